Context: an optimization exercise on an open-source flow, tuned for a short achievable clock period and few clock cycles per item. The choices shown serve that exercise and are no tape-out recipe. Where RTL was checked, it was by simulation tests only, not by an equivalence proof against the original. The runs stand in the order in which they began. Some may have run side by side, so a run need not build on the results above it, and the first need not be the original design. The series may have gaps, and a smaller design here may also do less where the tests do not look. No functional check of the RTL was part of runs 4, 5 and 8. No activity file was given, so power comes from the tool's default toggle rates.

==> design.v <==
package jtp_pkg;
    localparam int POS_BITS_DEF  = 18;
    localparam int FRAC_BITS_DEF = 16;
    localparam int TICK_W        = 16;
    localparam int CNT_W         = 18;
    localparam int BND_W         = 19;
    localparam int CFG_IDX_W     = 3;
    localparam int PHASE_W       = 3;
    localparam int CROUCH_TICKS_RST  = 300;
    localparam int LIFT_TICKS_RST    = 100;
    localparam int LAND_TICKS_RST    = 100;
    localparam int FLIGHT_TICKS_RST  = 300;
    localparam int CROUCH_HEIGHT_RST = -9830;
    localparam int FLIGHT_HEIGHT_RST = -16384;
    localparam int RISE_HEIGHT_RST   = -13107;
    localparam int BACK_DISTANCE_RST = 3277;
    typedef enum logic [CFG_IDX_W-1:0] {
        CFG_CROUCH_TICKS,
        CFG_LIFT_TICKS,
        CFG_LAND_TICKS,
        CFG_FLIGHT_TICKS,
        CFG_CROUCH_HEIGHT,
        CFG_FLIGHT_HEIGHT,
        CFG_RISE_HEIGHT,
        CFG_BACK_DISTANCE
    } t_cfg_idx;
    typedef enum logic [PHASE_W-1:0] {
        PH_CROUCH,
        PH_LIFT,
        PH_HOLD,
        PH_LAND,
        PH_RISE,
        PH_IDLE
    } t_phase;
    typedef enum logic [3:0] {
        S_IDLE,
        S_DECODE,
        S_PHASE,
        S_DIV,
        S_MUL1,
        S_MUL2,
        S_MULX,
        S_MULZ,
        S_FIN,
        S_PUT
    } t_state;
    typedef enum logic [2:0] {
        MUL_NONE,
        MUL_PP,
        MUL_QG,
        MUL_X,
        MUL_Z
    } t_mul_op;
    typedef struct packed {
        logic    load_in;
        logic    decode;
        logic    classify;
        logic    div_step;
        t_mul_op mul_op;
        logic    fin;
        logic    load_out;
    } t_dp_cmd;
    typedef struct packed {
        logic skip;
    } t_dp_sts;
endpackage
import jtp_pkg::*;
module jtp_ctrl #(
    parameter int FRAC_BITS = FRAC_BITS_DEF
) (
    input  logic    i_clk,
    input  logic    i_rst_n,
    input  logic    i_in_valid,
    output logic    o_in_stall,
    output logic    o_out_valid,
    input  logic    i_out_stall,
    input  jtp_pkg::t_dp_sts i_sts,
    output jtp_pkg::t_dp_cmd o_cmd
);
    localparam int DCW = $clog2(FRAC_BITS);
    jtp_pkg::t_state         r_state, n_state;
    logic [DCW-1:0] r_div_cnt, n_div_cnt;
    logic           r_out_valid, n_out_valid;
    logic           w_out_free;
    assign w_out_free = !r_out_valid || !i_out_stall;
    always_ff @(posedge i_clk) begin
        if (!i_rst_n) begin
            r_state     <= S_IDLE;
            r_div_cnt   <= '0;
            r_out_valid <= 1'b0;
        end else begin
            r_state     <= n_state;
            r_div_cnt   <= n_div_cnt;
            r_out_valid <= n_out_valid;
        end
    end
    always_comb begin
        n_state    = r_state;
        n_div_cnt  = r_div_cnt;
        o_in_stall = 1'b1;
        o_cmd      = '0;
        case (r_state)
            S_IDLE: begin
                o_in_stall = 1'b0;
                if (i_in_valid) begin
                    o_cmd.load_in = 1'b1;
                    n_state       = S_DECODE;
                end
            end
            S_DECODE: begin
                o_cmd.decode = 1'b1;
                n_state      = i_sts.skip ? S_PUT : S_PHASE;
            end
            S_PHASE: begin
                o_cmd.classify = 1'b1;
                n_div_cnt      = '0;
                n_state        = S_DIV;
            end
            S_DIV: begin
                o_cmd.div_step = 1'b1;
                n_div_cnt      = r_div_cnt + DCW'(1);
                if (r_div_cnt == DCW'(FRAC_BITS - 1)) begin
                    n_state = S_MUL1;
                end
            end
            S_MUL1: begin
                o_cmd.mul_op = MUL_PP;
                n_state      = S_MUL2;
            end
            S_MUL2: begin
                o_cmd.mul_op = MUL_QG;
                n_state      = S_MULX;
            end
            S_MULX: begin
                o_cmd.mul_op = MUL_X;
                n_state      = S_MULZ;
            end
            S_MULZ: begin
                o_cmd.mul_op = MUL_Z;
                n_state      = S_FIN;
            end
            S_FIN: begin
                o_cmd.fin = 1'b1;
                n_state   = S_PUT;
            end
            S_PUT: begin
                if (w_out_free) begin
                    o_cmd.load_out = 1'b1;
                    n_state        = S_IDLE;
                end
            end
            default: begin
                n_state = S_IDLE;
            end
        endcase
    end
    assign n_out_valid = o_cmd.load_out ? 1'b1 : (r_out_valid && i_out_stall);
    assign o_out_valid = r_out_valid;
endmodule
import jtp_pkg::*;
module jtp_datapath #(
    parameter int POS_BITS  = POS_BITS_DEF,
    parameter int FRAC_BITS = FRAC_BITS_DEF,
    parameter int CFG_W     = (POS_BITS > TICK_W) ? POS_BITS : TICK_W
) (
    input  logic                       i_clk,
    input  logic                       i_rst_n,
    input  logic                       i_cfg_wr_en,
    input  logic [CFG_IDX_W-1:0]       i_cfg_addr,
    input  logic [CFG_W-1:0]           i_cfg_wr_data,
    input  logic                       i_command,
    input  logic signed [POS_BITS-1:0] i_start_height,
    input  jtp_pkg::t_dp_cmd                    i_cmd,
    output jtp_pkg::t_dp_sts                    o_sts,
    output logic signed [POS_BITS-1:0] o_target_x,
    output logic signed [POS_BITS-1:0] o_target_z,
    output logic [PHASE_W-1:0]         o_phase
);
    localparam int SW = FRAC_BITS + 1;
    localparam int GW = FRAC_BITS + 2;
    localparam int AW = (POS_BITS + 2 > FRAC_BITS + 3) ? POS_BITS + 2 : FRAC_BITS + 3;
    localparam int BW = FRAC_BITS + 3;
    localparam int PW = AW + BW;
    localparam logic [SW-1:0] ONE       = SW'(1) << FRAC_BITS;
    localparam logic [GW-1:0] THREE_ONE = GW'(3) << FRAC_BITS;
    logic [TICK_W-1:0]          r_crouch_ticks, r_lift_ticks, r_land_ticks, r_flight_ticks;
    logic signed [POS_BITS-1:0] r_crouch_h, r_flight_h, r_rise_h, r_back_d;
    logic [CNT_W-1:0]           r_tick;
    logic signed [POS_BITS-1:0] r_entry, r_held_x, r_held_z;
    logic signed [BND_W-1:0]    r_b_lift, r_b_hold, r_b_fall;
    logic [CNT_W-1:0]           r_total;
    logic                       r_cmd_bit;
    logic signed [POS_BITS-1:0] r_height;
    jtp_pkg::t_phase                     r_res_phase;
    logic [TICK_W:0]            r_rem;
    logic [TICK_W-1:0]          r_den;
    logic [FRAC_BITS-1:0]       r_quo;
    logic                       r_sat;
    logic signed [POS_BITS-1:0] r_ax, r_az;
    logic signed [POS_BITS:0]   r_dx, r_dz;
    logic signed [PW-1:0]       r_prod;
    logic [SW-1:0]              r_s;
    logic signed [POS_BITS-1:0] r_x_new;
    logic signed [POS_BITS-1:0] r_out_x, r_out_z;
    jtp_pkg::t_phase                     r_out_phase;
    logic signed [BND_W-1:0]    w_c, w_l, w_d, w_f, w_t;
    jtp_pkg::t_phase                     n_phase;
    logic [TICK_W:0]            n_num;
    logic [TICK_W-1:0]          n_den;
    logic signed [POS_BITS-1:0] n_ax, n_bx, n_az, n_bz;
    logic                       n_sat;
    logic [TICK_W:0]            w_rem2;
    logic                       w_ge;
    logic [SW-1:0]              w_p, w_q;
    logic [GW-1:0]              w_g;
    logic signed [AW-1:0]       w_mul_a;
    logic signed [BW-1:0]       w_mul_b;
    logic signed [PW-1:0]       w_prod;
    assign w_c = $signed(BND_W'(r_crouch_ticks));
    assign w_l = $signed(BND_W'(r_lift_ticks));
    assign w_d = $signed(BND_W'(r_land_ticks));
    assign w_f = $signed(BND_W'(r_flight_ticks));
    assign w_t = $signed(BND_W'(r_tick));
    assign o_sts.skip = !r_cmd_bit || (r_tick >= r_total);
    always_comb begin
        n_phase = PH_RISE;
        n_num   = (TICK_W+1)'(w_t - r_b_fall);
        n_den   = r_crouch_ticks;
        n_ax    = '0;
        n_bx    = '0;
        n_az    = r_crouch_h;
        n_bz    = r_rise_h;
        if (w_t < w_c) begin
            n_phase = PH_CROUCH;
            n_num   = (TICK_W+1)'(w_t);
            n_den   = r_crouch_ticks;
            n_az    = r_entry;
            n_bz    = r_crouch_h;
        end else if (w_t < r_b_lift) begin
            n_phase = PH_LIFT;
            n_num   = (TICK_W+1)'(w_t - w_c);
            n_den   = r_lift_ticks;
            n_bx    = r_back_d;
            n_az    = r_crouch_h;
            n_bz    = r_flight_h;
        end else if (w_t < r_b_hold) begin
            n_phase = PH_HOLD;
            n_num   = '0;
            n_den   = '0;
            n_ax    = r_back_d;
            n_bx    = r_back_d;
            n_az    = r_flight_h;
            n_bz    = r_flight_h;
        end else if (w_t < r_b_fall) begin
            n_phase = PH_LAND;
            n_num   = (TICK_W+1)'(w_t - r_b_hold);
            n_den   = r_land_ticks;
            n_ax    = r_back_d;
            n_az    = r_flight_h;
            n_bz    = r_crouch_h;
        end
        n_sat = (n_den == '0) || (n_num >= {1'b0, n_den});
    end
    assign w_rem2 = {r_rem[TICK_W-1:0], 1'b0};
    assign w_ge   = (w_rem2 >= {1'b0, r_den});
    assign w_p    = r_sat ? ONE : {1'b0, r_quo};
    assign w_g    = THREE_ONE - {w_p, 1'b0};
    assign w_q    = r_prod[FRAC_BITS +: SW];
    always_comb begin
        w_mul_a = '0;
        w_mul_b = '0;
        case (i_cmd.mul_op)
            MUL_PP: begin
                w_mul_a = $signed(AW'(w_p));
                w_mul_b = $signed(BW'(w_p));
            end
            MUL_QG: begin
                w_mul_a = $signed(AW'(w_g));
                w_mul_b = $signed(BW'(w_q));
            end
            MUL_X: begin
                w_mul_a = AW'(r_dx);
                w_mul_b = $signed(BW'(w_q));
            end
            MUL_Z: begin
                w_mul_a = AW'(r_dz);
                w_mul_b = $signed(BW'(r_s));
            end
            default: begin
                w_mul_a = '0;
                w_mul_b = '0;
            end
        endcase
    end
    assign w_prod = PW'(w_mul_a) * PW'(w_mul_b);
    always_ff @(posedge i_clk) begin
        if (!i_rst_n) begin
            r_crouch_ticks <= TICK_W'(CROUCH_TICKS_RST);
            r_lift_ticks   <= TICK_W'(LIFT_TICKS_RST);
            r_land_ticks   <= TICK_W'(LAND_TICKS_RST);
            r_flight_ticks <= TICK_W'(FLIGHT_TICKS_RST);
            r_crouch_h     <= POS_BITS'(CROUCH_HEIGHT_RST);
            r_flight_h     <= POS_BITS'(FLIGHT_HEIGHT_RST);
            r_rise_h       <= POS_BITS'(RISE_HEIGHT_RST);
            r_back_d       <= POS_BITS'(BACK_DISTANCE_RST);
            r_tick         <= '0;
            r_entry        <= '0;
            r_held_x       <= '0;
            r_held_z       <= '0;
        end else begin
            if (i_cfg_wr_en) begin
                case (i_cfg_addr)
                    CFG_CROUCH_TICKS:  r_crouch_ticks <= i_cfg_wr_data[TICK_W-1:0];
                    CFG_LIFT_TICKS:    r_lift_ticks   <= i_cfg_wr_data[TICK_W-1:0];
                    CFG_LAND_TICKS:    r_land_ticks   <= i_cfg_wr_data[TICK_W-1:0];
                    CFG_FLIGHT_TICKS:  r_flight_ticks <= i_cfg_wr_data[TICK_W-1:0];
                    CFG_CROUCH_HEIGHT: r_crouch_h     <= i_cfg_wr_data[POS_BITS-1:0];
                    CFG_FLIGHT_HEIGHT: r_flight_h     <= i_cfg_wr_data[POS_BITS-1:0];
                    CFG_RISE_HEIGHT:   r_rise_h       <= i_cfg_wr_data[POS_BITS-1:0];
                    CFG_BACK_DISTANCE: r_back_d       <= i_cfg_wr_data[POS_BITS-1:0];
                    default: ;
                endcase
            end
            if (i_cmd.decode) begin
                if (!r_cmd_bit) begin
                    r_entry <= r_height;
                    r_tick  <= '0;
                end else if (r_tick < r_total) begin
                    r_tick <= r_tick + CNT_W'(1);
                end
            end
            if (i_cmd.fin) begin
                r_held_x <= r_x_new;
                r_held_z <= r_az + r_prod[FRAC_BITS +: POS_BITS];
            end
        end
    end
    always_ff @(posedge i_clk) begin
        r_b_lift <= w_c + w_l;
        r_b_fall <= w_c + w_f;
        r_b_hold <= w_c + w_f - w_d;
        r_total  <= CNT_W'(r_crouch_ticks) + CNT_W'(r_crouch_ticks) + CNT_W'(r_flight_ticks);
        if (i_cmd.load_in) begin
            r_cmd_bit <= i_command;
            r_height  <= i_start_height;
        end
        if (i_cmd.decode) begin
            r_res_phase <= PH_IDLE;
        end
        if (i_cmd.classify) begin
            r_res_phase <= n_phase;
            r_rem       <= n_num;
            r_den       <= n_den;
            r_sat       <= n_sat;
            r_quo       <= '0;
            r_ax        <= n_ax;
            r_az        <= n_az;
            r_dx        <= (POS_BITS+1)'(n_bx) - (POS_BITS+1)'(n_ax);
            r_dz        <= (POS_BITS+1)'(n_bz) - (POS_BITS+1)'(n_az);
        end
        if (i_cmd.div_step) begin
            r_rem <= w_ge ? (w_rem2 - {1'b0, r_den}) : w_rem2;
            r_quo <= {r_quo[FRAC_BITS-2:0], w_ge};
        end
        if (i_cmd.mul_op != MUL_NONE) begin
            r_prod <= w_prod;
        end
        if (i_cmd.mul_op == MUL_X) begin
            r_s <= w_q;
        end
        if (i_cmd.mul_op == MUL_Z) begin
            r_x_new <= r_ax + r_prod[FRAC_BITS +: POS_BITS];
        end
        if (i_cmd.load_out) begin
            r_out_x     <= r_held_x;
            r_out_z     <= r_held_z;
            r_out_phase <= r_res_phase;
        end
    end
    assign o_target_x = r_out_x;
    assign o_target_z = r_out_z;
    assign o_phase    = r_out_phase;
endmodule
import jtp_pkg::*;
module jump_trajectory_profiler_top #(
    parameter int POS_BITS  = POS_BITS_DEF,
    parameter int FRAC_BITS = FRAC_BITS_DEF,
    localparam int CFG_W    = (POS_BITS > TICK_W) ? POS_BITS : TICK_W
) (
    input  logic                       i_clk,
    input  logic                       i_rst_n,
    input  logic                       i_cfg_wr_en,
    input  logic [CFG_IDX_W-1:0]       i_cfg_addr,
    input  logic [CFG_W-1:0]           i_cfg_wr_data,
    input  logic                       i_in_valid,
    output logic                       o_in_stall,
    input  logic                       i_command,
    input  logic signed [POS_BITS-1:0] i_start_height,
    output logic                       o_out_valid,
    input  logic                       i_out_stall,
    output logic signed [POS_BITS-1:0] o_target_x,
    output logic signed [POS_BITS-1:0] o_target_z,
    output logic [PHASE_W-1:0]         o_phase
);
    jtp_pkg::t_dp_cmd w_cmd;
    jtp_pkg::t_dp_sts w_sts;
    jtp_ctrl #(
        .FRAC_BITS (FRAC_BITS)
    ) u_ctrl (
        .i_clk       (i_clk),
        .i_rst_n     (i_rst_n),
        .i_in_valid  (i_in_valid),
        .o_in_stall  (o_in_stall),
        .o_out_valid (o_out_valid),
        .i_out_stall (i_out_stall),
        .i_sts       (w_sts),
        .o_cmd       (w_cmd)
    );
    jtp_datapath #(
        .POS_BITS  (POS_BITS),
        .FRAC_BITS (FRAC_BITS),
        .CFG_W     (CFG_W)
    ) u_datapath (
        .i_clk          (i_clk),
        .i_rst_n        (i_rst_n),
        .i_cfg_wr_en    (i_cfg_wr_en),
        .i_cfg_addr     (i_cfg_addr),
        .i_cfg_wr_data  (i_cfg_wr_data),
        .i_command      (i_command),
        .i_start_height (i_start_height),
        .i_cmd          (w_cmd),
        .o_sts          (w_sts),
        .o_target_x     (o_target_x),
        .o_target_z     (o_target_z),
        .o_phase        (o_phase)
    );
endmodule
==> run.sh <==
#!/bin/bash
# synth_recipe.tcl (not shown) runs the flow's synth.tcl, then flattens the netlist and writes it again
# the make line also repeats each setting of config.mk as NAME=value (left out here)
make -C /OpenROAD-flow-scripts/flow DESIGN_CONFIG=/design/flow/config.mk WORK_HOME=/design/flow/orfs CLKGATE_MAP_FILE= SYNTH_SCRIPT=/design/flow/synth_recipe.tcl finish
==> config.mk <==
export PLATFORM = sky130hd
export DESIGN_NAME = jump_trajectory_profiler_top
export DESIGN_NICKNAME = jump_trajectory_profiler_top
export VERILOG_FILES = /design/flow/design.v
export SDC_FILE = /design/flow/constraint.sdc
export NUM_CORES = 4
export LEC_CHECK = 0
export CAP_MARGIN = 20
export CORE_MARGIN = 2
export CORE_UTILIZATION = 40
export SLEW_MARGIN = 20
==> constraint.sdc <==
create_clock -name core_clock -period 10.0 [get_ports {i_clk}]
set_input_delay 2.0000 -clock core_clock [delete_from_list [all_inputs] [get_ports {i_clk}]]
set_output_delay 2.0000 -clock core_clock [all_outputs]
set_load 0.01 [all_outputs]
==> impl_metrics.json, run 1 <==
{
  "cts_made_buffers": 55,
  "synth_ff_type": "dfxtp_1",
  "cp_max_fo": 20,
  "hold_viol": 0,
  "grt_first_pass_wirelength_um": 192000,
  "synth.distinct_cells": 85,
  "grt.total_usage": 0.232,
  "required_ns": 10.39,
  "cts.htree.levels": 2,
  "fin_nets": 5424,
  "post-route-drc-count": 0,
  "die-area_um2": 107000,
  "seq_area_frac_synth": 0.308,
  "diodes": 0,
  "dp_hpwl_um": 96200,
  "clock-sinks": 524,
  "drtPass1Iterations": 5,
  "regToRegSetupSlack_ns": 1.0,
  "synth_most_common_cell": "nand2_1",
  "cts_setup_buffers": 0,
  "synth_warnings": 2,
  "clock_latency_ns": 0.66,
  "total_power_mw": 6.33,
  "cts_hold_buf": 0,
  "detail-route-antenna-nets": 0,
  "antenna_found_initial": 3,
  "setup_viol": 0,
  "p_per_area_nw_per_um2": 138,
  "grt_overflow": 0,
  "io_buffers": 85,
  "crit_top_cell": "fa_1",
  "root_buffer": "clkbuf_16",
  "worst_path_max_delay_cell": "edfxtp_1",
  "synth_top_area_frac": 0.170,
  "cp.arrival_ns": 9.39,
  "syn_area_per_cell_um2": 8.91,
  "slew_viol_final": 0,
  "period_minus_slack_ns": 9.00,
  "drtIter0Drc": 3009,
  "yosys.area.top_type": "edfxtp_1",
  "slew_headroom": 0.207,
  "finalCritPeriodShare": 0.900,
  "die_w_um": 327,
  "rsz0062_at_grt": "no",
  "clk_pin_slew_ns": 0.06,
  "crit_path_end_kind": "flip-flop",
  "max-clock-path-buffers": 3,
  "fmax_mhz": 111,
  "syn_to_final_growth_pct": 10.2,
  "status": "no timing/DRC/antenna violations",
  "syn_inst": 4686,
  "grt_max_degree": 111,
  "fin_skew_ns": 0.0400,
  "synthTopCellsByArea": "edfxtp_1 (17%), fa_1 (15%), dfxtp_1 (14%)",
  "fp.dieH_um": 327,
  "p_leak_nw": 20.3,
  "vias_per_cell": 5.44,
  "fillers": 10100,
  "hold_class": "flip-flop to flip-flop",
  "whs_ns": 0.390,
  "wirelength_um": 125000,
  "core_um2": 103000,
  "wire_per_inst_um": 20.4,
  "vias": 33400,
  "async_flop_share": 0,
  "path_class": "flip-flop to flip-flop",
  "synth_seq_cells": 524,
  "synth_area_um2": 41800,
  "slowest_delay_ns": 0.71,
  "maxCapViolations": 0,
  "gp_congestion": 0.912,
  "io_pins": 86,
  "num_rows": 118,
  "ir_drop_mv": 0.134,
  "timing.setup.tns_ns": 0,
  "initial_core_util": 0.403,
  "tightest_slew_ns": 1.18,
  "ctsResizeCount": 0,
  "synth_edf_count": 237,
  "synth_common_cells": "nand2_1 (650), inv_1 (583), nor2_1 (434)",
  "drive_above_1_share": 0.0508,
  "cts_tree": "built",
  "grt_pass1_vias": 32100,
  "cp-start-kind": "flip-flop"
}
power by group:
group          total (mW)  switching, mW  internal [mW]
Clock                2.04          0.907           1.13
Combinational        1.57           1.02          0.557
Sequential           2.72          0.202           2.52
cell families after synthesis:
family	synth area share
AND/OR/NAND/NOR	0.166
AO/OA/AOI/OAI	0.145
buffers and inverters	0.0724
adder cells (fa/ha/maj)	0.255
flip-flops	0.308
XOR/XNOR	0.0401
multiplexers	0.0134
cell usage in the layout (no fill, tap or decap), drive strengths merged, types with 17 or more instances in the layout:
master / count
a211oi: 31
a21boi: 139
a21o: 82
a21oi: 246
a221oi: 21
a31oi: 29
and2: 44
and3: 56
buf: 86
clkbuf: 75
clkdlybuf4s50: 84
clkinv: 21
dfxtp: 287
edfxtp: 237
fa: 315
ha: 348
inv: 588
mux2i: 49
nand2: 650
nand2b: 37
nand3: 130
nand4: 31
nor2: 435
nor2b: 33
nor3: 59
nor4: 17
o211ai: 26
o21ai: 140
o21bai: 17
o22ai: 23
or2: 19
or3: 29
xnor2: 129
xor2: 62
worst max-delay path: cells and delay by family, from the launching register on:
kind | cells | cell delay, ns
XOR/XNOR | 1 | 0.08
buffers and inverters | 4 | 0.53
AND/OR/NAND/NOR | 5 | 1.39
adder cells (fa/ha/maj) | 8 | 3.56
AO/OA/AOI/OAI | 11 | 2.50
flip-flops | 1 | 0.71
metal layers:
layer  share of wire  vias to the layer above  track usage
met3           0.077                      190       0.0309
met1            0.46                    16200        0.344
met5               0                        -            0
li1                -                    15800            -
met4           0.026                        0       0.0609
met2            0.43                     1214        0.356
path summary, 6_finish.rpt:
check | startpoint | endpoint | cells past startpoint
worst max-delay path | u_datapath.r_sat | u_datapath.r_prod[32] | 29
worst min-delay path | u_datapath.r_flight_ticks[0] | u_datapath.r_total[0] | 0
worst max register to register | u_datapath.r_sat | u_datapath.r_prod[32] | 29
worst min register to register | u_datapath.r_flight_ticks[0] | u_datapath.r_total[0] | 0
cell type report:
class                           count  area, µm²  share of cell area
Tap cell                         1380       1730              0.0375
Inverter                          586       2200              0.0478
Sequential cell                   524      12900               0.280
Multi-Input combinational cell   3379      26000               0.564
Clock buffer                       75       1530              0.0333
Clock inverter                     27        239             0.00519
Timing Repair Buffer              170       1500              0.0327
through the flow:
step / utilization / setup slack, ns / instances / area (µm²)
final: 0.445 / 0.995 / 6141 / 46000
after global routing: 0.445 / 0.520 / 6141 / 46000
after CTS: 0.444 / 1.07 / 6140 / 46000
after detailed placement: 0.427 / 1.07 / 6038 / 44200
after global placement: 0.427 / 1.24 / 6038 / 44200
after floorplan: - / 2.07 / 4686 / 41800
Testbench counts, summed over its fixed seeds: cycles 191,726, items 7,934.
==> run 2: changes to the inputs <==
==> design.v (replaced) <==
package jtp_pkg;
    localparam int POS_BITS_DEF  = 18;
    localparam int FRAC_BITS_DEF = 16;
    localparam int TICK_W        = 16;
    localparam int CNT_W         = 18;
    localparam int BND_W         = 19;
    localparam int CFG_IDX_W     = 3;
    localparam int PHASE_W       = 3;
    localparam int CROUCH_TICKS_RST  = 300;
    localparam int LIFT_TICKS_RST    = 100;
    localparam int LAND_TICKS_RST    = 100;
    localparam int FLIGHT_TICKS_RST  = 300;
    localparam int CROUCH_HEIGHT_RST = -9830;
    localparam int FLIGHT_HEIGHT_RST = -16384;
    localparam int RISE_HEIGHT_RST   = -13107;
    localparam int BACK_DISTANCE_RST = 3277;
    typedef enum logic [CFG_IDX_W-1:0] {
        CFG_CROUCH_TICKS,
        CFG_LIFT_TICKS,
        CFG_LAND_TICKS,
        CFG_FLIGHT_TICKS,
        CFG_CROUCH_HEIGHT,
        CFG_FLIGHT_HEIGHT,
        CFG_RISE_HEIGHT,
        CFG_BACK_DISTANCE
    } t_cfg_idx;
    typedef enum logic [PHASE_W-1:0] {
        PH_CROUCH,
        PH_LIFT,
        PH_HOLD,
        PH_LAND,
        PH_RISE,
        PH_IDLE
    } t_phase;
    typedef enum logic [3:0] {
        S_IDLE,
        S_DECODE,
        S_PHASE,
        S_DIV,
        S_MUL1,
        S_MUL2,
        S_MULX,
        S_MULZ,
        S_FIN,
        S_PUT
    } t_state;
    typedef enum logic [2:0] {
        MUL_NONE,
        MUL_PP,
        MUL_QG,
        MUL_X,
        MUL_Z
    } t_mul_op;
    typedef struct packed {
        logic    load_in;
        logic    decode;
        logic    classify;
        logic    div_step;
        t_mul_op mul_op;
        logic    fin;
        logic    load_out;
    } t_dp_cmd;
    typedef struct packed {
        logic skip;
    } t_dp_sts;
endpackage
import jtp_pkg::*;
module jump_trajectory_profiler_top #(
    parameter int POS_BITS  = POS_BITS_DEF,
    parameter int FRAC_BITS = FRAC_BITS_DEF,
    localparam int CFG_W    = (POS_BITS > TICK_W) ? POS_BITS : TICK_W
) (
    input  logic                       i_clk,
    input  logic                       i_rst_n,
    input  logic                       i_cfg_wr_en,
    input  logic [CFG_IDX_W-1:0]       i_cfg_addr,
    input  logic [CFG_W-1:0]           i_cfg_wr_data,
    input  logic                       i_in_valid,
    output logic                       o_in_stall,
    input  logic                       i_command,
    input  logic signed [POS_BITS-1:0] i_start_height,
    output logic                       o_out_valid,
    input  logic                       i_out_stall,
    output logic signed [POS_BITS-1:0] o_target_x,
    output logic signed [POS_BITS-1:0] o_target_z,
    output logic [PHASE_W-1:0]         o_phase
);
    localparam int CAP = 13;    
    localparam int FAW = 4;
    logic r_rst_d;       
    always_ff @(posedge i_clk) r_rst_d <= !i_rst_n;
    logic [15:0] r_c, r_l, r_d, r_f;
    logic [17:0] r_ch, r_fh, r_rh, r_bd;
    always_ff @(posedge i_clk) begin
        if (i_cfg_wr_en && i_cfg_addr == 3'd0) r_c  <= i_cfg_wr_data[15:0];
        else if (r_rst_d)                      r_c  <= 16'(CROUCH_TICKS_RST);
        if (i_cfg_wr_en && i_cfg_addr == 3'd1) r_l  <= i_cfg_wr_data[15:0];
        else if (r_rst_d)                      r_l  <= 16'(LIFT_TICKS_RST);
        if (i_cfg_wr_en && i_cfg_addr == 3'd2) r_d  <= i_cfg_wr_data[15:0];
        else if (r_rst_d)                      r_d  <= 16'(LAND_TICKS_RST);
        if (i_cfg_wr_en && i_cfg_addr == 3'd3) r_f  <= i_cfg_wr_data[15:0];
        else if (r_rst_d)                      r_f  <= 16'(FLIGHT_TICKS_RST);
        if (i_cfg_wr_en && i_cfg_addr == 3'd4) r_ch <= i_cfg_wr_data[17:0];
        else if (r_rst_d)                      r_ch <= 18'(CROUCH_HEIGHT_RST);
        if (i_cfg_wr_en && i_cfg_addr == 3'd5) r_fh <= i_cfg_wr_data[17:0];
        else if (r_rst_d)                      r_fh <= 18'(FLIGHT_HEIGHT_RST);
        if (i_cfg_wr_en && i_cfg_addr == 3'd6) r_rh <= i_cfg_wr_data[17:0];
        else if (r_rst_d)                      r_rh <= 18'(RISE_HEIGHT_RST);
        if (i_cfg_wr_en && i_cfg_addr == 3'd7) r_bd <= i_cfg_wr_data[17:0];
        else if (r_rst_d)                      r_bd <= 18'(BACK_DISTANCE_RST);
    end
    logic [17:0] r_total;
    logic [18:0] r_cm1, r_blm1, r_bhm1, r_bfm1;
    logic [19:0] r_kc [1:15], r_kl [1:15], r_kd [1:15];
    logic [18:0] r_dz_lift, r_dz_land, r_dz_rise, r_ndx_land;
    always_ff @(posedge i_clk) begin
        r_total <= 18'(r_c) + 18'(r_c) + 18'(r_f);
        r_cm1   <= 19'(r_c) - 19'd1;
        r_blm1  <= 19'(r_c) + 19'(r_l) - 19'd1;
        r_bhm1  <= 19'(r_c) + 19'(r_f) - 19'(r_d) - 19'd1;
        r_bfm1  <= 19'(r_c) + 19'(r_f) - 19'd1;
        for (int k = 1; k <= 15; k++) begin
            r_kc[k] <= 20'(r_c) * 20'(k);
            r_kl[k] <= 20'(r_l) * 20'(k);
            r_kd[k] <= 20'(r_d) * 20'(k);
        end
        r_dz_lift  <= {r_fh[17], r_fh} - {r_ch[17], r_ch};
        r_dz_land  <= {r_ch[17], r_ch} - {r_fh[17], r_fh};
        r_dz_rise  <= {r_rh[17], r_rh} - {r_ch[17], r_ch};
        r_ndx_land <= 19'd0 - {r_bd[17], r_bd};
    end
    logic       r_stall, r_ov;
    logic [5:0] r_cnt, n_cnt;
    logic       w_acc, w_take, w_rst_any;
    assign w_acc     = i_in_valid && !r_stall;
    assign w_take    = r_ov && !i_out_stall;
    assign w_rst_any = !i_rst_n || r_rst_d;
    always_comb begin
        n_cnt = r_cnt;
        if (w_acc && !w_take) n_cnt = r_cnt + 6'd1;
        if (!w_acc && w_take) n_cnt = r_cnt - 6'd1;
        if (w_rst_any) n_cnt = '0;
    end
    always_ff @(posedge i_clk) begin
        r_cnt   <= n_cnt;
        r_stall <= w_rst_any || i_cfg_wr_en || (n_cnt >= 6'(CAP));
    end
    assign o_in_stall = r_stall;
    logic [17:0] r_tick, r_entry;
    logic        w_lt;
    logic [17:0] w_tp1;
    assign w_lt  = r_tick < r_total;
    assign w_tp1 = r_tick + 18'd1;
    always_ff @(posedge i_clk) begin
        if (r_rst_d) begin
            r_tick  <= '0;
            r_entry <= '0;
        end else if (w_acc) begin
            if (!i_command) begin
                r_tick  <= '0;
                r_entry <= i_start_height;
            end else if (w_lt) begin
                r_tick <= w_tp1;
            end
        end
    end
    logic [18:0] w_yc, w_yl, w_yh, w_yf;
    assign w_yc = {1'b0, r_tick} - r_cm1;
    assign w_yl = {1'b0, r_tick} - r_blm1;
    assign w_yh = {1'b0, r_tick} - r_bhm1;
    assign w_yf = {1'b0, r_tick} - r_bfm1;
    logic [2:0]  w_ph;
    logic [16:0] w_num;
    logic [19:0] w_m [1:15];
    always_comb begin
        w_ph  = 3'd4;
        w_num = w_yf[16:0];
        for (int k = 1; k <= 15; k++) w_m[k] = r_kc[k];
        if (w_yc[18]) begin
            w_ph  = 3'd0;
            w_num = w_tp1[16:0];
        end else if (w_yl[18]) begin
            w_ph  = 3'd1;
            w_num = w_yc[16:0];
            for (int k = 1; k <= 15; k++) w_m[k] = r_kl[k];
        end else if (w_yh[18]) begin
            w_ph  = 3'd2;
            w_num = '0;
            for (int k = 1; k <= 15; k++) w_m[k] = '0;
        end else if (w_yf[18]) begin
            w_ph  = 3'd3;
            w_num = w_yh[16:0];
            for (int k = 1; k <= 15; k++) w_m[k] = r_kd[k];
        end
    end
    logic        s1_v, s1_skip;
    logic [2:0]  s1_ph;
    logic [17:0] s1_entry;
    logic [16:0] s1_num;
    logic [19:0] s1_m [1:15];
    always_ff @(posedge i_clk) begin
        s1_v     <= w_acc && !r_rst_d;
        s1_skip  <= !i_command || !w_lt;
        s1_ph    <= w_ph;
        s1_entry <= r_entry;
        s1_num   <= w_num;
        for (int k = 1; k <= 15; k++) s1_m[k] <= w_m[k];
    end
    logic [0:0] d1_v;
    logic [0:0] d1_skip;
    logic [2:0] d1_ph;
    logic [17:0] d1_entry;
    always_ff @(posedge i_clk) begin
        d1_v <= s1_v & !r_rst_d;
        d1_skip <= s1_skip;
        d1_ph <= s1_ph;
        d1_entry <= s1_entry;
    end
    logic [19:0] d1_m [1:15];
    always_ff @(posedge i_clk) for (int k = 1; k <= 15; k++) d1_m[k] <= s1_m[k];
    logic d1_sat;
    always_ff @(posedge i_clk) d1_sat <= (s1_num >= {1'b0, s1_m[1][15:0]}) || (s1_m[1][19:16] != 4'd0);
    logic [19:0] d1_rs;
    assign d1_rs = {s1_num[15:0], 4'b0};
    logic [15:0] d1_ge;
    logic [20:0] d1_df [0:15];
    assign d1_ge[0] = 1'b1;
    assign d1_df[0] = {1'b0, d1_rs};
    assign d1_df[1] = {1'b0, d1_rs} - 21'(s1_m[1]);
    assign d1_ge[1] = !d1_df[1][20];
    assign d1_df[2] = {1'b0, d1_rs} - 21'(s1_m[2]);
    assign d1_ge[2] = !d1_df[2][20];
    assign d1_df[3] = {1'b0, d1_rs} - 21'(s1_m[3]);
    assign d1_ge[3] = !d1_df[3][20];
    assign d1_df[4] = {1'b0, d1_rs} - 21'(s1_m[4]);
    assign d1_ge[4] = !d1_df[4][20];
    assign d1_df[5] = {1'b0, d1_rs} - 21'(s1_m[5]);
    assign d1_ge[5] = !d1_df[5][20];
    assign d1_df[6] = {1'b0, d1_rs} - 21'(s1_m[6]);
    assign d1_ge[6] = !d1_df[6][20];
    assign d1_df[7] = {1'b0, d1_rs} - 21'(s1_m[7]);
    assign d1_ge[7] = !d1_df[7][20];
    assign d1_df[8] = {1'b0, d1_rs} - 21'(s1_m[8]);
    assign d1_ge[8] = !d1_df[8][20];
    assign d1_df[9] = {1'b0, d1_rs} - 21'(s1_m[9]);
    assign d1_ge[9] = !d1_df[9][20];
    assign d1_df[10] = {1'b0, d1_rs} - 21'(s1_m[10]);
    assign d1_ge[10] = !d1_df[10][20];
    assign d1_df[11] = {1'b0, d1_rs} - 21'(s1_m[11]);
    assign d1_ge[11] = !d1_df[11][20];
    assign d1_df[12] = {1'b0, d1_rs} - 21'(s1_m[12]);
    assign d1_ge[12] = !d1_df[12][20];
    assign d1_df[13] = {1'b0, d1_rs} - 21'(s1_m[13]);
    assign d1_ge[13] = !d1_df[13][20];
    assign d1_df[14] = {1'b0, d1_rs} - 21'(s1_m[14]);
    assign d1_ge[14] = !d1_df[14][20];
    assign d1_df[15] = {1'b0, d1_rs} - 21'(s1_m[15]);
    assign d1_ge[15] = !d1_df[15][20];
    logic [15:0] d1_rem_n;
    logic [3:0] d1_dig_n;
    always_comb begin
        d1_rem_n = '0;
        d1_dig_n = '0;
        for (int k = 0; k <= 15; k++) begin
            if (d1_ge[k] && (k == 15 || !d1_ge[k == 15 ? k : k + 1])) begin
                d1_rem_n = d1_rem_n | d1_df[k][15:0];
                d1_dig_n = d1_dig_n | 4'(k);
            end
        end
    end
    logic [15:0] d1_rem;
    always_ff @(posedge i_clk) d1_rem <= d1_rem_n;
    logic [3:0] d1_quo;
    always_ff @(posedge i_clk) d1_quo <= d1_dig_n;
    logic [0:0] d2_v;
    logic [0:0] d2_skip;
    logic [2:0] d2_ph;
    logic [17:0] d2_entry;
    always_ff @(posedge i_clk) begin
        d2_v <= d1_v & !r_rst_d;
        d2_skip <= d1_skip;
        d2_ph <= d1_ph;
        d2_entry <= d1_entry;
    end
    logic [19:0] d2_m [1:15];
    always_ff @(posedge i_clk) for (int k = 1; k <= 15; k++) d2_m[k] <= d1_m[k];
    logic d2_sat;
    always_ff @(posedge i_clk) d2_sat <= d1_sat;
    logic [19:0] d2_rs;
    assign d2_rs = {d1_rem, 4'b0};
    logic [15:0] d2_ge;
    logic [20:0] d2_df [0:15];
    assign d2_ge[0] = 1'b1;
    assign d2_df[0] = {1'b0, d2_rs};
    assign d2_df[1] = {1'b0, d2_rs} - 21'(d1_m[1]);
    assign d2_ge[1] = !d2_df[1][20];
    assign d2_df[2] = {1'b0, d2_rs} - 21'(d1_m[2]);
    assign d2_ge[2] = !d2_df[2][20];
    assign d2_df[3] = {1'b0, d2_rs} - 21'(d1_m[3]);
    assign d2_ge[3] = !d2_df[3][20];
    assign d2_df[4] = {1'b0, d2_rs} - 21'(d1_m[4]);
    assign d2_ge[4] = !d2_df[4][20];
    assign d2_df[5] = {1'b0, d2_rs} - 21'(d1_m[5]);
    assign d2_ge[5] = !d2_df[5][20];
    assign d2_df[6] = {1'b0, d2_rs} - 21'(d1_m[6]);
    assign d2_ge[6] = !d2_df[6][20];
    assign d2_df[7] = {1'b0, d2_rs} - 21'(d1_m[7]);
    assign d2_ge[7] = !d2_df[7][20];
    assign d2_df[8] = {1'b0, d2_rs} - 21'(d1_m[8]);
    assign d2_ge[8] = !d2_df[8][20];
    assign d2_df[9] = {1'b0, d2_rs} - 21'(d1_m[9]);
    assign d2_ge[9] = !d2_df[9][20];
    assign d2_df[10] = {1'b0, d2_rs} - 21'(d1_m[10]);
    assign d2_ge[10] = !d2_df[10][20];
    assign d2_df[11] = {1'b0, d2_rs} - 21'(d1_m[11]);
    assign d2_ge[11] = !d2_df[11][20];
    assign d2_df[12] = {1'b0, d2_rs} - 21'(d1_m[12]);
    assign d2_ge[12] = !d2_df[12][20];
    assign d2_df[13] = {1'b0, d2_rs} - 21'(d1_m[13]);
    assign d2_ge[13] = !d2_df[13][20];
    assign d2_df[14] = {1'b0, d2_rs} - 21'(d1_m[14]);
    assign d2_ge[14] = !d2_df[14][20];
    assign d2_df[15] = {1'b0, d2_rs} - 21'(d1_m[15]);
    assign d2_ge[15] = !d2_df[15][20];
    logic [15:0] d2_rem_n;
    logic [3:0] d2_dig_n;
    always_comb begin
        d2_rem_n = '0;
        d2_dig_n = '0;
        for (int k = 0; k <= 15; k++) begin
            if (d2_ge[k] && (k == 15 || !d2_ge[k == 15 ? k : k + 1])) begin
                d2_rem_n = d2_rem_n | d2_df[k][15:0];
                d2_dig_n = d2_dig_n | 4'(k);
            end
        end
    end
    logic [15:0] d2_rem;
    always_ff @(posedge i_clk) d2_rem <= d2_rem_n;
    logic [7:0] d2_quo;
    always_ff @(posedge i_clk) d2_quo <= {d1_quo, d2_dig_n};
    logic [0:0] d3_v;
    logic [0:0] d3_skip;
    logic [2:0] d3_ph;
    logic [17:0] d3_entry;
    always_ff @(posedge i_clk) begin
        d3_v <= d2_v & !r_rst_d;
        d3_skip <= d2_skip;
        d3_ph <= d2_ph;
        d3_entry <= d2_entry;
    end
    logic [19:0] d3_m [1:15];
    always_ff @(posedge i_clk) for (int k = 1; k <= 15; k++) d3_m[k] <= d2_m[k];
    logic d3_sat;
    always_ff @(posedge i_clk) d3_sat <= d2_sat;
    logic [19:0] d3_rs;
    assign d3_rs = {d2_rem, 4'b0};
    logic [15:0] d3_ge;
    logic [20:0] d3_df [0:15];
    assign d3_ge[0] = 1'b1;
    assign d3_df[0] = {1'b0, d3_rs};
    assign d3_df[1] = {1'b0, d3_rs} - 21'(d2_m[1]);
    assign d3_ge[1] = !d3_df[1][20];
    assign d3_df[2] = {1'b0, d3_rs} - 21'(d2_m[2]);
    assign d3_ge[2] = !d3_df[2][20];
    assign d3_df[3] = {1'b0, d3_rs} - 21'(d2_m[3]);
    assign d3_ge[3] = !d3_df[3][20];
    assign d3_df[4] = {1'b0, d3_rs} - 21'(d2_m[4]);
    assign d3_ge[4] = !d3_df[4][20];
    assign d3_df[5] = {1'b0, d3_rs} - 21'(d2_m[5]);
    assign d3_ge[5] = !d3_df[5][20];
    assign d3_df[6] = {1'b0, d3_rs} - 21'(d2_m[6]);
    assign d3_ge[6] = !d3_df[6][20];
    assign d3_df[7] = {1'b0, d3_rs} - 21'(d2_m[7]);
    assign d3_ge[7] = !d3_df[7][20];
    assign d3_df[8] = {1'b0, d3_rs} - 21'(d2_m[8]);
    assign d3_ge[8] = !d3_df[8][20];
    assign d3_df[9] = {1'b0, d3_rs} - 21'(d2_m[9]);
    assign d3_ge[9] = !d3_df[9][20];
    assign d3_df[10] = {1'b0, d3_rs} - 21'(d2_m[10]);
    assign d3_ge[10] = !d3_df[10][20];
    assign d3_df[11] = {1'b0, d3_rs} - 21'(d2_m[11]);
    assign d3_ge[11] = !d3_df[11][20];
    assign d3_df[12] = {1'b0, d3_rs} - 21'(d2_m[12]);
    assign d3_ge[12] = !d3_df[12][20];
    assign d3_df[13] = {1'b0, d3_rs} - 21'(d2_m[13]);
    assign d3_ge[13] = !d3_df[13][20];
    assign d3_df[14] = {1'b0, d3_rs} - 21'(d2_m[14]);
    assign d3_ge[14] = !d3_df[14][20];
    assign d3_df[15] = {1'b0, d3_rs} - 21'(d2_m[15]);
    assign d3_ge[15] = !d3_df[15][20];
    logic [15:0] d3_rem_n;
    logic [3:0] d3_dig_n;
    always_comb begin
        d3_rem_n = '0;
        d3_dig_n = '0;
        for (int k = 0; k <= 15; k++) begin
            if (d3_ge[k] && (k == 15 || !d3_ge[k == 15 ? k : k + 1])) begin
                d3_rem_n = d3_rem_n | d3_df[k][15:0];
                d3_dig_n = d3_dig_n | 4'(k);
            end
        end
    end
    logic [15:0] d3_rem;
    always_ff @(posedge i_clk) d3_rem <= d3_rem_n;
    logic [11:0] d3_quo;
    always_ff @(posedge i_clk) d3_quo <= {d2_quo, d3_dig_n};
    logic [0:0] d4_v;
    logic [0:0] d4_skip;
    logic [2:0] d4_ph;
    logic [17:0] d4_entry;
    always_ff @(posedge i_clk) begin
        d4_v <= d3_v & !r_rst_d;
        d4_skip <= d3_skip;
        d4_ph <= d3_ph;
        d4_entry <= d3_entry;
    end
    logic [19:0] d4_m [1:15];
    always_ff @(posedge i_clk) for (int k = 1; k <= 15; k++) d4_m[k] <= d3_m[k];
    logic d4_sat;
    always_ff @(posedge i_clk) d4_sat <= d3_sat;
    logic [19:0] d4_rs;
    assign d4_rs = {d3_rem, 4'b0};
    logic [15:0] d4_ge;
    logic [20:0] d4_df [0:15];
    assign d4_ge[0] = 1'b1;
    assign d4_df[0] = {1'b0, d4_rs};
    assign d4_df[1] = {1'b0, d4_rs} - 21'(d3_m[1]);
    assign d4_ge[1] = !d4_df[1][20];
    assign d4_df[2] = {1'b0, d4_rs} - 21'(d3_m[2]);
    assign d4_ge[2] = !d4_df[2][20];
    assign d4_df[3] = {1'b0, d4_rs} - 21'(d3_m[3]);
    assign d4_ge[3] = !d4_df[3][20];
    assign d4_df[4] = {1'b0, d4_rs} - 21'(d3_m[4]);
    assign d4_ge[4] = !d4_df[4][20];
    assign d4_df[5] = {1'b0, d4_rs} - 21'(d3_m[5]);
    assign d4_ge[5] = !d4_df[5][20];
    assign d4_df[6] = {1'b0, d4_rs} - 21'(d3_m[6]);
    assign d4_ge[6] = !d4_df[6][20];
    assign d4_df[7] = {1'b0, d4_rs} - 21'(d3_m[7]);
    assign d4_ge[7] = !d4_df[7][20];
    assign d4_df[8] = {1'b0, d4_rs} - 21'(d3_m[8]);
    assign d4_ge[8] = !d4_df[8][20];
    assign d4_df[9] = {1'b0, d4_rs} - 21'(d3_m[9]);
    assign d4_ge[9] = !d4_df[9][20];
    assign d4_df[10] = {1'b0, d4_rs} - 21'(d3_m[10]);
    assign d4_ge[10] = !d4_df[10][20];
    assign d4_df[11] = {1'b0, d4_rs} - 21'(d3_m[11]);
    assign d4_ge[11] = !d4_df[11][20];
    assign d4_df[12] = {1'b0, d4_rs} - 21'(d3_m[12]);
    assign d4_ge[12] = !d4_df[12][20];
    assign d4_df[13] = {1'b0, d4_rs} - 21'(d3_m[13]);
    assign d4_ge[13] = !d4_df[13][20];
    assign d4_df[14] = {1'b0, d4_rs} - 21'(d3_m[14]);
    assign d4_ge[14] = !d4_df[14][20];
    assign d4_df[15] = {1'b0, d4_rs} - 21'(d3_m[15]);
    assign d4_ge[15] = !d4_df[15][20];
    logic [15:0] d4_rem_n;
    logic [3:0] d4_dig_n;
    always_comb begin
        d4_rem_n = '0;
        d4_dig_n = '0;
        for (int k = 0; k <= 15; k++) begin
            if (d4_ge[k] && (k == 15 || !d4_ge[k == 15 ? k : k + 1])) begin
                d4_rem_n = d4_rem_n | d4_df[k][15:0];
                d4_dig_n = d4_dig_n | 4'(k);
            end
        end
    end
    logic [15:0] d4_rem;
    always_ff @(posedge i_clk) d4_rem <= d4_rem_n;
    logic [15:0] d4_quo;
    always_ff @(posedge i_clk) d4_quo <= {d3_quo, d4_dig_n};
    logic [0:0] m1a_v;
    logic [0:0] m1a_skip;
    logic [2:0] m1a_ph;
    logic [17:0] m1a_entry;
    logic [0:0] m1a_sat;
    always_ff @(posedge i_clk) begin
        m1a_v <= d4_v & !r_rst_d;
        m1a_skip <= d4_skip;
        m1a_ph <= d4_ph;
        m1a_entry <= d4_entry;
        m1a_sat <= d4_sat;
    end
    logic [15:0] m1_p;
    assign m1_p = d4_quo;
    logic [31:0] m1_pp0;
    assign m1_pp0 = 32'({16{m1_p[0]}} & m1_p) << 0;
    logic [31:0] m1_pp1;
    assign m1_pp1 = 32'({16{m1_p[1]}} & m1_p) << 1;
    logic [31:0] m1_pp2;
    assign m1_pp2 = 32'({16{m1_p[2]}} & m1_p) << 2;
    logic [31:0] m1_pp3;
    assign m1_pp3 = 32'({16{m1_p[3]}} & m1_p) << 3;
    logic [31:0] m1_pp4;
    assign m1_pp4 = 32'({16{m1_p[4]}} & m1_p) << 4;
    logic [31:0] m1_pp5;
    assign m1_pp5 = 32'({16{m1_p[5]}} & m1_p) << 5;
    logic [31:0] m1_pp6;
    assign m1_pp6 = 32'({16{m1_p[6]}} & m1_p) << 6;
    logic [31:0] m1_pp7;
    assign m1_pp7 = 32'({16{m1_p[7]}} & m1_p) << 7;
    logic [31:0] m1_pp8;
    assign m1_pp8 = 32'({16{m1_p[8]}} & m1_p) << 8;
    logic [31:0] m1_pp9;
    assign m1_pp9 = 32'({16{m1_p[9]}} & m1_p) << 9;
    logic [31:0] m1_pp10;
    assign m1_pp10 = 32'({16{m1_p[10]}} & m1_p) << 10;
    logic [31:0] m1_pp11;
    assign m1_pp11 = 32'({16{m1_p[11]}} & m1_p) << 11;
    logic [31:0] m1_pp12;
    assign m1_pp12 = 32'({16{m1_p[12]}} & m1_p) << 12;
    logic [31:0] m1_pp13;
    assign m1_pp13 = 32'({16{m1_p[13]}} & m1_p) << 13;
    logic [31:0] m1_pp14;
    assign m1_pp14 = 32'({16{m1_p[14]}} & m1_p) << 14;
    logic [31:0] m1_pp15;
    assign m1_pp15 = 32'({16{m1_p[15]}} & m1_p) << 15;
    logic [31:0] m1_s1, m1_c2;
    assign m1_s1 = m1_pp0 ^ m1_pp1 ^ m1_pp2;
    assign m1_c2 = 32'({((m1_pp0 & m1_pp1) | (m1_pp0 & m1_pp2) | (m1_pp1 & m1_pp2)), 1'b0});
    logic [31:0] m1_s3, m1_c4;
    assign m1_s3 = m1_pp3 ^ m1_pp4 ^ m1_pp5;
    assign m1_c4 = 32'({((m1_pp3 & m1_pp4) | (m1_pp3 & m1_pp5) | (m1_pp4 & m1_pp5)), 1'b0});
    logic [31:0] m1_s5, m1_c6;
    assign m1_s5 = m1_pp6 ^ m1_pp7 ^ m1_pp8;
    assign m1_c6 = 32'({((m1_pp6 & m1_pp7) | (m1_pp6 & m1_pp8) | (m1_pp7 & m1_pp8)), 1'b0});
    logic [31:0] m1_s7, m1_c8;
    assign m1_s7 = m1_pp9 ^ m1_pp10 ^ m1_pp11;
    assign m1_c8 = 32'({((m1_pp9 & m1_pp10) | (m1_pp9 & m1_pp11) | (m1_pp10 & m1_pp11)), 1'b0});
    logic [31:0] m1_s9, m1_c10;
    assign m1_s9 = m1_pp12 ^ m1_pp13 ^ m1_pp14;
    assign m1_c10 = 32'({((m1_pp12 & m1_pp13) | (m1_pp12 & m1_pp14) | (m1_pp13 & m1_pp14)), 1'b0});
    logic [31:0] m1_s11, m1_c12;
    assign m1_s11 = m1_s1 ^ m1_c2 ^ m1_s3;
    assign m1_c12 = 32'({((m1_s1 & m1_c2) | (m1_s1 & m1_s3) | (m1_c2 & m1_s3)), 1'b0});
    logic [31:0] m1_s13, m1_c14;
    assign m1_s13 = m1_c4 ^ m1_s5 ^ m1_c6;
    assign m1_c14 = 32'({((m1_c4 & m1_s5) | (m1_c4 & m1_c6) | (m1_s5 & m1_c6)), 1'b0});
    logic [31:0] m1_s15, m1_c16;
    assign m1_s15 = m1_s7 ^ m1_c8 ^ m1_s9;
    assign m1_c16 = 32'({((m1_s7 & m1_c8) | (m1_s7 & m1_s9) | (m1_c8 & m1_s9)), 1'b0});
    logic [31:0] m1_s17, m1_c18;
    assign m1_s17 = m1_s11 ^ m1_c12 ^ m1_s13;
    assign m1_c18 = 32'({((m1_s11 & m1_c12) | (m1_s11 & m1_s13) | (m1_c12 & m1_s13)), 1'b0});
    logic [31:0] m1_s19, m1_c20;
    assign m1_s19 = m1_c14 ^ m1_s15 ^ m1_c16;
    assign m1_c20 = 32'({((m1_c14 & m1_s15) | (m1_c14 & m1_c16) | (m1_s15 & m1_c16)), 1'b0});
    logic [31:0] m1_s21, m1_c22;
    assign m1_s21 = m1_s17 ^ m1_c18 ^ m1_s19;
    assign m1_c22 = 32'({((m1_s17 & m1_c18) | (m1_s17 & m1_s19) | (m1_c18 & m1_s19)), 1'b0});
    logic [31:0] m1_s23, m1_c24;
    assign m1_s23 = m1_c20 ^ m1_c10 ^ m1_pp15;
    assign m1_c24 = 32'({((m1_c20 & m1_c10) | (m1_c20 & m1_pp15) | (m1_c10 & m1_pp15)), 1'b0});
    logic [31:0] m1r_q25;
    always_ff @(posedge i_clk) m1r_q25 <= m1_s21;
    logic [31:0] m1r_q26;
    always_ff @(posedge i_clk) m1r_q26 <= m1_c22;
    logic [31:0] m1r_q27;
    always_ff @(posedge i_clk) m1r_q27 <= m1_s23;
    logic [31:0] m1r_q28;
    always_ff @(posedge i_clk) m1r_q28 <= m1_c24;
    logic [17:0] m1a_g;
    always_ff @(posedge i_clk) m1a_g <= 18'd196608 - {1'b0, m1_p, 1'b0};
    logic [0:0] m1b_v;
    logic [0:0] m1b_skip;
    logic [2:0] m1b_ph;
    logic [17:0] m1b_entry;
    logic [0:0] m1b_sat;
    logic [17:0] m1b_g;
    always_ff @(posedge i_clk) begin
        m1b_v <= m1a_v & !r_rst_d;
        m1b_skip <= m1a_skip;
        m1b_ph <= m1a_ph;
        m1b_entry <= m1a_entry;
        m1b_sat <= m1a_sat;
        m1b_g <= m1a_g;
    end
    logic [31:0] m1b_s29, m1b_c30;
    assign m1b_s29 = m1r_q25 ^ m1r_q26 ^ m1r_q27;
    assign m1b_c30 = 32'({((m1r_q25 & m1r_q26) | (m1r_q25 & m1r_q27) | (m1r_q26 & m1r_q27)), 1'b0});
    logic [31:0] m1b_s31, m1b_c32;
    assign m1b_s31 = m1b_s29 ^ m1b_c30 ^ m1r_q28;
    assign m1b_c32 = 32'({((m1b_s29 & m1b_c30) | (m1b_s29 & m1r_q28) | (m1b_c30 & m1r_q28)), 1'b0});
    logic [31:0] m1_sum;
    assign m1_sum = m1b_s31 + m1b_c32;
    logic [15:0] m1b_q;
    always_ff @(posedge i_clk) m1b_q <= m1_sum[31:16];
    logic [0:0] m2a_v;
    logic [0:0] m2a_skip;
    logic [2:0] m2a_ph;
    logic [17:0] m2a_entry;
    logic [0:0] m2a_sat;
    always_ff @(posedge i_clk) begin
        m2a_v <= m1b_v & !r_rst_d;
        m2a_skip <= m1b_skip;
        m2a_ph <= m1b_ph;
        m2a_entry <= m1b_entry;
        m2a_sat <= m1b_sat;
    end
    logic [33:0] m2_pp0;
    assign m2_pp0 = 34'({18{m1b_q[0]}} & m1b_g) << 0;
    logic [33:0] m2_pp1;
    assign m2_pp1 = 34'({18{m1b_q[1]}} & m1b_g) << 1;
    logic [33:0] m2_pp2;
    assign m2_pp2 = 34'({18{m1b_q[2]}} & m1b_g) << 2;
    logic [33:0] m2_pp3;
    assign m2_pp3 = 34'({18{m1b_q[3]}} & m1b_g) << 3;
    logic [33:0] m2_pp4;
    assign m2_pp4 = 34'({18{m1b_q[4]}} & m1b_g) << 4;
    logic [33:0] m2_pp5;
    assign m2_pp5 = 34'({18{m1b_q[5]}} & m1b_g) << 5;
    logic [33:0] m2_pp6;
    assign m2_pp6 = 34'({18{m1b_q[6]}} & m1b_g) << 6;
    logic [33:0] m2_pp7;
    assign m2_pp7 = 34'({18{m1b_q[7]}} & m1b_g) << 7;
    logic [33:0] m2_pp8;
    assign m2_pp8 = 34'({18{m1b_q[8]}} & m1b_g) << 8;
    logic [33:0] m2_pp9;
    assign m2_pp9 = 34'({18{m1b_q[9]}} & m1b_g) << 9;
    logic [33:0] m2_pp10;
    assign m2_pp10 = 34'({18{m1b_q[10]}} & m1b_g) << 10;
    logic [33:0] m2_pp11;
    assign m2_pp11 = 34'({18{m1b_q[11]}} & m1b_g) << 11;
    logic [33:0] m2_pp12;
    assign m2_pp12 = 34'({18{m1b_q[12]}} & m1b_g) << 12;
    logic [33:0] m2_pp13;
    assign m2_pp13 = 34'({18{m1b_q[13]}} & m1b_g) << 13;
    logic [33:0] m2_pp14;
    assign m2_pp14 = 34'({18{m1b_q[14]}} & m1b_g) << 14;
    logic [33:0] m2_pp15;
    assign m2_pp15 = 34'({18{m1b_q[15]}} & m1b_g) << 15;
    logic [33:0] m2_s33, m2_c34;
    assign m2_s33 = m2_pp0 ^ m2_pp1 ^ m2_pp2;
    assign m2_c34 = 34'({((m2_pp0 & m2_pp1) | (m2_pp0 & m2_pp2) | (m2_pp1 & m2_pp2)), 1'b0});
    logic [33:0] m2_s35, m2_c36;
    assign m2_s35 = m2_pp3 ^ m2_pp4 ^ m2_pp5;
    assign m2_c36 = 34'({((m2_pp3 & m2_pp4) | (m2_pp3 & m2_pp5) | (m2_pp4 & m2_pp5)), 1'b0});
    logic [33:0] m2_s37, m2_c38;
    assign m2_s37 = m2_pp6 ^ m2_pp7 ^ m2_pp8;
    assign m2_c38 = 34'({((m2_pp6 & m2_pp7) | (m2_pp6 & m2_pp8) | (m2_pp7 & m2_pp8)), 1'b0});
    logic [33:0] m2_s39, m2_c40;
    assign m2_s39 = m2_pp9 ^ m2_pp10 ^ m2_pp11;
    assign m2_c40 = 34'({((m2_pp9 & m2_pp10) | (m2_pp9 & m2_pp11) | (m2_pp10 & m2_pp11)), 1'b0});
    logic [33:0] m2_s41, m2_c42;
    assign m2_s41 = m2_pp12 ^ m2_pp13 ^ m2_pp14;
    assign m2_c42 = 34'({((m2_pp12 & m2_pp13) | (m2_pp12 & m2_pp14) | (m2_pp13 & m2_pp14)), 1'b0});
    logic [33:0] m2_s43, m2_c44;
    assign m2_s43 = m2_s33 ^ m2_c34 ^ m2_s35;
    assign m2_c44 = 34'({((m2_s33 & m2_c34) | (m2_s33 & m2_s35) | (m2_c34 & m2_s35)), 1'b0});
    logic [33:0] m2_s45, m2_c46;
    assign m2_s45 = m2_c36 ^ m2_s37 ^ m2_c38;
    assign m2_c46 = 34'({((m2_c36 & m2_s37) | (m2_c36 & m2_c38) | (m2_s37 & m2_c38)), 1'b0});
    logic [33:0] m2_s47, m2_c48;
    assign m2_s47 = m2_s39 ^ m2_c40 ^ m2_s41;
    assign m2_c48 = 34'({((m2_s39 & m2_c40) | (m2_s39 & m2_s41) | (m2_c40 & m2_s41)), 1'b0});
    logic [33:0] m2_s49, m2_c50;
    assign m2_s49 = m2_s43 ^ m2_c44 ^ m2_s45;
    assign m2_c50 = 34'({((m2_s43 & m2_c44) | (m2_s43 & m2_s45) | (m2_c44 & m2_s45)), 1'b0});
    logic [33:0] m2_s51, m2_c52;
    assign m2_s51 = m2_c46 ^ m2_s47 ^ m2_c48;
    assign m2_c52 = 34'({((m2_c46 & m2_s47) | (m2_c46 & m2_c48) | (m2_s47 & m2_c48)), 1'b0});
    logic [33:0] m2_s53, m2_c54;
    assign m2_s53 = m2_s49 ^ m2_c50 ^ m2_s51;
    assign m2_c54 = 34'({((m2_s49 & m2_c50) | (m2_s49 & m2_s51) | (m2_c50 & m2_s51)), 1'b0});
    logic [33:0] m2_s55, m2_c56;
    assign m2_s55 = m2_c52 ^ m2_c42 ^ m2_pp15;
    assign m2_c56 = 34'({((m2_c52 & m2_c42) | (m2_c52 & m2_pp15) | (m2_c42 & m2_pp15)), 1'b0});
    logic [33:0] m2r_q57;
    always_ff @(posedge i_clk) m2r_q57 <= m2_s53;
    logic [33:0] m2r_q58;
    always_ff @(posedge i_clk) m2r_q58 <= m2_c54;
    logic [33:0] m2r_q59;
    always_ff @(posedge i_clk) m2r_q59 <= m2_s55;
    logic [33:0] m2r_q60;
    always_ff @(posedge i_clk) m2r_q60 <= m2_c56;
    logic [0:0] m2b_v;
    logic [0:0] m2b_skip;
    logic [2:0] m2b_ph;
    logic [17:0] m2b_entry;
    logic [0:0] m2b_sat;
    always_ff @(posedge i_clk) begin
        m2b_v <= m2a_v & !r_rst_d;
        m2b_skip <= m2a_skip;
        m2b_ph <= m2a_ph;
        m2b_entry <= m2a_entry;
        m2b_sat <= m2a_sat;
    end
    logic [33:0] m2b_s61, m2b_c62;
    assign m2b_s61 = m2r_q57 ^ m2r_q58 ^ m2r_q59;
    assign m2b_c62 = 34'({((m2r_q57 & m2r_q58) | (m2r_q57 & m2r_q59) | (m2r_q58 & m2r_q59)), 1'b0});
    logic [33:0] m2b_s63, m2b_c64;
    assign m2b_s63 = m2b_s61 ^ m2b_c62 ^ m2r_q60;
    assign m2b_c64 = 34'({((m2b_s61 & m2b_c62) | (m2b_s61 & m2r_q60) | (m2b_c62 & m2r_q60)), 1'b0});
    logic [33:0] m2_sum;
    assign m2_sum = m2b_s63 + m2b_c64;
    logic [15:0] m2b_s;
    always_ff @(posedge i_clk) m2b_s <= m2_sum[31:16];
    logic [18:0] m2_dx, m2_dz;
    logic [17:0] m2_ax, m2_az, m2_bx, m2_bz;
    always_comb begin
        m2_dx = '0; m2_ax = '0; m2_bx = '0;
        m2_dz = r_dz_rise; m2_az = r_ch; m2_bz = r_rh;
        case (m2a_ph)
            3'd0: begin m2_dz = {r_ch[17], r_ch} - {m2a_entry[17], m2a_entry}; m2_az = m2a_entry; m2_bz = r_ch; end
            3'd1: begin m2_dx = {r_bd[17], r_bd}; m2_bx = r_bd; m2_dz = r_dz_lift; m2_az = r_ch; m2_bz = r_fh; end
            3'd2: begin m2_ax = r_bd; m2_bx = r_bd; m2_dz = '0; m2_az = r_fh; m2_bz = r_fh; end
            3'd3: begin m2_dx = r_ndx_land; m2_ax = r_bd; m2_dz = r_dz_land; m2_az = r_fh; m2_bz = r_ch; end
            default: ;
        endcase
    end
    logic [18:0] m2b_dx, m2b_dz;
    logic [17:0] m2b_ax, m2b_az, m2b_bx, m2b_bz;
    always_ff @(posedge i_clk) begin
        m2b_dx <= m2_dx; m2b_dz <= m2_dz; m2b_ax <= m2_ax; m2b_az <= m2_az; m2b_bx <= m2_bx; m2b_bz <= m2_bz;
    end
    logic [0:0] m3a_v;
    logic [0:0] m3a_skip;
    logic [2:0] m3a_ph;
    logic [17:0] m3a_entry;
    logic [0:0] m3a_sat;
    always_ff @(posedge i_clk) begin
        m3a_v <= m2b_v & !r_rst_d;
        m3a_skip <= m2b_skip;
        m3a_ph <= m2b_ph;
        m3a_entry <= m2b_entry;
        m3a_sat <= m2b_sat;
    end
    logic [17:0] m3a_bx, m3a_bz;
    always_ff @(posedge i_clk) begin m3a_bx <= m2b_bx; m3a_bz <= m2b_bz; end
    logic [33:0] m3x_pp0;
    assign m3x_pp0 = ({34{m2b_s[0]}} & {{15{m2b_dx[18]}}, m2b_dx}) << 0;
    logic [33:0] m3x_pp1;
    assign m3x_pp1 = ({34{m2b_s[1]}} & {{15{m2b_dx[18]}}, m2b_dx}) << 1;
    logic [33:0] m3x_pp2;
    assign m3x_pp2 = ({34{m2b_s[2]}} & {{15{m2b_dx[18]}}, m2b_dx}) << 2;
    logic [33:0] m3x_pp3;
    assign m3x_pp3 = ({34{m2b_s[3]}} & {{15{m2b_dx[18]}}, m2b_dx}) << 3;
    logic [33:0] m3x_pp4;
    assign m3x_pp4 = ({34{m2b_s[4]}} & {{15{m2b_dx[18]}}, m2b_dx}) << 4;
    logic [33:0] m3x_pp5;
    assign m3x_pp5 = ({34{m2b_s[5]}} & {{15{m2b_dx[18]}}, m2b_dx}) << 5;
    logic [33:0] m3x_pp6;
    assign m3x_pp6 = ({34{m2b_s[6]}} & {{15{m2b_dx[18]}}, m2b_dx}) << 6;
    logic [33:0] m3x_pp7;
    assign m3x_pp7 = ({34{m2b_s[7]}} & {{15{m2b_dx[18]}}, m2b_dx}) << 7;
    logic [33:0] m3x_pp8;
    assign m3x_pp8 = ({34{m2b_s[8]}} & {{15{m2b_dx[18]}}, m2b_dx}) << 8;
    logic [33:0] m3x_pp9;
    assign m3x_pp9 = ({34{m2b_s[9]}} & {{15{m2b_dx[18]}}, m2b_dx}) << 9;
    logic [33:0] m3x_pp10;
    assign m3x_pp10 = ({34{m2b_s[10]}} & {{15{m2b_dx[18]}}, m2b_dx}) << 10;
    logic [33:0] m3x_pp11;
    assign m3x_pp11 = ({34{m2b_s[11]}} & {{15{m2b_dx[18]}}, m2b_dx}) << 11;
    logic [33:0] m3x_pp12;
    assign m3x_pp12 = ({34{m2b_s[12]}} & {{15{m2b_dx[18]}}, m2b_dx}) << 12;
    logic [33:0] m3x_pp13;
    assign m3x_pp13 = ({34{m2b_s[13]}} & {{15{m2b_dx[18]}}, m2b_dx}) << 13;
    logic [33:0] m3x_pp14;
    assign m3x_pp14 = ({34{m2b_s[14]}} & {{15{m2b_dx[18]}}, m2b_dx}) << 14;
    logic [33:0] m3x_pp15;
    assign m3x_pp15 = ({34{m2b_s[15]}} & {{15{m2b_dx[18]}}, m2b_dx}) << 15;
    logic [33:0] m3x_ppa;
    assign m3x_ppa = {m2b_ax, 16'b0};
    logic [33:0] m3x_s65, m3x_c66;
    assign m3x_s65 = m3x_pp0 ^ m3x_pp1 ^ m3x_pp2;
    assign m3x_c66 = 34'({((m3x_pp0 & m3x_pp1) | (m3x_pp0 & m3x_pp2) | (m3x_pp1 & m3x_pp2)), 1'b0});
    logic [33:0] m3x_s67, m3x_c68;
    assign m3x_s67 = m3x_pp3 ^ m3x_pp4 ^ m3x_pp5;
    assign m3x_c68 = 34'({((m3x_pp3 & m3x_pp4) | (m3x_pp3 & m3x_pp5) | (m3x_pp4 & m3x_pp5)), 1'b0});
    logic [33:0] m3x_s69, m3x_c70;
    assign m3x_s69 = m3x_pp6 ^ m3x_pp7 ^ m3x_pp8;
    assign m3x_c70 = 34'({((m3x_pp6 & m3x_pp7) | (m3x_pp6 & m3x_pp8) | (m3x_pp7 & m3x_pp8)), 1'b0});
    logic [33:0] m3x_s71, m3x_c72;
    assign m3x_s71 = m3x_pp9 ^ m3x_pp10 ^ m3x_pp11;
    assign m3x_c72 = 34'({((m3x_pp9 & m3x_pp10) | (m3x_pp9 & m3x_pp11) | (m3x_pp10 & m3x_pp11)), 1'b0});
    logic [33:0] m3x_s73, m3x_c74;
    assign m3x_s73 = m3x_pp12 ^ m3x_pp13 ^ m3x_pp14;
    assign m3x_c74 = 34'({((m3x_pp12 & m3x_pp13) | (m3x_pp12 & m3x_pp14) | (m3x_pp13 & m3x_pp14)), 1'b0});
    logic [33:0] m3x_s75, m3x_c76;
    assign m3x_s75 = m3x_s65 ^ m3x_c66 ^ m3x_s67;
    assign m3x_c76 = 34'({((m3x_s65 & m3x_c66) | (m3x_s65 & m3x_s67) | (m3x_c66 & m3x_s67)), 1'b0});
    logic [33:0] m3x_s77, m3x_c78;
    assign m3x_s77 = m3x_c68 ^ m3x_s69 ^ m3x_c70;
    assign m3x_c78 = 34'({((m3x_c68 & m3x_s69) | (m3x_c68 & m3x_c70) | (m3x_s69 & m3x_c70)), 1'b0});
    logic [33:0] m3x_s79, m3x_c80;
    assign m3x_s79 = m3x_s71 ^ m3x_c72 ^ m3x_s73;
    assign m3x_c80 = 34'({((m3x_s71 & m3x_c72) | (m3x_s71 & m3x_s73) | (m3x_c72 & m3x_s73)), 1'b0});
    logic [33:0] m3x_s81, m3x_c82;
    assign m3x_s81 = m3x_c74 ^ m3x_pp15 ^ m3x_ppa;
    assign m3x_c82 = 34'({((m3x_c74 & m3x_pp15) | (m3x_c74 & m3x_ppa) | (m3x_pp15 & m3x_ppa)), 1'b0});
    logic [33:0] m3x_s83, m3x_c84;
    assign m3x_s83 = m3x_s75 ^ m3x_c76 ^ m3x_s77;
    assign m3x_c84 = 34'({((m3x_s75 & m3x_c76) | (m3x_s75 & m3x_s77) | (m3x_c76 & m3x_s77)), 1'b0});
    logic [33:0] m3x_s85, m3x_c86;
    assign m3x_s85 = m3x_c78 ^ m3x_s79 ^ m3x_c80;
    assign m3x_c86 = 34'({((m3x_c78 & m3x_s79) | (m3x_c78 & m3x_c80) | (m3x_s79 & m3x_c80)), 1'b0});
    logic [33:0] m3x_s87, m3x_c88;
    assign m3x_s87 = m3x_s83 ^ m3x_c84 ^ m3x_s85;
    assign m3x_c88 = 34'({((m3x_s83 & m3x_c84) | (m3x_s83 & m3x_s85) | (m3x_c84 & m3x_s85)), 1'b0});
    logic [33:0] m3x_s89, m3x_c90;
    assign m3x_s89 = m3x_c86 ^ m3x_s81 ^ m3x_c82;
    assign m3x_c90 = 34'({((m3x_c86 & m3x_s81) | (m3x_c86 & m3x_c82) | (m3x_s81 & m3x_c82)), 1'b0});
    logic [33:0] m3xr_q91;
    always_ff @(posedge i_clk) m3xr_q91 <= m3x_s87;
    logic [33:0] m3xr_q92;
    always_ff @(posedge i_clk) m3xr_q92 <= m3x_c88;
    logic [33:0] m3xr_q93;
    always_ff @(posedge i_clk) m3xr_q93 <= m3x_s89;
    logic [33:0] m3xr_q94;
    always_ff @(posedge i_clk) m3xr_q94 <= m3x_c90;
    logic [33:0] m3z_pp0;
    assign m3z_pp0 = ({34{m2b_s[0]}} & {{15{m2b_dz[18]}}, m2b_dz}) << 0;
    logic [33:0] m3z_pp1;
    assign m3z_pp1 = ({34{m2b_s[1]}} & {{15{m2b_dz[18]}}, m2b_dz}) << 1;
    logic [33:0] m3z_pp2;
    assign m3z_pp2 = ({34{m2b_s[2]}} & {{15{m2b_dz[18]}}, m2b_dz}) << 2;
    logic [33:0] m3z_pp3;
    assign m3z_pp3 = ({34{m2b_s[3]}} & {{15{m2b_dz[18]}}, m2b_dz}) << 3;
    logic [33:0] m3z_pp4;
    assign m3z_pp4 = ({34{m2b_s[4]}} & {{15{m2b_dz[18]}}, m2b_dz}) << 4;
    logic [33:0] m3z_pp5;
    assign m3z_pp5 = ({34{m2b_s[5]}} & {{15{m2b_dz[18]}}, m2b_dz}) << 5;
    logic [33:0] m3z_pp6;
    assign m3z_pp6 = ({34{m2b_s[6]}} & {{15{m2b_dz[18]}}, m2b_dz}) << 6;
    logic [33:0] m3z_pp7;
    assign m3z_pp7 = ({34{m2b_s[7]}} & {{15{m2b_dz[18]}}, m2b_dz}) << 7;
    logic [33:0] m3z_pp8;
    assign m3z_pp8 = ({34{m2b_s[8]}} & {{15{m2b_dz[18]}}, m2b_dz}) << 8;
    logic [33:0] m3z_pp9;
    assign m3z_pp9 = ({34{m2b_s[9]}} & {{15{m2b_dz[18]}}, m2b_dz}) << 9;
    logic [33:0] m3z_pp10;
    assign m3z_pp10 = ({34{m2b_s[10]}} & {{15{m2b_dz[18]}}, m2b_dz}) << 10;
    logic [33:0] m3z_pp11;
    assign m3z_pp11 = ({34{m2b_s[11]}} & {{15{m2b_dz[18]}}, m2b_dz}) << 11;
    logic [33:0] m3z_pp12;
    assign m3z_pp12 = ({34{m2b_s[12]}} & {{15{m2b_dz[18]}}, m2b_dz}) << 12;
    logic [33:0] m3z_pp13;
    assign m3z_pp13 = ({34{m2b_s[13]}} & {{15{m2b_dz[18]}}, m2b_dz}) << 13;
    logic [33:0] m3z_pp14;
    assign m3z_pp14 = ({34{m2b_s[14]}} & {{15{m2b_dz[18]}}, m2b_dz}) << 14;
    logic [33:0] m3z_pp15;
    assign m3z_pp15 = ({34{m2b_s[15]}} & {{15{m2b_dz[18]}}, m2b_dz}) << 15;
    logic [33:0] m3z_ppa;
    assign m3z_ppa = {m2b_az, 16'b0};
    logic [33:0] m3z_s95, m3z_c96;
    assign m3z_s95 = m3z_pp0 ^ m3z_pp1 ^ m3z_pp2;
    assign m3z_c96 = 34'({((m3z_pp0 & m3z_pp1) | (m3z_pp0 & m3z_pp2) | (m3z_pp1 & m3z_pp2)), 1'b0});
    logic [33:0] m3z_s97, m3z_c98;
    assign m3z_s97 = m3z_pp3 ^ m3z_pp4 ^ m3z_pp5;
    assign m3z_c98 = 34'({((m3z_pp3 & m3z_pp4) | (m3z_pp3 & m3z_pp5) | (m3z_pp4 & m3z_pp5)), 1'b0});
    logic [33:0] m3z_s99, m3z_c100;
    assign m3z_s99 = m3z_pp6 ^ m3z_pp7 ^ m3z_pp8;
    assign m3z_c100 = 34'({((m3z_pp6 & m3z_pp7) | (m3z_pp6 & m3z_pp8) | (m3z_pp7 & m3z_pp8)), 1'b0});
    logic [33:0] m3z_s101, m3z_c102;
    assign m3z_s101 = m3z_pp9 ^ m3z_pp10 ^ m3z_pp11;
    assign m3z_c102 = 34'({((m3z_pp9 & m3z_pp10) | (m3z_pp9 & m3z_pp11) | (m3z_pp10 & m3z_pp11)), 1'b0});
    logic [33:0] m3z_s103, m3z_c104;
    assign m3z_s103 = m3z_pp12 ^ m3z_pp13 ^ m3z_pp14;
    assign m3z_c104 = 34'({((m3z_pp12 & m3z_pp13) | (m3z_pp12 & m3z_pp14) | (m3z_pp13 & m3z_pp14)), 1'b0});
    logic [33:0] m3z_s105, m3z_c106;
    assign m3z_s105 = m3z_s95 ^ m3z_c96 ^ m3z_s97;
    assign m3z_c106 = 34'({((m3z_s95 & m3z_c96) | (m3z_s95 & m3z_s97) | (m3z_c96 & m3z_s97)), 1'b0});
    logic [33:0] m3z_s107, m3z_c108;
    assign m3z_s107 = m3z_c98 ^ m3z_s99 ^ m3z_c100;
    assign m3z_c108 = 34'({((m3z_c98 & m3z_s99) | (m3z_c98 & m3z_c100) | (m3z_s99 & m3z_c100)), 1'b0});
    logic [33:0] m3z_s109, m3z_c110;
    assign m3z_s109 = m3z_s101 ^ m3z_c102 ^ m3z_s103;
    assign m3z_c110 = 34'({((m3z_s101 & m3z_c102) | (m3z_s101 & m3z_s103) | (m3z_c102 & m3z_s103)), 1'b0});
    logic [33:0] m3z_s111, m3z_c112;
    assign m3z_s111 = m3z_c104 ^ m3z_pp15 ^ m3z_ppa;
    assign m3z_c112 = 34'({((m3z_c104 & m3z_pp15) | (m3z_c104 & m3z_ppa) | (m3z_pp15 & m3z_ppa)), 1'b0});
    logic [33:0] m3z_s113, m3z_c114;
    assign m3z_s113 = m3z_s105 ^ m3z_c106 ^ m3z_s107;
    assign m3z_c114 = 34'({((m3z_s105 & m3z_c106) | (m3z_s105 & m3z_s107) | (m3z_c106 & m3z_s107)), 1'b0});
    logic [33:0] m3z_s115, m3z_c116;
    assign m3z_s115 = m3z_c108 ^ m3z_s109 ^ m3z_c110;
    assign m3z_c116 = 34'({((m3z_c108 & m3z_s109) | (m3z_c108 & m3z_c110) | (m3z_s109 & m3z_c110)), 1'b0});
    logic [33:0] m3z_s117, m3z_c118;
    assign m3z_s117 = m3z_s113 ^ m3z_c114 ^ m3z_s115;
    assign m3z_c118 = 34'({((m3z_s113 & m3z_c114) | (m3z_s113 & m3z_s115) | (m3z_c114 & m3z_s115)), 1'b0});
    logic [33:0] m3z_s119, m3z_c120;
    assign m3z_s119 = m3z_c116 ^ m3z_s111 ^ m3z_c112;
    assign m3z_c120 = 34'({((m3z_c116 & m3z_s111) | (m3z_c116 & m3z_c112) | (m3z_s111 & m3z_c112)), 1'b0});
    logic [33:0] m3zr_q121;
    always_ff @(posedge i_clk) m3zr_q121 <= m3z_s117;
    logic [33:0] m3zr_q122;
    always_ff @(posedge i_clk) m3zr_q122 <= m3z_c118;
    logic [33:0] m3zr_q123;
    always_ff @(posedge i_clk) m3zr_q123 <= m3z_s119;
    logic [33:0] m3zr_q124;
    always_ff @(posedge i_clk) m3zr_q124 <= m3z_c120;
    logic [0:0] m3b_v;
    logic [0:0] m3b_skip;
    logic [2:0] m3b_ph;
    logic [17:0] m3b_entry;
    always_ff @(posedge i_clk) begin
        m3b_v <= m3a_v & !r_rst_d;
        m3b_skip <= m3a_skip;
        m3b_ph <= m3a_ph;
        m3b_entry <= m3a_entry;
    end
    logic [33:0] m3bx_s125, m3bx_c126;
    assign m3bx_s125 = m3xr_q91 ^ m3xr_q92 ^ m3xr_q93;
    assign m3bx_c126 = 34'({((m3xr_q91 & m3xr_q92) | (m3xr_q91 & m3xr_q93) | (m3xr_q92 & m3xr_q93)), 1'b0});
    logic [33:0] m3bx_s127, m3bx_c128;
    assign m3bx_s127 = m3bx_s125 ^ m3bx_c126 ^ m3xr_q94;
    assign m3bx_c128 = 34'({((m3bx_s125 & m3bx_c126) | (m3bx_s125 & m3xr_q94) | (m3bx_c126 & m3xr_q94)), 1'b0});
    logic [33:0] m3x_sum;
    assign m3x_sum = m3bx_s127 + m3bx_c128;
    logic [17:0] m3b_x;
    always_ff @(posedge i_clk) m3b_x <= m3a_sat ? m3a_bx : m3x_sum[33:16];
    logic [33:0] m3bz_s129, m3bz_c130;
    assign m3bz_s129 = m3zr_q121 ^ m3zr_q122 ^ m3zr_q123;
    assign m3bz_c130 = 34'({((m3zr_q121 & m3zr_q122) | (m3zr_q121 & m3zr_q123) | (m3zr_q122 & m3zr_q123)), 1'b0});
    logic [33:0] m3bz_s131, m3bz_c132;
    assign m3bz_s131 = m3bz_s129 ^ m3bz_c130 ^ m3zr_q124;
    assign m3bz_c132 = 34'({((m3bz_s129 & m3bz_c130) | (m3bz_s129 & m3zr_q124) | (m3bz_c130 & m3zr_q124)), 1'b0});
    logic [33:0] m3z_sum;
    assign m3z_sum = m3bz_s131 + m3bz_c132;
    logic [17:0] m3b_z;
    always_ff @(posedge i_clk) m3b_z <= m3a_sat ? m3a_bz : m3z_sum[33:16];
    logic [17:0] r_held_x, r_held_z;
    always_ff @(posedge i_clk) begin
        if (r_rst_d) begin
            r_held_x <= '0;
            r_held_z <= '0;
        end else if (m3b_v && !m3b_skip) begin
            r_held_x <= m3b_x;
            r_held_z <= m3b_z;
        end
    end
    logic [38:0] w_res;
    logic        w_res_v;
    assign w_res   = m3b_skip ? {r_held_x, r_held_z, 3'd5} : {m3b_x, m3b_z, m3b_ph};
    assign w_res_v = m3b_v && !r_rst_d;
    logic [38:0]    r_q [0:(1<<FAW)-1];
    logic [FAW-1:0] r_wp, r_rp;
    logic           r_ne;           
    logic [FAW:0]   r_fc;
    logic           w_free, w_load;
    logic [FAW:0]   n_fc;
    assign w_free = !r_ov || !i_out_stall;
    assign w_load = w_free && (r_ne || w_res_v);
    always_comb begin
        n_fc = r_fc;
        if (w_res_v && !w_load) n_fc = r_fc + 1'b1;
        if (!w_res_v && w_load) n_fc = r_fc - 1'b1;
    end
    always_ff @(posedge i_clk) begin
        if (w_res_v) r_q[r_wp] <= w_res;
    end
    always_ff @(posedge i_clk) begin
        if (w_rst_any) begin
            r_wp <= '0;
            r_rp <= '0;
            r_fc <= '0;
            r_ne <= 1'b0;
            r_ov <= 1'b0;
        end else begin
            if (w_res_v) r_wp <= r_wp + 1'b1;
            if (w_load)  r_rp <= r_rp + 1'b1;
            r_fc <= n_fc;
            r_ne <= (n_fc != '0);
            if (w_free) r_ov <= r_ne || w_res_v;
        end
    end
    logic [38:0] r_out;
    always_ff @(posedge i_clk) begin
        if (w_free) r_out <= r_ne ? r_q[r_rp] : w_res;
    end
    assign o_out_valid = r_ov;
    assign o_target_x  = r_out[38:21];
    assign o_target_z  = r_out[20:3];
    assign o_phase     = r_out[2:0];
endmodule
==> impl_metrics.json, run 2 <==
{
  "fin_nets": 20600,
  "crit_path_end_kind": "flip-flop",
  "period_minus_slack_ns": 5.87,
  "antenna_found_initial": 25,
  "syn_area_per_cell_um2": 10.5,
  "drive_above_1_share": 0.0696,
  "fp.dieH_um": 678,
  "grt_max_degree": 73,
  "setup_viol": 0,
  "finalCritPeriodShare": 0.587,
  "clk_pin_slew_ns": 0.06,
  "syn_inst": 17300,
  "synth_top_area_frac": 0.236,
  "core_um2": 452000,
  "seq_area_frac_synth": 0.368,
  "cts_tree": "built",
  "fillers": 42300,
  "status": "no timing/DRC/antenna violations",
  "cts_setup_buffers": 0,
  "grt_first_pass_wirelength_um": 824000,
  "rsz0062_at_grt": "no",
  "cp_max_fo": 69,
  "clock_latency_ns": 1.01,
  "cp-start-kind": "flip-flop",
  "synth_seq_cells": 2937,
  "wirelength_um": 557000,
  "fin_skew_ns": 0.125,
  "vias": 128000,
  "slew_viol_final": 0,
  "yosys.area.top_type": "dfxtp_1",
  "r2r_cells": 16,
  "pre_cts_ws_ns": 4.35,
  "die-area_um2": 459000,
  "path_class": "flip-flop to flip-flop",
  "required_ns": 10.85,
  "final_cell_mix": "inv_1 (2377), dfxtp_1 (2127), ha_1 (1859)",
  "async_flop_share": 0,
  "die_w_um": 678,
  "syn_to_final_growth_pct": 11.2,
  "root_buffer": "clkbuf_16",
  "initial_core_util": 0.401,
  "regMostFlops": "r_q",
  "p_leak_nw": 89.4,
  "grt_pass1_vias": 125000,
  "cts.htree.levels": 5,
  "synth_most_common_cell": "inv_1",
  "cts_made_buffers": 334,
  "final_common_cell": "inv_1",
  "clock-sinks": 2937,
  "p_per_area_nw_per_um2": 268,
  "num_rows": 247,
  "grt_overflow": 0,
  "synthTopCellsByArea": "dfxtp_1 (24%), fa_1 (13%), edfxtp_1 (13%)",
  "synth_ff_type": "dfxtp_1",
  "grt.total_usage": 0.238,
  "io_buffers": 85,
  "synth_edf_count": 799,
  "gp_congestion": 0.997,
  "max-clock-path-buffers": 4,
  "drtIter0Drc": 12700,
  "io_pins": 86,
  "timing.setup.tns_ns": 0,
  "dp_hpwl_um": 428000,
  "hold_viol": 0,
  "detail-route-antenna-nets": 0,
  "tightest_slew_ns": 1.23,
  "synth_common_cells": "inv_1 (2377), dfxtp_1 (2138), ha_1 (1859)",
  "drtPass1Iterations": 11,
  "cp.arrival_ns": 6.72,
  "vias_per_cell": 5.39,
  "hold_depth": 0,
  "maxCapViolations": 0,
  "post-route-drc-count": 0,
  "hold_class": "flip-flop to flip-flop",
  "ctsResizeCount": 0,
  "final.setup.worst_slack_ns": 4.13,
  "post-route-util": 0.446,
  "synth_area_um2": 181000,
  "synth_warnings": 14,
  "fmax_mhz": 170,
  "largest_reg_flops": 624,
  "cts_hold_buf": 0,
  "ir_drop_mv": 0.280,
  "slew_headroom": 0.179,
  "synth.distinct_cells": 100,
  "total_power_mw": 54.1,
  "wire_per_inst_um": 23.4
}
run 2: changes by cell type after synthesis, moves of 270 or more:
cell | before | now
nor2_1 | 434 | 757
dfxtp_1 | 287 | 2138
edfxtp_1 | 237 | 799
nand2_1 | 650 | 973
a21oi_1 | 244 | 771
inv_1 | 583 | 2377
ha_1 | 348 | 1859
a21o_1 | 82 | 352
o21ai_0 | 126 | 536
and2_1 | 44 | 878
fa_1 | 315 | 1221
xnor2_1 | 129 | 761
run 2: where the power goes:
part | total, mW | leakage [nW] | switching, mW | internal [mW]
logic | 25.7 | 57.9 | 15.2 | 10.5
registers | 15.5 | 25.8 | 1.43 | 14.1
clock network | 12.8 | 5.63 | 5.36 | 7.48
run 2: final timing paths:
| kind | start | endpoint | slack [ns] |
|---|---|---|---|
| setup reg to reg | r_tick[0] | s1_m[15][10] | 4.13 |
| hold / removal | m1a_g[12] | m1b_g[12] | 0.31 |
| hold reg to reg | m1a_g[12] | m1b_g[12] | 0.31 |
| setup / recovery | r_tick[0] | s1_m[15][10] | 4.13 |
run 2: cells by family after synthesis:
family | share of synthesized area
AOI/OAI and AO/OA | 0.117
xor gates and xnor gates | 0.0516
adders and majority gates | 0.263
buffers and inverters | 0.0585
DFF | 0.368
muxes | 0.0310
and+or+nand+nor | 0.111
run 2: worst max-delay path, cell delays in order (launching register included):
cell and delay [ns]:
dfxtp_1 0.45, inv_1 0.13, ha_1 0.23, fa_1 0.40
nor2b_1 0.17, o31ai_1 0.16, a211oi_1 0.47, nor2_1 0.18
a31oi_1 0.21, a21oi_1 0.11, o21ai_1 0.35, xnor2_2 0.33
a21oi_4 0.64, buf_4 0.63, buf_4 0.77, a222oi_1 0.29
inv_1 0.09
run 2: metrics by stage:
stage | instances | area [µm²] | hold slack (ns)
after floorplan | 17300 | 181000 | 0.310
after global routing | 23700 | 202000 | 0.321
final | 23800 | 202000 | 0.313
after detailed placement | 23100 | 190000 | 0.312
after global placement | 23100 | 190000 | 0.310
after CTS | 23700 | 202000 | 0.295
run 2: area by class of cell:
cell class,count,area (µm²),area share
Inverter,2377,8920,0.0442
Tap cell,5976,7480,0.0371
Multi-Input combinational cell,11500,104000,0.517
Antenna cell,21,52.6,0.000261
Timing Repair Buffer,307,2520,0.0125
Sequential cell,2937,66800,0.331
Clock inverter,180,2220,0.0110
Clock buffer,439,9400,0.0466
run 2: routing by layer:
| layer | GRT usage | wire length (µm) |
|---|---|---|
| met1 | 0.335 | 249000 |
| met2 | 0.372 | 247000 |
| met3 | 0.0328 | 37300 |
| met4 | 0.0877 | 23900 |
| met5 | 0 | 44 |
Testbench counts for the RTL of run 2, summed over its fixed seeds: cycles 8,374, items 7,934.
==> run 3: changes to the inputs <==
==> flow/run.sh (new file) <==
#!/bin/bash
set -euo pipefail
MARGIN=$(cat flow/margin.txt)
bash standard.sh SETUP_SLACK_MARGIN=$MARGIN finish > standard_flow.log 2>&1
==> flow/margin.txt (new file) <==
6.0
==> standard.sh (new file) <==
#!/bin/bash
# synth_recipe.tcl (not shown) runs the flow's synth.tcl, then flattens the netlist and writes it again
# the make line also repeats each setting of config.mk as NAME=value (left out here)
make -C /OpenROAD-flow-scripts/flow DESIGN_CONFIG=/design/flow/config.mk WORK_HOME=/design/flow/orfs CLKGATE_MAP_FILE= SYNTH_SCRIPT=/design/flow/synth_recipe.tcl "${@:-finish}"
removed: run.sh
==> impl_metrics.json, run 3 <==
{
  "status": "no timing/DRC/antenna violations",
  "die_w_um": 678,
  "rsz0062_at_grt": "yes",
  "gp_congestion": 0.982,
  "pwr-share-clk": 0.232,
  "grt_max_degree": 66,
  "cts_made_buffers": 327,
  "p_per_area_nw_per_um2": 262,
  "num_rows": 247,
  "grt_overflow": 0,
  "ir_drop_mv": 0.250,
  "cp_max_fo": 4,
  "grt.total_usage": 0.239,
  "seq_area_frac_synth": 0.368,
  "setup_viol": 0,
  "synth_warnings": 14,
  "p_leak_nw": 92.0,
  "grt_pass1_vias": 127000,
  "synthTopCellsByArea": "dfxtp_1 (24%), fa_1 (13%), edfxtp_1 (13%)",
  "clock-sinks": 2937,
  "p_sw_mw": 22.2,
  "io_buffers": 85,
  "synth.distinct_cells": 100,
  "required_ns": 10.88,
  "fmax_mhz": 237,
  "cp-start-kind": "flip-flop",
  "syn_to_final_growth_pct": 14.9,
  "fin_skew_ns": 0.110,
  "fin_nets": 20900,
  "antenna_found_initial": 33,
  "final_cell_mix": "inv_1 (2349), dfxtp_1 (2074), ha_1 (1800)",
  "yosys.area.top_type": "dfxtp_1",
  "synth_ff_type": "dfxtp_1",
  "synth_common_cells": "inv_1 (2377), dfxtp_1 (2138), ha_1 (1859)",
  "finalCritPeriodShare": 0.422,
  "hold_class": "flip-flop to flip-flop",
  "post-route-drc-count": 0,
  "cp.arrival_ns": 5.09,
  "synth_area_um2": 181000,
  "cts_tree": "built",
  "tightest_slew_ns": 1.14,
  "total_power_mw": 54.7,
  "drive_above_1_share": 0.117,
  "drtPass1Iterations": 9,
  "period_minus_slack_ns": 4.22,
  "fp.dieH_um": 678,
  "p_sw_frac": 0.406,
  "slew_viol_final": 0,
  "synth_top_area_frac": 0.236,
  "maxCapViolations": 0,
  "seq_power_share": 0.285,
  "dp_hpwl_um": 421000,
  "initial_core_util": 0.401,
  "vias": 130000,
  "drtIter0Drc": 12000,
  "async_flop_share": 0,
  "path_class": "flip-flop to flip-flop",
  "final_common_cell": "inv_1",
  "slew_headroom": 0.239,
  "synth_seq_cells": 2937,
  "synth_edf_count": 799,
  "die-area_um2": 459000,
  "crit_path_end_kind": "flip-flop",
  "clk_pin_slew_ns": 0.07,
  "largest_reg_flops": 624,
  "grt_first_pass_wirelength_um": 831000,
  "synth_most_common_cell": "inv_1",
  "wire_per_inst_um": 23.6,
  "whs_ns": 0.287,
  "cts_hold_buf": 0,
  "max-clock-path-buffers": 4,
  "post-route-util": 0.461,
  "syn_inst": 17300,
  "pre_cts_ws_ns": 4.40,
  "power_frac_comb": 0.483,
  "regMostFlops": "r_q",
  "root_buffer": "clkbuf_16",
  "syn_area_per_cell_um2": 10.5,
  "final.setup.worst_slack_ns": 5.78,
  "clock_latency_ns": 1.01,
  "detail-route-antenna-nets": 0,
  "io_pins": 86,
  "cts.htree.levels": 5,
  "wirelength_um": 567000,
  "hold_viol": 0,
  "internal-power_mw": 32.5,
  "vias_per_cell": 5.41,
  "core_um2": 452000,
  "timing.setup.tns_ns": 0
}
[run 3: logic make-up after synthesis]
kind of cell    Yosys count  synth area share
compound gates         3128             0.117
xor+xnor               1068            0.0516
fa+ha+maj              3080             0.263
buf+inv                2809            0.0585
flops                  2937             0.368
mux                     306            0.0310
simple gates           3935             0.111
[run 3: critical path: stages (launching register included)]
cell      delay (ns)
edfxtp_1        0.53
fa_1            0.61
inv_2           0.05
fa_1            0.51
inv_2           0.06
fa_2            0.33
a21o_1          0.20
a21oi_2         0.18
o21bai_1        0.10
a21oi_2         0.20
o21bai_2        0.12
a41o_1          0.26
o41ai_4         0.40
o21ai_2         0.14
o21a_1          0.21
nor2_2          0.09
xnor2_1         0.11
[run 3: metrics by stage]
stage | area (µm²) | std cells
after floorplan | 182000 | 17300
after global placement | 190000 | 23100
after detailed placement | 190000 | 23100
after CTS | 205000 | 23900
after global routing | 208000 | 24100
final | 208000 | 24100
[run 3: metal layers]
metal	vias to the layer above	global-route usage	share of wire
met1	64400	0.335	0.44
met2	4609	0.366	0.43
met5	-	0	0.00022
li1	60300	-	-
met4	18	0.110	0.054
met3	997	0.0337	0.070
[run 3: power by group through the flow]
| stage | clock, mW | combinational, mW | sequential (mW) |
|---|---|---|---|
| 6_report | 12.7 | 26.4 | 15.6 |
| 5_1_grt | 13.4 | 29.8 | 15.7 |
| 4_1_cts | 12.9 | 25.9 | 15.6 |
| 3_5_place_dp | 0 | 25.4 | 15.9 |
| 3_3_place_gp | 0 | 25.0 | 15.8 |
| 2_1_floorplan | 0 | 18.2 | 15.1 |
[run 3: final cells by class]
class                           count  area, µm²
Tap cell                         5976       7480
Antenna cell                       15       37.5
Clock inverter                    176       2340
Sequential cell                  2937      66900
Clock buffer                      418       8930
Multi-Input combinational cell  11500     108000
Fill cell                       41800     244000
Timing Repair Buffer              648       6050
Inverter                         2377       8970
[run 3: final timing paths]
| check | cells after the start | end | from | slack, ns |
|---|---|---|---|---|
| min reg2reg | 0 | m1a_entry[0] | d4_entry[0] | 0.29 |
| min | 0 | m1a_entry[0] | d4_entry[0] | 0.29 |
| max reg2reg | 16 | r_kd[15][18] | r_d[1] | 5.78 |
| max | 16 | r_kd[15][18] | r_d[1] | 5.78 |
[run 3: timing repair]
action                                  in CTS  in global routing
cloned                                      16                 12
setup buffers                              164                160
pin swaps                                  157                299
gates resized for setup                    443                434
endpoints found under the setup margin     411                342
==> run 4: changes to the inputs <==
==> design.v (replaced) <==
package jtp_pkg;
    localparam int POS_BITS_DEF  = 18;
    localparam int FRAC_BITS_DEF = 16;
    localparam int TICK_W        = 16;
    localparam int CNT_W         = 18;
    localparam int BND_W         = 19;
    localparam int CFG_IDX_W     = 3;
    localparam int PHASE_W       = 3;
    localparam int CROUCH_TICKS_RST  = 300;
    localparam int LIFT_TICKS_RST    = 100;
    localparam int LAND_TICKS_RST    = 100;
    localparam int FLIGHT_TICKS_RST  = 300;
    localparam int CROUCH_HEIGHT_RST = -9830;
    localparam int FLIGHT_HEIGHT_RST = -16384;
    localparam int RISE_HEIGHT_RST   = -13107;
    localparam int BACK_DISTANCE_RST = 3277;
    typedef enum logic [CFG_IDX_W-1:0] {
        CFG_CROUCH_TICKS,
        CFG_LIFT_TICKS,
        CFG_LAND_TICKS,
        CFG_FLIGHT_TICKS,
        CFG_CROUCH_HEIGHT,
        CFG_FLIGHT_HEIGHT,
        CFG_RISE_HEIGHT,
        CFG_BACK_DISTANCE
    } t_cfg_idx;
    typedef enum logic [PHASE_W-1:0] {
        PH_CROUCH,
        PH_LIFT,
        PH_HOLD,
        PH_LAND,
        PH_RISE,
        PH_IDLE
    } t_phase;
    typedef enum logic [3:0] {
        S_IDLE,
        S_DECODE,
        S_PHASE,
        S_DIV,
        S_MUL1,
        S_MUL2,
        S_MULX,
        S_MULZ,
        S_FIN,
        S_PUT
    } t_state;
    typedef enum logic [2:0] {
        MUL_NONE,
        MUL_PP,
        MUL_QG,
        MUL_X,
        MUL_Z
    } t_mul_op;
    typedef struct packed {
        logic    load_in;
        logic    decode;
        logic    classify;
        logic    div_step;
        t_mul_op mul_op;
        logic    fin;
        logic    load_out;
    } t_dp_cmd;
    typedef struct packed {
        logic skip;
    } t_dp_sts;
endpackage
import jtp_pkg::*;
module jump_trajectory_profiler_top #(
    parameter int POS_BITS  = POS_BITS_DEF,
    parameter int FRAC_BITS = FRAC_BITS_DEF,
    localparam int CFG_W    = (POS_BITS > TICK_W) ? POS_BITS : TICK_W
) (
    input  logic                       i_clk,
    input  logic                       i_rst_n,
    input  logic                       i_cfg_wr_en,
    input  logic [CFG_IDX_W-1:0]       i_cfg_addr,
    input  logic [CFG_W-1:0]           i_cfg_wr_data,
    input  logic                       i_in_valid,
    output logic                       o_in_stall,
    input  logic                       i_command,
    input  logic signed [POS_BITS-1:0] i_start_height,
    output logic                       o_out_valid,
    input  logic                       i_out_stall,
    output logic signed [POS_BITS-1:0] o_target_x,
    output logic signed [POS_BITS-1:0] o_target_z,
    output logic [PHASE_W-1:0]         o_phase
);
    localparam int CAP = 18;    
    localparam int FAW = 5;
    localparam int FD  = 17;     
    logic r_rst_d, r_rst_d2;    
    logic r_wr_d;               
    always_ff @(posedge i_clk) begin
        r_rst_d  <= !i_rst_n;
        r_rst_d2 <= r_rst_d;
        r_wr_d   <= i_cfg_wr_en;
    end
    logic [15:0] r_c, r_l, r_d, r_f;
    logic [17:0] r_ch, r_fh, r_rh, r_bd;
    always_ff @(posedge i_clk) begin
        if (i_cfg_wr_en && i_cfg_addr == 3'd0) r_c  <= i_cfg_wr_data[15:0];
        else if (r_rst_d)                      r_c  <= 16'(CROUCH_TICKS_RST);
        if (i_cfg_wr_en && i_cfg_addr == 3'd1) r_l  <= i_cfg_wr_data[15:0];
        else if (r_rst_d)                      r_l  <= 16'(LIFT_TICKS_RST);
        if (i_cfg_wr_en && i_cfg_addr == 3'd2) r_d  <= i_cfg_wr_data[15:0];
        else if (r_rst_d)                      r_d  <= 16'(LAND_TICKS_RST);
        if (i_cfg_wr_en && i_cfg_addr == 3'd3) r_f  <= i_cfg_wr_data[15:0];
        else if (r_rst_d)                      r_f  <= 16'(FLIGHT_TICKS_RST);
        if (i_cfg_wr_en && i_cfg_addr == 3'd4) r_ch <= i_cfg_wr_data[17:0];
        else if (r_rst_d)                      r_ch <= 18'(CROUCH_HEIGHT_RST);
        if (i_cfg_wr_en && i_cfg_addr == 3'd5) r_fh <= i_cfg_wr_data[17:0];
        else if (r_rst_d)                      r_fh <= 18'(FLIGHT_HEIGHT_RST);
        if (i_cfg_wr_en && i_cfg_addr == 3'd6) r_rh <= i_cfg_wr_data[17:0];
        else if (r_rst_d)                      r_rh <= 18'(RISE_HEIGHT_RST);
        if (i_cfg_wr_en && i_cfg_addr == 3'd7) r_bd <= i_cfg_wr_data[17:0];
        else if (r_rst_d)                      r_bd <= 18'(BACK_DISTANCE_RST);
    end
    logic [16:0] r_cf, r_cl;      
    always_ff @(posedge i_clk) begin
        r_cf <= {1'b0, r_c} + {1'b0, r_f};
        r_cl <= {1'b0, r_c} + {1'b0, r_l};
    end
    logic [17:0] r_total;
    logic [18:0] r_cm1, r_blm1, r_bhm1, r_bfm1;
    logic [18:0] r_dz_lift, r_dz_land, r_dz_rise, r_ndx_land;
    always_ff @(posedge i_clk) begin
        r_total    <= {r_c, 1'b0} + 18'(r_f);
        r_cm1      <= 19'(r_c) - 19'd1;
        r_blm1     <= 19'(r_cl) - 19'd1;
        r_bhm1     <= 19'(r_cf) + ~{3'b0, r_d};
        r_bfm1     <= 19'(r_cf) - 19'd1;
        r_dz_lift  <= {r_fh[17], r_fh} - {r_ch[17], r_ch};
        r_dz_land  <= {r_ch[17], r_ch} - {r_fh[17], r_fh};
        r_dz_rise  <= {r_rh[17], r_rh} - {r_ch[17], r_ch};
        r_ndx_land <= 19'd0 - {r_bd[17], r_bd};
    end
    logic [19:0] r_kc [1:7];
    logic [19:0] w_xc;
    assign w_xc = 20'(r_c);
    logic [19:0] w_c3a, w_c3b;
    assign w_c3a = (w_xc << 1);
    assign w_c3b = (w_xc << 0);
    logic [10:0] r_c3_lo;
    logic [19:0] r_c3;
    always_ff @(posedge i_clk) begin
        r_c3_lo <= {1'b0, w_c3a[9:0]} + {1'b0, w_c3b[9:0]} + 11'(0);
        r_c3    <= {w_c3a[19:10] + w_c3b[19:10] + 10'(r_c3_lo[10]), r_c3_lo[9:0]};
    end
    logic [19:0] w_c5a, w_c5b;
    assign w_c5a = (w_xc << 2);
    assign w_c5b = (w_xc << 0);
    logic [10:0] r_c5_lo;
    logic [19:0] r_c5;
    always_ff @(posedge i_clk) begin
        r_c5_lo <= {1'b0, w_c5a[9:0]} + {1'b0, w_c5b[9:0]} + 11'(0);
        r_c5    <= {w_c5a[19:10] + w_c5b[19:10] + 10'(r_c5_lo[10]), r_c5_lo[9:0]};
    end
    logic [19:0] w_c7a, w_c7b;
    assign w_c7a = (w_xc << 3);
    assign w_c7b = ~(w_xc << 0);
    logic [10:0] r_c7_lo;
    logic [19:0] r_c7;
    always_ff @(posedge i_clk) begin
        r_c7_lo <= {1'b0, w_c7a[9:0]} + {1'b0, w_c7b[9:0]} + 11'(1);
        r_c7    <= {w_c7a[19:10] + w_c7b[19:10] + 10'(r_c7_lo[10]), r_c7_lo[9:0]};
    end
    assign r_kc[1] = w_xc;
    assign r_kc[2] = w_xc << 1;
    assign r_kc[3] = r_c3;
    assign r_kc[4] = w_xc << 2;
    assign r_kc[5] = r_c5;
    assign r_kc[6] = r_c3 << 1;
    assign r_kc[7] = r_c7;
    logic [19:0] r_kl [1:7];
    logic [19:0] w_xl;
    assign w_xl = 20'(r_l);
    logic [19:0] w_l3a, w_l3b;
    assign w_l3a = (w_xl << 1);
    assign w_l3b = (w_xl << 0);
    logic [10:0] r_l3_lo;
    logic [19:0] r_l3;
    always_ff @(posedge i_clk) begin
        r_l3_lo <= {1'b0, w_l3a[9:0]} + {1'b0, w_l3b[9:0]} + 11'(0);
        r_l3    <= {w_l3a[19:10] + w_l3b[19:10] + 10'(r_l3_lo[10]), r_l3_lo[9:0]};
    end
    logic [19:0] w_l5a, w_l5b;
    assign w_l5a = (w_xl << 2);
    assign w_l5b = (w_xl << 0);
    logic [10:0] r_l5_lo;
    logic [19:0] r_l5;
    always_ff @(posedge i_clk) begin
        r_l5_lo <= {1'b0, w_l5a[9:0]} + {1'b0, w_l5b[9:0]} + 11'(0);
        r_l5    <= {w_l5a[19:10] + w_l5b[19:10] + 10'(r_l5_lo[10]), r_l5_lo[9:0]};
    end
    logic [19:0] w_l7a, w_l7b;
    assign w_l7a = (w_xl << 3);
    assign w_l7b = ~(w_xl << 0);
    logic [10:0] r_l7_lo;
    logic [19:0] r_l7;
    always_ff @(posedge i_clk) begin
        r_l7_lo <= {1'b0, w_l7a[9:0]} + {1'b0, w_l7b[9:0]} + 11'(1);
        r_l7    <= {w_l7a[19:10] + w_l7b[19:10] + 10'(r_l7_lo[10]), r_l7_lo[9:0]};
    end
    assign r_kl[1] = w_xl;
    assign r_kl[2] = w_xl << 1;
    assign r_kl[3] = r_l3;
    assign r_kl[4] = w_xl << 2;
    assign r_kl[5] = r_l5;
    assign r_kl[6] = r_l3 << 1;
    assign r_kl[7] = r_l7;
    logic [19:0] r_kd [1:7];
    logic [19:0] w_xd;
    assign w_xd = 20'(r_d);
    logic [19:0] w_d3a, w_d3b;
    assign w_d3a = (w_xd << 1);
    assign w_d3b = (w_xd << 0);
    logic [10:0] r_d3_lo;
    logic [19:0] r_d3;
    always_ff @(posedge i_clk) begin
        r_d3_lo <= {1'b0, w_d3a[9:0]} + {1'b0, w_d3b[9:0]} + 11'(0);
        r_d3    <= {w_d3a[19:10] + w_d3b[19:10] + 10'(r_d3_lo[10]), r_d3_lo[9:0]};
    end
    logic [19:0] w_d5a, w_d5b;
    assign w_d5a = (w_xd << 2);
    assign w_d5b = (w_xd << 0);
    logic [10:0] r_d5_lo;
    logic [19:0] r_d5;
    always_ff @(posedge i_clk) begin
        r_d5_lo <= {1'b0, w_d5a[9:0]} + {1'b0, w_d5b[9:0]} + 11'(0);
        r_d5    <= {w_d5a[19:10] + w_d5b[19:10] + 10'(r_d5_lo[10]), r_d5_lo[9:0]};
    end
    logic [19:0] w_d7a, w_d7b;
    assign w_d7a = (w_xd << 3);
    assign w_d7b = ~(w_xd << 0);
    logic [10:0] r_d7_lo;
    logic [19:0] r_d7;
    always_ff @(posedge i_clk) begin
        r_d7_lo <= {1'b0, w_d7a[9:0]} + {1'b0, w_d7b[9:0]} + 11'(1);
        r_d7    <= {w_d7a[19:10] + w_d7b[19:10] + 10'(r_d7_lo[10]), r_d7_lo[9:0]};
    end
    assign r_kd[1] = w_xd;
    assign r_kd[2] = w_xd << 1;
    assign r_kd[3] = r_d3;
    assign r_kd[4] = w_xd << 2;
    assign r_kd[5] = r_d5;
    assign r_kd[6] = r_d3 << 1;
    assign r_kd[7] = r_d7;
    logic       r_stall, r_ov;
    logic [4:0] r_cnt, n_cnt, w_cnt_up, w_cnt_dn;
    assign w_cnt_up = r_cnt + 5'd1;
    assign w_cnt_dn = r_cnt - 5'd1;
    logic       w_acc, w_take, w_rst_any;
    assign w_acc     = i_in_valid && !r_stall;
    assign w_take    = r_ov && !i_out_stall;
    assign w_rst_any = !i_rst_n || r_rst_d;
    logic w_full;
    always_comb begin
        w_full = r_cnt >= 5'(CAP);
        if (w_acc && !w_take) w_full = r_cnt >= 5'(CAP - 1);
        if (!w_acc && w_take) w_full = r_cnt >= 5'(CAP + 1);
    end
    always_comb begin
        n_cnt = r_cnt;
        if (w_acc && !w_take) n_cnt = w_cnt_up;
        if (!w_acc && w_take) n_cnt = w_cnt_dn;
        if (w_rst_any) n_cnt = '0;
    end
    always_ff @(posedge i_clk) begin
        r_cnt   <= n_cnt;
        r_stall <= w_rst_any || r_rst_d2 || i_cfg_wr_en || r_wr_d || w_full;
    end
    assign o_in_stall = r_stall;
    logic [17:0] r_tick, r_entry;
    logic        w_lt;
    logic [17:0] w_tp1;
    assign w_lt  = r_tick < r_total;
    assign w_tp1 = r_tick + 18'd1;
    always_ff @(posedge i_clk) begin
        if (r_rst_d) begin
            r_tick  <= '0;
            r_entry <= '0;
        end else if (w_acc) begin
            if (!i_command) begin
                r_tick  <= '0;
                r_entry <= i_start_height;
            end else if (w_lt) begin
                r_tick <= w_tp1;
            end
        end
    end
    logic [18:0] w_yc, w_yl, w_yh, w_yf;
    assign w_yc = {1'b0, r_tick} - r_cm1;
    assign w_yl = {1'b0, r_tick} - r_blm1;
    assign w_yh = {1'b0, r_tick} - r_bhm1;
    assign w_yf = {1'b0, r_tick} - r_bfm1;
    logic [2:0]  w_ph, w_sel;       
    logic [16:0] w_num;
    always_comb begin
        w_ph  = 3'd4;
        w_num = w_yf[16:0];
        w_sel = 3'b001;
        if (w_yc[18]) begin
            w_ph  = 3'd0;
            w_num = w_tp1[16:0];
        end else if (w_yl[18]) begin
            w_ph  = 3'd1;
            w_num = w_yc[16:0];
            w_sel = 3'b010;
        end else if (w_yh[18]) begin
            w_ph  = 3'd2;            
            w_num = '0;
            w_sel = 3'b000;
        end else if (w_yf[18]) begin
            w_ph  = 3'd3;
            w_num = w_yh[16:0];
            w_sel = 3'b100;
        end
    end
    logic        s1_v, s1_skip;
    logic [2:0]  s1_ph, s1_sel;
    logic [17:0] s1_entry;
    logic [16:0] s1_num;
    logic [15:0] s1_den;
    always_ff @(posedge i_clk) begin
        s1_v     <= w_acc && !r_rst_d;
        s1_skip  <= !i_command || !w_lt;
        s1_ph    <= w_ph;
        s1_sel   <= w_sel;
        s1_entry <= r_entry;
        s1_num   <= w_num;
        s1_den   <= ({16{w_sel[0]}} & r_c) | ({16{w_sel[1]}} & r_l) | ({16{w_sel[2]}} & r_d);
    end
    logic [0:0] s2_v;
    logic [0:0] s2_skip;
    logic [2:0] s2_ph;
    logic [17:0] s2_entry;
    always_ff @(posedge i_clk) begin
        s2_v <= s1_v && !r_rst_d;
        s2_skip <= s1_skip;
        s2_ph <= s1_ph;
        s2_entry <= s1_entry;
    end
    logic [19:0] s2_mo1;
    logic [19:0] s2_mo3;
    logic [19:0] s2_mo5;
    logic [19:0] s2_mo7;
    logic [16:0] s2_num;
    logic        s2_sat;
    always_ff @(posedge i_clk) begin
        s2_num <= s1_num;
        s2_sat <= s1_num >= {1'b0, s1_den};
        s2_mo1 <= ({20{s1_sel[0]}} & r_kc[1]) | ({20{s1_sel[1]}} & r_kl[1]) | ({20{s1_sel[2]}} & r_kd[1]);
        s2_mo3 <= ({20{s1_sel[0]}} & r_kc[3]) | ({20{s1_sel[1]}} & r_kl[3]) | ({20{s1_sel[2]}} & r_kd[3]);
        s2_mo5 <= ({20{s1_sel[0]}} & r_kc[5]) | ({20{s1_sel[1]}} & r_kl[5]) | ({20{s1_sel[2]}} & r_kd[5]);
        s2_mo7 <= ({20{s1_sel[0]}} & r_kc[7]) | ({20{s1_sel[1]}} & r_kl[7]) | ({20{s1_sel[2]}} & r_kd[7]);
    end
    logic [0:0] d1_v;
    logic [0:0] d1_skip;
    logic [2:0] d1_ph;
    logic [17:0] d1_entry;
    logic [19:0] d1_mo1;
    logic [19:0] d1_mo3;
    logic [19:0] d1_mo5;
    logic [19:0] d1_mo7;
    always_ff @(posedge i_clk) begin
        d1_v <= s2_v && !r_rst_d;
        d1_skip <= s2_skip;
        d1_ph <= s2_ph;
        d1_entry <= s2_entry;
        d1_mo1 <= s2_mo1;
        d1_mo3 <= s2_mo3;
        d1_mo5 <= s2_mo5;
        d1_mo7 <= s2_mo7;
    end
    logic [19:0] d1_mk [1:7];
    assign d1_mk[1] = s2_mo1 << 0;
    assign d1_mk[2] = s2_mo1 << 1;
    assign d1_mk[3] = s2_mo3 << 0;
    assign d1_mk[4] = s2_mo1 << 2;
    assign d1_mk[5] = s2_mo5 << 0;
    assign d1_mk[6] = s2_mo3 << 1;
    assign d1_mk[7] = s2_mo7 << 0;
    logic d1_sat;
    always_ff @(posedge i_clk) d1_sat <= s2_sat;
    logic [18:0] d1_rs;
    assign d1_rs = {s2_num[15:0], 3'b0};
    logic [7:0] d1_ge;
    logic [19:0] d1_df [0:7];
    assign d1_ge[0] = 1'b1;
    assign d1_df[0] = {1'b0, d1_rs};
    assign d1_df[1] = {1'b0, d1_rs} - 20'(d1_mk[1]);
    assign d1_ge[1] = !d1_df[1][19];
    assign d1_df[2] = {1'b0, d1_rs} - 20'(d1_mk[2]);
    assign d1_ge[2] = !d1_df[2][19];
    assign d1_df[3] = {1'b0, d1_rs} - 20'(d1_mk[3]);
    assign d1_ge[3] = !d1_df[3][19];
    assign d1_df[4] = {1'b0, d1_rs} - 20'(d1_mk[4]);
    assign d1_ge[4] = !d1_df[4][19];
    assign d1_df[5] = {1'b0, d1_rs} - 20'(d1_mk[5]);
    assign d1_ge[5] = !d1_df[5][19];
    assign d1_df[6] = {1'b0, d1_rs} - 20'(d1_mk[6]);
    assign d1_ge[6] = !d1_df[6][19];
    assign d1_df[7] = {1'b0, d1_rs} - 20'(d1_mk[7]);
    assign d1_ge[7] = !d1_df[7][19];
    logic [15:0] d1_rem_n;
    logic [2:0] d1_dig_n;
    always_comb begin
        d1_rem_n = d1_df[7][15:0] & {16{d1_ge[7]}};
        d1_dig_n = {3{d1_ge[7]}};
        for (int k = 0; k < 7; k++) begin
            if (d1_ge[k] && !d1_ge[k + 1]) begin
                d1_rem_n = d1_rem_n | d1_df[k][15:0];
                d1_dig_n = d1_dig_n | 3'(k);
            end
        end
    end
    logic [15:0] d1_rem;
    always_ff @(posedge i_clk) d1_rem <= d1_rem_n;
    logic [2:0] d1_quo;
    always_ff @(posedge i_clk) d1_quo <= d1_dig_n;
    logic [0:0] d2_v;
    logic [0:0] d2_skip;
    logic [2:0] d2_ph;
    logic [17:0] d2_entry;
    logic [19:0] d2_mo1;
    logic [19:0] d2_mo3;
    logic [19:0] d2_mo5;
    logic [19:0] d2_mo7;
    always_ff @(posedge i_clk) begin
        d2_v <= d1_v && !r_rst_d;
        d2_skip <= d1_skip;
        d2_ph <= d1_ph;
        d2_entry <= d1_entry;
        d2_mo1 <= d1_mo1;
        d2_mo3 <= d1_mo3;
        d2_mo5 <= d1_mo5;
        d2_mo7 <= d1_mo7;
    end
    logic [19:0] d2_mk [1:7];
    assign d2_mk[1] = d1_mo1 << 0;
    assign d2_mk[2] = d1_mo1 << 1;
    assign d2_mk[3] = d1_mo3 << 0;
    assign d2_mk[4] = d1_mo1 << 2;
    assign d2_mk[5] = d1_mo5 << 0;
    assign d2_mk[6] = d1_mo3 << 1;
    assign d2_mk[7] = d1_mo7 << 0;
    logic d2_sat;
    always_ff @(posedge i_clk) d2_sat <= d1_sat;
    logic [18:0] d2_rs;
    assign d2_rs = {d1_rem, 3'b0};
    logic [7:0] d2_ge;
    logic [19:0] d2_df [0:7];
    assign d2_ge[0] = 1'b1;
    assign d2_df[0] = {1'b0, d2_rs};
    assign d2_df[1] = {1'b0, d2_rs} - 20'(d2_mk[1]);
    assign d2_ge[1] = !d2_df[1][19];
    assign d2_df[2] = {1'b0, d2_rs} - 20'(d2_mk[2]);
    assign d2_ge[2] = !d2_df[2][19];
    assign d2_df[3] = {1'b0, d2_rs} - 20'(d2_mk[3]);
    assign d2_ge[3] = !d2_df[3][19];
    assign d2_df[4] = {1'b0, d2_rs} - 20'(d2_mk[4]);
    assign d2_ge[4] = !d2_df[4][19];
    assign d2_df[5] = {1'b0, d2_rs} - 20'(d2_mk[5]);
    assign d2_ge[5] = !d2_df[5][19];
    assign d2_df[6] = {1'b0, d2_rs} - 20'(d2_mk[6]);
    assign d2_ge[6] = !d2_df[6][19];
    assign d2_df[7] = {1'b0, d2_rs} - 20'(d2_mk[7]);
    assign d2_ge[7] = !d2_df[7][19];
    logic [15:0] d2_rem_n;
    logic [2:0] d2_dig_n;
    always_comb begin
        d2_rem_n = d2_df[7][15:0] & {16{d2_ge[7]}};
        d2_dig_n = {3{d2_ge[7]}};
        for (int k = 0; k < 7; k++) begin
            if (d2_ge[k] && !d2_ge[k + 1]) begin
                d2_rem_n = d2_rem_n | d2_df[k][15:0];
                d2_dig_n = d2_dig_n | 3'(k);
            end
        end
    end
    logic [15:0] d2_rem;
    always_ff @(posedge i_clk) d2_rem <= d2_rem_n;
    logic [5:0] d2_quo;
    always_ff @(posedge i_clk) d2_quo <= {d1_quo, d2_dig_n};
    logic [31:0] d2_t_1;
    assign d2_t_1 = 32'({4{d1_quo[0]}} & {1'b0, d1_quo[2:0]}) << 26;
    logic [31:0] d2_t_2;
    assign d2_t_2 = 32'({4{d1_quo[1]}} & {1'b0, d1_quo[2:0]}) << 27;
    logic [31:0] d2_t_3;
    assign d2_t_3 = 32'({4{d1_quo[2]}} & {1'b0, d1_quo[2:0]}) << 28;
    logic [31:0] d2_sq_s_4, d2_sq_c_5;
    assign d2_sq_s_4 = d2_t_1 ^ d2_t_2 ^ d2_t_3;
    assign d2_sq_c_5 = 32'({((d2_t_1 & d2_t_2) | (d2_t_1 & d2_t_3) | (d2_t_2 & d2_t_3)), 1'b0});
    logic [31:0] d2_sqr_q_6;
    always_ff @(posedge i_clk) d2_sqr_q_6 <= d2_sq_s_4;
    logic [31:0] d2_sqr_q_7;
    always_ff @(posedge i_clk) d2_sqr_q_7 <= d2_sq_c_5;
    logic [0:0] d3_v;
    logic [0:0] d3_skip;
    logic [2:0] d3_ph;
    logic [17:0] d3_entry;
    logic [19:0] d3_mo1;
    logic [19:0] d3_mo3;
    logic [19:0] d3_mo5;
    logic [19:0] d3_mo7;
    always_ff @(posedge i_clk) begin
        d3_v <= d2_v && !r_rst_d;
        d3_skip <= d2_skip;
        d3_ph <= d2_ph;
        d3_entry <= d2_entry;
        d3_mo1 <= d2_mo1;
        d3_mo3 <= d2_mo3;
        d3_mo5 <= d2_mo5;
        d3_mo7 <= d2_mo7;
    end
    logic [19:0] d3_mk [1:7];
    assign d3_mk[1] = d2_mo1 << 0;
    assign d3_mk[2] = d2_mo1 << 1;
    assign d3_mk[3] = d2_mo3 << 0;
    assign d3_mk[4] = d2_mo1 << 2;
    assign d3_mk[5] = d2_mo5 << 0;
    assign d3_mk[6] = d2_mo3 << 1;
    assign d3_mk[7] = d2_mo7 << 0;
    logic d3_sat;
    always_ff @(posedge i_clk) d3_sat <= d2_sat;
    logic [18:0] d3_rs;
    assign d3_rs = {d2_rem, 3'b0};
    logic [7:0] d3_ge;
    logic [19:0] d3_df [0:7];
    assign d3_ge[0] = 1'b1;
    assign d3_df[0] = {1'b0, d3_rs};
    assign d3_df[1] = {1'b0, d3_rs} - 20'(d3_mk[1]);
    assign d3_ge[1] = !d3_df[1][19];
    assign d3_df[2] = {1'b0, d3_rs} - 20'(d3_mk[2]);
    assign d3_ge[2] = !d3_df[2][19];
    assign d3_df[3] = {1'b0, d3_rs} - 20'(d3_mk[3]);
    assign d3_ge[3] = !d3_df[3][19];
    assign d3_df[4] = {1'b0, d3_rs} - 20'(d3_mk[4]);
    assign d3_ge[4] = !d3_df[4][19];
    assign d3_df[5] = {1'b0, d3_rs} - 20'(d3_mk[5]);
    assign d3_ge[5] = !d3_df[5][19];
    assign d3_df[6] = {1'b0, d3_rs} - 20'(d3_mk[6]);
    assign d3_ge[6] = !d3_df[6][19];
    assign d3_df[7] = {1'b0, d3_rs} - 20'(d3_mk[7]);
    assign d3_ge[7] = !d3_df[7][19];
    logic [15:0] d3_rem_n;
    logic [2:0] d3_dig_n;
    always_comb begin
        d3_rem_n = d3_df[7][15:0] & {16{d3_ge[7]}};
        d3_dig_n = {3{d3_ge[7]}};
        for (int k = 0; k < 7; k++) begin
            if (d3_ge[k] && !d3_ge[k + 1]) begin
                d3_rem_n = d3_rem_n | d3_df[k][15:0];
                d3_dig_n = d3_dig_n | 3'(k);
            end
        end
    end
    logic [15:0] d3_rem;
    always_ff @(posedge i_clk) d3_rem <= d3_rem_n;
    logic [8:0] d3_quo;
    always_ff @(posedge i_clk) d3_quo <= {d2_quo, d3_dig_n};
    logic [31:0] d3_t_8;
    assign d3_t_8 = 32'({7{d2_quo[0]}} & {d2_quo[5:3], 1'b0, d2_quo[2:0]}) << 20;
    logic [31:0] d3_t_9;
    assign d3_t_9 = 32'({7{d2_quo[1]}} & {d2_quo[5:3], 1'b0, d2_quo[2:0]}) << 21;
    logic [31:0] d3_t_10;
    assign d3_t_10 = 32'({7{d2_quo[2]}} & {d2_quo[5:3], 1'b0, d2_quo[2:0]}) << 22;
    logic [31:0] d3_sq_s_11, d3_sq_c_12;
    assign d3_sq_s_11 = d2_sqr_q_6 ^ d2_sqr_q_7 ^ d3_t_8;
    assign d3_sq_c_12 = 32'({((d2_sqr_q_6 & d2_sqr_q_7) | (d2_sqr_q_6 & d3_t_8) | (d2_sqr_q_7 & d3_t_8)), 1'b0});
    logic [31:0] d3_sq_s_13, d3_sq_c_14;
    assign d3_sq_s_13 = d3_sq_s_11 ^ d3_sq_c_12 ^ d3_t_9;
    assign d3_sq_c_14 = 32'({((d3_sq_s_11 & d3_sq_c_12) | (d3_sq_s_11 & d3_t_9) | (d3_sq_c_12 & d3_t_9)), 1'b0});
    logic [31:0] d3_sq_s_15, d3_sq_c_16;
    assign d3_sq_s_15 = d3_sq_s_13 ^ d3_sq_c_14 ^ d3_t_10;
    assign d3_sq_c_16 = 32'({((d3_sq_s_13 & d3_sq_c_14) | (d3_sq_s_13 & d3_t_10) | (d3_sq_c_14 & d3_t_10)), 1'b0});
    logic [31:0] d3_sqr_q_17;
    always_ff @(posedge i_clk) d3_sqr_q_17 <= d3_sq_s_15;
    logic [31:0] d3_sqr_q_18;
    always_ff @(posedge i_clk) d3_sqr_q_18 <= d3_sq_c_16;
    logic [0:0] d4_v;
    logic [0:0] d4_skip;
    logic [2:0] d4_ph;
    logic [17:0] d4_entry;
    logic [19:0] d4_mo1;
    logic [19:0] d4_mo3;
    logic [19:0] d4_mo5;
    logic [19:0] d4_mo7;
    always_ff @(posedge i_clk) begin
        d4_v <= d3_v && !r_rst_d;
        d4_skip <= d3_skip;
        d4_ph <= d3_ph;
        d4_entry <= d3_entry;
        d4_mo1 <= d3_mo1;
        d4_mo3 <= d3_mo3;
        d4_mo5 <= d3_mo5;
        d4_mo7 <= d3_mo7;
    end
    logic [19:0] d4_mk [1:7];
    assign d4_mk[1] = d3_mo1 << 0;
    assign d4_mk[2] = d3_mo1 << 1;
    assign d4_mk[3] = d3_mo3 << 0;
    assign d4_mk[4] = d3_mo1 << 2;
    assign d4_mk[5] = d3_mo5 << 0;
    assign d4_mk[6] = d3_mo3 << 1;
    assign d4_mk[7] = d3_mo7 << 0;
    logic d4_sat;
    always_ff @(posedge i_clk) d4_sat <= d3_sat;
    logic [18:0] d4_rs;
    assign d4_rs = {d3_rem, 3'b0};
    logic [7:0] d4_ge;
    logic [19:0] d4_df [0:7];
    assign d4_ge[0] = 1'b1;
    assign d4_df[0] = {1'b0, d4_rs};
    assign d4_df[1] = {1'b0, d4_rs} - 20'(d4_mk[1]);
    assign d4_ge[1] = !d4_df[1][19];
    assign d4_df[2] = {1'b0, d4_rs} - 20'(d4_mk[2]);
    assign d4_ge[2] = !d4_df[2][19];
    assign d4_df[3] = {1'b0, d4_rs} - 20'(d4_mk[3]);
    assign d4_ge[3] = !d4_df[3][19];
    assign d4_df[4] = {1'b0, d4_rs} - 20'(d4_mk[4]);
    assign d4_ge[4] = !d4_df[4][19];
    assign d4_df[5] = {1'b0, d4_rs} - 20'(d4_mk[5]);
    assign d4_ge[5] = !d4_df[5][19];
    assign d4_df[6] = {1'b0, d4_rs} - 20'(d4_mk[6]);
    assign d4_ge[6] = !d4_df[6][19];
    assign d4_df[7] = {1'b0, d4_rs} - 20'(d4_mk[7]);
    assign d4_ge[7] = !d4_df[7][19];
    logic [15:0] d4_rem_n;
    logic [2:0] d4_dig_n;
    always_comb begin
        d4_rem_n = d4_df[7][15:0] & {16{d4_ge[7]}};
        d4_dig_n = {3{d4_ge[7]}};
        for (int k = 0; k < 7; k++) begin
            if (d4_ge[k] && !d4_ge[k + 1]) begin
                d4_rem_n = d4_rem_n | d4_df[k][15:0];
                d4_dig_n = d4_dig_n | 3'(k);
            end
        end
    end
    logic [15:0] d4_rem;
    always_ff @(posedge i_clk) d4_rem <= d4_rem_n;
    logic [11:0] d4_quo;
    always_ff @(posedge i_clk) d4_quo <= {d3_quo, d4_dig_n};
    logic [31:0] d4_t_19;
    assign d4_t_19 = 32'({10{d3_quo[0]}} & {d3_quo[8:3], 1'b0, d3_quo[2:0]}) << 14;
    logic [31:0] d4_t_20;
    assign d4_t_20 = 32'({10{d3_quo[1]}} & {d3_quo[8:3], 1'b0, d3_quo[2:0]}) << 15;
    logic [31:0] d4_t_21;
    assign d4_t_21 = 32'({10{d3_quo[2]}} & {d3_quo[8:3], 1'b0, d3_quo[2:0]}) << 16;
    logic [31:0] d4_sq_s_22, d4_sq_c_23;
    assign d4_sq_s_22 = d3_sqr_q_17 ^ d3_sqr_q_18 ^ d4_t_19;
    assign d4_sq_c_23 = 32'({((d3_sqr_q_17 & d3_sqr_q_18) | (d3_sqr_q_17 & d4_t_19) | (d3_sqr_q_18 & d4_t_19)), 1'b0});
    logic [31:0] d4_sq_s_24, d4_sq_c_25;
    assign d4_sq_s_24 = d4_sq_s_22 ^ d4_sq_c_23 ^ d4_t_20;
    assign d4_sq_c_25 = 32'({((d4_sq_s_22 & d4_sq_c_23) | (d4_sq_s_22 & d4_t_20) | (d4_sq_c_23 & d4_t_20)), 1'b0});
    logic [31:0] d4_sq_s_26, d4_sq_c_27;
    assign d4_sq_s_26 = d4_sq_s_24 ^ d4_sq_c_25 ^ d4_t_21;
    assign d4_sq_c_27 = 32'({((d4_sq_s_24 & d4_sq_c_25) | (d4_sq_s_24 & d4_t_21) | (d4_sq_c_25 & d4_t_21)), 1'b0});
    logic [31:0] d4_sqr_q_28;
    always_ff @(posedge i_clk) d4_sqr_q_28 <= d4_sq_s_26;
    logic [31:0] d4_sqr_q_29;
    always_ff @(posedge i_clk) d4_sqr_q_29 <= d4_sq_c_27;
    logic [0:0] d5_v;
    logic [0:0] d5_skip;
    logic [2:0] d5_ph;
    logic [17:0] d5_entry;
    logic [19:0] d5_mo1;
    logic [19:0] d5_mo3;
    logic [19:0] d5_mo5;
    logic [19:0] d5_mo7;
    always_ff @(posedge i_clk) begin
        d5_v <= d4_v && !r_rst_d;
        d5_skip <= d4_skip;
        d5_ph <= d4_ph;
        d5_entry <= d4_entry;
        d5_mo1 <= d4_mo1;
        d5_mo3 <= d4_mo3;
        d5_mo5 <= d4_mo5;
        d5_mo7 <= d4_mo7;
    end
    logic [19:0] d5_mk [1:3];
    assign d5_mk[1] = d4_mo1 << 0;
    assign d5_mk[2] = d4_mo1 << 1;
    assign d5_mk[3] = d4_mo3 << 0;
    logic d5_sat;
    always_ff @(posedge i_clk) d5_sat <= d4_sat;
    logic [17:0] d5_rs;
    assign d5_rs = {d4_rem, 2'b0};
    logic [3:0] d5_ge;
    logic [18:0] d5_df [0:3];
    assign d5_ge[0] = 1'b1;
    assign d5_df[0] = {1'b0, d5_rs};
    assign d5_df[1] = {1'b0, d5_rs} - 19'(d5_mk[1]);
    assign d5_ge[1] = !d5_df[1][18];
    assign d5_df[2] = {1'b0, d5_rs} - 19'(d5_mk[2]);
    assign d5_ge[2] = !d5_df[2][18];
    assign d5_df[3] = {1'b0, d5_rs} - 19'(d5_mk[3]);
    assign d5_ge[3] = !d5_df[3][18];
    logic [15:0] d5_rem_n;
    logic [1:0] d5_dig_n;
    always_comb begin
        d5_rem_n = d5_df[3][15:0] & {16{d5_ge[3]}};
        d5_dig_n = {2{d5_ge[3]}};
        for (int k = 0; k < 3; k++) begin
            if (d5_ge[k] && !d5_ge[k + 1]) begin
                d5_rem_n = d5_rem_n | d5_df[k][15:0];
                d5_dig_n = d5_dig_n | 2'(k);
            end
        end
    end
    logic [15:0] d5_rem;
    always_ff @(posedge i_clk) d5_rem <= d5_rem_n;
    logic [13:0] d5_quo;
    always_ff @(posedge i_clk) d5_quo <= {d4_quo, d5_dig_n};
    logic [31:0] d5_t_30;
    assign d5_t_30 = 32'({13{d4_quo[0]}} & {d4_quo[11:3], 1'b0, d4_quo[2:0]}) << 8;
    logic [31:0] d5_t_31;
    assign d5_t_31 = 32'({13{d4_quo[1]}} & {d4_quo[11:3], 1'b0, d4_quo[2:0]}) << 9;
    logic [31:0] d5_t_32;
    assign d5_t_32 = 32'({13{d4_quo[2]}} & {d4_quo[11:3], 1'b0, d4_quo[2:0]}) << 10;
    logic [31:0] d5_sq_s_33, d5_sq_c_34;
    assign d5_sq_s_33 = d4_sqr_q_28 ^ d4_sqr_q_29 ^ d5_t_30;
    assign d5_sq_c_34 = 32'({((d4_sqr_q_28 & d4_sqr_q_29) | (d4_sqr_q_28 & d5_t_30) | (d4_sqr_q_29 & d5_t_30)), 1'b0});
    logic [31:0] d5_sq_s_35, d5_sq_c_36;
    assign d5_sq_s_35 = d5_sq_s_33 ^ d5_sq_c_34 ^ d5_t_31;
    assign d5_sq_c_36 = 32'({((d5_sq_s_33 & d5_sq_c_34) | (d5_sq_s_33 & d5_t_31) | (d5_sq_c_34 & d5_t_31)), 1'b0});
    logic [31:0] d5_sq_s_37, d5_sq_c_38;
    assign d5_sq_s_37 = d5_sq_s_35 ^ d5_sq_c_36 ^ d5_t_32;
    assign d5_sq_c_38 = 32'({((d5_sq_s_35 & d5_sq_c_36) | (d5_sq_s_35 & d5_t_32) | (d5_sq_c_36 & d5_t_32)), 1'b0});
    logic [31:0] d5_sqr_q_39;
    always_ff @(posedge i_clk) d5_sqr_q_39 <= d5_sq_s_37;
    logic [31:0] d5_sqr_q_40;
    always_ff @(posedge i_clk) d5_sqr_q_40 <= d5_sq_c_38;
    logic [0:0] d6_v;
    logic [0:0] d6_skip;
    logic [2:0] d6_ph;
    logic [17:0] d6_entry;
    logic [19:0] d6_mo1;
    logic [19:0] d6_mo3;
    logic [19:0] d6_mo5;
    logic [19:0] d6_mo7;
    always_ff @(posedge i_clk) begin
        d6_v <= d5_v && !r_rst_d;
        d6_skip <= d5_skip;
        d6_ph <= d5_ph;
        d6_entry <= d5_entry;
        d6_mo1 <= d5_mo1;
        d6_mo3 <= d5_mo3;
        d6_mo5 <= d5_mo5;
        d6_mo7 <= d5_mo7;
    end
    logic [19:0] d6_mk [1:3];
    assign d6_mk[1] = d5_mo1 << 0;
    assign d6_mk[2] = d5_mo1 << 1;
    assign d6_mk[3] = d5_mo3 << 0;
    logic d6_sat;
    always_ff @(posedge i_clk) d6_sat <= d5_sat;
    logic [17:0] d6_rs;
    assign d6_rs = {d5_rem, 2'b0};
    logic [3:0] d6_ge;
    logic [18:0] d6_df [0:3];
    assign d6_ge[0] = 1'b1;
    assign d6_df[0] = {1'b0, d6_rs};
    assign d6_df[1] = {1'b0, d6_rs} - 19'(d6_mk[1]);
    assign d6_ge[1] = !d6_df[1][18];
    assign d6_df[2] = {1'b0, d6_rs} - 19'(d6_mk[2]);
    assign d6_ge[2] = !d6_df[2][18];
    assign d6_df[3] = {1'b0, d6_rs} - 19'(d6_mk[3]);
    assign d6_ge[3] = !d6_df[3][18];
    logic [15:0] d6_rem_n;
    logic [1:0] d6_dig_n;
    always_comb begin
        d6_rem_n = d6_df[3][15:0] & {16{d6_ge[3]}};
        d6_dig_n = {2{d6_ge[3]}};
        for (int k = 0; k < 3; k++) begin
            if (d6_ge[k] && !d6_ge[k + 1]) begin
                d6_rem_n = d6_rem_n | d6_df[k][15:0];
                d6_dig_n = d6_dig_n | 2'(k);
            end
        end
    end
    logic [15:0] d6_rem;
    always_ff @(posedge i_clk) d6_rem <= d6_rem_n;
    logic [15:0] d6_quo;
    always_ff @(posedge i_clk) d6_quo <= {d5_quo, d6_dig_n};
    logic [31:0] d6_t_41;
    assign d6_t_41 = 32'({15{d5_quo[0]}} & {d5_quo[13:2], 1'b0, d5_quo[1:0]}) << 4;
    logic [31:0] d6_t_42;
    assign d6_t_42 = 32'({15{d5_quo[1]}} & {d5_quo[13:2], 1'b0, d5_quo[1:0]}) << 5;
    logic [31:0] d6_sq_s_43, d6_sq_c_44;
    assign d6_sq_s_43 = d5_sqr_q_39 ^ d5_sqr_q_40 ^ d6_t_41;
    assign d6_sq_c_44 = 32'({((d5_sqr_q_39 & d5_sqr_q_40) | (d5_sqr_q_39 & d6_t_41) | (d5_sqr_q_40 & d6_t_41)), 1'b0});
    logic [31:0] d6_sq_s_45, d6_sq_c_46;
    assign d6_sq_s_45 = d6_sq_s_43 ^ d6_sq_c_44 ^ d6_t_42;
    assign d6_sq_c_46 = 32'({((d6_sq_s_43 & d6_sq_c_44) | (d6_sq_s_43 & d6_t_42) | (d6_sq_c_44 & d6_t_42)), 1'b0});
    logic [31:0] d6_sqr_q_47;
    always_ff @(posedge i_clk) d6_sqr_q_47 <= d6_sq_s_45;
    logic [31:0] d6_sqr_q_48;
    always_ff @(posedge i_clk) d6_sqr_q_48 <= d6_sq_c_46;
    logic [0:0] m1a_v;
    logic [0:0] m1a_skip;
    logic [2:0] m1a_ph;
    logic [17:0] m1a_entry;
    logic [0:0] m1a_sat;
    always_ff @(posedge i_clk) begin
        m1a_v <= d6_v && !r_rst_d;
        m1a_skip <= d6_skip;
        m1a_ph <= d6_ph;
        m1a_entry <= d6_entry;
        m1a_sat <= d6_sat;
    end
    logic [31:0] m1a_t_49;
    assign m1a_t_49 = 32'({17{d6_quo[0]}} & {d6_quo[15:2], 1'b0, d6_quo[1:0]}) << 0;
    logic [31:0] m1a_t_50;
    assign m1a_t_50 = 32'({17{d6_quo[1]}} & {d6_quo[15:2], 1'b0, d6_quo[1:0]}) << 1;
    logic [31:0] m1_sq_s_51, m1_sq_c_52;
    assign m1_sq_s_51 = d6_sqr_q_47 ^ d6_sqr_q_48 ^ m1a_t_49;
    assign m1_sq_c_52 = 32'({((d6_sqr_q_47 & d6_sqr_q_48) | (d6_sqr_q_47 & m1a_t_49) | (d6_sqr_q_48 & m1a_t_49)), 1'b0});
    logic [31:0] m1_sq_s_53, m1_sq_c_54;
    assign m1_sq_s_53 = m1_sq_s_51 ^ m1_sq_c_52 ^ m1a_t_50;
    assign m1_sq_c_54 = 32'({((m1_sq_s_51 & m1_sq_c_52) | (m1_sq_s_51 & m1a_t_50) | (m1_sq_c_52 & m1a_t_50)), 1'b0});
    logic [31:0] m1r_q_55;
    always_ff @(posedge i_clk) m1r_q_55 <= m1_sq_s_53;
    logic [31:0] m1r_q_56;
    always_ff @(posedge i_clk) m1r_q_56 <= m1_sq_c_54;
    logic [17:0] m1a_g;
    always_ff @(posedge i_clk) m1a_g <= 18'd196608 - {1'b0, d6_quo, 1'b0};
    logic [0:0] m1_v;
    logic [0:0] m1_skip;
    logic [2:0] m1_ph;
    logic [17:0] m1_entry;
    logic [0:0] m1_sat;
    logic [17:0] m1_g;
    always_ff @(posedge i_clk) begin
        m1_v <= m1a_v && !r_rst_d;
        m1_skip <= m1a_skip;
        m1_ph <= m1a_ph;
        m1_entry <= m1a_entry;
        m1_sat <= m1a_sat;
        m1_g <= m1a_g;
    end
    logic [31:0] m1_p2;
    assign m1_p2 = m1r_q_55 + m1r_q_56;
    logic [15:0] m1_q;
    always_ff @(posedge i_clk) m1_q <= m1_p2[31:16];
    logic [0:0] m2a_v;
    logic [0:0] m2a_skip;
    logic [2:0] m2a_ph;
    logic [17:0] m2a_entry;
    logic [0:0] m2a_sat;
    always_ff @(posedge i_clk) begin
        m2a_v <= m1_v && !r_rst_d;
        m2a_skip <= m1_skip;
        m2a_ph <= m1_ph;
        m2a_entry <= m1_entry;
        m2a_sat <= m1_sat;
    end
    logic [18:0] m2a_dzc;      
    always_ff @(posedge i_clk) m2a_dzc <= {r_ch[17], r_ch} - {m1_entry[17], m1_entry};
    logic [33:0] m2_pp0;
    assign m2_pp0 = 34'({18{m1_q[0]}} & m1_g) << 0;
    logic [33:0] m2_pp1;
    assign m2_pp1 = 34'({18{m1_q[1]}} & m1_g) << 1;
    logic [33:0] m2_pp2;
    assign m2_pp2 = 34'({18{m1_q[2]}} & m1_g) << 2;
    logic [33:0] m2_pp3;
    assign m2_pp3 = 34'({18{m1_q[3]}} & m1_g) << 3;
    logic [33:0] m2_pp4;
    assign m2_pp4 = 34'({18{m1_q[4]}} & m1_g) << 4;
    logic [33:0] m2_pp5;
    assign m2_pp5 = 34'({18{m1_q[5]}} & m1_g) << 5;
    logic [33:0] m2_pp6;
    assign m2_pp6 = 34'({18{m1_q[6]}} & m1_g) << 6;
    logic [33:0] m2_pp7;
    assign m2_pp7 = 34'({18{m1_q[7]}} & m1_g) << 7;
    logic [33:0] m2_pp8;
    assign m2_pp8 = 34'({18{m1_q[8]}} & m1_g) << 8;
    logic [33:0] m2_pp9;
    assign m2_pp9 = 34'({18{m1_q[9]}} & m1_g) << 9;
    logic [33:0] m2_pp10;
    assign m2_pp10 = 34'({18{m1_q[10]}} & m1_g) << 10;
    logic [33:0] m2_pp11;
    assign m2_pp11 = 34'({18{m1_q[11]}} & m1_g) << 11;
    logic [33:0] m2_pp12;
    assign m2_pp12 = 34'({18{m1_q[12]}} & m1_g) << 12;
    logic [33:0] m2_pp13;
    assign m2_pp13 = 34'({18{m1_q[13]}} & m1_g) << 13;
    logic [33:0] m2_pp14;
    assign m2_pp14 = 34'({18{m1_q[14]}} & m1_g) << 14;
    logic [33:0] m2_pp15;
    assign m2_pp15 = 34'({18{m1_q[15]}} & m1_g) << 15;
    logic [33:0] m2_s_57, m2_c_58;
    assign m2_s_57 = m2_pp0 ^ m2_pp1 ^ m2_pp2;
    assign m2_c_58 = 34'({((m2_pp0 & m2_pp1) | (m2_pp0 & m2_pp2) | (m2_pp1 & m2_pp2)), 1'b0});
    logic [33:0] m2_s_59, m2_c_60;
    assign m2_s_59 = m2_pp3 ^ m2_pp4 ^ m2_pp5;
    assign m2_c_60 = 34'({((m2_pp3 & m2_pp4) | (m2_pp3 & m2_pp5) | (m2_pp4 & m2_pp5)), 1'b0});
    logic [33:0] m2_s_61, m2_c_62;
    assign m2_s_61 = m2_pp6 ^ m2_pp7 ^ m2_pp8;
    assign m2_c_62 = 34'({((m2_pp6 & m2_pp7) | (m2_pp6 & m2_pp8) | (m2_pp7 & m2_pp8)), 1'b0});
    logic [33:0] m2_s_63, m2_c_64;
    assign m2_s_63 = m2_pp9 ^ m2_pp10 ^ m2_pp11;
    assign m2_c_64 = 34'({((m2_pp9 & m2_pp10) | (m2_pp9 & m2_pp11) | (m2_pp10 & m2_pp11)), 1'b0});
    logic [33:0] m2_s_65, m2_c_66;
    assign m2_s_65 = m2_pp12 ^ m2_pp13 ^ m2_pp14;
    assign m2_c_66 = 34'({((m2_pp12 & m2_pp13) | (m2_pp12 & m2_pp14) | (m2_pp13 & m2_pp14)), 1'b0});
    logic [33:0] m2_s_67, m2_c_68;
    assign m2_s_67 = m2_s_57 ^ m2_c_58 ^ m2_s_59;
    assign m2_c_68 = 34'({((m2_s_57 & m2_c_58) | (m2_s_57 & m2_s_59) | (m2_c_58 & m2_s_59)), 1'b0});
    logic [33:0] m2_s_69, m2_c_70;
    assign m2_s_69 = m2_c_60 ^ m2_s_61 ^ m2_c_62;
    assign m2_c_70 = 34'({((m2_c_60 & m2_s_61) | (m2_c_60 & m2_c_62) | (m2_s_61 & m2_c_62)), 1'b0});
    logic [33:0] m2_s_71, m2_c_72;
    assign m2_s_71 = m2_s_63 ^ m2_c_64 ^ m2_s_65;
    assign m2_c_72 = 34'({((m2_s_63 & m2_c_64) | (m2_s_63 & m2_s_65) | (m2_c_64 & m2_s_65)), 1'b0});
    logic [33:0] m2_s_73, m2_c_74;
    assign m2_s_73 = m2_s_67 ^ m2_c_68 ^ m2_s_69;
    assign m2_c_74 = 34'({((m2_s_67 & m2_c_68) | (m2_s_67 & m2_s_69) | (m2_c_68 & m2_s_69)), 1'b0});
    logic [33:0] m2_s_75, m2_c_76;
    assign m2_s_75 = m2_c_70 ^ m2_s_71 ^ m2_c_72;
    assign m2_c_76 = 34'({((m2_c_70 & m2_s_71) | (m2_c_70 & m2_c_72) | (m2_s_71 & m2_c_72)), 1'b0});
    logic [33:0] m2_s_77, m2_c_78;
    assign m2_s_77 = m2_s_73 ^ m2_c_74 ^ m2_s_75;
    assign m2_c_78 = 34'({((m2_s_73 & m2_c_74) | (m2_s_73 & m2_s_75) | (m2_c_74 & m2_s_75)), 1'b0});
    logic [33:0] m2_s_79, m2_c_80;
    assign m2_s_79 = m2_c_76 ^ m2_c_66 ^ m2_pp15;
    assign m2_c_80 = 34'({((m2_c_76 & m2_c_66) | (m2_c_76 & m2_pp15) | (m2_c_66 & m2_pp15)), 1'b0});
    logic [33:0] m2r_q_81;
    always_ff @(posedge i_clk) m2r_q_81 <= m2_s_77;
    logic [33:0] m2r_q_82;
    always_ff @(posedge i_clk) m2r_q_82 <= m2_c_78;
    logic [33:0] m2r_q_83;
    always_ff @(posedge i_clk) m2r_q_83 <= m2_s_79;
    logic [33:0] m2r_q_84;
    always_ff @(posedge i_clk) m2r_q_84 <= m2_c_80;
    logic [0:0] m2x_v;
    logic [0:0] m2x_skip;
    logic [2:0] m2x_ph;
    logic [17:0] m2x_entry;
    logic [0:0] m2x_sat;
    logic [18:0] m2x_dzc;
    always_ff @(posedge i_clk) begin
        m2x_v <= m2a_v && !r_rst_d;
        m2x_skip <= m2a_skip;
        m2x_ph <= m2a_ph;
        m2x_entry <= m2a_entry;
        m2x_sat <= m2a_sat;
        m2x_dzc <= m2a_dzc;
    end
    logic [33:0] m2x_s_85, m2x_c_86;
    assign m2x_s_85 = m2r_q_81 ^ m2r_q_82 ^ m2r_q_83;
    assign m2x_c_86 = 34'({((m2r_q_81 & m2r_q_82) | (m2r_q_81 & m2r_q_83) | (m2r_q_82 & m2r_q_83)), 1'b0});
    logic [33:0] m2x_s_87, m2x_c_88;
    assign m2x_s_87 = m2x_s_85 ^ m2x_c_86 ^ m2r_q_84;
    assign m2x_c_88 = 34'({((m2x_s_85 & m2x_c_86) | (m2x_s_85 & m2r_q_84) | (m2x_c_86 & m2r_q_84)), 1'b0});
    logic [33:0] m2xr_q_89;
    always_ff @(posedge i_clk) m2xr_q_89 <= m2x_s_87;
    logic [33:0] m2xr_q_90;
    always_ff @(posedge i_clk) m2xr_q_90 <= m2x_c_88;
    logic [0:0] m2b_v;
    logic [0:0] m2b_skip;
    logic [2:0] m2b_ph;
    logic [17:0] m2b_entry;
    logic [0:0] m2b_sat;
    always_ff @(posedge i_clk) begin
        m2b_v <= m2x_v && !r_rst_d;
        m2b_skip <= m2x_skip;
        m2b_ph <= m2x_ph;
        m2b_entry <= m2x_entry;
        m2b_sat <= m2x_sat;
    end
    logic [33:0] m2_sum;
    assign m2_sum = m2xr_q_89 + m2xr_q_90;
    logic [15:0] m2b_s;
    always_ff @(posedge i_clk) m2b_s <= m2_sum[31:16];
    logic [18:0] m2_dx, m2_dz;
    logic [17:0] m2_ax, m2_az, m2_bx, m2_bz;
    always_comb begin
        m2_dx = '0; m2_ax = '0; m2_bx = '0;
        m2_dz = r_dz_rise; m2_az = r_ch; m2_bz = r_rh;
        case (m2x_ph)
            3'd0: begin m2_dz = m2x_dzc; m2_az = m2x_entry; m2_bz = r_ch; end
            3'd1: begin m2_dx = {r_bd[17], r_bd}; m2_bx = r_bd; m2_dz = r_dz_lift; m2_az = r_ch; m2_bz = r_fh; end
            3'd2: begin m2_ax = r_bd; m2_bx = r_bd; m2_dz = '0; m2_az = r_fh; m2_bz = r_fh; end
            3'd3: begin m2_dx = r_ndx_land; m2_ax = r_bd; m2_dz = r_dz_land; m2_az = r_fh; m2_bz = r_ch; end
            default: ;
        endcase
    end
    logic [18:0] m2b_dx, m2b_dz;
    logic [17:0] m2b_ax, m2b_az, m2b_bx, m2b_bz;
    always_ff @(posedge i_clk) begin
        m2b_dx <= m2_dx; m2b_dz <= m2_dz; m2b_ax <= m2_ax; m2b_az <= m2_az; m2b_bx <= m2_bx; m2b_bz <= m2_bz;
    end
    logic [0:0] m3a_v;
    logic [0:0] m3a_skip;
    logic [2:0] m3a_ph;
    logic [0:0] m3a_sat;
    always_ff @(posedge i_clk) begin
        m3a_v <= m2b_v && !r_rst_d;
        m3a_skip <= m2b_skip;
        m3a_ph <= m2b_ph;
        m3a_sat <= m2b_sat;
    end
    logic [17:0] m3a_bx, m3a_bz;
    always_ff @(posedge i_clk) begin m3a_bx <= m2b_bx; m3a_bz <= m2b_bz; end
    logic [33:0] m3x_pp0;
    assign m3x_pp0 = ({34{m2b_s[0]}} & {{15{m2b_dx[18]}}, m2b_dx}) << 0;
    logic [33:0] m3x_pp1;
    assign m3x_pp1 = ({34{m2b_s[1]}} & {{15{m2b_dx[18]}}, m2b_dx}) << 1;
    logic [33:0] m3x_pp2;
    assign m3x_pp2 = ({34{m2b_s[2]}} & {{15{m2b_dx[18]}}, m2b_dx}) << 2;
    logic [33:0] m3x_pp3;
    assign m3x_pp3 = ({34{m2b_s[3]}} & {{15{m2b_dx[18]}}, m2b_dx}) << 3;
    logic [33:0] m3x_pp4;
    assign m3x_pp4 = ({34{m2b_s[4]}} & {{15{m2b_dx[18]}}, m2b_dx}) << 4;
    logic [33:0] m3x_pp5;
    assign m3x_pp5 = ({34{m2b_s[5]}} & {{15{m2b_dx[18]}}, m2b_dx}) << 5;
    logic [33:0] m3x_pp6;
    assign m3x_pp6 = ({34{m2b_s[6]}} & {{15{m2b_dx[18]}}, m2b_dx}) << 6;
    logic [33:0] m3x_pp7;
    assign m3x_pp7 = ({34{m2b_s[7]}} & {{15{m2b_dx[18]}}, m2b_dx}) << 7;
    logic [33:0] m3x_pp8;
    assign m3x_pp8 = ({34{m2b_s[8]}} & {{15{m2b_dx[18]}}, m2b_dx}) << 8;
    logic [33:0] m3x_pp9;
    assign m3x_pp9 = ({34{m2b_s[9]}} & {{15{m2b_dx[18]}}, m2b_dx}) << 9;
    logic [33:0] m3x_pp10;
    assign m3x_pp10 = ({34{m2b_s[10]}} & {{15{m2b_dx[18]}}, m2b_dx}) << 10;
    logic [33:0] m3x_pp11;
    assign m3x_pp11 = ({34{m2b_s[11]}} & {{15{m2b_dx[18]}}, m2b_dx}) << 11;
    logic [33:0] m3x_pp12;
    assign m3x_pp12 = ({34{m2b_s[12]}} & {{15{m2b_dx[18]}}, m2b_dx}) << 12;
    logic [33:0] m3x_pp13;
    assign m3x_pp13 = ({34{m2b_s[13]}} & {{15{m2b_dx[18]}}, m2b_dx}) << 13;
    logic [33:0] m3x_pp14;
    assign m3x_pp14 = ({34{m2b_s[14]}} & {{15{m2b_dx[18]}}, m2b_dx}) << 14;
    logic [33:0] m3x_pp15;
    assign m3x_pp15 = ({34{m2b_s[15]}} & {{15{m2b_dx[18]}}, m2b_dx}) << 15;
    logic [33:0] m3x_ppa;
    assign m3x_ppa = {m2b_ax, 16'b0};
    logic [33:0] m3x_s_91, m3x_c_92;
    assign m3x_s_91 = m3x_pp0 ^ m3x_pp1 ^ m3x_pp2;
    assign m3x_c_92 = 34'({((m3x_pp0 & m3x_pp1) | (m3x_pp0 & m3x_pp2) | (m3x_pp1 & m3x_pp2)), 1'b0});
    logic [33:0] m3x_s_93, m3x_c_94;
    assign m3x_s_93 = m3x_pp3 ^ m3x_pp4 ^ m3x_pp5;
    assign m3x_c_94 = 34'({((m3x_pp3 & m3x_pp4) | (m3x_pp3 & m3x_pp5) | (m3x_pp4 & m3x_pp5)), 1'b0});
    logic [33:0] m3x_s_95, m3x_c_96;
    assign m3x_s_95 = m3x_pp6 ^ m3x_pp7 ^ m3x_pp8;
    assign m3x_c_96 = 34'({((m3x_pp6 & m3x_pp7) | (m3x_pp6 & m3x_pp8) | (m3x_pp7 & m3x_pp8)), 1'b0});
    logic [33:0] m3x_s_97, m3x_c_98;
    assign m3x_s_97 = m3x_pp9 ^ m3x_pp10 ^ m3x_pp11;
    assign m3x_c_98 = 34'({((m3x_pp9 & m3x_pp10) | (m3x_pp9 & m3x_pp11) | (m3x_pp10 & m3x_pp11)), 1'b0});
    logic [33:0] m3x_s_99, m3x_c_100;
    assign m3x_s_99 = m3x_pp12 ^ m3x_pp13 ^ m3x_pp14;
    assign m3x_c_100 = 34'({((m3x_pp12 & m3x_pp13) | (m3x_pp12 & m3x_pp14) | (m3x_pp13 & m3x_pp14)), 1'b0});
    logic [33:0] m3x_s_101, m3x_c_102;
    assign m3x_s_101 = m3x_s_91 ^ m3x_c_92 ^ m3x_s_93;
    assign m3x_c_102 = 34'({((m3x_s_91 & m3x_c_92) | (m3x_s_91 & m3x_s_93) | (m3x_c_92 & m3x_s_93)), 1'b0});
    logic [33:0] m3x_s_103, m3x_c_104;
    assign m3x_s_103 = m3x_c_94 ^ m3x_s_95 ^ m3x_c_96;
    assign m3x_c_104 = 34'({((m3x_c_94 & m3x_s_95) | (m3x_c_94 & m3x_c_96) | (m3x_s_95 & m3x_c_96)), 1'b0});
    logic [33:0] m3x_s_105, m3x_c_106;
    assign m3x_s_105 = m3x_s_97 ^ m3x_c_98 ^ m3x_s_99;
    assign m3x_c_106 = 34'({((m3x_s_97 & m3x_c_98) | (m3x_s_97 & m3x_s_99) | (m3x_c_98 & m3x_s_99)), 1'b0});
    logic [33:0] m3x_s_107, m3x_c_108;
    assign m3x_s_107 = m3x_c_100 ^ m3x_pp15 ^ m3x_ppa;
    assign m3x_c_108 = 34'({((m3x_c_100 & m3x_pp15) | (m3x_c_100 & m3x_ppa) | (m3x_pp15 & m3x_ppa)), 1'b0});
    logic [33:0] m3x_s_109, m3x_c_110;
    assign m3x_s_109 = m3x_s_101 ^ m3x_c_102 ^ m3x_s_103;
    assign m3x_c_110 = 34'({((m3x_s_101 & m3x_c_102) | (m3x_s_101 & m3x_s_103) | (m3x_c_102 & m3x_s_103)), 1'b0});
    logic [33:0] m3x_s_111, m3x_c_112;
    assign m3x_s_111 = m3x_c_104 ^ m3x_s_105 ^ m3x_c_106;
    assign m3x_c_112 = 34'({((m3x_c_104 & m3x_s_105) | (m3x_c_104 & m3x_c_106) | (m3x_s_105 & m3x_c_106)), 1'b0});
    logic [33:0] m3x_s_113, m3x_c_114;
    assign m3x_s_113 = m3x_s_109 ^ m3x_c_110 ^ m3x_s_111;
    assign m3x_c_114 = 34'({((m3x_s_109 & m3x_c_110) | (m3x_s_109 & m3x_s_111) | (m3x_c_110 & m3x_s_111)), 1'b0});
    logic [33:0] m3x_s_115, m3x_c_116;
    assign m3x_s_115 = m3x_c_112 ^ m3x_s_107 ^ m3x_c_108;
    assign m3x_c_116 = 34'({((m3x_c_112 & m3x_s_107) | (m3x_c_112 & m3x_c_108) | (m3x_s_107 & m3x_c_108)), 1'b0});
    logic [33:0] m3xr_q_117;
    always_ff @(posedge i_clk) m3xr_q_117 <= m3x_s_113;
    logic [33:0] m3xr_q_118;
    always_ff @(posedge i_clk) m3xr_q_118 <= m3x_c_114;
    logic [33:0] m3xr_q_119;
    always_ff @(posedge i_clk) m3xr_q_119 <= m3x_s_115;
    logic [33:0] m3xr_q_120;
    always_ff @(posedge i_clk) m3xr_q_120 <= m3x_c_116;
    logic [33:0] m3z_pp0;
    assign m3z_pp0 = ({34{m2b_s[0]}} & {{15{m2b_dz[18]}}, m2b_dz}) << 0;
    logic [33:0] m3z_pp1;
    assign m3z_pp1 = ({34{m2b_s[1]}} & {{15{m2b_dz[18]}}, m2b_dz}) << 1;
    logic [33:0] m3z_pp2;
    assign m3z_pp2 = ({34{m2b_s[2]}} & {{15{m2b_dz[18]}}, m2b_dz}) << 2;
    logic [33:0] m3z_pp3;
    assign m3z_pp3 = ({34{m2b_s[3]}} & {{15{m2b_dz[18]}}, m2b_dz}) << 3;
    logic [33:0] m3z_pp4;
    assign m3z_pp4 = ({34{m2b_s[4]}} & {{15{m2b_dz[18]}}, m2b_dz}) << 4;
    logic [33:0] m3z_pp5;
    assign m3z_pp5 = ({34{m2b_s[5]}} & {{15{m2b_dz[18]}}, m2b_dz}) << 5;
    logic [33:0] m3z_pp6;
    assign m3z_pp6 = ({34{m2b_s[6]}} & {{15{m2b_dz[18]}}, m2b_dz}) << 6;
    logic [33:0] m3z_pp7;
    assign m3z_pp7 = ({34{m2b_s[7]}} & {{15{m2b_dz[18]}}, m2b_dz}) << 7;
    logic [33:0] m3z_pp8;
    assign m3z_pp8 = ({34{m2b_s[8]}} & {{15{m2b_dz[18]}}, m2b_dz}) << 8;
    logic [33:0] m3z_pp9;
    assign m3z_pp9 = ({34{m2b_s[9]}} & {{15{m2b_dz[18]}}, m2b_dz}) << 9;
    logic [33:0] m3z_pp10;
    assign m3z_pp10 = ({34{m2b_s[10]}} & {{15{m2b_dz[18]}}, m2b_dz}) << 10;
    logic [33:0] m3z_pp11;
    assign m3z_pp11 = ({34{m2b_s[11]}} & {{15{m2b_dz[18]}}, m2b_dz}) << 11;
    logic [33:0] m3z_pp12;
    assign m3z_pp12 = ({34{m2b_s[12]}} & {{15{m2b_dz[18]}}, m2b_dz}) << 12;
    logic [33:0] m3z_pp13;
    assign m3z_pp13 = ({34{m2b_s[13]}} & {{15{m2b_dz[18]}}, m2b_dz}) << 13;
    logic [33:0] m3z_pp14;
    assign m3z_pp14 = ({34{m2b_s[14]}} & {{15{m2b_dz[18]}}, m2b_dz}) << 14;
    logic [33:0] m3z_pp15;
    assign m3z_pp15 = ({34{m2b_s[15]}} & {{15{m2b_dz[18]}}, m2b_dz}) << 15;
    logic [33:0] m3z_ppa;
    assign m3z_ppa = {m2b_az, 16'b0};
    logic [33:0] m3z_s_121, m3z_c_122;
    assign m3z_s_121 = m3z_pp0 ^ m3z_pp1 ^ m3z_pp2;
    assign m3z_c_122 = 34'({((m3z_pp0 & m3z_pp1) | (m3z_pp0 & m3z_pp2) | (m3z_pp1 & m3z_pp2)), 1'b0});
    logic [33:0] m3z_s_123, m3z_c_124;
    assign m3z_s_123 = m3z_pp3 ^ m3z_pp4 ^ m3z_pp5;
    assign m3z_c_124 = 34'({((m3z_pp3 & m3z_pp4) | (m3z_pp3 & m3z_pp5) | (m3z_pp4 & m3z_pp5)), 1'b0});
    logic [33:0] m3z_s_125, m3z_c_126;
    assign m3z_s_125 = m3z_pp6 ^ m3z_pp7 ^ m3z_pp8;
    assign m3z_c_126 = 34'({((m3z_pp6 & m3z_pp7) | (m3z_pp6 & m3z_pp8) | (m3z_pp7 & m3z_pp8)), 1'b0});
    logic [33:0] m3z_s_127, m3z_c_128;
    assign m3z_s_127 = m3z_pp9 ^ m3z_pp10 ^ m3z_pp11;
    assign m3z_c_128 = 34'({((m3z_pp9 & m3z_pp10) | (m3z_pp9 & m3z_pp11) | (m3z_pp10 & m3z_pp11)), 1'b0});
    logic [33:0] m3z_s_129, m3z_c_130;
    assign m3z_s_129 = m3z_pp12 ^ m3z_pp13 ^ m3z_pp14;
    assign m3z_c_130 = 34'({((m3z_pp12 & m3z_pp13) | (m3z_pp12 & m3z_pp14) | (m3z_pp13 & m3z_pp14)), 1'b0});
    logic [33:0] m3z_s_131, m3z_c_132;
    assign m3z_s_131 = m3z_s_121 ^ m3z_c_122 ^ m3z_s_123;
    assign m3z_c_132 = 34'({((m3z_s_121 & m3z_c_122) | (m3z_s_121 & m3z_s_123) | (m3z_c_122 & m3z_s_123)), 1'b0});
    logic [33:0] m3z_s_133, m3z_c_134;
    assign m3z_s_133 = m3z_c_124 ^ m3z_s_125 ^ m3z_c_126;
    assign m3z_c_134 = 34'({((m3z_c_124 & m3z_s_125) | (m3z_c_124 & m3z_c_126) | (m3z_s_125 & m3z_c_126)), 1'b0});
    logic [33:0] m3z_s_135, m3z_c_136;
    assign m3z_s_135 = m3z_s_127 ^ m3z_c_128 ^ m3z_s_129;
    assign m3z_c_136 = 34'({((m3z_s_127 & m3z_c_128) | (m3z_s_127 & m3z_s_129) | (m3z_c_128 & m3z_s_129)), 1'b0});
    logic [33:0] m3z_s_137, m3z_c_138;
    assign m3z_s_137 = m3z_c_130 ^ m3z_pp15 ^ m3z_ppa;
    assign m3z_c_138 = 34'({((m3z_c_130 & m3z_pp15) | (m3z_c_130 & m3z_ppa) | (m3z_pp15 & m3z_ppa)), 1'b0});
    logic [33:0] m3z_s_139, m3z_c_140;
    assign m3z_s_139 = m3z_s_131 ^ m3z_c_132 ^ m3z_s_133;
    assign m3z_c_140 = 34'({((m3z_s_131 & m3z_c_132) | (m3z_s_131 & m3z_s_133) | (m3z_c_132 & m3z_s_133)), 1'b0});
    logic [33:0] m3z_s_141, m3z_c_142;
    assign m3z_s_141 = m3z_c_134 ^ m3z_s_135 ^ m3z_c_136;
    assign m3z_c_142 = 34'({((m3z_c_134 & m3z_s_135) | (m3z_c_134 & m3z_c_136) | (m3z_s_135 & m3z_c_136)), 1'b0});
    logic [33:0] m3z_s_143, m3z_c_144;
    assign m3z_s_143 = m3z_s_139 ^ m3z_c_140 ^ m3z_s_141;
    assign m3z_c_144 = 34'({((m3z_s_139 & m3z_c_140) | (m3z_s_139 & m3z_s_141) | (m3z_c_140 & m3z_s_141)), 1'b0});
    logic [33:0] m3z_s_145, m3z_c_146;
    assign m3z_s_145 = m3z_c_142 ^ m3z_s_137 ^ m3z_c_138;
    assign m3z_c_146 = 34'({((m3z_c_142 & m3z_s_137) | (m3z_c_142 & m3z_c_138) | (m3z_s_137 & m3z_c_138)), 1'b0});
    logic [33:0] m3zr_q_147;
    always_ff @(posedge i_clk) m3zr_q_147 <= m3z_s_143;
    logic [33:0] m3zr_q_148;
    always_ff @(posedge i_clk) m3zr_q_148 <= m3z_c_144;
    logic [33:0] m3zr_q_149;
    always_ff @(posedge i_clk) m3zr_q_149 <= m3z_s_145;
    logic [33:0] m3zr_q_150;
    always_ff @(posedge i_clk) m3zr_q_150 <= m3z_c_146;
    logic [0:0] m3x_v;
    logic [0:0] m3x_skip;
    logic [2:0] m3x_ph;
    logic [0:0] m3x_sat;
    logic [17:0] m3x_bx;
    logic [17:0] m3x_bz;
    always_ff @(posedge i_clk) begin
        m3x_v <= m3a_v && !r_rst_d;
        m3x_skip <= m3a_skip;
        m3x_ph <= m3a_ph;
        m3x_sat <= m3a_sat;
        m3x_bx <= m3a_bx;
        m3x_bz <= m3a_bz;
    end
    logic [33:0] m3xx_s_151, m3xx_c_152;
    assign m3xx_s_151 = m3xr_q_117 ^ m3xr_q_118 ^ m3xr_q_119;
    assign m3xx_c_152 = 34'({((m3xr_q_117 & m3xr_q_118) | (m3xr_q_117 & m3xr_q_119) | (m3xr_q_118 & m3xr_q_119)), 1'b0});
    logic [33:0] m3xx_s_153, m3xx_c_154;
    assign m3xx_s_153 = m3xx_s_151 ^ m3xx_c_152 ^ m3xr_q_120;
    assign m3xx_c_154 = 34'({((m3xx_s_151 & m3xx_c_152) | (m3xx_s_151 & m3xr_q_120) | (m3xx_c_152 & m3xr_q_120)), 1'b0});
    logic [33:0] m3xxr_q_155;
    always_ff @(posedge i_clk) m3xxr_q_155 <= m3xx_s_153;
    logic [33:0] m3xxr_q_156;
    always_ff @(posedge i_clk) m3xxr_q_156 <= m3xx_c_154;
    logic [33:0] m3xz_s_157, m3xz_c_158;
    assign m3xz_s_157 = m3zr_q_147 ^ m3zr_q_148 ^ m3zr_q_149;
    assign m3xz_c_158 = 34'({((m3zr_q_147 & m3zr_q_148) | (m3zr_q_147 & m3zr_q_149) | (m3zr_q_148 & m3zr_q_149)), 1'b0});
    logic [33:0] m3xz_s_159, m3xz_c_160;
    assign m3xz_s_159 = m3xz_s_157 ^ m3xz_c_158 ^ m3zr_q_150;
    assign m3xz_c_160 = 34'({((m3xz_s_157 & m3xz_c_158) | (m3xz_s_157 & m3zr_q_150) | (m3xz_c_158 & m3zr_q_150)), 1'b0});
    logic [33:0] m3xzr_q_161;
    always_ff @(posedge i_clk) m3xzr_q_161 <= m3xz_s_159;
    logic [33:0] m3xzr_q_162;
    always_ff @(posedge i_clk) m3xzr_q_162 <= m3xz_c_160;
    logic [0:0] m3b_v;
    logic [0:0] m3b_skip;
    logic [2:0] m3b_ph;
    always_ff @(posedge i_clk) begin
        m3b_v <= m3x_v && !r_rst_d;
        m3b_skip <= m3x_skip;
        m3b_ph <= m3x_ph;
    end
    logic [33:0] m3x_sum;
    assign m3x_sum = m3xxr_q_155 + m3xxr_q_156;
    logic [17:0] w_x;
    always_ff @(posedge i_clk) w_x <= m3x_sat ? m3x_bx : m3x_sum[33:16];
    logic [33:0] m3z_sum;
    assign m3z_sum = m3xzr_q_161 + m3xzr_q_162;
    logic [17:0] w_z;
    always_ff @(posedge i_clk) w_z <= m3x_sat ? m3x_bz : m3z_sum[33:16];
    logic [17:0] r_held_x, r_held_z;
    logic        w_res_v;
    logic [38:0] w_res;
    assign w_res_v = m3b_v && !r_rst_d;
    assign w_res   = m3b_skip ? {r_held_x, r_held_z, 3'd5} : {w_x, w_z, m3b_ph};
    always_ff @(posedge i_clk) begin
        if (r_rst_d) begin
            r_held_x <= '0;
            r_held_z <= '0;
        end else if (m3b_v && !m3b_skip) begin
            r_held_x <= w_x;
            r_held_z <= w_z;
        end
    end
    logic [38:0]    r_q [0:FD-1];
    logic [FAW-1:0] r_wp, r_rp;
    logic           r_ne;           
    logic [FAW:0]   r_fc, n_fc, w_fc_up, w_fc_dn;
    logic           n_ne, w_fc_gt1;
    assign w_fc_up  = r_fc + 1'b1;
    assign w_fc_dn  = r_fc - 1'b1;
    assign w_fc_gt1 = r_fc > (FAW+1)'(1);
    logic           w_free, w_load;
    assign w_free = !r_ov || !i_out_stall;
    assign w_load = w_free && (r_ne || w_res_v);
    always_comb begin
        n_fc = r_fc;
        n_ne = r_ne;
        if (w_res_v && !w_load) begin n_fc = w_fc_up; n_ne = 1'b1; end
        if (!w_res_v && w_load) begin n_fc = w_fc_dn; n_ne = w_fc_gt1; end
    end
    always_ff @(posedge i_clk) begin
        if (w_res_v) r_q[r_wp] <= w_res;
    end
    always_ff @(posedge i_clk) begin
        if (w_rst_any) begin
            r_wp <= '0;
            r_rp <= '0;
            r_fc <= '0;
            r_ne <= 1'b0;
            r_ov <= 1'b0;
        end else begin
            if (w_res_v) r_wp <= (r_wp == FAW'(FD - 1)) ? '0 : r_wp + 1'b1;
            if (w_load)  r_rp <= (r_rp == FAW'(FD - 1)) ? '0 : r_rp + 1'b1;
            r_fc <= n_fc;
            r_ne <= n_ne;
            if (w_free) r_ov <= r_ne || w_res_v;
        end
    end
    logic [38:0] r_out, r_out_b, w_out_n;
    assign w_out_n = r_ne ? r_q[r_rp] : w_res;
    always_ff @(posedge i_clk) begin
        r_out   <= w_free ? w_out_n : r_out_b;
        r_out_b <= w_free ? w_out_n : r_out;
    end
    assign o_out_valid = r_ov;
    assign o_target_x  = r_out[38:21];
    assign o_target_z  = r_out[20:3];
    assign o_phase     = r_out[2:0];
endmodule
==> flow/run.sh (replaced) <==
#!/bin/bash
set -euo pipefail
read -r -a ARGS < flow/make_args.txt
bash standard.sh "${ARGS[@]}" finish > standard_flow.log 2>&1
==> flow/make_args.txt (new file) <==
SETUP_SLACK_MARGIN=6.9 CTS_CLUSTER_SIZE=25 CTS_CLUSTER_DIAMETER=100 MATCH_CELL_FOOTPRINT=0
removed: flow/margin.txt
==> impl_metrics.json, run 4 <==
{
  "status": "no timing/DRC/antenna violations",
  "synth_common_cells": "dfxtp_1 (2446), inv_1 (1642), ha_1 (1255)",
  "syn_inst": 14400,
  "slowest_delay_ns": 0.42,
  "grt_max_degree": 77,
  "antenna_found_initial": 24,
  "synth_comb_area_leader": "adder cells",
  "num_rows": 233,
  "p_leak_nw": 76.1,
  "vias_per_cell": 5.23,
  "cts_tree": "built",
  "final_common_cell": "dfxtp_1",
  "place_area_um2": 169000,
  "max-clock-path-buffers": 4,
  "synth-adder-area-share": 0.212,
  "wirelength_um": 427000,
  "yosys.area.top_type": "dfxtp_1",
  "fin_skew_ns": 0.0796,
  "fp.dieH_um": 640,
  "cp_top_family": "flip-flops",
  "root_buffer": "clkbuf_16",
  "wire_per_inst_um": 21.2,
  "layout.cells.non_filler": 20100,
  "post-route-drc-count": 0,
  "synthTopCellsByArea": "dfxtp_1 (30%), edfxtp_1 (15%), fa_1 (12%)",
  "maxCapViolations": 0,
  "grt_first_pass_wirelength_um": 635000,
  "fmax_mhz": 288,
  "rsz0062_at_grt": "yes",
  "synth_area_um2": 162000,
  "path_class": "flip-flop to output port",
  "clock_latency_ns": 0.94,
  "p_per_area_nw_per_um2": 276,
  "post-route-util": 0.452,
  "synth.area.mux_share": 0.0357,
  "dp_hpwl_um": 297000,
  "initial_core_util": 0.402,
  "synth.distinct_cells": 109,
  "cts.htree.levels": 4,
  "syn_to_final_growth_pct": 12.6,
  "timing.setup.tns_ns": 0,
  "synth_xor_area_frac": 0.0430,
  "setup_viol": 0,
  "required_ns": 8.00,
  "synth_edf_count": 799,
  "die_w_um": 640,
  "grt.total_usage": 0.202,
  "drtIter0Drc": 8306,
  "die-area_um2": 409000,
  "cp-start-kind": "flip-flop",
  "core_um2": 402000,
  "syn_area_per_cell_um2": 11.2,
  "hold_viol": 0,
  "synth_most_common_cell": "dfxtp_1",
  "regMostFlops": "r_q",
  "synth_ff_type": "dfxtp_1",
  "detail-route-antenna-nets": 0,
  "finalCritPeriodShare": 0.347,
  "final_cell_area_um2": 182000,
  "crit_path_end_kind": "output port",
  "total_power_mw": 50.1,
  "clk_pin_slew_ns": 0.10,
  "hold_class": "flip-flop to flip-flop",
  "io_pins": 86,
  "seq_area_frac_synth": 0.452,
  "grt_pass1_vias": 104000,
  "grt_overflow": 0,
  "vias": 105000,
  "async_flop_share": 0,
  "placed_cells": 19400,
  "io_buffers": 85,
  "fillers": 37200,
  "cp.arrival_ns": 1.47,
  "gp_congestion": 0.911,
  "path_buf_inv": 1,
  "path_cells": "buf_6",
  "ir_drop_mv": 0.446,
  "synth_seq_cells": 3245,
  "drive_above_1_share": 0.130,
  "period_minus_slack_ns": 3.47,
  "largest_reg_flops": 663,
  "slew_viol_final": 0,
  "slew_headroom": 0.279,
  "yosys.area_share.simple": 0.109,
  "tightest_slew_ns": 1.08,
  "final_cell_mix": "dfxtp_1 (2190), inv_1 (1595), ha_1 (1209)",
  "cts_hold_buf": 0,
  "clock-sinks": 3245,
  "fin_nets": 17000,
  "worst_path_max_delay_cell": "dfxtp_4",
  "drtPass1Iterations": 13,
  "cts_made_buffers": 161,
  "cp_max_fo": 2,
  "synth_warnings": 16,
  "synth_compound_area_frac": 0.0997,
  "synth_top_area_frac": 0.303
}
-- run 4: layer usage --
layer | GRT usage | part of all wire | vias up
li1 | - | - | 49800
met1 | 0.281 | 0.45 | 52100
met2 | 0.328 | 0.46 | 2722
met3 | 0.0228 | 0.055 | 617
met4 | 0.0631 | 0.036 | 0
met5 | 0 | 0 | -
-- run 4: final timing paths --
| check | slack (ns) | endpoint | depth (start not counted) | from |
|---|---|---|---|---|
| hold / removal | 0.31 | m2x_entry[13] | 0 | m2a_entry[13] |
| hold reg to reg | 0.31 | m2x_entry[13] | 0 | m2a_entry[13] |
| setup reg to reg | 6.54 | s1_den[0] | 16 | r_tick[0] |
| setup / recovery | 6.53 | o_target_z[3] | 1 | r_out[6] |
-- run 4: final cells by class --
class	instances	area [µm²]	share of cell area
multi-input combinational	9072	84200	0.463
tap	5287	6620	0.0364
antenna	19	47.5	0.000261
sequential	3245	73600	0.404
inverter	1643	6200	0.0341
clock inverter	33	509	0.00280
clock buffer	209	4260	0.0234
timing repair buffer	620	6530	0.0359
-- run 4: power breakdown --
| group | internal [mW] | leakage [nW] | switching, mW |
|---|---|---|---|
| Clock | 3.18 | 2.30 | 4.34 |
| Combinational | 11.3 | 46.2 | 13.7 |
| Sequential | 15.9 | 27.6 | 1.69 |
-- run 4: what timing repair did --
item	CTS	global route
pin swaps	173	299
resized for setup	935	495
gates cloned	19	20
endpoints found under the setup margin	704	726
setup buffers	231	167
-- run 4: stage by stage --
step                setup WS, ns  hold WS [ns]
global route                6.43         0.321
global placement            4.82         0.309
detailed placement          4.88         0.312
finish                      6.53         0.308
CTS                         6.46         0.318
floorplan                   6.34         0.310
-- run 4: cell families after synthesis --
logic type	Yosys count
compound gates	2373
xor+xnor	793
fa+ha+maj	2183
buf+inv	2059
flops	3245
mux	327
other cells	1
simple gates	3388
==> run 5: changes to the inputs <==
==> flow/make_args.txt (replaced) <==
SETUP_SLACK_MARGIN=6.9 CTS_CLUSTER_SIZE=25 CTS_CLUSTER_DIAMETER=100 MATCH_CELL_FOOTPRINT=0 CORE_UTILIZATION=55
==> impl_metrics.json, run 5 <==
{
  "status": "no timing/DRC/antenna violations",
  "syn_to_final_growth_pct": 12.2,
  "seq_area_frac_synth": 0.452,
  "cp.arrival_ns": 1.50,
  "setup_viol": 0,
  "crit_path_end_kind": "output port",
  "clock_latency_ns": 0.93,
  "r2r_cells": 15,
  "grt_pass1_vias": 110000,
  "synth_most_common_cell": "dfxtp_1",
  "die-area_um2": 298000,
  "cts_tree": "built",
  "root_buffer": "clkbuf_16",
  "timing.setup.tns_ns": 0,
  "fmax_mhz": 286,
  "path_class": "flip-flop to output port",
  "rsz0062_at_grt": "yes",
  "gp_congestion": 0.939,
  "synth_top_area_frac": 0.303,
  "max-clock-path-buffers": 4,
  "synth_common_cells": "dfxtp_1 (2446), inv_1 (1642), ha_1 (1255)",
  "slew_headroom": 0.204,
  "synth_area_um2": 162000,
  "die_w_um": 546,
  "worstReg2RegEnd": "s1_den[1]",
  "layout.cells.non_filler": 18800,
  "initial_core_util": 0.554,
  "crit_path_end": "o_target_z[13]",
  "fp.dieH_um": 546,
  "clock-sinks": 3245,
  "yosys.area.top_type": "dfxtp_1",
  "final_cell_mix": "dfxtp_1 (2178), inv_1 (1562), ha_1 (1199)",
  "grt_max_degree": 77,
  "slowest_delay_ns": 0.44,
  "p_leak_nw": 76.4,
  "pwr-share-clk": 0.147,
  "critPathLaunch": "r_out[16]",
  "synth_seq_cells": 3245,
  "period_minus_slack_ns": 3.50,
  "drtPass1Iterations": 8,
  "tightest_slew_ns": 1.18,
  "worst_path_max_delay_cell": "dfxtp_4",
  "largest_reg_flops": 663,
  "fin_nets": 17000,
  "syn_area_per_cell_um2": 11.2,
  "antenna_found_initial": 24,
  "path_buf_inv": 1,
  "core_um2": 292000,
  "cp-start-kind": "flip-flop",
  "cts.htree.levels": 4,
  "cts_made_buffers": 164,
  "hp-start": "m3a_bx[15]",
  "slew_viol_final": 0,
  "cp_top_family": "flip-flops",
  "p_sw_frac": 0.403,
  "total_power_mw": 51.6,
  "grt.total_usage": 0.299,
  "hold_class": "flip-flop to flip-flop",
  "path_depth": 1,
  "final_common_cell": "dfxtp_1",
  "synth_ff_type": "dfxtp_1",
  "regMostFlops": "r_q",
  "synth_edf_count": 799,
  "hold_viol": 0,
  "io_pins": 86,
  "path_cells": "buf_6",
  "grt_overflow": 0,
  "synth_warnings": 16,
  "drtIter0Drc": 8948,
  "ir_drop_mv": 0.672,
  "async_flop_share": 0,
  "required_ns": 8.00,
  "io_buffers": 85,
  "wirelength_um": 459000,
  "regToRegSetupSlack_ns": 6.61,
  "cp_max_fo": 2,
  "maxCapViolations": 0,
  "synthTopCellsByArea": "dfxtp_1 (30%), edfxtp_1 (15%), fa_1 (12%)",
  "placed_cells": 18000,
  "p_sw_mw": 20.8,
  "post-route-drc-count": 0,
  "power_frac_comb": 0.509,
  "wire_per_inst_um": 24.4,
  "seq_power_share": 0.343,
  "detail-route-antenna-nets": 0,
  "dp_hpwl_um": 315000,
  "vias_per_cell": 5.77,
  "num_rows": 198,
  "p_per_area_nw_per_um2": 285,
  "r2r-start": "r_tick[0]",
  "syn_inst": 14400,
  "finalCritPeriodShare": 0.350,
  "grt_first_pass_wirelength_um": 678000,
  "clk_pin_slew_ns": 0.10,
  "synth.distinct_cells": 109,
  "vias": 108000,
  "fin_skew_ns": 0.0907,
  "internal-power_mw": 30.8,
  "drive_above_1_share": 0.141
}
-- run 5: cell counts after synthesis --
Identical to the previous run, type by type.
-- run 5: cell families after synthesis --
group / after synthesis / share of synthesized area
AO/OA/AOI/OAI: 2373 / 0.0997
XOR/XNOR: 793 / 0.0430
adder cells (fa/ha/maj): 2183 / 0.212
buffers and inverters: 2059 / 0.0484
flip-flops: 3245 / 0.452
multiplexers: 327 / 0.0357
other: 1 / 0.0000232
AND/OR/NAND/NOR: 3388 / 0.109
-- run 5: power groups by stage --
stage               Sequential [mW]  Clock [mW]  Combinational, mW
floorplan                      16.9           0               16.3
global placement               17.9           0               21.7
detailed placement             18.0           0               22.3
CTS                            17.7        7.80               24.7
global route                   17.9        8.25               29.6
finish                         17.7        7.61               26.3
-- run 5: worst min path at each step --
| stage | to | slack (ns) | cells past startpoint |
|---|---|---|---|
| after CTS | m3x_bx[15] | 0.28 | 0 |
| after global placement | m1a_ph[0] | 0.31 | 0 |
| final | m3x_bx[15] | 0.28 | 0 |
| after detailed placement | d1_entry[1] | 0.31 | 0 |
| after global routing | m3x_bx[15] | 0.30 | 0 |
| after floorplan | d1_entry[0] | 0.31 | 0 |
-- run 5: timing repair --
action | CTS | global route
gates resized for setup | 1055 | 597
setup buffers | 262 | 145
setup endpoints to repair | 1218 | 793
hold buffers | 0 | 0
cloned | 46 | 22
pin swaps | 222 | 360
-- run 5: metal layers --
layer | vias to the layer above | global-route usage | share of wire
li1 | 49800 | - | -
met1 | 54100 | 0.412 | 0.43
met2 | 3536 | 0.487 | 0.46
met5 | - | 0 | 0.00012
met4 | 8 | 0.110 | 0.047
met3 | 823 | 0.0352 | 0.063
-- run 5: stage by stage --
stage | hold slack (ns) | area [µm²] | util | setup WS, ns
after global placement | 0.310 | 167000 | 0.571 | 5.23
final | 0.278 | 181000 | 0.622 | 6.50
after CTS | 0.284 | 178000 | 0.609 | 6.41
after detailed placement | 0.312 | 167000 | 0.572 | 5.34
after floorplan | 0.310 | 162000 | - | 6.34
after global routing | 0.299 | 181000 | 0.622 | 6.44
-- run 5: final cells by class --
| type | instances | area (µm²) |
|---|---|---|
| sequential | 3245 | 73500 |
| antenna | 19 | 47.5 |
| inverter | 1643 | 6200 |
| clock buffer | 226 | 4430 |
| tap | 3900 | 4880 |
| multi-input combinational | 9088 | 84900 |
| clock inverter | 37 | 505 |
| fill | 23400 | 110000 |
| timing repair buffer | 615 | 6790 |
==> run 6: changes to the inputs <==
--- a/design.v
+++ b/design.v
@@ -137,32 +137,11 @@
     logic [19:0] r_kc [1:7];
     logic [19:0] w_xc;
     assign w_xc = 20'(r_c);
-    logic [19:0] w_c3a, w_c3b;
-    assign w_c3a = (w_xc << 1);
-    assign w_c3b = (w_xc << 0);
-    logic [10:0] r_c3_lo;
-    logic [19:0] r_c3;
-    always_ff @(posedge i_clk) begin
-        r_c3_lo <= {1'b0, w_c3a[9:0]} + {1'b0, w_c3b[9:0]} + 11'(0);
-        r_c3    <= {w_c3a[19:10] + w_c3b[19:10] + 10'(r_c3_lo[10]), r_c3_lo[9:0]};
-    end
-    logic [19:0] w_c5a, w_c5b;
-    assign w_c5a = (w_xc << 2);
-    assign w_c5b = (w_xc << 0);
-    logic [10:0] r_c5_lo;
-    logic [19:0] r_c5;
-    always_ff @(posedge i_clk) begin
-        r_c5_lo <= {1'b0, w_c5a[9:0]} + {1'b0, w_c5b[9:0]} + 11'(0);
-        r_c5    <= {w_c5a[19:10] + w_c5b[19:10] + 10'(r_c5_lo[10]), r_c5_lo[9:0]};
-    end
-    logic [19:0] w_c7a, w_c7b;
-    assign w_c7a = (w_xc << 3);
-    assign w_c7b = ~(w_xc << 0);
-    logic [10:0] r_c7_lo;
-    logic [19:0] r_c7;
+    logic [19:0] r_c3, r_c5, r_c7;
     always_ff @(posedge i_clk) begin
-        r_c7_lo <= {1'b0, w_c7a[9:0]} + {1'b0, w_c7b[9:0]} + 11'(1);
-        r_c7    <= {w_c7a[19:10] + w_c7b[19:10] + 10'(r_c7_lo[10]), r_c7_lo[9:0]};
+        r_c3 <= (w_xc << 1) + w_xc;
+        r_c5 <= (w_xc << 2) + w_xc;
+        r_c7 <= (w_xc << 3) - w_xc;
     end
     assign r_kc[1] = w_xc;
     assign r_kc[2] = w_xc << 1;
@@ -174,32 +153,11 @@
     logic [19:0] r_kl [1:7];
     logic [19:0] w_xl;
     assign w_xl = 20'(r_l);
-    logic [19:0] w_l3a, w_l3b;
-    assign w_l3a = (w_xl << 1);
-    assign w_l3b = (w_xl << 0);
-    logic [10:0] r_l3_lo;
-    logic [19:0] r_l3;
-    always_ff @(posedge i_clk) begin
-        r_l3_lo <= {1'b0, w_l3a[9:0]} + {1'b0, w_l3b[9:0]} + 11'(0);
-        r_l3    <= {w_l3a[19:10] + w_l3b[19:10] + 10'(r_l3_lo[10]), r_l3_lo[9:0]};
-    end
-    logic [19:0] w_l5a, w_l5b;
-    assign w_l5a = (w_xl << 2);
-    assign w_l5b = (w_xl << 0);
-    logic [10:0] r_l5_lo;
-    logic [19:0] r_l5;
-    always_ff @(posedge i_clk) begin
-        r_l5_lo <= {1'b0, w_l5a[9:0]} + {1'b0, w_l5b[9:0]} + 11'(0);
-        r_l5    <= {w_l5a[19:10] + w_l5b[19:10] + 10'(r_l5_lo[10]), r_l5_lo[9:0]};
-    end
-    logic [19:0] w_l7a, w_l7b;
-    assign w_l7a = (w_xl << 3);
-    assign w_l7b = ~(w_xl << 0);
-    logic [10:0] r_l7_lo;
-    logic [19:0] r_l7;
+    logic [19:0] r_l3, r_l5, r_l7;
     always_ff @(posedge i_clk) begin
-        r_l7_lo <= {1'b0, w_l7a[9:0]} + {1'b0, w_l7b[9:0]} + 11'(1);
-        r_l7    <= {w_l7a[19:10] + w_l7b[19:10] + 10'(r_l7_lo[10]), r_l7_lo[9:0]};
+        r_l3 <= (w_xl << 1) + w_xl;
+        r_l5 <= (w_xl << 2) + w_xl;
+        r_l7 <= (w_xl << 3) - w_xl;
     end
     assign r_kl[1] = w_xl;
     assign r_kl[2] = w_xl << 1;
@@ -211,32 +169,11 @@
     logic [19:0] r_kd [1:7];
     logic [19:0] w_xd;
     assign w_xd = 20'(r_d);
-    logic [19:0] w_d3a, w_d3b;
-    assign w_d3a = (w_xd << 1);
-    assign w_d3b = (w_xd << 0);
-    logic [10:0] r_d3_lo;
-    logic [19:0] r_d3;
-    always_ff @(posedge i_clk) begin
-        r_d3_lo <= {1'b0, w_d3a[9:0]} + {1'b0, w_d3b[9:0]} + 11'(0);
-        r_d3    <= {w_d3a[19:10] + w_d3b[19:10] + 10'(r_d3_lo[10]), r_d3_lo[9:0]};
-    end
-    logic [19:0] w_d5a, w_d5b;
-    assign w_d5a = (w_xd << 2);
-    assign w_d5b = (w_xd << 0);
-    logic [10:0] r_d5_lo;
-    logic [19:0] r_d5;
-    always_ff @(posedge i_clk) begin
-        r_d5_lo <= {1'b0, w_d5a[9:0]} + {1'b0, w_d5b[9:0]} + 11'(0);
-        r_d5    <= {w_d5a[19:10] + w_d5b[19:10] + 10'(r_d5_lo[10]), r_d5_lo[9:0]};
-    end
-    logic [19:0] w_d7a, w_d7b;
-    assign w_d7a = (w_xd << 3);
-    assign w_d7b = ~(w_xd << 0);
-    logic [10:0] r_d7_lo;
-    logic [19:0] r_d7;
+    logic [19:0] r_d3, r_d5, r_d7;
     always_ff @(posedge i_clk) begin
-        r_d7_lo <= {1'b0, w_d7a[9:0]} + {1'b0, w_d7b[9:0]} + 11'(1);
-        r_d7    <= {w_d7a[19:10] + w_d7b[19:10] + 10'(r_d7_lo[10]), r_d7_lo[9:0]};
+        r_d3 <= (w_xd << 1) + w_xd;
+        r_d5 <= (w_xd << 2) + w_xd;
+        r_d7 <= (w_xd << 3) - w_xd;
     end
     assign r_kd[1] = w_xd;
     assign r_kd[2] = w_xd << 1;
@@ -246,9 +183,7 @@
     assign r_kd[6] = r_d3 << 1;
     assign r_kd[7] = r_d7;
     logic       r_stall, r_ov;
-    logic [4:0] r_cnt, n_cnt, w_cnt_up, w_cnt_dn;
-    assign w_cnt_up = r_cnt + 5'd1;
-    assign w_cnt_dn = r_cnt - 5'd1;
+    logic [4:0] r_cnt, n_cnt;
     logic       w_acc, w_take, w_rst_any;
     assign w_acc     = i_in_valid && !r_stall;
     assign w_take    = r_ov && !i_out_stall;
@@ -261,8 +196,8 @@
     end
     always_comb begin
         n_cnt = r_cnt;
-        if (w_acc && !w_take) n_cnt = w_cnt_up;
-        if (!w_acc && w_take) n_cnt = w_cnt_dn;
+        if (w_acc && !w_take) n_cnt = r_cnt + 5'd1;
+        if (!w_acc && w_take) n_cnt = r_cnt - 5'd1;
         if (w_rst_any) n_cnt = '0;
     end
     always_ff @(posedge i_clk) begin
@@ -320,7 +255,6 @@
     logic [2:0]  s1_ph, s1_sel;
     logic [17:0] s1_entry;
     logic [16:0] s1_num;
-    logic [15:0] s1_den;
     always_ff @(posedge i_clk) begin
         s1_v     <= w_acc && !r_rst_d;
         s1_skip  <= !i_command || !w_lt;
@@ -328,7 +262,6 @@
         s1_sel   <= w_sel;
         s1_entry <= r_entry;
         s1_num   <= w_num;
-        s1_den   <= ({16{w_sel[0]}} & r_c) | ({16{w_sel[1]}} & r_l) | ({16{w_sel[2]}} & r_d);
     end
     logic [0:0] s2_v;
     logic [0:0] s2_skip;
@@ -346,9 +279,11 @@
     logic [19:0] s2_mo7;
     logic [16:0] s2_num;
     logic        s2_sat;
+    logic [15:0] w_den;
+    assign w_den = ({16{s1_sel[0]}} & r_c) | ({16{s1_sel[1]}} & r_l) | ({16{s1_sel[2]}} & r_d);
     always_ff @(posedge i_clk) begin
         s2_num <= s1_num;
-        s2_sat <= s1_num >= {1'b0, s1_den};
+        s2_sat <= s1_num >= {1'b0, w_den};
         s2_mo1 <= ({20{s1_sel[0]}} & r_kc[1]) | ({20{s1_sel[1]}} & r_kl[1]) | ({20{s1_sel[2]}} & r_kd[1]);
         s2_mo3 <= ({20{s1_sel[0]}} & r_kc[3]) | ({20{s1_sel[1]}} & r_kl[3]) | ({20{s1_sel[2]}} & r_kd[3]);
         s2_mo5 <= ({20{s1_sel[0]}} & r_kc[5]) | ({20{s1_sel[1]}} & r_kl[5]) | ({20{s1_sel[2]}} & r_kd[5]);
@@ -1233,19 +1168,14 @@
     logic [38:0]    r_q [0:FD-1];
     logic [FAW-1:0] r_wp, r_rp;
     logic           r_ne;           
-    logic [FAW:0]   r_fc, n_fc, w_fc_up, w_fc_dn;
-    logic           n_ne, w_fc_gt1;
-    assign w_fc_up  = r_fc + 1'b1;
-    assign w_fc_dn  = r_fc - 1'b1;
-    assign w_fc_gt1 = r_fc > (FAW+1)'(1);
+    logic [FAW:0]   r_fc, n_fc;
     logic           w_free, w_load;
     assign w_free = !r_ov || !i_out_stall;
     assign w_load = w_free && (r_ne || w_res_v);
     always_comb begin
         n_fc = r_fc;
-        n_ne = r_ne;
-        if (w_res_v && !w_load) begin n_fc = w_fc_up; n_ne = 1'b1; end
-        if (!w_res_v && w_load) begin n_fc = w_fc_dn; n_ne = w_fc_gt1; end
+        if (w_res_v && !w_load) n_fc = r_fc + 1'b1;
+        if (!w_res_v && w_load) n_fc = r_fc - 1'b1;
     end
     always_ff @(posedge i_clk) begin
         if (w_res_v) r_q[r_wp] <= w_res;
@@ -1261,16 +1191,13 @@
             if (w_res_v) r_wp <= (r_wp == FAW'(FD - 1)) ? '0 : r_wp + 1'b1;
             if (w_load)  r_rp <= (r_rp == FAW'(FD - 1)) ? '0 : r_rp + 1'b1;
             r_fc <= n_fc;
-            r_ne <= n_ne;
+            r_ne <= (n_fc != '0);
             if (w_free) r_ov <= r_ne || w_res_v;
         end
     end
-    logic [38:0] r_out, r_out_b, w_out_n;
+    logic [38:0] r_out, w_out_n;
     assign w_out_n = r_ne ? r_q[r_rp] : w_res;
-    always_ff @(posedge i_clk) begin
-        r_out   <= w_free ? w_out_n : r_out_b;
-        r_out_b <= w_free ? w_out_n : r_out;
-    end
+    always_ff @(posedge i_clk) r_out <= ({39{w_free}} & w_out_n) | ({39{!w_free}} & r_out);
     assign o_out_valid = r_ov;
     assign o_target_x  = r_out[38:21];
     assign o_target_z  = r_out[20:3];
==> flow/make_args.txt (replaced) <==
SETUP_SLACK_MARGIN=6.9 CTS_CLUSTER_SIZE=30 CTS_CLUSTER_DIAMETER=120
==> impl_metrics.json, run 6 <==
{
  "worst_path_max_delay_cell": "edfxtp_1",
  "antenna_found_initial": 35,
  "whs_ns": 0.235,
  "use_met1": 0.280,
  "synth_edf_count": 838,
  "cts_tree": "built",
  "vias_per_cell": 5.21,
  "post-route-drc-count": 0,
  "largest_reg_flops": 663,
  "die-area_um2": 396000,
  "syn_inst": 13800,
  "synth_seq_cells": 3100,
  "hold_viol": 0,
  "slew_headroom": 0.277,
  "wirelength_um": 425000,
  "grt_use_met3": 0.0176,
  "maxCapViolations": 0,
  "status": "no timing/DRC/antenna violations",
  "grt-busiest-layer": "met2",
  "grt_max_degree": 147,
  "cp_max_fo": 1,
  "tightest_slew_ns": 1.08,
  "gp_congestion": 0.898,
  "clock_latency_ns": 1.02,
  "drtIter0Drc": 8453,
  "seq_area_frac_synth": 0.451,
  "synth_most_common_cell": "dfxtp_1",
  "fillers": 35800,
  "path_buf_inv": 1,
  "ir_drop_mv": 0.195,
  "drive_above_1_share": 0.160,
  "crit_path_end_kind": "output port",
  "finalCritPeriodShare": 0.363,
  "grt_pass1_vias": 101000,
  "clock-sinks": 3100,
  "p_per_area_nw_per_um2": 246,
  "synth_common_cells": "dfxtp_1 (2262), inv_1 (1547), ha_1 (1259)",
  "slowest_delay_ns": 0.51,
  "synth.distinct_cells": 93,
  "path_class": "flip-flop to output port",
  "rsz0062_at_grt": "yes",
  "cp-start-kind": "flip-flop",
  "pwr-share-clk": 0.145,
  "hold_class": "flip-flop to flip-flop",
  "synthTopCellsByArea": "dfxtp_1 (29%), edfxtp_1 (16%), fa_1 (12%)",
  "fmax_mhz": 276,
  "num_rows": 229,
  "seq_power_share": 0.380,
  "die_w_um": 629,
  "dp_hpwl_um": 293000,
  "root_buffer": "clkbuf_16",
  "p_sw_mw": 17.1,
  "clk_pin_slew_ns": 0.11,
  "synth_top_area_frac": 0.290,
  "cp_top_family": "flip-flops",
  "required_ns": 8.00,
  "p_sw_frac": 0.389,
  "core_um2": 389000,
  "period_minus_slack_ns": 3.63,
  "yosys.area.top_type": "dfxtp_1",
  "io_pins": 86,
  "fin_skew_ns": 0.122,
  "io_buffers": 85,
  "cp.arrival_ns": 1.63,
  "internal-power_mw": 26.9,
  "vias": 102000,
  "fin_nets": 16600,
  "grt_overflow": 0,
  "final_cell_mix": "dfxtp_1 (2034), inv_1 (1487), ha_1 (1171)",
  "setup_viol": 0,
  "slew_viol_final": 0,
  "p_leak_nw": 75.0,
  "path_cells": "buf_2",
  "fp.dieH_um": 629,
  "cts.htree.levels": 3,
  "synth_warnings": 16,
  "syn_to_final_growth_pct": 14.4,
  "timing.setup.tns_ns": 0,
  "regMostFlops": "r_q",
  "detail-route-antenna-nets": 0,
  "grtUsageMet2": 0.349,
  "grt_first_pass_wirelength_um": 627000,
  "power_frac_comb": 0.474,
  "async_flop_share": 0,
  "max-clock-path-buffers": 4,
  "final_common_cell": "dfxtp_1",
  "placed_cells": 18800,
  "synth_ff_type": "dfxtp_1",
  "grt.total_usage": 0.206,
  "syn_area_per_cell_um2": 11.3,
  "layout.cells.non_filler": 19700,
  "cts_made_buffers": 123,
  "synth_area_um2": 156000,
  "wire_per_inst_um": 21.6,
  "drtPass1Iterations": 7,
  "initial_core_util": 0.402
}
## run 6: cell types whose count changed in the layout (fill, tap and decap cells not counted), moves of 56 or more
cell | before | now
and2_4 | 95 | 28
dfxtp_1 | 2178 | 2034
inv_1 | 1562 | 1487
clkbuf_16 | 191 | 135
a21oi_1 | 593 | 494
buf_4 | 316 | 503
a211oi_1 | 117 | 30
o21ai_2 | 25 | 93
## run 6: through the flow
stage	instance area, µm²	worst slack [ns]	util	total power, mW
finish	179000	6.37	0.459	43.9
global route	179000	6.32	0.459	47.5
CTS	175000	6.29	0.449	43.2
detailed placement	163000	5.19	0.420	34.8
global placement	163000	5.17	0.420	34.4
floorplan	157000	6.44	-	29.3
## run 6: final timing paths
kind                                 from              to  slack [ns]  cells after the start
worst max-delay path            r_out[35]  o_target_x[14]        6.37                      1
worst max register to register     r_l[1]     r_kl[3][16]        6.59                     16
worst min-delay path               d3_sat          d4_sat        0.23                      0
worst min register to register     d3_sat          d4_sat        0.23                      0
## run 6: layer usage
metal / share of wire / wire length (µm)
met5: 0.000033 / 14
met4: 0.040 / 16800
met3: 0.049 / 20900
met2: 0.47 / 201000
met1: 0.44 / 186000
## run 6: layout make-up
type	instances	area, µm²	share of cell area
multi-input combinational	8809	83800	0.469
sequential	3100	71000	0.397
timing repair buffer	819	7940	0.0444
tap	5197	6500	0.0364
inverter	1548	5880	0.0329
clock buffer	167	3270	0.0183
clock inverter	21	334	0.00187
antenna	6	15.0	0.0000840
## run 6: timing repair
| action | CTS | global route |
|---|---|---|
| pin swaps | 435 | 494 |
| gates resized for setup | 1323 | 570 |
| setup buffers | 404 | 205 |
| endpoints found under the hold margin | 0 | 0 |
| cloned | 21 | 17 |
| hold buffers | 0 | 0 |
| setup endpoints to repair | 1021 | 534 |
## run 6: power groups by stage
stage               clock network [mW]  logic (mW)  registers (mW)
finish                            6.38        20.8            16.7
floorplan                            0        13.3            16.0
global route                      6.98        23.6            16.9
global placement                     0        17.4            17.0
detailed placement                   0        17.8            17.0
CTS                               6.59        19.9            16.7
## run 6: logic make-up (layout without fill, tap and decap cells)
kind of cell,Yosys count,after routing,synth area share
AND/OR/NAND/NOR,3317,3323,0.110
flip-flops,3100,3100,0.451
AO/OA/AOI/OAI,2220,2220,0.0954
adder cells (fa/ha/maj),2169,2169,0.217
buffers and inverters,1930,2555,0.0465
XOR/XNOR,793,793,0.0444
multiplexers,302,302,0.0354
other,1,8,0.0000240
## run 6: worst register-to-register path: stages (launching register included)
cell,delay [ns]
edfxtp_1,0.48
buf_6,0.16
buf_6,0.11
clkinvlp_4,0.08
buf_6,0.10
ha_4,0.19
a21o_1,0.17
a21oi_2,0.14
nand2b_4,0.16
a21boi_4,0.06
o311a_1,0.34
o21a_1,0.22
o21a_1,0.22
o211a_1,0.23
o21a_1,0.23
o21a_1,0.22
o311ai_2,0.21
Testbench counts for the RTL of run 6, summed over its fixed seeds: cycles 8,518, items 7,934.
==> run 7: changes to the inputs <==
--- a/design.v
+++ b/design.v
@@ -137,11 +137,32 @@
     logic [19:0] r_kc [1:7];
     logic [19:0] w_xc;
     assign w_xc = 20'(r_c);
-    logic [19:0] r_c3, r_c5, r_c7;
+    logic [19:0] w_c3a, w_c3b;
+    assign w_c3a = (w_xc << 1);
+    assign w_c3b = (w_xc << 0);
+    logic [10:0] r_c3_lo;
+    logic [19:0] r_c3;
+    always_ff @(posedge i_clk) begin
+        r_c3_lo <= {1'b0, w_c3a[9:0]} + {1'b0, w_c3b[9:0]} + 11'(0);
+        r_c3    <= {w_c3a[19:10] + w_c3b[19:10] + 10'(r_c3_lo[10]), r_c3_lo[9:0]};
+    end
+    logic [19:0] w_c5a, w_c5b;
+    assign w_c5a = (w_xc << 2);
+    assign w_c5b = (w_xc << 0);
+    logic [10:0] r_c5_lo;
+    logic [19:0] r_c5;
+    always_ff @(posedge i_clk) begin
+        r_c5_lo <= {1'b0, w_c5a[9:0]} + {1'b0, w_c5b[9:0]} + 11'(0);
+        r_c5    <= {w_c5a[19:10] + w_c5b[19:10] + 10'(r_c5_lo[10]), r_c5_lo[9:0]};
+    end
+    logic [19:0] w_c7a, w_c7b;
+    assign w_c7a = (w_xc << 3);
+    assign w_c7b = ~(w_xc << 0);
+    logic [10:0] r_c7_lo;
+    logic [19:0] r_c7;
     always_ff @(posedge i_clk) begin
-        r_c3 <= (w_xc << 1) + w_xc;
-        r_c5 <= (w_xc << 2) + w_xc;
-        r_c7 <= (w_xc << 3) - w_xc;
+        r_c7_lo <= {1'b0, w_c7a[9:0]} + {1'b0, w_c7b[9:0]} + 11'(1);
+        r_c7    <= {w_c7a[19:10] + w_c7b[19:10] + 10'(r_c7_lo[10]), r_c7_lo[9:0]};
     end
     assign r_kc[1] = w_xc;
     assign r_kc[2] = w_xc << 1;
@@ -153,11 +174,32 @@
     logic [19:0] r_kl [1:7];
     logic [19:0] w_xl;
     assign w_xl = 20'(r_l);
-    logic [19:0] r_l3, r_l5, r_l7;
+    logic [19:0] w_l3a, w_l3b;
+    assign w_l3a = (w_xl << 1);
+    assign w_l3b = (w_xl << 0);
+    logic [10:0] r_l3_lo;
+    logic [19:0] r_l3;
+    always_ff @(posedge i_clk) begin
+        r_l3_lo <= {1'b0, w_l3a[9:0]} + {1'b0, w_l3b[9:0]} + 11'(0);
+        r_l3    <= {w_l3a[19:10] + w_l3b[19:10] + 10'(r_l3_lo[10]), r_l3_lo[9:0]};
+    end
+    logic [19:0] w_l5a, w_l5b;
+    assign w_l5a = (w_xl << 2);
+    assign w_l5b = (w_xl << 0);
+    logic [10:0] r_l5_lo;
+    logic [19:0] r_l5;
+    always_ff @(posedge i_clk) begin
+        r_l5_lo <= {1'b0, w_l5a[9:0]} + {1'b0, w_l5b[9:0]} + 11'(0);
+        r_l5    <= {w_l5a[19:10] + w_l5b[19:10] + 10'(r_l5_lo[10]), r_l5_lo[9:0]};
+    end
+    logic [19:0] w_l7a, w_l7b;
+    assign w_l7a = (w_xl << 3);
+    assign w_l7b = ~(w_xl << 0);
+    logic [10:0] r_l7_lo;
+    logic [19:0] r_l7;
     always_ff @(posedge i_clk) begin
-        r_l3 <= (w_xl << 1) + w_xl;
-        r_l5 <= (w_xl << 2) + w_xl;
-        r_l7 <= (w_xl << 3) - w_xl;
+        r_l7_lo <= {1'b0, w_l7a[9:0]} + {1'b0, w_l7b[9:0]} + 11'(1);
+        r_l7    <= {w_l7a[19:10] + w_l7b[19:10] + 10'(r_l7_lo[10]), r_l7_lo[9:0]};
     end
     assign r_kl[1] = w_xl;
     assign r_kl[2] = w_xl << 1;
@@ -169,11 +211,32 @@
     logic [19:0] r_kd [1:7];
     logic [19:0] w_xd;
     assign w_xd = 20'(r_d);
-    logic [19:0] r_d3, r_d5, r_d7;
+    logic [19:0] w_d3a, w_d3b;
+    assign w_d3a = (w_xd << 1);
+    assign w_d3b = (w_xd << 0);
+    logic [10:0] r_d3_lo;
+    logic [19:0] r_d3;
+    always_ff @(posedge i_clk) begin
+        r_d3_lo <= {1'b0, w_d3a[9:0]} + {1'b0, w_d3b[9:0]} + 11'(0);
+        r_d3    <= {w_d3a[19:10] + w_d3b[19:10] + 10'(r_d3_lo[10]), r_d3_lo[9:0]};
+    end
+    logic [19:0] w_d5a, w_d5b;
+    assign w_d5a = (w_xd << 2);
+    assign w_d5b = (w_xd << 0);
+    logic [10:0] r_d5_lo;
+    logic [19:0] r_d5;
+    always_ff @(posedge i_clk) begin
+        r_d5_lo <= {1'b0, w_d5a[9:0]} + {1'b0, w_d5b[9:0]} + 11'(0);
+        r_d5    <= {w_d5a[19:10] + w_d5b[19:10] + 10'(r_d5_lo[10]), r_d5_lo[9:0]};
+    end
+    logic [19:0] w_d7a, w_d7b;
+    assign w_d7a = (w_xd << 3);
+    assign w_d7b = ~(w_xd << 0);
+    logic [10:0] r_d7_lo;
+    logic [19:0] r_d7;
     always_ff @(posedge i_clk) begin
-        r_d3 <= (w_xd << 1) + w_xd;
-        r_d5 <= (w_xd << 2) + w_xd;
-        r_d7 <= (w_xd << 3) - w_xd;
+        r_d7_lo <= {1'b0, w_d7a[9:0]} + {1'b0, w_d7b[9:0]} + 11'(1);
+        r_d7    <= {w_d7a[19:10] + w_d7b[19:10] + 10'(r_d7_lo[10]), r_d7_lo[9:0]};
     end
     assign r_kd[1] = w_xd;
     assign r_kd[2] = w_xd << 1;
@@ -183,26 +246,20 @@
     assign r_kd[6] = r_d3 << 1;
     assign r_kd[7] = r_d7;
     logic       r_stall, r_ov;
-    logic [4:0] r_cnt, n_cnt;
     logic       w_acc, w_take, w_rst_any;
     assign w_acc     = i_in_valid && !r_stall;
     assign w_take    = r_ov && !i_out_stall;
     assign w_rst_any = !i_rst_n || r_rst_d;
-    logic w_full;
-    always_comb begin
-        w_full = r_cnt >= 5'(CAP);
-        if (w_acc && !w_take) w_full = r_cnt >= 5'(CAP - 1);
-        if (!w_acc && w_take) w_full = r_cnt >= 5'(CAP + 1);
-    end
+    logic [CAP:0] r_cnt, n_cnt;
     always_comb begin
         n_cnt = r_cnt;
-        if (w_acc && !w_take) n_cnt = r_cnt + 5'd1;
-        if (!w_acc && w_take) n_cnt = r_cnt - 5'd1;
+        if (w_acc && !w_take) n_cnt = {r_cnt[CAP-1:0], 1'b1};
+        if (!w_acc && w_take) n_cnt = {1'b0, r_cnt[CAP:1]};
         if (w_rst_any) n_cnt = '0;
     end
     always_ff @(posedge i_clk) begin
         r_cnt   <= n_cnt;
-        r_stall <= w_rst_any || r_rst_d2 || i_cfg_wr_en || r_wr_d || w_full;
+        r_stall <= w_rst_any || r_rst_d2 || i_cfg_wr_en || r_wr_d || n_cnt[CAP-1];
     end
     assign o_in_stall = r_stall;
     logic [17:0] r_tick, r_entry;
@@ -278,12 +335,10 @@
     logic [19:0] s2_mo5;
     logic [19:0] s2_mo7;
     logic [16:0] s2_num;
-    logic        s2_sat;
-    logic [15:0] w_den;
-    assign w_den = ({16{s1_sel[0]}} & r_c) | ({16{s1_sel[1]}} & r_l) | ({16{s1_sel[2]}} & r_d);
+    logic [15:0] s2_den;
     always_ff @(posedge i_clk) begin
         s2_num <= s1_num;
-        s2_sat <= s1_num >= {1'b0, w_den};
+        s2_den <= ({16{s1_sel[0]}} & r_c) | ({16{s1_sel[1]}} & r_l) | ({16{s1_sel[2]}} & r_d);
         s2_mo1 <= ({20{s1_sel[0]}} & r_kc[1]) | ({20{s1_sel[1]}} & r_kl[1]) | ({20{s1_sel[2]}} & r_kd[1]);
         s2_mo3 <= ({20{s1_sel[0]}} & r_kc[3]) | ({20{s1_sel[1]}} & r_kl[3]) | ({20{s1_sel[2]}} & r_kd[3]);
         s2_mo5 <= ({20{s1_sel[0]}} & r_kc[5]) | ({20{s1_sel[1]}} & r_kl[5]) | ({20{s1_sel[2]}} & r_kd[5]);
@@ -316,7 +371,7 @@
     assign d1_mk[6] = s2_mo3 << 1;
     assign d1_mk[7] = s2_mo7 << 0;
     logic d1_sat;
-    always_ff @(posedge i_clk) d1_sat <= s2_sat;
+    always_ff @(posedge i_clk) d1_sat <= s2_num >= {1'b0, s2_den};
     logic [18:0] d1_rs;
     assign d1_rs = {s2_num[15:0], 3'b0};
     logic [7:0] d1_ge;
@@ -1168,14 +1223,14 @@
     logic [38:0]    r_q [0:FD-1];
     logic [FAW-1:0] r_wp, r_rp;
     logic           r_ne;           
-    logic [FAW:0]   r_fc, n_fc;
+    logic [FD:0]    r_fc, n_fc;     
     logic           w_free, w_load;
     assign w_free = !r_ov || !i_out_stall;
     assign w_load = w_free && (r_ne || w_res_v);
     always_comb begin
         n_fc = r_fc;
-        if (w_res_v && !w_load) n_fc = r_fc + 1'b1;
-        if (!w_res_v && w_load) n_fc = r_fc - 1'b1;
+        if (w_res_v && !w_load) n_fc = {r_fc[FD-1:0], 1'b1};
+        if (!w_res_v && w_load) n_fc = {1'b0, r_fc[FD:1]};
     end
     always_ff @(posedge i_clk) begin
         if (w_res_v) r_q[r_wp] <= w_res;
@@ -1191,13 +1246,16 @@
             if (w_res_v) r_wp <= (r_wp == FAW'(FD - 1)) ? '0 : r_wp + 1'b1;
             if (w_load)  r_rp <= (r_rp == FAW'(FD - 1)) ? '0 : r_rp + 1'b1;
             r_fc <= n_fc;
-            r_ne <= (n_fc != '0);
+            r_ne <= n_fc[0];
             if (w_free) r_ov <= r_ne || w_res_v;
         end
     end
-    logic [38:0] r_out, w_out_n;
+    logic [38:0] r_out, r_out_b, w_out_n;
     assign w_out_n = r_ne ? r_q[r_rp] : w_res;
-    always_ff @(posedge i_clk) r_out <= ({39{w_free}} & w_out_n) | ({39{!w_free}} & r_out);
+    always_ff @(posedge i_clk) begin
+        r_out   <= w_free ? w_out_n : r_out_b;
+        r_out_b <= w_free ? w_out_n : r_out;
+    end
     assign o_out_valid = r_ov;
     assign o_target_x  = r_out[38:21];
     assign o_target_z  = r_out[20:3];
==> flow/run.sh (replaced) <==
#!/bin/bash
set -euo pipefail
mapfile -t ARGS < <(grep -v '^$' flow/make_args.txt)
bash standard.sh "${ARGS[@]}" finish > standard_flow.log 2>&1
==> flow/make_args.txt (replaced) <==
SETUP_SLACK_MARGIN=6.9
CTS_CLUSTER_SIZE=25
CTS_CLUSTER_DIAMETER=100
MATCH_CELL_FOOTPRINT=0
CORE_UTILIZATION=55
BUFFER_PORTS_ARGS=-buffer_cell sky130_fd_sc_hd__buf_4
==> impl_metrics.json, run 7 <==
{
  "status": "no timing/DRC/antenna violations",
  "final_cell_mix": "dfxtp_1 (2171), inv_1 (1560), ha_1 (1188)",
  "cts.htree.levels": 4,
  "synthTopCellsByArea": "dfxtp_1 (31%), edfxtp_1 (15%), fa_1 (12%)",
  "drtIter0Drc": 9033,
  "setup_viol": 0,
  "fillers": 23400,
  "gp_congestion": 0.942,
  "slowest_delay_ns": 0.43,
  "initial_core_util": 0.553,
  "die-area_um2": 297000,
  "wirelength_um": 456000,
  "cp_max_fo": 2,
  "p_leak_nw": 76.3,
  "yosys.area.top_type": "dfxtp_1",
  "final_common_cell": "dfxtp_1",
  "die_w_um": 545,
  "multi_input_area_um2": 84400,
  "cts_made_buffers": 164,
  "drtPass1Iterations": 6,
  "regArea_um2": 73800,
  "path_cells": "buf_6",
  "cts_tree": "built",
  "synth.distinct_cells": 108,
  "fin_skew_ns": 0.0549,
  "synth_area_um2": 161000,
  "crit_path_end_kind": "output port",
  "r2r-start": "r_tick[0]",
  "final.setup.worst_slack_ns": 6.55,
  "cp.arrival_ns": 1.45,
  "post-route-util": 0.623,
  "io_pins": 86,
  "period_minus_slack_ns": 3.45,
  "path_class": "flip-flop to output port",
  "maxCapViolations": 0,
  "worstReg2RegEnd": "s1_num[15]",
  "fmax_mhz": 290,
  "clock-sinks": 3254,
  "synth_ff_type": "dfxtp_1",
  "slew_viol_final": 0,
  "clk_pin_slew_ns": 0.10,
  "cp_top_family": "flip-flops",
  "r2r_cells": 15,
  "clock_latency_ns": 0.90,
  "post-route-drc-count": 0,
  "worst_path_max_delay_cell": "dfxtp_4",
  "synth_common_cells": "dfxtp_1 (2455), inv_1 (1623), ha_1 (1250)",
  "path_depth": 1,
  "fp.dieH_um": 545,
  "slew_headroom": 0.322,
  "io_buffers": 85,
  "num_rows": 198,
  "antenna_found_initial": 42,
  "syn_area_per_cell_um2": 11.3,
  "largest_reg_flops": 663,
  "grt_pass1_vias": 109000,
  "syn_to_final_growth_pct": 12.6,
  "crit_path_end": "o_target_z[12]",
  "regToRegSetupSlack_ns": 6.65,
  "seq_area_frac_synth": 0.454,
  "tightest_slew_ns": 1.02,
  "vias_per_cell": 5.75,
  "core_um2": 291000,
  "cts_hold_buf": 0,
  "max-clock-path-buffers": 4,
  "wire_per_inst_um": 24.4,
  "dp_hpwl_um": 319000,
  "critPathLaunch": "r_out[15]",
  "synth_seq_cells": 3254,
  "grt_max_degree": 71,
  "synth_edf_count": 799,
  "rsz0062_at_grt": "yes",
  "grt_overflow": 0,
  "cp-start-kind": "flip-flop",
  "pre_cts_ws_ns": 5.66,
  "fin_nets": 16900,
  "required_ns": 8.00,
  "hold_class": "flip-flop to flip-flop",
  "vias": 108000,
  "finalCritPeriodShare": 0.345,
  "drive_above_1_share": 0.149,
  "ir_drop_mv": 0.409,
  "synth_warnings": 16,
  "path_buf_inv": 1,
  "grt_first_pass_wirelength_um": 675000,
  "synth_most_common_cell": "dfxtp_1",
  "regMostFlops": "r_q",
  "detail-route-antenna-nets": 0,
  "p_per_area_nw_per_um2": 278,
  "grt.total_usage": 0.297,
  "timing.setup.tns_ns": 0,
  "syn_inst": 14300,
  "async_flop_share": 0,
  "synth_top_area_frac": 0.305,
  "hold_viol": 0,
  "root_buffer": "clkbuf_16"
}
run 7: cell count changes after synthesis, sizes merged, moves of 35 or more:
cell and change:
inv +75, edfxtp -39, dfxtp +193, a21o +101, mux2i +35, a211oi +46, o21ai -45, o21bai +46
run 7: cell families after synthesis:
logic type | after synthesis | synth area share
AO/OA/AOI/OAI | 2340 | 0.0988
XOR/XNOR | 767 | 0.0418
adder cells (fa/ha/maj) | 2177 | 0.212
buffers and inverters | 2045 | 0.0481
flip-flops | 3254 | 0.454
multiplexers | 339 | 0.0367
other | 1 | 0.0000233
AND/OR/NAND/NOR | 3328 | 0.108
run 7: what timing repair did:
item / CTS / global route
cloned: 17 / 30
gates resized for setup: 938 / 570
pin swaps: 183 / 408
setup buffers: 277 / 193
setup endpoints to repair: 1220 / 464
run 7: power breakdown:
group,leakage [nW],internal (mW),switching (mW)
combinational,46.4,11.1,13.8
clock,2.43,3.34,4.43
sequential,27.5,15.9,1.83
total,76.3,30.4,20.1
run 7: metrics by stage:
step | std cells | hold WS, ns | area [µm²] | power (mW)
after floorplan | 14300 | 0.310 | 161000 | 32.5
after global placement | 17900 | 0.310 | 166000 | 38.9
after detailed placement | 17900 | 0.312 | 166000 | 39.5
after CTS | 18500 | 0.302 | 177000 | 49.0
after global routing | 18700 | 0.315 | 181000 | 54.4
final | 18700 | 0.312 | 181000 | 50.4
run 7: area by class of cell:
class	count	share of cell area
antenna	26	0.000359
multi-input combinational	8958	0.466
timing repair buffer	681	0.0385
clock inverter	40	0.00364
sequential	3254	0.407
tap	3900	0.0269
inverter	1625	0.0338
clock buffer	223	0.0243
run 7: how the worst min path moves through the flow:
stage                      from          end  slack, ns  depth (start not counted)
global placement    d3_entry[6]  d4_entry[6]       0.31                          0
finish               m2a_dzc[4]   m2x_dzc[4]       0.31                          0
floorplan           s2_entry[0]  d1_entry[0]       0.31                          0
detailed placement     d2_ph[1]     d3_ph[1]       0.31                          0
global route          m3x_ph[1]    m3b_ph[1]       0.32                          0
CTS                    m2b_skip     m3a_skip       0.30                          0
run 7: layer usage:
layer	vias to the layer above	track usage	part of all wire
met1	54200	0.411	0.43
met4	16	0.113	0.045
li1	49400	-	-
met5	-	0	0.00028
met3	755	0.0307	0.062
met2	3304	0.482	0.46
Testbench counts for the RTL of run 7, summed over its fixed seeds: cycles 8,518, items 7,934.
==> run 8: changes to the inputs <==
--- a/design.v
+++ b/design.v
@@ -85,9 +85,9 @@
     output logic signed [POS_BITS-1:0] o_target_z,
     output logic [PHASE_W-1:0]         o_phase
 );
-    localparam int CAP = 18;    
-    localparam int FAW = 5;
-    localparam int FD  = 17;     
+    localparam int CAP = 16;    
+    localparam int FAW = 4;
+    localparam int FD  = 15;     
     logic r_rst_d, r_rst_d2;    
     logic r_wr_d;               
     always_ff @(posedge i_clk) begin
@@ -916,52 +916,32 @@
     logic [33:0] m2_s_79, m2_c_80;
     assign m2_s_79 = m2_c_76 ^ m2_c_66 ^ m2_pp15;
     assign m2_c_80 = 34'({((m2_c_76 & m2_c_66) | (m2_c_76 & m2_pp15) | (m2_c_66 & m2_pp15)), 1'b0});
-    logic [33:0] m2r_q_81;
-    always_ff @(posedge i_clk) m2r_q_81 <= m2_s_77;
-    logic [33:0] m2r_q_82;
-    always_ff @(posedge i_clk) m2r_q_82 <= m2_c_78;
+    logic [33:0] m2_s_81, m2_c_82;
+    assign m2_s_81 = m2_s_77 ^ m2_c_78 ^ m2_s_79;
+    assign m2_c_82 = 34'({((m2_s_77 & m2_c_78) | (m2_s_77 & m2_s_79) | (m2_c_78 & m2_s_79)), 1'b0});
     logic [33:0] m2r_q_83;
-    always_ff @(posedge i_clk) m2r_q_83 <= m2_s_79;
+    always_ff @(posedge i_clk) m2r_q_83 <= m2_s_81;
     logic [33:0] m2r_q_84;
-    always_ff @(posedge i_clk) m2r_q_84 <= m2_c_80;
-    logic [0:0] m2x_v;
-    logic [0:0] m2x_skip;
-    logic [2:0] m2x_ph;
-    logic [17:0] m2x_entry;
-    logic [0:0] m2x_sat;
-    logic [18:0] m2x_dzc;
-    always_ff @(posedge i_clk) begin
-        m2x_v <= m2a_v && !r_rst_d;
-        m2x_skip <= m2a_skip;
-        m2x_ph <= m2a_ph;
-        m2x_entry <= m2a_entry;
-        m2x_sat <= m2a_sat;
-        m2x_dzc <= m2a_dzc;
-    end
-    logic [33:0] m2x_s_85, m2x_c_86;
-    assign m2x_s_85 = m2r_q_81 ^ m2r_q_82 ^ m2r_q_83;
-    assign m2x_c_86 = 34'({((m2r_q_81 & m2r_q_82) | (m2r_q_81 & m2r_q_83) | (m2r_q_82 & m2r_q_83)), 1'b0});
-    logic [33:0] m2x_s_87, m2x_c_88;
-    assign m2x_s_87 = m2x_s_85 ^ m2x_c_86 ^ m2r_q_84;
-    assign m2x_c_88 = 34'({((m2x_s_85 & m2x_c_86) | (m2x_s_85 & m2r_q_84) | (m2x_c_86 & m2r_q_84)), 1'b0});
-    logic [33:0] m2xr_q_89;
-    always_ff @(posedge i_clk) m2xr_q_89 <= m2x_s_87;
-    logic [33:0] m2xr_q_90;
-    always_ff @(posedge i_clk) m2xr_q_90 <= m2x_c_88;
+    always_ff @(posedge i_clk) m2r_q_84 <= m2_c_82;
+    logic [33:0] m2r_q_85;
+    always_ff @(posedge i_clk) m2r_q_85 <= m2_c_80;
     logic [0:0] m2b_v;
     logic [0:0] m2b_skip;
     logic [2:0] m2b_ph;
     logic [17:0] m2b_entry;
     logic [0:0] m2b_sat;
     always_ff @(posedge i_clk) begin
-        m2b_v <= m2x_v && !r_rst_d;
-        m2b_skip <= m2x_skip;
-        m2b_ph <= m2x_ph;
-        m2b_entry <= m2x_entry;
-        m2b_sat <= m2x_sat;
-    end
+        m2b_v <= m2a_v && !r_rst_d;
+        m2b_skip <= m2a_skip;
+        m2b_ph <= m2a_ph;
+        m2b_entry <= m2a_entry;
+        m2b_sat <= m2a_sat;
+    end
+    logic [33:0] m2b_s_86, m2b_c_87;
+    assign m2b_s_86 = m2r_q_83 ^ m2r_q_84 ^ m2r_q_85;
+    assign m2b_c_87 = 34'({((m2r_q_83 & m2r_q_84) | (m2r_q_83 & m2r_q_85) | (m2r_q_84 & m2r_q_85)), 1'b0});
     logic [33:0] m2_sum;
-    assign m2_sum = m2xr_q_89 + m2xr_q_90;
+    assign m2_sum = m2b_s_86 + m2b_c_87;
     logic [15:0] m2b_s;
     always_ff @(posedge i_clk) m2b_s <= m2_sum[31:16];
     logic [18:0] m2_dx, m2_dz;
@@ -969,8 +949,8 @@
     always_comb begin
         m2_dx = '0; m2_ax = '0; m2_bx = '0;
         m2_dz = r_dz_rise; m2_az = r_ch; m2_bz = r_rh;
-        case (m2x_ph)
-            3'd0: begin m2_dz = m2x_dzc; m2_az = m2x_entry; m2_bz = r_ch; end
+        case (m2a_ph)
+            3'd0: begin m2_dz = m2a_dzc; m2_az = m2a_entry; m2_bz = r_ch; end
             3'd1: begin m2_dx = {r_bd[17], r_bd}; m2_bx = r_bd; m2_dz = r_dz_lift; m2_az = r_ch; m2_bz = r_fh; end
             3'd2: begin m2_ax = r_bd; m2_bx = r_bd; m2_dz = '0; m2_az = r_fh; m2_bz = r_fh; end
             3'd3: begin m2_dx = r_ndx_land; m2_ax = r_bd; m2_dz = r_dz_land; m2_az = r_fh; m2_bz = r_ch; end
@@ -1028,53 +1008,54 @@
     assign m3x_pp15 = ({34{m2b_s[15]}} & {{15{m2b_dx[18]}}, m2b_dx}) << 15;
     logic [33:0] m3x_ppa;
     assign m3x_ppa = {m2b_ax, 16'b0};
-    logic [33:0] m3x_s_91, m3x_c_92;
-    assign m3x_s_91 = m3x_pp0 ^ m3x_pp1 ^ m3x_pp2;
-    assign m3x_c_92 = 34'({((m3x_pp0 & m3x_pp1) | (m3x_pp0 & m3x_pp2) | (m3x_pp1 & m3x_pp2)), 1'b0});
-    logic [33:0] m3x_s_93, m3x_c_94;
-    assign m3x_s_93 = m3x_pp3 ^ m3x_pp4 ^ m3x_pp5;
-    assign m3x_c_94 = 34'({((m3x_pp3 & m3x_pp4) | (m3x_pp3 & m3x_pp5) | (m3x_pp4 & m3x_pp5)), 1'b0});
-    logic [33:0] m3x_s_95, m3x_c_96;
-    assign m3x_s_95 = m3x_pp6 ^ m3x_pp7 ^ m3x_pp8;
-    assign m3x_c_96 = 34'({((m3x_pp6 & m3x_pp7) | (m3x_pp6 & m3x_pp8) | (m3x_pp7 & m3x_pp8)), 1'b0});
-    logic [33:0] m3x_s_97, m3x_c_98;
-    assign m3x_s_97 = m3x_pp9 ^ m3x_pp10 ^ m3x_pp11;
-    assign m3x_c_98 = 34'({((m3x_pp9 & m3x_pp10) | (m3x_pp9 & m3x_pp11) | (m3x_pp10 & m3x_pp11)), 1'b0});
-    logic [33:0] m3x_s_99, m3x_c_100;
-    assign m3x_s_99 = m3x_pp12 ^ m3x_pp13 ^ m3x_pp14;
-    assign m3x_c_100 = 34'({((m3x_pp12 & m3x_pp13) | (m3x_pp12 & m3x_pp14) | (m3x_pp13 & m3x_pp14)), 1'b0});
-    logic [33:0] m3x_s_101, m3x_c_102;
-    assign m3x_s_101 = m3x_s_91 ^ m3x_c_92 ^ m3x_s_93;
-    assign m3x_c_102 = 34'({((m3x_s_91 & m3x_c_92) | (m3x_s_91 & m3x_s_93) | (m3x_c_92 & m3x_s_93)), 1'b0});
-    logic [33:0] m3x_s_103, m3x_c_104;
-    assign m3x_s_103 = m3x_c_94 ^ m3x_s_95 ^ m3x_c_96;
-    assign m3x_c_104 = 34'({((m3x_c_94 & m3x_s_95) | (m3x_c_94 & m3x_c_96) | (m3x_s_95 & m3x_c_96)), 1'b0});
-    logic [33:0] m3x_s_105, m3x_c_106;
-    assign m3x_s_105 = m3x_s_97 ^ m3x_c_98 ^ m3x_s_99;
-    assign m3x_c_106 = 34'({((m3x_s_97 & m3x_c_98) | (m3x_s_97 & m3x_s_99) | (m3x_c_98 & m3x_s_99)), 1'b0});
-    logic [33:0] m3x_s_107, m3x_c_108;
-    assign m3x_s_107 = m3x_c_100 ^ m3x_pp15 ^ m3x_ppa;
-    assign m3x_c_108 = 34'({((m3x_c_100 & m3x_pp15) | (m3x_c_100 & m3x_ppa) | (m3x_pp15 & m3x_ppa)), 1'b0});
-    logic [33:0] m3x_s_109, m3x_c_110;
-    assign m3x_s_109 = m3x_s_101 ^ m3x_c_102 ^ m3x_s_103;
-    assign m3x_c_110 = 34'({((m3x_s_101 & m3x_c_102) | (m3x_s_101 & m3x_s_103) | (m3x_c_102 & m3x_s_103)), 1'b0});
-    logic [33:0] m3x_s_111, m3x_c_112;
-    assign m3x_s_111 = m3x_c_104 ^ m3x_s_105 ^ m3x_c_106;
-    assign m3x_c_112 = 34'({((m3x_c_104 & m3x_s_105) | (m3x_c_104 & m3x_c_106) | (m3x_s_105 & m3x_c_106)), 1'b0});
-    logic [33:0] m3x_s_113, m3x_c_114;
-    assign m3x_s_113 = m3x_s_109 ^ m3x_c_110 ^ m3x_s_111;
-    assign m3x_c_114 = 34'({((m3x_s_109 & m3x_c_110) | (m3x_s_109 & m3x_s_111) | (m3x_c_110 & m3x_s_111)), 1'b0});
-    logic [33:0] m3x_s_115, m3x_c_116;
-    assign m3x_s_115 = m3x_c_112 ^ m3x_s_107 ^ m3x_c_108;
-    assign m3x_c_116 = 34'({((m3x_c_112 & m3x_s_107) | (m3x_c_112 & m3x_c_108) | (m3x_s_107 & m3x_c_108)), 1'b0});
+    logic [33:0] m3x_s_88, m3x_c_89;
+    assign m3x_s_88 = m3x_pp0 ^ m3x_pp1 ^ m3x_pp2;
+    assign m3x_c_89 = 34'({((m3x_pp0 & m3x_pp1) | (m3x_pp0 & m3x_pp2) | (m3x_pp1 & m3x_pp2)), 1'b0});
+    logic [33:0] m3x_s_90, m3x_c_91;
+    assign m3x_s_90 = m3x_pp3 ^ m3x_pp4 ^ m3x_pp5;
+    assign m3x_c_91 = 34'({((m3x_pp3 & m3x_pp4) | (m3x_pp3 & m3x_pp5) | (m3x_pp4 & m3x_pp5)), 1'b0});
+    logic [33:0] m3x_s_92, m3x_c_93;
+    assign m3x_s_92 = m3x_pp6 ^ m3x_pp7 ^ m3x_pp8;
+    assign m3x_c_93 = 34'({((m3x_pp6 & m3x_pp7) | (m3x_pp6 & m3x_pp8) | (m3x_pp7 & m3x_pp8)), 1'b0});
+    logic [33:0] m3x_s_94, m3x_c_95;
+    assign m3x_s_94 = m3x_pp9 ^ m3x_pp10 ^ m3x_pp11;
+    assign m3x_c_95 = 34'({((m3x_pp9 & m3x_pp10) | (m3x_pp9 & m3x_pp11) | (m3x_pp10 & m3x_pp11)), 1'b0});
+    logic [33:0] m3x_s_96, m3x_c_97;
+    assign m3x_s_96 = m3x_pp12 ^ m3x_pp13 ^ m3x_pp14;
+    assign m3x_c_97 = 34'({((m3x_pp12 & m3x_pp13) | (m3x_pp12 & m3x_pp14) | (m3x_pp13 & m3x_pp14)), 1'b0});
+    logic [33:0] m3x_s_98, m3x_c_99;
+    assign m3x_s_98 = m3x_s_88 ^ m3x_c_89 ^ m3x_s_90;
+    assign m3x_c_99 = 34'({((m3x_s_88 & m3x_c_89) | (m3x_s_88 & m3x_s_90) | (m3x_c_89 & m3x_s_90)), 1'b0});
+    logic [33:0] m3x_s_100, m3x_c_101;
+    assign m3x_s_100 = m3x_c_91 ^ m3x_s_92 ^ m3x_c_93;
+    assign m3x_c_101 = 34'({((m3x_c_91 & m3x_s_92) | (m3x_c_91 & m3x_c_93) | (m3x_s_92 & m3x_c_93)), 1'b0});
+    logic [33:0] m3x_s_102, m3x_c_103;
+    assign m3x_s_102 = m3x_s_94 ^ m3x_c_95 ^ m3x_s_96;
+    assign m3x_c_103 = 34'({((m3x_s_94 & m3x_c_95) | (m3x_s_94 & m3x_s_96) | (m3x_c_95 & m3x_s_96)), 1'b0});
+    logic [33:0] m3x_s_104, m3x_c_105;
+    assign m3x_s_104 = m3x_c_97 ^ m3x_pp15 ^ m3x_ppa;
+    assign m3x_c_105 = 34'({((m3x_c_97 & m3x_pp15) | (m3x_c_97 & m3x_ppa) | (m3x_pp15 & m3x_ppa)), 1'b0});
+    logic [33:0] m3x_s_106, m3x_c_107;
+    assign m3x_s_106 = m3x_s_98 ^ m3x_c_99 ^ m3x_s_100;
+    assign m3x_c_107 = 34'({((m3x_s_98 & m3x_c_99) | (m3x_s_98 & m3x_s_100) | (m3x_c_99 & m3x_s_100)), 1'b0});
+    logic [33:0] m3x_s_108, m3x_c_109;
+    assign m3x_s_108 = m3x_c_101 ^ m3x_s_102 ^ m3x_c_103;
+    assign m3x_c_109 = 34'({((m3x_c_101 & m3x_s_102) | (m3x_c_101 & m3x_c_103) | (m3x_s_102 & m3x_c_103)), 1'b0});
+    logic [33:0] m3x_s_110, m3x_c_111;
+    assign m3x_s_110 = m3x_s_106 ^ m3x_c_107 ^ m3x_s_108;
+    assign m3x_c_111 = 34'({((m3x_s_106 & m3x_c_107) | (m3x_s_106 & m3x_s_108) | (m3x_c_107 & m3x_s_108)), 1'b0});
+    logic [33:0] m3x_s_112, m3x_c_113;
+    assign m3x_s_112 = m3x_c_109 ^ m3x_s_104 ^ m3x_c_105;
+    assign m3x_c_113 = 34'({((m3x_c_109 & m3x_s_104) | (m3x_c_109 & m3x_c_105) | (m3x_s_104 & m3x_c_105)), 1'b0});
+    logic [33:0] m3x_s_114, m3x_c_115;
+    assign m3x_s_114 = m3x_s_110 ^ m3x_c_111 ^ m3x_s_112;
+    assign m3x_c_115 = 34'({((m3x_s_110 & m3x_c_111) | (m3x_s_110 & m3x_s_112) | (m3x_c_111 & m3x_s_112)), 1'b0});
+    logic [33:0] m3xr_q_116;
+    always_ff @(posedge i_clk) m3xr_q_116 <= m3x_s_114;
     logic [33:0] m3xr_q_117;
-    always_ff @(posedge i_clk) m3xr_q_117 <= m3x_s_113;
+    always_ff @(posedge i_clk) m3xr_q_117 <= m3x_c_115;
     logic [33:0] m3xr_q_118;
-    always_ff @(posedge i_clk) m3xr_q_118 <= m3x_c_114;
-    logic [33:0] m3xr_q_119;
-    always_ff @(posedge i_clk) m3xr_q_119 <= m3x_s_115;
-    logic [33:0] m3xr_q_120;
-    always_ff @(posedge i_clk) m3xr_q_120 <= m3x_c_116;
+    always_ff @(posedge i_clk) m3xr_q_118 <= m3x_c_113;
     logic [33:0] m3z_pp0;
     assign m3z_pp0 = ({34{m2b_s[0]}} & {{15{m2b_dz[18]}}, m2b_dz}) << 0;
     logic [33:0] m3z_pp1;
@@ -1109,103 +1090,76 @@
     assign m3z_pp15 = ({34{m2b_s[15]}} & {{15{m2b_dz[18]}}, m2b_dz}) << 15;
     logic [33:0] m3z_ppa;
     assign m3z_ppa = {m2b_az, 16'b0};
+    logic [33:0] m3z_s_119, m3z_c_120;
+    assign m3z_s_119 = m3z_pp0 ^ m3z_pp1 ^ m3z_pp2;
+    assign m3z_c_120 = 34'({((m3z_pp0 & m3z_pp1) | (m3z_pp0 & m3z_pp2) | (m3z_pp1 & m3z_pp2)), 1'b0});
     logic [33:0] m3z_s_121, m3z_c_122;
-    assign m3z_s_121 = m3z_pp0 ^ m3z_pp1 ^ m3z_pp2;
-    assign m3z_c_122 = 34'({((m3z_pp0 & m3z_pp1) | (m3z_pp0 & m3z_pp2) | (m3z_pp1 & m3z_pp2)), 1'b0});
+    assign m3z_s_121 = m3z_pp3 ^ m3z_pp4 ^ m3z_pp5;
+    assign m3z_c_122 = 34'({((m3z_pp3 & m3z_pp4) | (m3z_pp3 & m3z_pp5) | (m3z_pp4 & m3z_pp5)), 1'b0});
     logic [33:0] m3z_s_123, m3z_c_124;
-    assign m3z_s_123 = m3z_pp3 ^ m3z_pp4 ^ m3z_pp5;
-    assign m3z_c_124 = 34'({((m3z_pp3 & m3z_pp4) | (m3z_pp3 & m3z_pp5) | (m3z_pp4 & m3z_pp5)), 1'b0});
+    assign m3z_s_123 = m3z_pp6 ^ m3z_pp7 ^ m3z_pp8;
+    assign m3z_c_124 = 34'({((m3z_pp6 & m3z_pp7) | (m3z_pp6 & m3z_pp8) | (m3z_pp7 & m3z_pp8)), 1'b0});
     logic [33:0] m3z_s_125, m3z_c_126;
-    assign m3z_s_125 = m3z_pp6 ^ m3z_pp7 ^ m3z_pp8;
-    assign m3z_c_126 = 34'({((m3z_pp6 & m3z_pp7) | (m3z_pp6 & m3z_pp8) | (m3z_pp7 & m3z_pp8)), 1'b0});
+    assign m3z_s_125 = m3z_pp9 ^ m3z_pp10 ^ m3z_pp11;
+    assign m3z_c_126 = 34'({((m3z_pp9 & m3z_pp10) | (m3z_pp9 & m3z_pp11) | (m3z_pp10 & m3z_pp11)), 1'b0});
     logic [33:0] m3z_s_127, m3z_c_128;
-    assign m3z_s_127 = m3z_pp9 ^ m3z_pp10 ^ m3z_pp11;
-    assign m3z_c_128 = 34'({((m3z_pp9 & m3z_pp10) | (m3z_pp9 & m3z_pp11) | (m3z_pp10 & m3z_pp11)), 1'b0});
+    assign m3z_s_127 = m3z_pp12 ^ m3z_pp13 ^ m3z_pp14;
+    assign m3z_c_128 = 34'({((m3z_pp12 & m3z_pp13) | (m3z_pp12 & m3z_pp14) | (m3z_pp13 & m3z_pp14)), 1'b0});
     logic [33:0] m3z_s_129, m3z_c_130;
-    assign m3z_s_129 = m3z_pp12 ^ m3z_pp13 ^ m3z_pp14;
-    assign m3z_c_130 = 34'({((m3z_pp12 & m3z_pp13) | (m3z_pp12 & m3z_pp14) | (m3z_pp13 & m3z_pp14)), 1'b0});
+    assign m3z_s_129 = m3z_s_119 ^ m3z_c_120 ^ m3z_s_121;
+    assign m3z_c_130 = 34'({((m3z_s_119 & m3z_c_120) | (m3z_s_119 & m3z_s_121) | (m3z_c_120 & m3z_s_121)), 1'b0});
     logic [33:0] m3z_s_131, m3z_c_132;
-    assign m3z_s_131 = m3z_s_121 ^ m3z_c_122 ^ m3z_s_123;
-    assign m3z_c_132 = 34'({((m3z_s_121 & m3z_c_122) | (m3z_s_121 & m3z_s_123) | (m3z_c_122 & m3z_s_123)), 1'b0});
+    assign m3z_s_131 = m3z_c_122 ^ m3z_s_123 ^ m3z_c_124;
+    assign m3z_c_132 = 34'({((m3z_c_122 & m3z_s_123) | (m3z_c_122 & m3z_c_124) | (m3z_s_123 & m3z_c_124)), 1'b0});
     logic [33:0] m3z_s_133, m3z_c_134;
-    assign m3z_s_133 = m3z_c_124 ^ m3z_s_125 ^ m3z_c_126;
-    assign m3z_c_134 = 34'({((m3z_c_124 & m3z_s_125) | (m3z_c_124 & m3z_c_126) | (m3z_s_125 & m3z_c_126)), 1'b0});
+    assign m3z_s_133 = m3z_s_125 ^ m3z_c_126 ^ m3z_s_127;
+    assign m3z_c_134 = 34'({((m3z_s_125 & m3z_c_126) | (m3z_s_125 & m3z_s_127) | (m3z_c_126 & m3z_s_127)), 1'b0});
     logic [33:0] m3z_s_135, m3z_c_136;
-    assign m3z_s_135 = m3z_s_127 ^ m3z_c_128 ^ m3z_s_129;
-    assign m3z_c_136 = 34'({((m3z_s_127 & m3z_c_128) | (m3z_s_127 & m3z_s_129) | (m3z_c_128 & m3z_s_129)), 1'b0});
+    assign m3z_s_135 = m3z_c_128 ^ m3z_pp15 ^ m3z_ppa;
+    assign m3z_c_136 = 34'({((m3z_c_128 & m3z_pp15) | (m3z_c_128 & m3z_ppa) | (m3z_pp15 & m3z_ppa)), 1'b0});
     logic [33:0] m3z_s_137, m3z_c_138;
-    assign m3z_s_137 = m3z_c_130 ^ m3z_pp15 ^ m3z_ppa;
-    assign m3z_c_138 = 34'({((m3z_c_130 & m3z_pp15) | (m3z_c_130 & m3z_ppa) | (m3z_pp15 & m3z_ppa)), 1'b0});
+    assign m3z_s_137 = m3z_s_129 ^ m3z_c_130 ^ m3z_s_131;
+    assign m3z_c_138 = 34'({((m3z_s_129 & m3z_c_130) | (m3z_s_129 & m3z_s_131) | (m3z_c_130 & m3z_s_131)), 1'b0});
     logic [33:0] m3z_s_139, m3z_c_140;
-    assign m3z_s_139 = m3z_s_131 ^ m3z_c_132 ^ m3z_s_133;
-    assign m3z_c_140 = 34'({((m3z_s_131 & m3z_c_132) | (m3z_s_131 & m3z_s_133) | (m3z_c_132 & m3z_s_133)), 1'b0});
+    assign m3z_s_139 = m3z_c_132 ^ m3z_s_133 ^ m3z_c_134;
+    assign m3z_c_140 = 34'({((m3z_c_132 & m3z_s_133) | (m3z_c_132 & m3z_c_134) | (m3z_s_133 & m3z_c_134)), 1'b0});
     logic [33:0] m3z_s_141, m3z_c_142;
-    assign m3z_s_141 = m3z_c_134 ^ m3z_s_135 ^ m3z_c_136;
-    assign m3z_c_142 = 34'({((m3z_c_134 & m3z_s_135) | (m3z_c_134 & m3z_c_136) | (m3z_s_135 & m3z_c_136)), 1'b0});
+    assign m3z_s_141 = m3z_s_137 ^ m3z_c_138 ^ m3z_s_139;
+    assign m3z_c_142 = 34'({((m3z_s_137 & m3z_c_138) | (m3z_s_137 & m3z_s_139) | (m3z_c_138 & m3z_s_139)), 1'b0});
     logic [33:0] m3z_s_143, m3z_c_144;
-    assign m3z_s_143 = m3z_s_139 ^ m3z_c_140 ^ m3z_s_141;
-    assign m3z_c_144 = 34'({((m3z_s_139 & m3z_c_140) | (m3z_s_139 & m3z_s_141) | (m3z_c_140 & m3z_s_141)), 1'b0});
+    assign m3z_s_143 = m3z_c_140 ^ m3z_s_135 ^ m3z_c_136;
+    assign m3z_c_144 = 34'({((m3z_c_140 & m3z_s_135) | (m3z_c_140 & m3z_c_136) | (m3z_s_135 & m3z_c_136)), 1'b0});
     logic [33:0] m3z_s_145, m3z_c_146;
-    assign m3z_s_145 = m3z_c_142 ^ m3z_s_137 ^ m3z_c_138;
-    assign m3z_c_146 = 34'({((m3z_c_142 & m3z_s_137) | (m3z_c_142 & m3z_c_138) | (m3z_s_137 & m3z_c_138)), 1'b0});
+    assign m3z_s_145 = m3z_s_141 ^ m3z_c_142 ^ m3z_s_143;
+    assign m3z_c_146 = 34'({((m3z_s_141 & m3z_c_142) | (m3z_s_141 & m3z_s_143) | (m3z_c_142 & m3z_s_143)), 1'b0});
     logic [33:0] m3zr_q_147;
-    always_ff @(posedge i_clk) m3zr_q_147 <= m3z_s_143;
+    always_ff @(posedge i_clk) m3zr_q_147 <= m3z_s_145;
     logic [33:0] m3zr_q_148;
-    always_ff @(posedge i_clk) m3zr_q_148 <= m3z_c_144;
+    always_ff @(posedge i_clk) m3zr_q_148 <= m3z_c_146;
     logic [33:0] m3zr_q_149;
-    always_ff @(posedge i_clk) m3zr_q_149 <= m3z_s_145;
-    logic [33:0] m3zr_q_150;
-    always_ff @(posedge i_clk) m3zr_q_150 <= m3z_c_146;
-    logic [0:0] m3x_v;
-    logic [0:0] m3x_skip;
-    logic [2:0] m3x_ph;
-    logic [0:0] m3x_sat;
-    logic [17:0] m3x_bx;
-    logic [17:0] m3x_bz;
-    always_ff @(posedge i_clk) begin
-        m3x_v <= m3a_v && !r_rst_d;
-        m3x_skip <= m3a_skip;
-        m3x_ph <= m3a_ph;
-        m3x_sat <= m3a_sat;
-        m3x_bx <= m3a_bx;
-        m3x_bz <= m3a_bz;
-    end
-    logic [33:0] m3xx_s_151, m3xx_c_152;
-    assign m3xx_s_151 = m3xr_q_117 ^ m3xr_q_118 ^ m3xr_q_119;
-    assign m3xx_c_152 = 34'({((m3xr_q_117 & m3xr_q_118) | (m3xr_q_117 & m3xr_q_119) | (m3xr_q_118 & m3xr_q_119)), 1'b0});
-    logic [33:0] m3xx_s_153, m3xx_c_154;
-    assign m3xx_s_153 = m3xx_s_151 ^ m3xx_c_152 ^ m3xr_q_120;
-    assign m3xx_c_154 = 34'({((m3xx_s_151 & m3xx_c_152) | (m3xx_s_151 & m3xr_q_120) | (m3xx_c_152 & m3xr_q_120)), 1'b0});
-    logic [33:0] m3xxr_q_155;
-    always_ff @(posedge i_clk) m3xxr_q_155 <= m3xx_s_153;
-    logic [33:0] m3xxr_q_156;
-    always_ff @(posedge i_clk) m3xxr_q_156 <= m3xx_c_154;
-    logic [33:0] m3xz_s_157, m3xz_c_158;
-    assign m3xz_s_157 = m3zr_q_147 ^ m3zr_q_148 ^ m3zr_q_149;
-    assign m3xz_c_158 = 34'({((m3zr_q_147 & m3zr_q_148) | (m3zr_q_147 & m3zr_q_149) | (m3zr_q_148 & m3zr_q_149)), 1'b0});
-    logic [33:0] m3xz_s_159, m3xz_c_160;
-    assign m3xz_s_159 = m3xz_s_157 ^ m3xz_c_158 ^ m3zr_q_150;
-    assign m3xz_c_160 = 34'({((m3xz_s_157 & m3xz_c_158) | (m3xz_s_157 & m3zr_q_150) | (m3xz_c_158 & m3zr_q_150)), 1'b0});
-    logic [33:0] m3xzr_q_161;
-    always_ff @(posedge i_clk) m3xzr_q_161 <= m3xz_s_159;
-    logic [33:0] m3xzr_q_162;
-    always_ff @(posedge i_clk) m3xzr_q_162 <= m3xz_c_160;
+    always_ff @(posedge i_clk) m3zr_q_149 <= m3z_c_144;
     logic [0:0] m3b_v;
     logic [0:0] m3b_skip;
     logic [2:0] m3b_ph;
     always_ff @(posedge i_clk) begin
-        m3b_v <= m3x_v && !r_rst_d;
-        m3b_skip <= m3x_skip;
-        m3b_ph <= m3x_ph;
-    end
+        m3b_v <= m3a_v && !r_rst_d;
+        m3b_skip <= m3a_skip;
+        m3b_ph <= m3a_ph;
+    end
+    logic [33:0] m3bx_s_150, m3bx_c_151;
+    assign m3bx_s_150 = m3xr_q_116 ^ m3xr_q_117 ^ m3xr_q_118;
+    assign m3bx_c_151 = 34'({((m3xr_q_116 & m3xr_q_117) | (m3xr_q_116 & m3xr_q_118) | (m3xr_q_117 & m3xr_q_118)), 1'b0});
     logic [33:0] m3x_sum;
-    assign m3x_sum = m3xxr_q_155 + m3xxr_q_156;
+    assign m3x_sum = m3bx_s_150 + m3bx_c_151;
     logic [17:0] w_x;
-    always_ff @(posedge i_clk) w_x <= m3x_sat ? m3x_bx : m3x_sum[33:16];
+    always_ff @(posedge i_clk) w_x <= m3a_sat ? m3a_bx : m3x_sum[33:16];
+    logic [33:0] m3bz_s_152, m3bz_c_153;
+    assign m3bz_s_152 = m3zr_q_147 ^ m3zr_q_148 ^ m3zr_q_149;
+    assign m3bz_c_153 = 34'({((m3zr_q_147 & m3zr_q_148) | (m3zr_q_147 & m3zr_q_149) | (m3zr_q_148 & m3zr_q_149)), 1'b0});
     logic [33:0] m3z_sum;
-    assign m3z_sum = m3xzr_q_161 + m3xzr_q_162;
+    assign m3z_sum = m3bz_s_152 + m3bz_c_153;
     logic [17:0] w_z;
-    always_ff @(posedge i_clk) w_z <= m3x_sat ? m3x_bz : m3z_sum[33:16];
+    always_ff @(posedge i_clk) w_z <= m3a_sat ? m3a_bz : m3z_sum[33:16];
     logic [17:0] r_held_x, r_held_z;
     logic        w_res_v;
     logic [38:0] w_res;
==> flow/make_args.txt (replaced) <==
SETUP_SLACK_MARGIN=6.9
CTS_CLUSTER_SIZE=25
CTS_CLUSTER_DIAMETER=100
MATCH_CELL_FOOTPRINT=0
CORE_UTILIZATION=65
BUFFER_PORTS_ARGS=-buffer_cell sky130_fd_sc_hd__buf_4
==> impl_metrics.json, run 8 <==
{
  "fin_skew_ns": 0.0462,
  "synth_common_cells": "dfxtp_1 (2137), inv_1 (1564), ha_1 (1244)",
  "regMostFlops": "r_q",
  "cts.htree.levels": 4,
  "initial_core_util": 0.653,
  "setup_viol": 0,
  "cp.arrival_ns": 4.46,
  "ir_drop_mv": 0.612,
  "vias": 106000,
  "num_rows": 177,
  "cts_tree": "built",
  "syn_area_per_cell_um2": 10.9,
  "fmax_mhz": 274,
  "die-area_um2": 237000,
  "synth_area_um2": 152000,
  "clock-sinks": 2858,
  "maxCapViolations": 0,
  "slew_viol_final": 0,
  "grt_first_pass_wirelength_um": 618000,
  "critPathLaunch": "m2b_dx[18]",
  "hold_viol": 0,
  "grt.total_usage": 0.337,
  "tightest_slew_ns": 1.04,
  "synth.distinct_cells": 110,
  "p_leak_nw": 73.0,
  "wirelength_um": 410000,
  "final_cell_area_um2": 172000,
  "crit_path_end_kind": "flip-flop",
  "final_common_cell": "dfxtp_1",
  "cp-start-kind": "flip-flop",
  "synth_top_area_frac": 0.282,
  "die_w_um": 487,
  "grt_max_degree": 77,
  "root_buffer": "clkbuf_16",
  "slew_headroom": 0.301,
  "period_minus_slack_ns": 3.65,
  "place_area_um2": 156000,
  "required_ns": 10.80,
  "synth_ff_type": "dfxtp_1",
  "seq_area_frac_synth": 0.425,
  "fillers": 15500,
  "yosys.area.top_type": "dfxtp_1",
  "crit_path_end": "m3xr_q_116[23]",
  "fp.dieH_um": 487,
  "synth_most_common_cell": "dfxtp_1",
  "cts_made_buffers": 142,
  "clock_latency_ns": 0.87,
  "dp_hpwl_um": 280000,
  "regToRegSetupSlack_ns": 6.35,
  "gp_congestion": 0.947,
  "async_flop_share": 0,
  "syn_to_final_growth_pct": 13.7,
  "r2r-start": "m2b_dx[18]",
  "clk_pin_slew_ns": 0.10,
  "drive_above_1_share": 0.184,
  "io_pins": 86,
  "drtPass1Iterations": 7,
  "grt_overflow": 0,
  "synth_seq_cells": 2858,
  "timing.setup.tns_ns": 0,
  "core_um2": 232000,
  "wire_per_inst_um": 23.4,
  "p_per_area_nw_per_um2": 321,
  "cts_hold_buf": 0,
  "cp_max_fo": 5,
  "synth_warnings": 16,
  "io_buffers": 85,
  "vias_per_cell": 6.04,
  "fin_nets": 16600,
  "synth_edf_count": 721,
  "post-route-drc-count": 0,
  "worstReg2RegEnd": "m3xr_q_116[23]",
  "drtIter0Drc": 10100,
  "finalCritPeriodShare": 0.365,
  "rsz0062_at_grt": "yes",
  "antenna_found_initial": 22,
  "largest_reg_flops": 585,
  "detail-route-antenna-nets": 0,
  "syn_inst": 13900,
  "status": "no timing/DRC/antenna violations",
  "grt_pass1_vias": 108000,
  "r2r_cells": 9,
  "max-clock-path-buffers": 3,
  "synthTopCellsByArea": "dfxtp_1 (28%), edfxtp_1 (14%), fa_1 (12%)",
  "hold_class": "flip-flop to flip-flop",
  "final_cell_mix": "dfxtp_1 (1859), inv_1 (1431), ha_1 (1163)",
  "path_class": "flip-flop to flip-flop"
}
==> run 8: logic make-up (layout without fill, tap and decap cells) <==
kind of cell / count (synthesis) / after routing / synth area share
mux: 322 / 322 / 0.0349
buf+inv: 1984 / 2571 / 0.0495
xor+xnor: 785 / 786 / 0.0455
compound gates: 2311 / 2314 / 0.103
flops: 2858 / 2858 / 0.425
fa+ha+maj: 2171 / 2171 / 0.225
other cells: 1 / 11 / 0.0000247
simple gates: 3492 / 3494 / 0.118
==> run 8: layer usage <==
metal	vias up	routed length, µm	track usage	share of wire
li1	48300	-	-	-
met1	52500	169000	0.463	0.41
met2	4389	186000	0.533	0.45
met3	1005	33400	0.0530	0.081
met4	14	21700	0.146	0.053
met5	-	92	0	0.00022
==> run 8: layout make-up <==
cell class	count	area [µm²]	area share
Multi-Input combinational cell	9089	85200	0.494
Sequential cell	2858	65100	0.377
Timing Repair Buffer	773	8010	0.0464
Inverter	1565	5910	0.0342
Tap cell	3043	3810	0.0221
Clock buffer	194	3800	0.0220
Clock inverter	39	673	0.00390
Antenna cell	9	22.5	0.000131
==> run 8: metrics by stage <==
step | util | total power [mW] | hold slack [ns] | std cells | worst slack (ns)
2_1_floorplan | - | 35.4 | 0.310 | 13900 | 6.47
3_3_place_gp | 0.672 | 41.5 | 0.310 | 16700 | 5.78
3_5_place_dp | 0.672 | 43.2 | 0.312 | 16700 | 5.59
4_1_cts | 0.724 | 53.2 | 0.322 | 17300 | 6.39
5_1_grt | 0.742 | 59.9 | 0.323 | 17600 | 6.31
6_report | 0.742 | 55.3 | 0.318 | 17600 | 6.35
==> run 8: what timing repair did <==
action | in CTS | in global routing
pin swaps | 415 | 476
resized for setup | 1115 | 666
gates cloned | 32 | 9
setup endpoints to repair | 547 | 448
setup buffers | 364 | 203
==> run 8: worst max-delay path, cell delays in order (launching register included) <==
cell and delay [ns]:
dfxtp_4 0.45, buf_6 0.15, nand2_4 0.05, fa_2 0.63, fa_2 0.52, buf_4 0.17, fa_1 0.47, fa_1 0.56
inv_1 0.06, fa_2 0.52
==> run 8: worst min-delay path by stage <==
| stage | start | to | slack (ns) | cells after the start |
|---|---|---|---|---|
| 6_report | d5_entry[4] | d6_entry[4] | 0.32 | 0 |
| 5_1_grt | d5_entry[4] | d6_entry[4] | 0.32 | 0 |
| 4_1_cts | d5_entry[4] | d6_entry[4] | 0.32 | 0 |
| 3_5_place_dp | s2_ph[0] | d1_ph[0] | 0.31 | 0 |
| 3_3_place_gp | d6_entry[1] | m1a_entry[1] | 0.31 | 0 |
| 2_1_floorplan | m1a_g[10] | m1_g[10] | 0.31 | 0 |
==> run 8: power breakdown <==
| part | internal, mW | total, mW | switching (mW) | leakage [nW] |
|---|---|---|---|---|
| combinational | 15.1 | 32.9 | 17.8 | 46.5 |
| clock | 2.83 | 6.73 | 3.90 | 2.14 |
| sequential | 14.2 | 15.6 | 1.46 | 24.4 |
| total | 32.1 | 55.3 | 23.2 | 73.0 |
==> run 9: changes to the inputs <==
==> design.v: back to that of run 7 <==
==> impl_metrics.json, run 9 <==
{
  "cp_max_fo": 2,
  "grt_max_degree": 79,
  "final_cell_mix": "dfxtp_1 (2211), inv_1 (1571), ha_1 (1196)",
  "cts_tree": "built",
  "vias_per_cell": 6.06,
  "final_cell_area_um2": 180000,
  "path_cells": "buf_6",
  "fin_nets": 16900,
  "io_pins": 86,
  "die-area_um2": 252000,
  "seq_area_frac_synth": 0.454,
  "grt_overflow": 0,
  "fin_skew_ns": 0.0931,
  "pwr-share-clk": 0.150,
  "synth.distinct_cells": 108,
  "initial_core_util": 0.654,
  "cts_hold_buf": 0,
  "fmax_mhz": 291,
  "io_buffers": 85,
  "r2r_cells": 14,
  "cp_top_family": "flip-flops",
  "slew_headroom": 0.210,
  "antenna_found_initial": 24,
  "die_w_um": 502,
  "p_per_area_nw_per_um2": 277,
  "detail-route-antenna-nets": 0,
  "layout.cells.non_filler": 18100,
  "clock-sinks": 3254,
  "post-route-drc-count": 0,
  "grt_pass1_vias": 112000,
  "cp-start-kind": "flip-flop",
  "syn_area_per_cell_um2": 11.3,
  "period_minus_slack_ns": 3.43,
  "path_depth": 1,
  "yosys.area.top_type": "dfxtp_1",
  "root_buffer": "clkbuf_16",
  "place_area_um2": 165000,
  "path_class": "flip-flop to output port",
  "final_common_cell": "dfxtp_1",
  "p_leak_nw": 75.9,
  "placed_cells": 17300,
  "clock_latency_ns": 0.91,
  "status": "no timing/DRC/antenna violations",
  "worstReg2RegEnd": "d2_rem[12]",
  "async_flop_share": 0,
  "hold_viol": 0,
  "ir_drop_mv": 0.507,
  "cp.arrival_ns": 1.43,
  "synth_seq_cells": 3254,
  "synth_top_area_frac": 0.305,
  "seq_power_share": 0.354,
  "crit_path_end_kind": "output port",
  "max-clock-path-buffers": 3,
  "p_sw_mw": 19.9,
  "gp_congestion": 0.984,
  "syn_inst": 14300,
  "rsz0062_at_grt": "yes",
  "synth_most_common_cell": "dfxtp_1",
  "synth_common_cells": "dfxtp_1 (2455), inv_1 (1623), ha_1 (1250)",
  "fp.dieH_um": 502,
  "drtIter0Drc": 10500,
  "synth_warnings": 16,
  "drtPass1Iterations": 11,
  "maxCapViolations": 0,
  "synthTopCellsByArea": "dfxtp_1 (31%), edfxtp_1 (15%), fa_1 (12%)",
  "post-route-util": 0.730,
  "synth_area_um2": 161000,
  "syn_to_final_growth_pct": 11.5,
  "timing.setup.tns_ns": 0,
  "p_sw_frac": 0.401,
  "internal-power_mw": 29.8,
  "vias": 109000,
  "wirelength_um": 436000,
  "worst_path_max_delay_cell": "dfxtp_4",
  "clk_pin_slew_ns": 0.10,
  "finalCritPeriodShare": 0.343,
  "num_rows": 182,
  "setup_viol": 0,
  "regMostFlops": "r_q",
  "path_buf_inv": 1,
  "required_ns": 8.00,
  "hold_class": "flip-flop to flip-flop",
  "slew_viol_final": 0,
  "tightest_slew_ns": 1.18,
  "dp_hpwl_um": 299000,
  "largest_reg_flops": 663,
  "wire_per_inst_um": 24.1,
  "cts.htree.levels": 4,
  "regToRegSetupSlack_ns": 6.67,
  "critPathLaunch": "r_ov",
  "synth_ff_type": "dfxtp_1",
  "drive_above_1_share": 0.140,
  "synth_edf_count": 799,
  "core_um2": 246000,
  "crit_path_end": "o_out_valid",
  "slowest_delay_ns": 0.43,
  "power_frac_comb": 0.497,
  "cts_made_buffers": 157,
  "grt_first_pass_wirelength_um": 653000,
  "r2r-start": "d1_rem[0]",
  "grt.total_usage": 0.339
}
run 9: cell types whose count changed after synthesis, sizes merged, moves of 39 or more:
cell	previous run	this run
a21o	246	330
dfxtp	2137	2455
edfxtp	721	799
inv	1565	1623
mux4	156	195
nor2	732	568
nor2b	118	160
o21ai	430	385
run 9: through the flow:
step	power, mW	setup WS (ns)	hold WS, ns
floorplan	32.5	6.70	0.310
global placement	37.9	5.77	0.310
detailed placement	38.9	5.65	0.312
CTS	48.1	6.52	0.303
global route	53.4	6.40	0.305
finish	49.7	6.57	0.296
run 9: logic make-up after synthesis:
kind of cell,synth area share
adder cells (fa/ha/maj),0.212
buffers and inverters,0.0481
other,0.0000233
AO/OA/AOI/OAI,0.0988
multiplexers,0.0367
XOR/XNOR,0.0418
AND/OR/NAND/NOR,0.108
flip-flops,0.454
run 9: routing by layer:
layer | vias to the layer above | global-route usage | wire [µm]
li1 | 49200 | - | -
met1 | 54600 | 0.451 | 175000
met2 | 4538 | 0.552 | 203000
met3 | 1145 | 0.0498 | 33000
met4 | 6 | 0.150 | 23700
met5 | - | 0 | 41
run 9: what timing repair did:
item / 4_1_cts / 5_1_grt
hold endpoints to repair: 0 / 0
cloned: 23 / 22
pin swaps: 196 / 368
gates resized for setup: 906 / 535
endpoints found under the setup margin: 1031 / 736
setup buffers: 269 / 157
run 9: how the worst min path moves through the flow:
stage | from | to | slack, ns | cells past startpoint
global placement | s2_entry[16] | d1_entry[16] | 0.31 | 0
floorplan | s2_entry[0] | d1_entry[0] | 0.31 | 0
detailed placement | d3_ph[2] | d4_ph[2] | 0.31 | 0
CTS | m3x_ph[0] | m3b_ph[0] | 0.30 | 0
global route | m3x_ph[0] | m3b_ph[0] | 0.30 | 0
finish | m3x_ph[0] | m3b_ph[0] | 0.30 | 0
run 9: cell type report:
| class | count | area, µm² |
|---|---|---|
| clock inverters | 33 | 604 |
| multi-input cells | 8962 | 84300 |
| clock buffers | 221 | 4230 |
| well taps | 3312 | 4140 |
| fillers | 16800 | 66500 |
| flip-flops and latches | 3254 | 73700 |
| inverters | 1625 | 6130 |
| repair buffers | 636 | 6530 |
| diodes | 19 | 47.5 |
run 9: power by group through the flow:
| stage | registers, mW | clock network, mW | logic (mW) |
|---|---|---|---|
| finish | 17.6 | 7.44 | 24.7 |
| global route | 17.8 | 8.01 | 27.6 |
| CTS | 17.5 | 7.56 | 23.0 |
| detailed placement | 17.8 | 0 | 21.1 |
| global placement | 17.7 | 0 | 20.2 |
| floorplan | 16.9 | 0 | 15.6 |
Testbench counts for the RTL of run 9, summed over its fixed seeds: cycles 8,518, items 7,934.
==> run 10: changes to the inputs <==
--- a/design.v
+++ b/design.v
@@ -246,6 +246,7 @@
     assign r_kd[6] = r_d3 << 1;
     assign r_kd[7] = r_d7;
     logic       r_stall, r_ov;
+    logic       r_ovp;      
     logic       w_acc, w_take, w_rst_any;
     assign w_acc     = i_in_valid && !r_stall;
     assign w_take    = r_ov && !i_out_stall;
@@ -1242,12 +1243,14 @@
             r_fc <= '0;
             r_ne <= 1'b0;
             r_ov <= 1'b0;
+            r_ovp <= 1'b0;
         end else begin
             if (w_res_v) r_wp <= (r_wp == FAW'(FD - 1)) ? '0 : r_wp + 1'b1;
             if (w_load)  r_rp <= (r_rp == FAW'(FD - 1)) ? '0 : r_rp + 1'b1;
             r_fc <= n_fc;
             r_ne <= n_fc[0];
-            if (w_free) r_ov <= r_ne || w_res_v;
+            r_ov  <= w_free ? (r_ne || w_res_v) : r_ovp;
+            r_ovp <= w_free ? (r_ne || w_res_v) : r_ov;
         end
     end
     logic [38:0] r_out, r_out_b, w_out_n;
@@ -1256,7 +1259,7 @@
         r_out   <= w_free ? w_out_n : r_out_b;
         r_out_b <= w_free ? w_out_n : r_out;
     end
-    assign o_out_valid = r_ov;
+    assign o_out_valid = r_ovp;
     assign o_target_x  = r_out[38:21];
     assign o_target_z  = r_out[20:3];
     assign o_phase     = r_out[2:0];
==> impl_metrics.json, run 10 <==
{
  "cts.htree.levels": 4,
  "grt.total_usage": 0.336,
  "die-area_um2": 251000,
  "final_cell_mix": "dfxtp_1 (2176), inv_1 (1516), ha_1 (1175)",
  "hold_depth": 0,
  "synth_warnings": 16,
  "period_minus_slack_ns": 3.40,
  "synth_xor_area_frac": 0.0426,
  "cp_max_fo": 2,
  "synth_ff_type": "dfxtp_1",
  "cp-start-kind": "flip-flop",
  "wire_per_inst_um": 24.5,
  "fin_nets": 16900,
  "gp_congestion": 0.989,
  "synth.area.mux_share": 0.0363,
  "grt_pass1_vias": 110000,
  "final_common_cell": "dfxtp_1",
  "synth_seq_cells": 3255,
  "worstReg2RegEnd": "d2_rem[13]",
  "detail-route-antenna-nets": 0,
  "path_cells": "buf_6",
  "crit_path_end_kind": "output port",
  "die_w_um": 501,
  "ir_drop_mv": 0.540,
  "yosys.area_share.simple": 0.107,
  "cts_tree": "built",
  "use_met1": 0.447,
  "cp.arrival_ns": 1.40,
  "tightest_slew_ns": 1.18,
  "placed_cells": 17200,
  "cts_made_buffers": 154,
  "grt_use_met3": 0.0429,
  "regToRegSetupSlack_ns": 6.68,
  "r2r_cells": 10,
  "fp.dieH_um": 501,
  "total_power_mw": 51.3,
  "vias": 109000,
  "drtPass1Iterations": 7,
  "hp-start": "d4_mo3[11]",
  "initial_core_util": 0.654,
  "synthTopCellsByArea": "dfxtp_1 (31%), edfxtp_1 (15%), fa_1 (12%)",
  "drtIter0Drc": 10300,
  "async_flop_share": 0,
  "fin_skew_ns": 0.0532,
  "hold_class": "flip-flop to flip-flop",
  "grt_overflow": 0,
  "cp_top_family": "flip-flops",
  "grt_max_degree": 83,
  "dp_hpwl_um": 299000,
  "io_pins": 86,
  "clock_latency_ns": 0.87,
  "regMostFlops": "r_q",
  "largest_reg_flops": 663,
  "grtUsageMet2": 0.556,
  "min_to": "d5_mo3[11]",
  "synth_area_um2": 161000,
  "core_um2": 246000,
  "num_rows": 182,
  "slew_headroom": 0.210,
  "drive_above_1_share": 0.147,
  "path_class": "flip-flop to output port",
  "io_buffers": 85,
  "vias_per_cell": 6.06,
  "required_ns": 8.00,
  "hold_viol": 0,
  "post-route-util": 0.732,
  "synth-adder-area-share": 0.213,
  "synth_compound_area_frac": 0.0995,
  "synth_common_cells": "dfxtp_1 (2456), inv_1 (1590), ha_1 (1249)",
  "synth_comb_area_leader": "adder cells",
  "grt_first_pass_wirelength_um": 645000,
  "rsz0062_at_grt": "yes",
  "seq_area_frac_synth": 0.455,
  "r2r-start": "d1_rem[1]",
  "layout.cells.non_filler": 18000,
  "synth.distinct_cells": 103,
  "clk_pin_slew_ns": 0.10,
  "whs_ns": 0.318,
  "clock-sinks": 3255,
  "syn_inst": 14300,
  "p_leak_nw": 76.4,
  "synth_top_area_frac": 0.306,
  "post-route-drc-count": 0,
  "wirelength_um": 442000,
  "max-clock-path-buffers": 3,
  "yosys.area.top_type": "dfxtp_1",
  "maxCapViolations": 0,
  "p_per_area_nw_per_um2": 285,
  "fmax_mhz": 294,
  "grt-busiest-layer": "met2",
  "worst_path_max_delay_cell": "dfxtp_4",
  "path_buf_inv": 1,
  "syn_area_per_cell_um2": 11.3,
  "timing.setup.tns_ns": 0,
  "slew_viol_final": 0,
  "synth_most_common_cell": "dfxtp_1",
  "finalCritPeriodShare": 0.340,
  "slowest_delay_ns": 0.40,
  "syn_to_final_growth_pct": 11.8,
  "status": "no timing/DRC/antenna violations",
  "setup_viol": 0,
  "antenna_found_initial": 38,
  "synth_edf_count": 799,
  "root_buffer": "clkbuf_16"
}
## run 10: cells by family after synthesis
logic type / after synthesis
simple gates: 3341
flops: 3255
xor+xnor: 782
fa+ha+maj: 2176
mux: 331
buf+inv: 2019
other cells: 1
compound gates: 2361
## run 10: worst max path at each step
| stage | to | cells after the start | startpoint | slack (ns) |
|---|---|---|---|---|
| 2_1_floorplan | r_cnt[0] | 11 | i_in_valid | 6.67 |
| 3_3_place_gp | d1_rem[6] | 12 | s2_mo7[0] | 5.80 |
| 3_5_place_dp | d1_rem[5] | 12 | s2_den[2] | 5.75 |
| 4_1_cts | o_target_x[13] | 1 | r_out[34] | 6.56 |
| 5_1_grt | o_target_z[13] | 1 | r_out[16] | 6.56 |
| 6_report | o_target_z[13] | 1 | r_out[16] | 6.60 |
## run 10: timing repair
action	in CTS	in global routing
setup buffers	225	208
hold buffers	0	0
gates resized for setup	846	645
pin swaps	170	378
gates cloned	26	40
endpoints found under the setup margin	577	517
## run 10: area by class of cell
class,instances,area (µm²)
antenna,61,153
clock buffer,217,4140
clock inverter,35,587
fill,16700,66000
inverter,1592,6020
multi-input combinational,9001,84400
sequential,3255,73800
tap,3220,4030
timing repair buffer,657,6750
## run 10: stage by stage
step | setup slack [ns] | instance area, µm²
after floorplan | 6.67 | 161000
after global placement | 5.80 | 165000
after detailed placement | 5.75 | 165000
after CTS | 6.56 | 175000
after global routing | 6.56 | 180000
final | 6.60 | 180000
## run 10: layer usage
| metal | part of all wire | vias to the layer above |
|---|---|---|
| li1 | - | 49400 |
| met1 | 0.40 | 54100 |
| met2 | 0.47 | 4699 |
| met3 | 0.075 | 1095 |
| met4 | 0.055 | 4 |
| met5 | 0.000077 | - |
## run 10: power breakdown
group	switching [mW]	total, mW	internal, mW
Sequential	1.81	17.8	16.0
Clock	4.32	7.35	3.03
Combinational	14.5	26.2	11.7
Testbench counts for the RTL of run 10, summed over its fixed seeds: cycles 8,518, items 7,934.

separate check: timing with driven ports:
In the flow no input, the clock included, has a driving cell. The finished layouts below were timed again as built, in two steps. Step 1 assumes that a clkbuf_16 drives the clock port and a buf_2 every other input. Step 2, shift: input delay + t, output delay - t, t = (earliest + latest rising clock arrival at the registers) / 2. This alone moves slack from input paths to output paths. Three values: no drivers, after step 1, after step 2; two values: the first two.
run	t, ns	setup slack, ns	worst setup path at the end	slew at the worst register clock pin (ns)	worst slew at a driven data input, ns
run 1	0.698	0.995 / 0.995 / 0.995	register to register	0.07 / 0.07	0.05
run 2	1.067	4.131 / 4.131 / 4.131	register to register	0.07 / 0.07	0.13
run 3	1.093	5.785 / 5.785 / 5.205	input to register	0.07 / 0.07	0.12
run 4	1.016	6.530 / 6.418 / 5.945	input to register	0.11 / 0.11	0.13
run 5	0.987	6.501 / 6.398 / 5.991	input to register	0.10 / 0.10	0.17
run 6	1.063	6.372 / 6.263 / 5.836	input to register	0.13 / 0.13	0.32
run 7	0.968	6.551 / 6.455 / 6.072	input to register	0.11 / 0.11	0.09
run 8	0.957	6.346 / 6.346 / 5.988	input to register	0.11 / 0.11	0.26
run 9	0.956	6.565 / 6.474 / 6.084	input to register	0.11 / 0.11	0.17
run 10	0.960	6.601 / 6.497 / 5.980	input to register	0.11 / 0.11	0.19
After both steps every run listed still meets setup and hold. The setup slack of run 10, which loses most, moves by -0.104 ns with the drivers and by -0.621 ns with both steps.
